This is an optimization exercise on Yosys and OpenROAD, whose aim is small area, a short achievable clock period and few clock cycles per item, not a production implementation.
Function was checked by simulation only, so behaviour that the tests miss may differ from the original.
The runs stand in the order in which they began. Some may have run side by side, so a run need not build on the results above it, and the first need not be the original design.
Not every run is shown, and edits may drop behaviour that the tests do not exercise.

==> flow/design.v <==
`timescale 1ns/1ps
package coproc_pkg;
	localparam int data_width = 8;
	localparam int axis_width = 32;
	localparam int a_rows   = 64;
	localparam int a_cols   = 7;
	localparam int b_words  = 16;
	localparam int c_words  = 3;
	localparam int n_hidden = 2;
	localparam int a_words   = a_rows * a_cols;
	localparam int in_words  = a_words + b_words + c_words;
	localparam int out_words = a_rows;
	localparam int a_addr_bits   = 9;
	localparam int b_addr_bits   = 4;
	localparam int c_addr_bits   = 2;
	localparam int res_addr_bits = 6;
	localparam int acc_width  = 19;
	localparam int frac_shift = 8;
endpackage
`timescale 1ns/1ps
import coproc_pkg::*;
module sample_ram #(
	parameter int depth_bits = 9
) (
	input  logic                   ACLK,
	input  logic                   wr_en,
	input  logic [a_addr_bits-1:0] wr_addr,
	input  logic [data_width-1:0]  wr_data,
	input  logic                   rd0_en,
	input  logic [a_addr_bits-1:0] rd0_addr,
	input  logic                   rd1_en,
	input  logic [a_addr_bits-1:0] rd1_addr,
	output logic [data_width-1:0]  rd_data0,
	output logic [data_width-1:0]  rd_data1
);
	logic [data_width-1:0] mem [0:2**depth_bits-1];
	always_ff @(posedge ACLK) begin
		if (wr_en) begin
			mem[wr_addr[depth_bits-1:0]] <= wr_data;
		end
	end
	always_ff @(posedge ACLK) begin
		if (rd0_en) begin
			rd_data0 <= mem[rd0_addr[depth_bits-1:0]];
		end
		if (rd1_en) begin
			rd_data1 <= mem[rd1_addr[depth_bits-1:0]];
		end
	end
endmodule
`timescale 1ns/1ps
import coproc_pkg::*;
module frame_loader (
	input  logic                   ACLK,
	input  logic                   ARESETN,
	input  logic                   s_axis_tvalid,
	input  logic [axis_width-1:0]  s_axis_tdata,
	output logic                   s_axis_tready,
	input  logic                   frame_sent,
	output logic                   a_wr_en,
	output logic [a_addr_bits-1:0] a_wr_addr,
	output logic                   b_wr_en,
	output logic [a_addr_bits-1:0] b_wr_addr,
	output logic                   c_wr_en,
	output logic [a_addr_bits-1:0] c_wr_addr,
	output logic [data_width-1:0]  wr_data,
	output logic                   start
);
	localparam logic st_load = 1'b0;
	localparam logic st_wait = 1'b1;
	logic state;
	logic [$clog2(in_words)-1:0] word_cnt;
	logic [$clog2(in_words)-1:0] wr_idx;
	logic [data_width-1:0]       wr_byte;
	logic                        a_wen;
	logic                        b_wen;
	logic                        c_wen;
	logic                        accept;
	assign s_axis_tready = (state == st_load);
	assign accept        = s_axis_tvalid & s_axis_tready;
	always_ff @(posedge ACLK) begin
		if (!ARESETN) begin
			state    <= st_load;
			word_cnt <= '0;
			a_wen    <= 1'b0;
			b_wen    <= 1'b0;
			c_wen    <= 1'b0;
			start    <= 1'b0;
		end else begin
			a_wen <= accept && (word_cnt < a_words);
			b_wen <= accept && (word_cnt >= a_words) && (word_cnt < a_words + b_words);
			c_wen <= accept && (word_cnt >= a_words + b_words);
			start <= c_wen && (wr_idx == in_words - 1);
			if (accept) begin
				if (word_cnt == in_words - 1) begin
					word_cnt <= '0;
					state    <= st_wait;
				end else begin
					word_cnt <= word_cnt + 1'b1;
				end
			end
			if (state == st_wait && frame_sent) begin
				state <= st_load;
			end
		end
	end
	always_ff @(posedge ACLK) begin
		if (accept) begin
			wr_idx  <= word_cnt;
			wr_byte <= s_axis_tdata[data_width-1:0];
		end
	end
	assign a_wr_en   = a_wen;
	assign a_wr_addr = wr_idx;
	assign b_wr_en   = b_wen;
	assign b_wr_addr = a_addr_bits'(wr_idx - a_words);
	assign c_wr_en   = c_wen;
	assign c_wr_addr = a_addr_bits'(wr_idx - a_words - b_words);
	assign wr_data   = wr_byte;
endmodule
`timescale 1ns/1ps
import coproc_pkg::*;
module mlp_engine (
	input  logic                     ACLK,
	input  logic                     ARESETN,
	input  logic                     start,
	output logic                     a_rd_en,
	output logic [a_addr_bits-1:0]   a_rd_addr,
	output logic                     b_rd_en,
	output logic [a_addr_bits-1:0]   b_rd0_addr,
	output logic [a_addr_bits-1:0]   b_rd1_addr,
	output logic                     c_rd_en,
	output logic [a_addr_bits-1:0]   c_rd_addr,
	input  logic [data_width-1:0]    a_data,
	input  logic [data_width-1:0]    b_data0,
	input  logic [data_width-1:0]    b_data1,
	input  logic [data_width-1:0]    c_data,
	output logic                     res_wr_en,
	output logic [a_addr_bits-1:0]   res_wr_addr,
	output logic [data_width-1:0]    res_wr_data,
	output logic                     done
);
	localparam logic [1:0] st_idle   = 2'd0;
	localparam logic [1:0] st_load_c = 2'd1;
	localparam logic [1:0] st_run    = 2'd2;
	logic [1:0]               state;
	logic [3:0]               phase;
	logic [res_addr_bits-1:0] row;
	logic [a_addr_bits-1:0]   a_ptr;
	logic [c_addr_bits-1:0]   c_cnt;
	logic                     c_cap;
	logic [c_addr_bits-1:0]   c_cap_idx;
	logic [data_width-1:0]    c_reg0;
	logic [data_width-1:0]    c_reg1;
	logic [data_width-1:0]    c_reg2;
	logic [acc_width-1:0]     acc0;
	logic [acc_width-1:0]     acc1;
	logic [acc_width-1:0]     acc_next0;
	logic [acc_width-1:0]     acc_next1;
	logic [data_width-1:0]    hidden0;
	logic [data_width-1:0]    hidden1;
	logic [acc_width-1:0]     out_sum;
	logic                     last_phase;
	logic                     res_wen;
	logic [res_addr_bits-1:0] res_row;
	logic [data_width-1:0]    res_byte;
	function automatic logic [data_width-1:0] sat_shift(input logic [acc_width-1:0] v);
		logic [acc_width-1:0] s;
		s = v >> frac_shift;
		if (s > acc_width'({data_width{1'b1}})) begin
			sat_shift = {data_width{1'b1}};
		end else begin
			sat_shift = s[data_width-1:0];
		end
	endfunction
	assign last_phase = (phase == 4'(a_cols + 1));
	assign a_rd_en    = state == st_run && phase != 0 && !last_phase;
	assign a_rd_addr  = a_ptr;
	assign b_rd_en    = state == st_run && !last_phase;
	assign b_rd0_addr = a_addr_bits'({phase[2:0], 1'b0});
	assign b_rd1_addr = a_addr_bits'({phase[2:0], 1'b1});
	assign c_rd_en    = state == st_load_c;
	assign c_rd_addr  = a_addr_bits'(c_cnt);
	always_comb begin
		acc_next0 = acc0 + acc_width'(a_data) * acc_width'(b_data0);
		acc_next1 = acc1 + acc_width'(a_data) * acc_width'(b_data1);
		hidden0   = sat_shift(acc_next0);
		hidden1   = sat_shift(acc_next1);
		out_sum   = acc_width'(c_reg0) + acc_width'(c_reg1) * acc_width'(hidden0)
			+ acc_width'(c_reg2) * acc_width'(hidden1);
	end
	always_ff @(posedge ACLK) begin
		if (!ARESETN) begin
			state   <= st_idle;
			phase   <= '0;
			row     <= '0;
			a_ptr   <= '0;
			c_cnt   <= '0;
			c_cap   <= 1'b0;
			res_wen <= 1'b0;
			done    <= 1'b0;
		end else begin
			c_cap   <= (state == st_load_c);
			res_wen <= (state == st_run) && last_phase;
			done    <= res_wen && (res_row == res_addr_bits'(a_rows - 1));
			if (a_rd_en) begin
				a_ptr <= a_ptr + 1'b1;
			end
			case (state)
				st_idle: begin
					if (start) begin
						state <= st_load_c;
						c_cnt <= '0;
						a_ptr <= '0;
						row   <= '0;
						phase <= '0;
					end
				end
				st_load_c: begin
					c_cnt <= c_cnt + 1'b1;
					if (c_cnt == c_addr_bits'(c_words - 1)) begin
						state <= st_run;
					end
				end
				st_run: begin
					if (last_phase) begin
						phase <= '0;
						row   <= row + 1'b1;
						if (row == res_addr_bits'(a_rows - 1)) begin
							state <= st_idle;
						end
					end else begin
						phase <= phase + 1'b1;
					end
				end
				default: state <= st_idle;
			endcase
		end
	end
	always_ff @(posedge ACLK) begin
		c_cap_idx <= c_cnt;
		if (c_cap) begin
			case (c_cap_idx)
				2'd0: c_reg0 <= c_data;
				2'd1: c_reg1 <= c_data;
				2'd2: c_reg2 <= c_data;
				default: ;
			endcase
		end
		if (state == st_run) begin
			acc0 <= (phase == 4'd1) ? acc_width'(b_data0) : acc_next0;
			acc1 <= (phase == 4'd1) ? acc_width'(b_data1) : acc_next1;
		end
		if (last_phase) begin
			res_row  <= row;
			res_byte <= sat_shift(out_sum);
		end
	end
	assign res_wr_en   = res_wen;
	assign res_wr_addr = a_addr_bits'(res_row);
	assign res_wr_data = res_byte;
endmodule
`timescale 1ns/1ps
import coproc_pkg::*;
module result_streamer (
	input  logic                   ACLK,
	input  logic                   ARESETN,
	input  logic                   done,
	output logic                   res_rd_en,
	output logic [a_addr_bits-1:0] res_rd_addr,
	input  logic [data_width-1:0]  res_data,
	output logic                   m_axis_tvalid,
	output logic [axis_width-1:0]  m_axis_tdata,
	output logic                   m_axis_tlast,
	input  logic                   m_axis_tready,
	output logic                   frame_sent
);
	logic                     rd_active;
	logic [res_addr_bits-1:0] rd_cnt;
	logic                     rd_vld;
	logic                     rd_last;
	logic                     out_vld;
	logic                     out_last;
	logic [data_width-1:0]    out_data;
	logic                     out_free;
	logic                     move;
	logic                     issue;
	assign out_free = !out_vld || m_axis_tready;
	assign move     = rd_vld && out_free;
	assign issue    = rd_active && (!rd_vld || move);
	always_ff @(posedge ACLK) begin
		if (!ARESETN) begin
			rd_active <= 1'b0;
			rd_cnt    <= '0;
			rd_vld    <= 1'b0;
			rd_last   <= 1'b0;
			out_vld   <= 1'b0;
			out_last  <= 1'b0;
		end else begin
			if (done) begin
				rd_active <= 1'b1;
				rd_cnt    <= '0;
			end else if (issue) begin
				rd_cnt <= rd_cnt + 1'b1;
				if (rd_cnt == res_addr_bits'(out_words - 1)) begin
					rd_active <= 1'b0;
				end
			end
			if (issue) begin
				rd_vld  <= 1'b1;
				rd_last <= (rd_cnt == res_addr_bits'(out_words - 1));
			end else if (move) begin
				rd_vld <= 1'b0;
			end
			if (move) begin
				out_vld  <= 1'b1;
				out_last <= rd_last;
			end else if (m_axis_tready) begin
				out_vld  <= 1'b0;
				out_last <= 1'b0;
			end
		end
	end
	always_ff @(posedge ACLK) begin
		if (move) begin
			out_data <= res_data;
		end
	end
	assign res_rd_en     = issue;
	assign res_rd_addr   = a_addr_bits'(rd_cnt);
	assign m_axis_tvalid = out_vld;
	assign m_axis_tdata  = {{(axis_width - data_width){1'b0}}, out_data};
	assign m_axis_tlast  = out_last;
	assign frame_sent    = out_vld && m_axis_tready && out_last;
endmodule
`timescale 1ns/1ps
import coproc_pkg::*;
module mlp_coproc (
	input  logic        ACLK,
	input  logic        ARESETN,
	input  logic        s_axis_tvalid,
	input  logic [31:0] s_axis_tdata,
	output logic        s_axis_tready,
	output logic        m_axis_tvalid,
	output logic [31:0] m_axis_tdata,
	output logic        m_axis_tlast,
	input  logic        m_axis_tready
);
	logic                   a_wr_en;
	logic [a_addr_bits-1:0] a_wr_addr;
	logic                   b_wr_en;
	logic [a_addr_bits-1:0] b_wr_addr;
	logic                   c_wr_en;
	logic [a_addr_bits-1:0] c_wr_addr;
	logic [data_width-1:0]  wr_data;
	logic                   res_wr_en;
	logic [a_addr_bits-1:0] res_wr_addr;
	logic [data_width-1:0]  res_wr_data;
	logic                   a_rd_en;
	logic [a_addr_bits-1:0] a_rd_addr;
	logic                   b_rd_en;
	logic [a_addr_bits-1:0] b_rd0_addr;
	logic [a_addr_bits-1:0] b_rd1_addr;
	logic                   c_rd_en;
	logic [a_addr_bits-1:0] c_rd_addr;
	logic                   res_rd_en;
	logic [a_addr_bits-1:0] res_rd_addr;
	logic [data_width-1:0] a_data;
	logic [data_width-1:0] b_data0;
	logic [data_width-1:0] b_data1;
	logic [data_width-1:0] c_data;
	logic [data_width-1:0] res_data;
	logic start;
	logic done;
	logic frame_sent;
	sample_ram #(.depth_bits(a_addr_bits)) a_ram (
		.ACLK(ACLK), .wr_en(a_wr_en), .wr_addr(a_wr_addr), .wr_data(wr_data),
		.rd0_en(a_rd_en), .rd0_addr(a_rd_addr), .rd1_en(1'b0), .rd1_addr('0),
		.rd_data0(a_data), .rd_data1()
	);
	sample_ram #(.depth_bits(b_addr_bits)) b_ram (
		.ACLK(ACLK), .wr_en(b_wr_en), .wr_addr(b_wr_addr), .wr_data(wr_data),
		.rd0_en(b_rd_en), .rd0_addr(b_rd0_addr), .rd1_en(b_rd_en), .rd1_addr(b_rd1_addr),
		.rd_data0(b_data0), .rd_data1(b_data1)
	);
	sample_ram #(.depth_bits(c_addr_bits)) c_ram (
		.ACLK(ACLK), .wr_en(c_wr_en), .wr_addr(c_wr_addr), .wr_data(wr_data),
		.rd0_en(c_rd_en), .rd0_addr(c_rd_addr), .rd1_en(1'b0), .rd1_addr('0),
		.rd_data0(c_data), .rd_data1()
	);
	sample_ram #(.depth_bits(res_addr_bits)) res_ram (
		.ACLK(ACLK), .wr_en(res_wr_en), .wr_addr(res_wr_addr), .wr_data(res_wr_data),
		.rd0_en(res_rd_en), .rd0_addr(res_rd_addr), .rd1_en(1'b0), .rd1_addr('0),
		.rd_data0(res_data), .rd_data1()
	);
	frame_loader loader (
		.ACLK(ACLK), .ARESETN(ARESETN), .s_axis_tvalid(s_axis_tvalid),
		.s_axis_tdata(s_axis_tdata), .s_axis_tready(s_axis_tready), .frame_sent(frame_sent),
		.a_wr_en(a_wr_en), .a_wr_addr(a_wr_addr), .b_wr_en(b_wr_en), .b_wr_addr(b_wr_addr),
		.c_wr_en(c_wr_en), .c_wr_addr(c_wr_addr), .wr_data(wr_data), .start(start)
	);
	mlp_engine engine (
		.ACLK(ACLK), .ARESETN(ARESETN), .start(start),
		.a_rd_en(a_rd_en), .a_rd_addr(a_rd_addr), .b_rd_en(b_rd_en), .b_rd0_addr(b_rd0_addr),
		.b_rd1_addr(b_rd1_addr), .c_rd_en(c_rd_en), .c_rd_addr(c_rd_addr),
		.a_data(a_data), .b_data0(b_data0), .b_data1(b_data1), .c_data(c_data),
		.res_wr_en(res_wr_en), .res_wr_addr(res_wr_addr), .res_wr_data(res_wr_data),
		.done(done)
	);
	result_streamer streamer (
		.ACLK(ACLK), .ARESETN(ARESETN), .done(done), .res_rd_en(res_rd_en),
		.res_rd_addr(res_rd_addr), .res_data(res_data), .m_axis_tvalid(m_axis_tvalid),
		.m_axis_tdata(m_axis_tdata), .m_axis_tlast(m_axis_tlast),
		.m_axis_tready(m_axis_tready), .frame_sent(frame_sent)
	);
endmodule
==> flow/run.sh <==
#!/bin/bash
# synth_recipe.tcl (not shown) runs the flow's synth.tcl, then flattens the netlist and writes it again
# the make line also repeats each setting of config.mk as NAME=value (left out here)
make -C /OpenROAD-flow-scripts/flow DESIGN_CONFIG=/design/flow/config.mk WORK_HOME=/design/flow/orfs CLKGATE_MAP_FILE= SYNTH_SCRIPT=/design/flow/synth_recipe.tcl finish
==> flow/config.mk <==
export PLATFORM = sky130hd
export DESIGN_NAME = mlp_coproc
export DESIGN_NICKNAME = mlp_coproc
export VERILOG_FILES = /design/flow/design.v
export SDC_FILE = /design/flow/constraint.sdc
export NUM_CORES = 4
export LEC_CHECK = 0
export CAP_MARGIN = 20
export CORE_MARGIN = 2
export CORE_UTILIZATION = 40
export SLEW_MARGIN = 20
==> flow/constraint.sdc <==
create_clock -name core_clock -period 11.0 [get_ports {ACLK}]
set_input_delay 2.2000 -clock core_clock [delete_from_list [all_inputs] [get_ports {ACLK}]]
set_output_delay 2.2000 -clock core_clock [all_outputs]
set_load 0.01 [all_outputs]
==> notes.md, run 1 <==
outcome=complete, no violations; Detailed Route WL=519800 um; via count=100400; Setup WS pre-CTS=0.2163 ns; Wirelength per Cell=29.87 um; Worst Setup SP=b_ram.rd_data0[3]; dominant register cell in the synthesized netlist=edfxtp_1; Synth Instances=10110; simple-gate share of the synthesized area=3.501%; Max Cap Violations=0; antenna viol nets, final=0; ys async rst share=0%; core area=501600 um^2; worst-margin pin slew=1.271 ns; CTS clk-pin slew, worst paths=0.06 ns; CP dominant cell by count=fa_1; Filler cells=42250; first-pass GRT wire length=742800 um; startpoint type of the worst setup path=flop; largest family of logic cells by synthesized area=multiplexers; num rows=260; CTS tree=done; RR Endpoint=engine.res_byte[5]; CTS Buf Count=473; post-synthesis compound-gate area fraction=2.832%; register area share after synthesis=73.62%; slowest CP cell=edfxtp_1; drt pass-1 iters=6; R2R setup slack=0.54 ns; Num Clock Sinks=4962; setup ws final=0.5424 ns; crit path DAT=11.22 ns; final core occ=44.90%; post-synthesis xor/xnor area fraction=0.3040%; critical-path maximum fanout=7; R2R Path Start=b_ram.rd_data0[3]; chip width=714.1 um; Vias/cell=5.771; mux cell area share after synthesis=14.59%; Slew Limit Fails=0; initial antenna violation count=22; capture point of the worst path=engine.res_byte[5]; CTS Hold Bufs=0; Required @ worst endpoint=11.76 ns; register area=148500 um^2; layout cell share with drive strength beyond 1=20.67%; Design Area, Final=225200 um^2; Ys Warns=7; CTS max path bufs=4; nets@finish=10700; Worst Reg2Reg Path Length in Cells=40; Final Hold Viols=0; largest net degree at the start of global routing=225; total track usage=20.03%; f_max=95.62 MHz; Remaining DRCs=0; Starting Density=40.20%; Synth cell types=86; GPL Wtd Cong=0.8234; DP Wirelength=307300 um; Setup Viol. Count Final=0; Area after DPL=209500 um^2; adder-cell area share of the yosys netlist=2.937%; Post-synth EDFFs=4909; H-tree levels=5; input/output buffers=22; final worst path period share=95.07%; Die ar.=509900 um^2; I/O pins=71; Hold Path Class=flop to flop; Layout Area Growth over Synthesis=11.68%; min Tclk post-route=10.46 ns; relative slew slack=14.72%; GR Overflow Total=0; area occupied by multi-input gates=49220 um^2; kind of critical path=flop to flop; mapped cell area=201700 um^2; Crit path largest cell delay=0.51 ns; Critical Path End Type=flop; Starting DRT DRC Count=12410; Seq cells post-synth=4962; vias in the first global route=101500; Setup Skew=0.1173 ns; Syn Area/Cell=19.94 um^2; Clk Tree Root Cell=clkbuf_16; Total Neg Setup Slack=0 ns; Chip Height=714.1 um; Clock Latency Late Sink=1.07 ns
[cells by family after synthesis]
logic type,count (synthesis)
xor+xnor,70
flops,4962
simple gates,1550
mux,1451
fa+ha+maj,366
compound gates,814
buf+inv,900
other cells,1
[layout by cell type (no fill, tap or decap), types with 30 or more instances in the layout]
cell	netlist	layout
a211oi_1	51	48
a21oi_1	147	144
a221oi_1	59	59
a22o_1	41	41
a22oi_1	151	151
and2_1	95	94
buf_12	6	30
buf_4	57	202
bufinv_16	0	48
clkbuf_1	291	96
clkbuf_16	0	479
clkinv_1	1	119
clkinv_2	0	92
dfxtp_1	53	42
edfxtp_1	4909	4909
fa_1	179	179
ha_1	187	187
inv_1	321	320
mux2i_1	251	250
mux4_2	1184	1184
nand2_1	323	311
nand2b_1	39	38
nand3_1	73	68
nor2_1	717	710
nor2b_1	130	125
nor3_1	60	54
o21ai_0	93	89
o221ai_1	30	30
o22ai_1	67	67
xnor2_1	43	42
[worst max-delay path, delay by kind of cell, from the launching register on]
kind / cells / cell delay [ns]
adder cells (fa/ha/maj): 12 / 4.82
AO/OA/AOI/OAI: 13 / 2.55
buffers and inverters: 8 / 0.91
AND/OR/NAND/NOR: 5 / 0.81
flip-flops: 1 / 0.51
multiplexers: 1 / 0.43
XOR/XNOR: 1 / 0.20
[layer usage]
layer	vias to the layer above	global-route usage, %	share of wire, %	wire, um
met3	871	3.294	8.2	42620
li1	41270	-	-	-
met5	-	0	0.0052	27
met4	4	7.258	3.8	19730
met2	4511	31.86	47	246700
met1	53780	28.05	41	210700
[how the worst min path moves through the flow]
stage                                   start              endpoint  slack [ns]  depth (start not counted)
after floorplan               engine.c_cnt[0]   engine.c_cap_idx[0]        0.33                          0
after global placement    res_ram.rd_data0[1]  streamer.out_data[1]        0.41                          0
after detailed placement  res_ram.rd_data0[5]  streamer.out_data[5]        0.41                          0
after CTS                 res_ram.rd_data0[0]  streamer.out_data[0]        0.42                          0
after global routing      res_ram.rd_data0[3]  streamer.out_data[3]        0.43                          0
final                     res_ram.rd_data0[0]  streamer.out_data[0]        0.42                          0
[timing repair]
action                     4_1_cts  5_1_grt
resized for setup                0       15
setup buffers                    0       17
setup endpoints to repair        0        7
[state kept, by name, indices dropped and copies added (netlist names), 4 cells and up]
signal             cells
a_ram.mem           4096
a_ram.rd_data0         8
b_ram.mem            128
b_ram.rd_data0         8
b_ram.rd_data1         8
c_ram.mem             32
c_ram.rd_data0         8
engine.a_ptr           9
engine.acc0           19
engine.acc1           19
engine.c_reg0          8
engine.c_reg1          8
engine.c_reg2          8
engine.phase           4
engine.res_byte        8
engine.res_row         6
engine.row             6
loader.word_cnt        9
loader.wr_byte         8
loader.wr_idx          9
res_ram.mem          512
res_ram.rd_data0       8
streamer.out_data      8
streamer.rd_cnt        6
[cells in the mapped netlist, types with 22 or more instances]
library cell  count  share of area, %
a21o_1           23             0.086
mux2i_1         251               1.2
buf_6            60              0.34
o221ai_1         30              0.13
ha_1            187               1.2
a221oi_1         59              0.26
nor2_1          717               1.3
buf_2           116              0.29
o211ai_1         22             0.082
mux4_2         1184                13
edfxtp_1       4909                73
and2_1           95              0.29
fa_1            179               1.8
xnor2_1          43              0.19
nand3_1          73              0.18
a211oi_1         51              0.19
o21ai_0          93              0.23
inv_1           321              0.60
a22oi_1         151              0.56
a21oi_1         147              0.36
a22o_1           41              0.18
buf_1            30             0.056
clkbuf_1        291              0.54
a31oi_1          23             0.071
nand2b_1         39              0.12
nor2b_1         130              0.40
xor2_1           27              0.12
nand2_1         323              0.60
nor3_1           60              0.15
o22ai_1          67              0.21
dfxtp_1          53              0.53
buf_4            57              0.21
nand4_1          24             0.074
[metrics by stage]
| stage | hold WS, ns | instances |
|---|---|---|
| 3_3_place_gp | 0.4092 | 16480 |
| 6_report | 0.4191 | 17400 |
| 5_1_grt | 0.4279 | 17390 |
| 4_1_cts | 0.4243 | 17370 |
| 2_1_floorplan | 0.3290 | 10140 |
| 3_5_place_dp | 0.4108 | 16490 |
[layout make-up]
type | count | area share, %
repair buffers | 262 | 1.101
flip-flops and latches | 4962 | 65.94
clock inverters | 298 | 1.288
multi-input cells | 4275 | 21.85
well taps | 6681 | 3.711
diodes | 15 | 0.01667
clock buffers | 586 | 5.549
inverters | 325 | 0.5455
Testbench counts, summed over its fixed seeds: cycles 35,712, frames 32.
Power of run 1 is not shown: the default activity estimate is doubtful for this run.
==> run 2: changes to the inputs <==
==> flow/design.v (replaced) <==
`timescale 1ns/1ps
package coproc_pkg;
	localparam int data_width = 8;
	localparam int axis_width = 32;
	localparam int a_rows   = 64;
	localparam int a_cols   = 7;
	localparam int b_words  = 16;
	localparam int c_words  = 3;
	localparam int n_hidden = 2;
	localparam int a_words   = a_rows * a_cols;
	localparam int in_words  = a_words + b_words + c_words;
	localparam int out_words = a_rows;
	localparam int a_addr_bits   = 9;
	localparam int b_addr_bits   = 4;
	localparam int c_addr_bits   = 2;
	localparam int res_addr_bits = 6;
	localparam int acc_width  = 19;
	localparam int frac_shift = 8;
endpackage
`timescale 1ns/1ps
import coproc_pkg::*;
module mlp_coproc (
	input  logic        ACLK,
	input  logic        ARESETN,
	input  logic        s_axis_tvalid,
	input  logic [31:0] s_axis_tdata,
	output logic        s_axis_tready,
	output logic        m_axis_tvalid,
	output logic [31:0] m_axis_tdata,
	output logic        m_axis_tlast,
	input  logic        m_axis_tready
);
	localparam int L   = in_words;
	localparam int TAP = L - 3;
	localparam int NQ = 8;
	localparam logic [9*NQ-1:0] QV = {9'd408, 9'd350, 9'd292, 9'd233, 9'd175, 9'd117, 9'd58, 9'd0};
	localparam int NBC = b_words + c_words;
	function automatic logic [8:0] inc_mod(input logic [8:0] v);
		inc_mod = (v == 9'(L - 1)) ? 9'd0 : v + 9'd1;
	endfunction
	function automatic logic [7:0] sat_hi(input logic [acc_width-1:0] v);
		sat_hi = (|v[acc_width-1:16]) ? 8'hff : v[15:8];
	endfunction
	function automatic logic [NQ+NBC:0] plan(input logic [8:0] w, input logic [8:0] dd,
		input logic full, input logic [8:0] ci);
		logic [NQ-1:0]  a;
		logic [NBC-1:0] bc;
		logic           r;
		a  = '0;
		bc = '0;
		r  = 1'b0;
		if (w < 9'(a_words)) begin
			if (!full || ci > w) begin
				for (int m = 0; m < NQ; m++) begin
					a[m] = (dd == QV[9*m +: 9]);
				end
			end
			r = |a;
		end else begin
			for (int j = 0; j < NBC; j++) begin
				bc[j] = (w == 9'(a_words + j));
			end
			r = (w >= 9'(a_words + b_words)) || !full;
			if (!r) begin
				bc = '0;
			end
		end
		plan = {r, a, bc};
	endfunction
	logic [8:0]     widx;
	logic [8:0]     d;
	logic           tready_q;
	logic [NQ-1:0]  arm_a;
	logic [NBC-1:0] arm_bc;
	logic           accept;
	logic [7:0]     din;
	logic [8:0] ts;
	logic [8:0] cidx;
	logic [2:0] kk;
	logic       rd_full;
	logic [1:0] cred;
	logic       row_go;
	logic       consume;
	assign accept        = s_axis_tvalid & tready_q;
	assign din           = s_axis_tdata[7:0];
	assign s_axis_tready = tready_q;
	logic [NQ+NBC:0] plan_acc;
	logic [NQ+NBC:0] plan_idle;
	always_comb begin
		plan_acc  = plan(inc_mod(widx), d, rd_full, cidx);
		plan_idle = plan(widx, inc_mod(d), rd_full, cidx);
	end
	always_ff @(posedge ACLK) begin
		if (!ARESETN) begin
			widx     <= '0;
			d        <= '0;
			tready_q <= 1'b1;
			arm_a    <= NQ'(1);
			arm_bc   <= '0;
		end else begin
			if (accept) begin
				widx <= inc_mod(widx);
				{tready_q, arm_a, arm_bc} <= plan_acc;
			end else begin
				d <= inc_mod(d);
				{tready_q, arm_a, arm_bc} <= plan_idle;
			end
		end
	end
	logic [8*L-1:0] ring;
	always_ff @(posedge ACLK) begin
		ring <= {ring[8*(L-1)-1:0], ring[8*L-1 -: 8]};
		for (int m = 0; m < NQ; m++) begin
			if (s_axis_tvalid && arm_a[m]) begin
				ring[8*QV[9*m +: 9] +: 8] <= din;
			end
		end
	end
	logic [7:0] bmem [0:b_words-1];
	logic [7:0] c0;
	logic [7:0] c1;
	logic [7:0] c2;
	always_ff @(posedge ACLK) begin
		for (int j = 0; j < b_words; j++) begin
			if (s_axis_tvalid && arm_bc[j]) begin
				bmem[j] <= din;
			end
		end
		if (s_axis_tvalid && arm_bc[b_words]) c0 <= din;
		if (s_axis_tvalid && arm_bc[b_words + 1]) c1 <= din;
		if (s_axis_tvalid && arm_bc[b_words + 2]) c2 <= din;
	end
	assign row_go  = rd_full && (kk == 3'd0) && (ts == cidx) && (cred != 2'd0);
	assign consume = (kk != 3'd0) || row_go;
	logic take;
	assign take = m_axis_tvalid && m_axis_tready;
	always_ff @(posedge ACLK) begin
		if (!ARESETN) begin
			ts      <= 9'd2;
			cidx    <= '0;
			kk      <= '0;
			rd_full <= 1'b0;
			cred    <= 2'd2;
		end else begin
			ts <= inc_mod(ts);
			if (consume) begin
				kk <= (kk == 3'd6) ? 3'd0 : kk + 3'd1;
				if (cidx == 9'(a_words - 1)) begin
					cidx    <= '0;
					rd_full <= 1'b0;
				end else begin
					cidx <= cidx + 9'd1;
				end
			end
			if (s_axis_tvalid && arm_bc[b_words - 1]) begin
				rd_full <= 1'b1;
				cidx    <= '0;
			end
			cred <= cred - 2'(row_go) + 2'(take);
		end
	end
	logic       v1, f0_1, f6_1;
	logic       v2, f0_2, f6_2;
	logic       v3, v4;
	logic [7:0] bs0, bs1;
	logic [15:0] p0, p1;
	logic [acc_width-1:0] acc0, acc1;
	logic [15:0] m0, m1;
	logic [7:0]  a_now;
	logic [16:0] osum;
	logic [7:0]  y;
	assign a_now = ring[8*(TAP + 1) +: 8];
	always_ff @(posedge ACLK) begin
		if (!ARESETN) begin
			v1 <= 1'b0;
			v2 <= 1'b0;
			v3 <= 1'b0;
			v4 <= 1'b0;
		end else begin
			v1 <= consume;
			v2 <= v1;
			v3 <= v2 && f6_2;
			v4 <= v3;
		end
	end
	always_ff @(posedge ACLK) begin
		f0_1 <= (kk == 3'd0);
		f6_1 <= (kk == 3'd6);
		bs0  <= bmem[{kk + 3'd1, 1'b0}];
		bs1  <= bmem[{kk + 3'd1, 1'b1}];
		f0_2 <= f0_1;
		f6_2 <= f6_1;
		p0   <= a_now * bs0;
		p1   <= a_now * bs1;
		if (v2) begin
			acc0 <= (f0_2 ? acc_width'(bmem[0]) : acc0) + acc_width'(p0);
			acc1 <= (f0_2 ? acc_width'(bmem[1]) : acc1) + acc_width'(p1);
		end
		m0 <= c1 * sat_hi(acc0);
		m1 <= c2 * sat_hi(acc1);
	end
	assign osum = 17'(c0) + 17'(m0) + 17'(m1);
	assign y    = osum[16] ? 8'hff : osum[15:8];
	logic       out_v, out_l, sk_v, sk_l;
	logic [7:0] out_d, sk_d;
	logic [5:0] rcnt;
	logic       y_l;
	assign y_l = (rcnt == 6'd63);
	always_ff @(posedge ACLK) begin
		if (!ARESETN) begin
			out_v <= 1'b0;
			sk_v  <= 1'b0;
			rcnt  <= '0;
		end else begin
			if (v4) begin
				rcnt <= rcnt + 6'd1;
			end
			if (!out_v || take) begin
				if (sk_v) begin
					out_v <= 1'b1;
					sk_v  <= v4;
				end else begin
					out_v <= v4;
				end
			end else if (v4) begin
				sk_v <= 1'b1;
			end
		end
	end
	always_ff @(posedge ACLK) begin
		if (!out_v || take) begin
			if (sk_v) begin
				out_d <= sk_d;
				out_l <= sk_l;
			end else begin
				out_d <= y;
				out_l <= y_l;
			end
		end
		if (v4) begin
			sk_d <= y;
			sk_l <= y_l;
		end
	end
	assign m_axis_tvalid = out_v;
	assign m_axis_tdata  = {24'd0, out_d};
	assign m_axis_tlast  = out_l;
endmodule
==> notes.md, run 2 <==
outcome=complete, no violations (unchanged); vias in the first global route=42770 (was 101500); kind of critical path=flop to flop (unchanged); RSZ-0062 raised after global routing=false; nets@finish=6936 (was 10700); drt pass-1 iters=5 (was 6); Hold Path Class=flop to flop (unchanged); min Tclk post-route=5.716 ns (was 10.46 ns); Area after DPL=104600 um^2 (was 209500 um^2); worst hold margin=0.2549 ns (was 0.4191 ns); commonest non-fill, non-tap cell in the layout=dfxtp_1 (was edfxtp_1); CTS tree=done (unchanged); Total Neg Setup Slack=0 ns (unchanged); f_max=175.0 MHz (was 95.62 MHz); layout cell share with drive strength beyond 1=10.78% (was 20.67%); core area=249100 um^2 (was 501600 um^2); post-synth top area cell=dfxtp_1 (was edfxtp_1); CTS max path bufs=4 (unchanged); chip width=505.1 um (was 714.1 um); Synth area leaders=dfxtp_1, edfxtp_1, fa_1 (was edfxtp_1, mux4_2, fa_1); Remaining DRCs=0 (unchanged); mapped cell area=100400 um^2 (was 201700 um^2); Clock Latency Late Sink=0.93 ns (was 1.07 ns); via count=41170 (was 100400); worst-margin pin slew=1.061 ns (was 1.271 ns); Synth Instances=6169 (was 10110); Max Cap Violations=0 (unchanged); top cell type's share of synthesized area=77.78% (was 73.10%); Critical Path End Type=flop (unchanged); Starting DRT DRC Count=1938 (was 12410); Die ar.=255100 um^2 (was 509900 um^2); Setup Viol. Count Final=0 (unchanged); Post-CTS Setup Inserts=0 (unchanged); Design Area, Final=116900 um^2 (was 225200 um^2); Starting Density=40.31% (was 40.20%); I/O pins=71 (unchanged); top cells by count, synth=dfxtp_1, inv_1, ha_1 (was edfxtp_1, mux4_2, nor2_1); CTS Buf Count=373 (was 473); Slew Limit Fails=0 (unchanged); Clk Tree Root Cell=clkbuf_16 (unchanged); relative slew slack=29.16% (was 14.72%); Placed Cells=9471 (was 16490); initial antenna violation count=7 (was 22); Post-synth EDFFs=208 (was 4909); DP Wirelength=78330 um (was 307300 um); GR Overflow Total=0 (unchanged); Syn Area/Cell=16.28 um^2 (was 19.94 um^2); Final Hold Viols=0 (unchanged); ys async rst share=0% (unchanged); Required @ worst endpoint=11.81 ns (was 11.76 ns); Seq cells post-synth=4110 (was 4962); Chip Height=505.1 um (was 714.1 um); CTS clk-pin slew, worst paths=0.06 ns (about the same); first-pass GRT wire length=225700 um (was 742800 um); Ys Warns=2 (was 7); critical-path maximum fanout=20 (was 7); total track usage=10.88% (was 20.03%); Synth cell types=74 (was 86); num rows=183 (was 260); Wirelength per Cell=13.59 um (was 29.87 um); GPL Wtd Cong=0.7845 (was 0.8234); post-CTS resize count=0 (unchanged); most frequent cell after synthesis=dfxtp_1 (was edfxtp_1); Num Clock Sinks=4110 (was 4962); final worst path period share=51.96% (was 95.07%); dominant register cell in the synthesized netlist=dfxtp_1 (was edfxtp_1); Layout Area Growth over Synthesis=16.37% (was 11.68%); register area share after synthesis=84.00% (was 73.62%); startpoint type of the worst setup path=flop (unchanged); H-tree levels=5 (unchanged); final cell count without fillers=10130 (was 17400); most frequent cells in the layout=dfxtp_1, clkbuf_16, inv_1 (was edfxtp_1, mux4_2, nor2_1); antenna viol nets, final=0 (unchanged); largest net degree at the start of global routing=54 (was 225); input/output buffers=22 (unchanged); Setup Skew=0.07213 ns (was 0.1173 ns); CTS Hold Bufs=0 (unchanged); Vias/cell=4.063 (was 5.771); max FFs per register=3736 (was 4096); Detailed Route WL=137700 um (was 519800 um); crit path DAT=6.52 ns (was 11.22 ns)
## run 2: logic make-up after synthesis
logic type                 after synthesis  synth area share [%]
AOI/OAI and AO/OA                      347                 2.223
xor gates and xnor gates               122                 1.064
adders and majority gates              384                 5.928
buffers and inverters                  331                 1.337
DFF                                   4110                 84.00
muxes                                  127                 1.600
other                                    1              0.003734
and+or+nand+nor                        747                 3.841
## run 2: routing by layer
| layer | share of wire (%) | routed length (um) | global-route usage, % |
|---|---|---|---|
| met5 | 0 | 0 | 0 |
| met3 | 4.4 | 6118 | 2.700 |
| met4 | 2.8 | 3922 | 4.379 |
| met2 | 42 | 57350 | 15.92 |
| met1 | 51 | 70310 | 15.41 |
## run 2: critical path: stages (launching register included)
cell and delay (ns):
edfxtp_1 0.42, or3_1 0.62, nor2_1 0.60, nor2b_1 0.15, fa_1 0.47, fa_1 0.55
inv_1 0.06, fa_1 0.47, fa_1 0.54, inv_1 0.04, ha_1 0.32, o21a_1 0.12
nor2_1 0.16, o21bai_1 0.11, a31o_2 0.26, a41o_1 0.26, o41ai_1 0.31, xnor2_1 0.15
## run 2: worst paths after layout
check / from / slack, ns / end / cells after the start
worst max-delay path: acc0[17] / 5.28 / m0[15] / 17
worst min-delay path: ring[2529] / 0.25 / ring[2537] / 0
worst max register to register: acc0[17] / 5.28 / m0[15] / 17
worst min register to register: ring[2529] / 0.25 / ring[2537] / 0
## run 2: cell type report
class	count	area (um^2)
fill	21150	132300
sequential	4110	84360
multi-input combinational	1751	14810
clock buffer	542	10950
tap	3330	4167
clock inverter	116	1336
inverter	242	908.4
timing repair buffer	38	325.3
antenna	3	7.507
## run 2: stage by stage
stage	worst slack [ns]	utilization, %
finish	5.284	46.91
global route	4.881	46.91
CTS	5.275	46.91
detailed placement	5.325	41.98
global placement	5.307	41.98
floorplan	5.972	-
Testbench counts for the RTL of run 2, summed over its fixed seeds: cycles 18,552, frames 32.
Power of run 2 is not shown: the default activity estimate is doubtful for this run.
==> run 3: changes to the inputs <==
==> flow/design.v (replaced) <==
`timescale 1ns/1ps
package coproc_pkg;
	localparam int data_width = 8;
	localparam int axis_width = 32;
	localparam int a_rows   = 64;
	localparam int a_cols   = 7;
	localparam int b_words  = 16;
	localparam int c_words  = 3;
	localparam int n_hidden = 2;
	localparam int a_words   = a_rows * a_cols;
	localparam int in_words  = a_words + b_words + c_words;
	localparam int out_words = a_rows;
	localparam int a_addr_bits   = 9;
	localparam int b_addr_bits   = 4;
	localparam int c_addr_bits   = 2;
	localparam int res_addr_bits = 6;
	localparam int acc_width  = 19;
	localparam int frac_shift = 8;
endpackage
`timescale 1ns/1ps
import coproc_pkg::*;
module mlp_coproc (
	input  logic        ACLK,
	input  logic        ARESETN,
	input  logic        s_axis_tvalid,
	input  logic [31:0] s_axis_tdata,
	output logic        s_axis_tready,
	output logic        m_axis_tvalid,
	output logic [31:0] m_axis_tdata,
	output logic        m_axis_tlast,
	input  logic        m_axis_tready
);
	localparam int L   = in_words;
	localparam int TAP = L - 3;
	localparam int NQ = 8;
	localparam logic [9*NQ-1:0] QV = {9'd408, 9'd350, 9'd292, 9'd233, 9'd175, 9'd117, 9'd58, 9'd0};
	localparam logic [1:0] n_credits = 2'd3;
	function automatic logic [8:0] inc_mod(input logic [8:0] v);
		inc_mod = (v == 9'(L - 1)) ? 9'd0 : v + 9'd1;
	endfunction
	function automatic logic [7:0] sat_hi(input logic [acc_width-1:0] v);
		sat_hi = (|v[acc_width-1:16]) ? 8'hff : v[15:8];
	endfunction
	function automatic logic in_q(input logic [8:0] dd);
		in_q = 1'b0;
		for (int m = 0; m < NQ; m++) begin
			if (dd == QV[9*m +: 9]) begin
				in_q = 1'b1;
			end
		end
	endfunction
	logic       tready_q;
	logic       in_v;
	logic [7:0] din;
	logic [8:0] widx_l;
	logic [8:0] d_l;
	logic [8:0] widx_c;
	logic [8:0] d_c;
	logic       accept;
	logic       rdy_acc;
	logic       rdy_idle;
	logic [8:0] ts;
	logic [8:0] cidx;
	logic [2:0] kk;
	logic       rd_full;
	logic [1:0] cred;
	logic       row_go;
	logic       consume;
	logic       take;
	function automatic logic ready_for(input logic [8:0] w, input logic [8:0] dd,
		input logic full, input logic [8:0] ci);
		if (w < 9'(a_words)) begin
			ready_for = in_q(dd) && (!full || ci > w);
		end else begin
			ready_for = (w >= 9'(a_words + b_words)) || !full;
		end
	endfunction
	assign accept        = s_axis_tvalid & tready_q;
	assign s_axis_tready = tready_q;
	assign widx_c = in_v ? inc_mod(widx_l) : widx_l;
	assign d_c    = in_v ? d_l : inc_mod(d_l);
	always_comb begin
		rdy_acc  = ready_for(inc_mod(widx_c), d_c, rd_full, cidx);
		rdy_idle = ready_for(widx_c, inc_mod(d_c), rd_full, cidx);
	end
	always_ff @(posedge ACLK) begin
		if (!ARESETN) begin
			widx_l   <= '0;
			d_l      <= 9'(L - 1);
			in_v     <= 1'b0;
			tready_q <= 1'b1;
		end else begin
			widx_l   <= widx_c;
			d_l      <= d_c;
			in_v     <= accept;
			tready_q <= accept ? rdy_acc : rdy_idle;
		end
		din <= s_axis_tdata[7:0];
	end
	logic is_a;
	assign is_a = (widx_l < 9'(a_words));
	logic [8*L-1:0] ring;
	always_ff @(posedge ACLK) begin
		ring <= {ring[8*(L-1)-1:0], ring[8*L-1 -: 8]};
		for (int m = 0; m < NQ; m++) begin
			if (in_v && is_a && d_l == QV[9*m +: 9]) begin
				ring[8*(QV[9*m +: 9] + 1) +: 8] <= din;
			end
		end
	end
	logic [7:0] bmem [0:b_words-1];
	logic [7:0] c0;
	logic [7:0] c1;
	logic [7:0] c2;
	always_ff @(posedge ACLK) begin
		for (int j = 0; j < b_words; j++) begin
			if (in_v && widx_l == 9'(a_words + j)) begin
				bmem[j] <= din;
			end
		end
		if (in_v && widx_l == 9'(a_words + b_words)) c0 <= din;
		if (in_v && widx_l == 9'(a_words + b_words + 1)) c1 <= din;
		if (in_v && widx_l == 9'(a_words + b_words + 2)) c2 <= din;
	end
	assign row_go  = rd_full && (kk == 3'd0) && (ts == cidx) && (cred != 2'd0);
	assign consume = (kk != 3'd0) || row_go;
	always_ff @(posedge ACLK) begin
		if (!ARESETN) begin
			ts      <= 9'd2;
			cidx    <= '0;
			kk      <= '0;
			rd_full <= 1'b0;
			cred    <= n_credits;
		end else begin
			ts <= inc_mod(ts);
			if (consume) begin
				kk <= (kk == 3'd6) ? 3'd0 : kk + 3'd1;
				if (cidx == 9'(a_words - 1)) begin
					cidx    <= '0;
					rd_full <= 1'b0;
				end else begin
					cidx <= cidx + 9'd1;
				end
			end
			if (in_v && widx_l == 9'(a_words + b_words - 1)) begin
				rd_full <= 1'b1;
				cidx    <= '0;
			end
			cred <= cred - 2'(row_go) + 2'(take);
		end
	end
	logic        v1, f0_1, f6_1;
	logic        v2, f0_2, f6_2;
	logic        v3;
	logic [7:0]  bs0, bs1;
	logic [11:0] p0l, p0h, p1l, p1h;
	logic [acc_width-1:0] acc0, acc1;
	logic [7:0]  a_now;
	assign a_now = ring[8*(TAP + 1) +: 8];
	always_ff @(posedge ACLK) begin
		if (!ARESETN) begin
			v1 <= 1'b0;
			v2 <= 1'b0;
			v3 <= 1'b0;
		end else begin
			v1 <= consume;
			v2 <= v1;
			v3 <= v2 && f6_2;
		end
	end
	always_ff @(posedge ACLK) begin
		f0_1 <= (kk == 3'd0);
		f6_1 <= (kk == 3'd6);
		bs0  <= bmem[{kk + 3'd1, 1'b0}];
		bs1  <= bmem[{kk + 3'd1, 1'b1}];
		f0_2 <= f0_1;
		f6_2 <= f6_1;
		p0l  <= a_now * bs0[3:0];
		p0h  <= a_now * bs0[7:4];
		p1l  <= a_now * bs1[3:0];
		p1h  <= a_now * bs1[7:4];
		if (v2) begin
			acc0 <= (f0_2 ? acc_width'(bmem[0]) : acc0) + acc_width'(p0l) + acc_width'({p0h, 4'd0});
			acc1 <= (f0_2 ? acc_width'(bmem[1]) : acc1) + acc_width'(p1l) + acc_width'({p1h, 4'd0});
		end
	end
	logic [7:0]  h0, h1;
	logic [5:2]  st;
	logic [7:0]  sat0;
	logic [7:0]  c_sel;
	logic [3:0]  nib;
	logic [11:0] prod;
	logic [16:0] osum;
	logic        yv;
	logic [7:0]  y;
	always_ff @(posedge ACLK) begin
		if (!ARESETN) begin
			st <= '0;
			yv <= 1'b0;
		end else begin
			st <= {st[4:2], v3};
			yv <= st[5];
		end
	end
	always_comb begin
		sat0  = sat_hi(acc0);
		c_sel = (v3 || st[2]) ? c1 : c2;
		nib   = v3 ? sat0[3:0] : st[2] ? h0[7:4] : st[3] ? h1[3:0] : h1[7:4];
	end
	always_ff @(posedge ACLK) begin
		if (v3) begin
			h0 <= sat0;
			h1 <= sat_hi(acc1);
		end
		prod <= c_sel * nib;
		if (st[2] || st[3] || st[4] || st[5]) begin
			osum <= (st[2] ? 17'(c0) : osum) + ((st[3] || st[5]) ? 17'({prod, 4'd0}) : 17'(prod));
		end
	end
	assign y = osum[16] ? 8'hff : osum[15:8];
	logic       e0_v, e1_v, e2_v;
	logic [8:0] e0, e1, e2;
	logic [8:0] yl;
	logic [5:0] rcnt;
	assign take = e0_v && m_axis_tready;
	assign yl   = {rcnt == 6'd63, y};
	always_ff @(posedge ACLK) begin
		if (!ARESETN) begin
			e0_v <= 1'b0;
			e1_v <= 1'b0;
			e2_v <= 1'b0;
			rcnt <= '0;
		end else begin
			if (yv) begin
				rcnt <= rcnt + 6'd1;
			end
			if (take) begin
				e0_v <= e1_v || yv;
				e1_v <= e2_v || (e1_v && yv);
				e2_v <= e2_v && yv;
			end else if (!e0_v) begin
				e0_v <= yv;
			end else if (!e1_v) begin
				e1_v <= yv;
			end else if (!e2_v) begin
				e2_v <= yv;
			end
		end
	end
	always_ff @(posedge ACLK) begin
		if (take) begin
			e0 <= e1_v ? e1 : yl;
			e1 <= e2_v ? e2 : yl;
			e2 <= yl;
		end else if (!e0_v) begin
			e0 <= yl;
		end else if (!e1_v) begin
			e1 <= yl;
		end else if (!e2_v) begin
			e2 <= yl;
		end
	end
	assign m_axis_tvalid = e0_v;
	assign m_axis_tdata  = {24'd0, e0[7:0]};
	assign m_axis_tlast  = e0[8];
endmodule
--- a/flow/config.mk
+++ b/flow/config.mk
@@ -5,7 +5,9 @@
 export SDC_FILE = /design/flow/constraint.sdc
 export NUM_CORES = 4
 export LEC_CHECK = 0
+export ABC_CLOCK_PERIOD_IN_PS = 3500
 export CAP_MARGIN = 20
 export CORE_MARGIN = 2
 export CORE_UTILIZATION = 40
+export SETUP_SLACK_MARGIN = 5
 export SLEW_MARGIN = 20
==> notes.md, run 3 <==
Starting DRT DRC Count=2027 (was 1938); vias in the first global route=41060 (was 42770); DP Wirelength=70410 um (was 78330 um); num rows=182 (was 183); Clk Tree Root Cell=clkbuf_16 (unchanged); CTS tree=done (unchanged); Detailed Route WL=130600 um (was 137700 um); CTS max path bufs=4 (unchanged); Layout Area Growth over Synthesis=16.44% (was 16.37%); mapped cell area=98640 um^2 (was 100400 um^2); R2R Path Start=v3 (was acc0[17]); Setup Skew=0.07516 ns (was 0.07213 ns); Final Hold Viols=0 (unchanged); most frequent cell after synthesis=dfxtp_1 (unchanged); post-CTS resize count=0 (unchanged); Required @ worst endpoint=11.81 ns (about the same); antenna viol nets, final=0 (unchanged); relative slew slack=29.90% (was 29.16%); largest net degree at the start of global routing=63 (was 54); Synth cell types=83 (was 74); Min-Delay Path Depth=0 (unchanged); Chip Height=500.6 um (was 505.1 um); Design Area, Final=114900 um^2 (was 116900 um^2); Total Neg Setup Slack=0 ns (unchanged); crit path DAT=5.58 ns (was 6.52 ns); startpoint type of the worst setup path=flop (unchanged); Worst Setup SP=v3 (was acc0[17]); dominant register cell in the synthesized netlist=dfxtp_1 (unchanged); top cells by count, synth=dfxtp_1, edfxtp_1, nand2_1 (was dfxtp_1, inv_1, ha_1); Remaining DRCs=0 (unchanged); Hold Startpoint=ring[732] (was ring[2529]); kind of critical path=flop to flop (unchanged); Syn Area/Cell=16.50 um^2 (was 16.28 um^2); register area share after synthesis=86.34% (was 84.00%); CTS Buf Count=373 (unchanged); Num Clock Sinks=4131 (was 4110); chip width=500.6 um (was 505.1 um); Setup Viol. Count Final=0 (unchanged); nets@finish=6615 (was 6936); Synth Instances=5977 (was 6169); commonest non-fill, non-tap cell in the layout=dfxtp_1 (unchanged); H-tree levels=5 (unchanged); Wirelength per Cell=13.30 um (was 13.59 um); Seq cells post-synth=4131 (was 4110); ys async rst share=0% (unchanged); Ys Warns=2 (unchanged); min Tclk post-route=4.773 ns (was 5.716 ns); Worst Reg2Reg Path Length in Cells=17 (unchanged); Slew Limit Fails=0 (unchanged); layout cell share with drive strength beyond 1=11.23% (was 10.78%); total track usage=10.50% (was 10.88%); Post-synth EDFFs=246 (was 208); Hold Path Class=flop to flop (unchanged); f_max=209.5 MHz (was 175.0 MHz); Starting Density=40.18% (was 40.31%); Vias/cell=4.095 (was 4.063); Filler cells=20770 (was 21150); drt pass-1 iters=5 (unchanged); RR Endpoint=prod[11] (was m0[15]); Synth area leaders=dfxtp_1, edfxtp_1, ha_1 (was dfxtp_1, edfxtp_1, fa_1); post-synth top area cell=dfxtp_1 (unchanged); worst hold margin=0.2733 ns (was 0.2549 ns); Post-CTS Setup Inserts=0 (unchanged); RSZ-0062 raised after global routing=false (unchanged); register area=85170 um^2 (was 84360 um^2); GR Overflow Total=0 (unchanged); R2R setup slack=6.23 ns (was 5.28 ns); worst-margin pin slew=1.050 ns (was 1.061 ns); via count=40210 (was 41170); max FFs per register=3736 (unchanged); top cell type's share of synthesized area=78.85% (was 77.78%); worst hold endpoint=ring[740] (was ring[2537]); first-pass GRT wire length=215800 um (was 225700 um); most frequent cells in the layout=dfxtp_1, clkbuf_16, edfxtp_1 (was dfxtp_1, clkbuf_16, inv_1); input/output buffers=22 (unchanged); GPL Wtd Cong=0.7539 (was 0.7845); Clock Latency Late Sink=0.93 ns (about the same); area occupied by multi-input gates=12600 um^2 (was 14810 um^2); critical-path maximum fanout=22 (was 20); final worst path period share=43.39% (was 51.96%); Area after DPL=102700 um^2 (was 104600 um^2); I/O pins=71 (unchanged); Critical Path End Type=flop (unchanged); Max Cap Violations=0 (unchanged); core area=245500 um^2 (was 249100 um^2); initial antenna violation count=3 (was 7); CTS Hold Bufs=0 (unchanged); outcome=complete, no violations (unchanged); Die ar.=250600 um^2 (was 255100 um^2); CTS clk-pin slew, worst paths=0.06 ns (about the same)
==> run 3: area by class of cell <==
class,instances,area share [%]
diodes,3,0.006536
clock buffers,539,9.512
clock inverters,115,1.076
inverters,140,0.4575
multi-input cells,1630,10.97
flip-flops and latches,4131,74.15
well taps,3220,3.508
repair buffers,42,0.3224
==> run 3: cells by family (layout without fill, tap and decap cells) <==
group           Yosys count  in the layout  synth area share [%]
other cells               1             27              0.003802
fa+ha+maj               261            261                 3.912
buf+inv                 239            836                 1.020
compound gates          350            350                 2.287
simple gates            730            730                 3.703
xor+xnor                129            129                 1.145
flops                  4131           4131                 86.34
mux                     136            136                 1.594
==> run 3: critical path, cell delays in order, from the launching register on <==
cell and delay, ns:
dfxtp_1 0.55, nor2_1 0.78, mux2i_1 0.38, inv_1 0.10
nand2_1 0.10, fa_1 0.43, fa_1 0.55, inv_1 0.07
ha_1 0.28, a21o_1 0.16, a21oi_1 0.22, o21bai_1 0.10
a21oi_1 0.22, o21bai_1 0.09, a21oi_1 0.24, o21bai_1 0.11
a21oi_1 0.18, xnor2_1 0.13
==> run 3: metrics by stage <==
stage               std cells  setup WS, ns  util (%)
floorplan                6000         6.790         -
global placement         9163         6.233     41.83
detailed placement       9163         6.237     41.83
CTS                      9817         6.198     46.78
global route             9817         5.873     46.79
finish                   9820         6.227     46.79
==> run 3: worst max path at each step <==
stage | to | slack [ns] | depth (start not counted)
after floorplan | prod[11] | 6.79 | 17
after global placement | prod[11] | 6.23 | 17
after detailed placement | prod[11] | 6.24 | 17
after CTS | prod[11] | 6.20 | 17
after global routing | prod[11] | 5.87 | 17
final | prod[11] | 6.23 | 17
==> run 3: routing by layer <==
metal	wire, um	vias to the layer above	global-route usage (%)
met4	4232	0	4.438
met5	0	-	0
met2	52950	659	14.87
li1	-	20120	-
met3	5657	333	2.354
met1	67750	19100	15.37
Testbench counts for the RTL of run 3, summed over its fixed seeds: cycles 18,584, frames 32.
Power of run 3 is not shown: the default activity estimate is doubtful for this run.
==> run 4: changes to the inputs <==
==> flow/flow/run.sh (new file) <==
#!/bin/bash
set -euo pipefail
SETUP_MARGIN=7.2
bash standard.sh SETUP_SLACK_MARGIN=$SETUP_MARGIN finish > flow_standard.log 2>&1
==> flow/standard.sh (new file) <==
#!/bin/bash
# synth_recipe.tcl (not shown) runs the flow's synth.tcl, then flattens the netlist and writes it again
# the make line also repeats each setting of config.mk as NAME=value (left out here)
make -C /OpenROAD-flow-scripts/flow DESIGN_CONFIG=/design/flow/config.mk WORK_HOME=/design/flow/orfs CLKGATE_MAP_FILE= SYNTH_SCRIPT=/design/flow/synth_recipe.tcl "${@:-finish}"
--- a/flow/config.mk
+++ b/flow/config.mk
@@ -9,5 +9,6 @@
 export CAP_MARGIN = 20
 export CORE_MARGIN = 2
 export CORE_UTILIZATION = 40
-export SETUP_SLACK_MARGIN = 5
+export CTS_CLUSTER_DIAMETER = 80
+export CTS_CLUSTER_SIZE = 25
 export SLEW_MARGIN = 20
removed: flow/run.sh
==> notes.md, run 4 <==
f_max=264.9 MHz (was 209.5 MHz); Clk Tree Root Cell=clkbuf_16 (unchanged); Seq cells post-synth=4131 (unchanged); R2R setup slack=7.23 ns (was 6.23 ns); Synth Instances=5977 (unchanged); Total Neg Setup Slack=0 ns (unchanged); Num Clock Sinks=4131 (unchanged); top cell type's share of synthesized area=78.85% (unchanged); total track usage=10.08% (was 10.50%); max FFs per register=3736 (unchanged); worst-margin pin slew=1.014 ns (was 1.050 ns); post-synth top area cell=dfxtp_1 (unchanged); simple-gate share of the synthesized area=3.703% (unchanged); final worst path period share=34.32% (was 43.39%); Slew Limit Fails=0 (unchanged); antenna viol nets, final=0 (unchanged); Vias/cell=4.107 (was 4.095); Clock Latency Late Sink=0.87 ns (was 0.93 ns); first-pass GRT wire length=207000 um (was 215800 um); GR Overflow Total=0 (unchanged); startpoint type of the worst setup path=flop (unchanged); nets@finish=6468 (was 6615); Synth area leaders=dfxtp_1, edfxtp_1, ha_1 (unchanged); most frequent cell after synthesis=dfxtp_1 (unchanged); outcome=complete, no violations (unchanged); Hold Path Class=flop to flop (unchanged); Remaining DRCs=0 (unchanged); RSZ-0062 raised after global routing=true (was false); critical-path maximum fanout=6 (was 22); Starting DRT DRC Count=2156 (was 2027); H-tree levels=4 (was 5); CTS max path bufs=3 (was 4); Max Cap Violations=0 (unchanged); CTS Hold Bufs=0 (unchanged); CTS clk-pin slew, worst paths=0.09 ns (was 0.06 ns); initial antenna violation count=7 (was 3); largest net degree at the start of global routing=62 (was 63); DP Wirelength=69860 um (was 70410 um); Synth cell types=83 (unchanged); Required @ worst endpoint=11.78 ns (was 11.81 ns); Post-synth EDFFs=246 (unchanged); layout cell share with drive strength beyond 1=8.475% (was 11.23%); mux cell area share after synthesis=1.594% (unchanged); Ys Warns=2 (unchanged); top cells by count, synth=dfxtp_1, edfxtp_1, nand2_1 (unchanged); Wirelength per Cell=13.35 um (was 13.30 um); via count=38790 (was 40210); CTS Buf Count=191 (was 373); post-synthesis compound-gate area fraction=2.287% (unchanged); Min-Delay Path Depth=0 (unchanged); Die ar.=250600 um^2 (unchanged); Area after DPL=102700 um^2 (about the same); dominant register cell in the synthesized netlist=dfxtp_1 (unchanged); mapped cell area=98640 um^2 (unchanged); Filler cells=21200 (was 20770); largest family of logic cells by synthesized area=adder cells (unchanged); CTS tree=done (unchanged); most frequent cells in the layout=dfxtp_1, edfxtp_1, clkbuf_16 (was dfxtp_1, clkbuf_16, edfxtp_1); core area=245500 um^2 (unchanged); final core occ=44.46% (was 46.79%); Worst Reg2Reg Path Length in Cells=19 (was 17); Detailed Route WL=126000 um (was 130600 um); vias in the first global route=39030 (was 41060); Chip Height=500.6 um (unchanged); kind of critical path=flop to flop (unchanged); I/O pins=71 (unchanged); min Tclk post-route=3.775 ns (was 4.773 ns); adder-cell area share of the yosys netlist=3.912% (unchanged); ys async rst share=0% (unchanged); relative slew slack=31.89% (was 29.90%); post-synthesis xor/xnor area fraction=1.145% (unchanged); Starting Density=40.18% (unchanged); Design Area, Final=109100 um^2 (was 114900 um^2); Critical Path End Type=flop (unchanged); register area share after synthesis=86.34% (unchanged); Syn Area/Cell=16.50 um^2 (unchanged); Setup Skew=0.07699 ns (was 0.07516 ns); chip width=500.6 um (unchanged); drt pass-1 iters=5 (unchanged); Setup Viol. Count Final=0 (unchanged); GPL Wtd Cong=0.7446 (was 0.7539); Final Hold Viols=0 (unchanged); commonest non-fill, non-tap cell in the layout=dfxtp_1 (unchanged); Layout Area Growth over Synthesis=10.64% (was 16.44%); crit path DAT=4.56 ns (was 5.58 ns); num rows=182 (unchanged); input/output buffers=22 (unchanged)
run 4: cell count changes in the layout (fill, tap and decap cells not counted), sizes merged, moves of 4 or more:
cell,change
dlygate4sd2,+6
clkinv,-48
buf,+33
clkdlybuf4s50,-11
clkinvlp,-12
clkbuf,-333
bufinv,-17
clkdlybuf4s15,+4
run 4: cells by family after synthesis:
kind of cell,after synthesis
other,1
DFF,4131
buffers and inverters,239
muxes,136
adders and majority gates,261
and+or+nand+nor,730
xor gates and xnor gates,129
AOI/OAI and AO/OA,350
run 4: area by class of cell:
class | count | area [um^2] | share of cell area [%]
tap | 3220 | 4029 | 3.691
clock buffer | 205 | 4906 | 4.495
sequential | 4131 | 85220 | 78.09
clock inverter | 35 | 635.6 | 0.5824
multi-input combinational | 1630 | 13060 | 11.97
timing repair buffer | 77 | 739.5 | 0.6775
antenna | 6 | 15.01 | 0.01376
inverter | 140 | 526.8 | 0.4826
run 4: worst paths after layout:
check	from	endpoint
setup / recovery	widx_l[5]	tready_q
hold / removal	ring[596]	ring[604]
setup reg to reg	widx_l[5]	tready_q
hold reg to reg	ring[596]	ring[604]
run 4: worst max-delay path, stage by stage, from the launching register on:
cell and delay [ns]:
dfxtp_2 0.39, and4b_2 0.29, nand4_1 0.21, a21oi_2 0.11
buf_4 0.15, inv_1 0.09, ha_1 0.19, nand4_1 0.15
or3_4 0.40, xor2_2 0.15, nand2_1 0.08, ha_1 0.28
nand2_1 0.06, a21oi_1 0.14, a221o_1 0.16, a21oi_1 0.06
o21ai_0 0.24, a31oi_1 0.12, o311a_1 0.38, o211ai_2 0.07
run 4: stage by stage:
step                      cells  worst slack [ns]  hold WS (ns)
final                      9444             7.225        0.2978
after global routing       9439             7.027        0.3000
after CTS                  9425             6.964        0.2911
after detailed placement   9163             5.852        0.3121
after global placement     9163             5.926        0.3104
after floorplan            6000             7.188        0.3096
run 4: routing by layer:
metal | global-route usage, % | vias up | part of all wire, %
met5 | 0 | - | 0
met4 | 3.149 | 0 | 2.4
met3 | 1.895 | 221 | 4.0
met2 | 14.49 | 504 | 41
met1 | 15.27 | 18500 | 53
li1 | - | 19560 | -
run 4: timing repair:
action                                 in CTS  in global routing
pin swaps                                  31                 27
endpoints found under the hold margin       0                  0
setup buffers                              21                 12
setup endpoints to repair                  72                 24
gates resized for setup                    82                 65
gates cloned                                1                  1
Power of run 4 is not shown: the default activity estimate is doubtful for this run.
==> run 5: changes to the inputs <==
==> flow/run.sh (new file) <==
#!/bin/bash
# synth_recipe.tcl (not shown) runs the flow's synth.tcl, then flattens the netlist and writes it again
# the make line also repeats each setting of config.mk as NAME=value (left out here)
make -C /OpenROAD-flow-scripts/flow DESIGN_CONFIG=/design/flow/config.mk WORK_HOME=/design/flow/orfs CLKGATE_MAP_FILE= SYNTH_SCRIPT=/design/flow/synth_recipe.tcl finish
--- a/flow/config.mk
+++ b/flow/config.mk
@@ -11,4 +11,5 @@
 export CORE_UTILIZATION = 40
 export CTS_CLUSTER_DIAMETER = 80
 export CTS_CLUSTER_SIZE = 25
+export SETUP_SLACK_MARGIN = 5
 export SLEW_MARGIN = 20
removed: flow/flow/run.sh
removed: flow/standard.sh
==> notes.md, run 5 <==
num rows=182 (unchanged); Starting DRT DRC Count=2189 (was 2156); Hold Path Class=flop to flop (unchanged); register area=85170 um^2 (was 85220 um^2); post-synth top area cell=dfxtp_1 (unchanged); Starting Density=40.18% (unchanged); Slew Limit Fails=0 (unchanged); Design Area, Final=108100 um^2 (was 109100 um^2); RR Endpoint=prod[11] (was tready_q); CTS Buf Count=191 (unchanged); Chip Height=500.6 um (unchanged); Synth area leaders=dfxtp_1, edfxtp_1, ha_1 (unchanged); H-tree levels=4 (unchanged); Crit path max-delay family=compound AO/OA/AOI/OAI gates (unchanged); Synth cell types=83 (unchanged); nets@finish=6433 (was 6468); drt pass-1 iters=6 (was 5); Placed Cells=9163 (unchanged); Ys Warns=2 (unchanged); Seq cells post-synth=4131 (unchanged); Clk Tree Root Cell=clkbuf_16 (unchanged); R2R Path Start=v3 (was widx_l[5]); final worst path period share=43.57% (was 34.32%); cells along the critical path=nor2_1, mux2_2, nand2_1, fa_1, fa_1, inv_1, ha_1, a21o_1, a21oi_1, o21bai_1, a21oi_1, o21bai_1, a21oi_1, o21bai_1, a21oi_1, xnor2_1 (was and4b_2, nand4_1, a21oi_2, buf_4, inv_1, ha_1, nand4_1, or3_4, xor2_2, nand2_1, ha_1, nand2_1, a21oi_1, a221o_1, a21oi_1, o21ai_0, a31oi_1, o311a_1, o211ai_2); CTS clk-pin slew, worst paths=0.09 ns (about the same); ys async rst share=0% (unchanged); most frequent cells in the layout=dfxtp_1, edfxtp_1, nand2_1, clkbuf_16, nor2_1 (was dfxtp_1, edfxtp_1, clkbuf_16); register area share after synthesis=86.34% (unchanged); Synth Instances=5977 (unchanged); top cells by count, synth=dfxtp_1, edfxtp_1, nand2_1 (unchanged); worst-margin pin slew=1.034 ns (was 1.014 ns); post-CTS resize count=0 (was 82); first-pass GRT wire length=205000 um (was 207000 um); relative slew slack=30.96% (was 31.89%); vias in the first global route=38760 (was 39030); critical-path maximum fanout=22 (was 6); most frequent cell after synthesis=dfxtp_1 (unchanged); Clock Latency Late Sink=0.85 ns (was 0.87 ns); Remaining DRCs=0 (unchanged); Post-synth EDFFs=246 (unchanged); RSZ-0062 raised after global routing=false (was true); Post-CTS Setup Inserts=0 (was 21); Final Hold Viols=0 (unchanged); Max Cap Violations=0 (unchanged); crit path DAT=5.53 ns (was 4.56 ns); slowest CP cell=nor2_1 (was or3_4); kind of critical path=flop to flop (unchanged); Area after DPL=102700 um^2 (about the same); largest net degree at the start of global routing=63 (was 62); CTS Hold Bufs=0 (unchanged); Die ar.=250600 um^2 (unchanged); layout cell share with drive strength beyond 1=6.391% (was 8.475%); critical path depth in cells=16 (was 19); Total Neg Setup Slack=0 ns (unchanged); CTS max path bufs=3 (unchanged); I/O pins=71 (unchanged); DP Wirelength=70410 um (was 69860 um); Worst Reg2Reg Path Length in Cells=16 (was 19); min Tclk post-route=4.793 ns (was 3.775 ns); core area=245500 um^2 (unchanged); area occupied by multi-input gates=12600 um^2 (was 13060 um^2); Vias/cell=4.119 (was 4.107); capture point of the worst path=prod[11] (was tready_q); Filler cells=21390 (was 21200); chip width=500.6 um (unchanged); top cell type's share of synthesized area=78.85% (unchanged); Critical Path End Type=flop (unchanged); Required @ worst endpoint=11.74 ns (was 11.78 ns); Setup Viol. Count Final=0 (unchanged); Syn Area/Cell=16.50 um^2 (unchanged); GPL Wtd Cong=0.7539 (was 0.7446); Num Clock Sinks=4131 (unchanged); max FFs per register=3736 (unchanged); input/output buffers=22 (unchanged); dominant register cell in the synthesized netlist=dfxtp_1 (unchanged); CP dominant cell by count=a21oi_1; GR Overflow Total=0 (unchanged); Detailed Route WL=125200 um (was 126000 um); mapped cell area=98640 um^2 (unchanged); final cell count without fillers=9402 (was 9444); worst path bufs/invs=1 (was 2); initial antenna violation count=3 (was 7); Wirelength per Cell=13.31 um (was 13.35 um); CTS tree=done (unchanged); via count=38730 (was 38790); commonest non-fill, non-tap cell in the layout=dfxtp_1 (unchanged); R2R setup slack=6.21 ns (was 7.23 ns); final core occ=44.04% (was 44.46%); f_max=208.7 MHz (was 264.9 MHz); startpoint type of the worst setup path=flop (unchanged); Setup Skew=0.05286 ns (was 0.07699 ns); outcome=complete, no violations (unchanged); total track usage=10.00% (was 10.08%); Worst Setup SP=v3 (was widx_l[5]); antenna viol nets, final=0 (unchanged); Crit path largest cell delay=0.78 ns (was 0.40 ns); Layout Area Growth over Synthesis=9.611% (was 10.64%)
## run 5: area by class of cell
class	instances	area share (%)
clock buffers	202	4.518
inverters	140	0.4860
multi-input cells	1630	11.65
flip-flops and latches	4131	78.77
well taps	3220	3.726
diodes	1	0.002314
clock inverters	36	0.5034
repair buffers	42	0.3425
## run 5: layer usage
layer	vias to the layer above	share of wire [%]	global-route usage, %
met5	-	0	0
met1	18520	53	15.07
met3	213	4.2	2.077
li1	19480	-	-
met2	516	40	14.21
met4	0	2.6	3.336
## run 5: logic make-up after synthesis
family / share of synthesized area (%)
AO/OA/AOI/OAI: 2.287
XOR/XNOR: 1.145
adder cells (fa/ha/maj): 3.912
buffers and inverters: 1.020
flip-flops: 86.34
multiplexers: 1.594
other: 0.003802
AND/OR/NAND/NOR: 3.703
## run 5: stage by stage
stage	hold slack [ns]	setup slack, ns
final	0.3083	6.207
after floorplan	0.3096	6.790
after global placement	0.3097	6.233
after detailed placement	0.3121	6.237
after CTS	0.3111	6.184
after global routing	0.3161	5.849
## run 5: worst min-delay path by stage
stage / startpoint / end / slack (ns) / cells past startpoint
2_1_floorplan: f0_1 / f0_2 / 0.31 / 0
3_3_place_gp: ring[1092] / ring[1100] / 0.31 / 0
3_5_place_dp: ring[1079] / ring[1087] / 0.31 / 0
4_1_cts: ring[113] / ring[121] / 0.31 / 0
5_1_grt: ring[3467] / ring[3475] / 0.32 / 0
6_report: ring[564] / ring[572] / 0.31 / 0
Power of run 5 is not shown: the default activity estimate is doubtful for this run.
==> run 6: changes to the inputs <==
--- a/flow/design.v
+++ b/flow/design.v
@@ -32,8 +32,8 @@
 );
 	localparam int L   = in_words;
 	localparam int TAP = L - 3;
-	localparam int NQ = 8;
-	localparam logic [9*NQ-1:0] QV = {9'd408, 9'd350, 9'd292, 9'd233, 9'd175, 9'd117, 9'd58, 9'd0};
+	localparam int NQ = 4;
+	localparam logic [9*NQ-1:0] QV = {9'd350, 9'd233, 9'd117, 9'd0};
 	localparam logic [1:0] n_credits = 2'd3;
 	function automatic logic [8:0] inc_mod(input logic [8:0] v);
 		inc_mod = (v == 9'(L - 1)) ? 9'd0 : v + 9'd1;
@@ -185,8 +185,7 @@
 		end
 	end
 	logic [7:0]  h0, h1;
-	logic [5:2]  st;
-	logic [7:0]  sat0;
+	logic [6:2]  st;
 	logic [7:0]  c_sel;
 	logic [3:0]  nib;
 	logic [11:0] prod;
@@ -198,23 +197,22 @@
 			st <= '0;
 			yv <= 1'b0;
 		end else begin
-			st <= {st[4:2], v3};
-			yv <= st[5];
+			st <= {st[5:2], v3};
+			yv <= st[6];
 		end
 	end
 	always_comb begin
-		sat0  = sat_hi(acc0);
-		c_sel = (v3 || st[2]) ? c1 : c2;
-		nib   = v3 ? sat0[3:0] : st[2] ? h0[7:4] : st[3] ? h1[3:0] : h1[7:4];
+		c_sel = (st[2] || st[3]) ? c1 : c2;
+		nib   = st[2] ? h0[3:0] : st[3] ? h0[7:4] : st[4] ? h1[3:0] : h1[7:4];
 	end
 	always_ff @(posedge ACLK) begin
 		if (v3) begin
-			h0 <= sat0;
+			h0 <= sat_hi(acc0);
 			h1 <= sat_hi(acc1);
 		end
 		prod <= c_sel * nib;
-		if (st[2] || st[3] || st[4] || st[5]) begin
-			osum <= (st[2] ? 17'(c0) : osum) + ((st[3] || st[5]) ? 17'({prod, 4'd0}) : 17'(prod));
+		if (st[3] || st[4] || st[5] || st[6]) begin
+			osum <= (st[3] ? 17'(c0) : osum) + ((st[4] || st[6]) ? 17'({prod, 4'd0}) : 17'(prod));
 		end
 	end
 	assign y = osum[16] ? 8'hff : osum[15:8];
==> flow/flow/run.sh (new file) <==
#!/bin/bash
set -euo pipefail
SETUP_MARGIN=7.2
bash standard.sh SETUP_SLACK_MARGIN=$SETUP_MARGIN "BUFFER_PORTS_ARGS=-buffer_cell sky130_fd_sc_hd__buf_4" finish > flow_standard.log 2>&1
==> flow/standard.sh (new file) <==
#!/bin/bash
# synth_recipe.tcl (not shown) runs the flow's synth.tcl, then flattens the netlist and writes it again
# the make line also repeats each setting of config.mk as NAME=value (left out here)
make -C /OpenROAD-flow-scripts/flow DESIGN_CONFIG=/design/flow/config.mk WORK_HOME=/design/flow/orfs CLKGATE_MAP_FILE= SYNTH_SCRIPT=/design/flow/synth_recipe.tcl "${@:-finish}"
--- a/flow/config.mk
+++ b/flow/config.mk
@@ -11,5 +11,4 @@
 export CORE_UTILIZATION = 40
 export CTS_CLUSTER_DIAMETER = 80
 export CTS_CLUSTER_SIZE = 25
-export SETUP_SLACK_MARGIN = 5
 export SLEW_MARGIN = 20
removed: flow/run.sh
==> notes.md, run 6 <==
largest net degree at the start of global routing=60 (was 63); first-pass GRT wire length=202500 um (was 205000 um); drt pass-1 iters=5 (was 6); mapped cell area=98360 um^2 (was 98640 um^2); CTS max path bufs=3 (unchanged); Setup Skew=0.06048 ns (was 0.05286 ns); outcome=complete, no violations (unchanged); critical-path maximum fanout=5 (was 22); area occupied by multi-input gates=12410 um^2 (was 12600 um^2); Min-Delay Path Depth=0 (unchanged); met3 global-route usage=1.994% (was 2.077%); Syn Area/Cell=16.58 um^2 (was 16.50 um^2); GPL Wtd Cong=0.7620 (was 0.7539); most frequent cell after synthesis=dfxtp_1 (unchanged); RSZ-0062 raised after global routing=true (was false); startpoint type of the worst setup path=flop (unchanged); Clk Tree Root Cell=clkbuf_16 (unchanged); core area=245300 um^2 (was 245500 um^2); Setup Viol. Count Final=0 (unchanged); DP Wirelength=67230 um (was 70410 um); I/O pins=71 (unchanged); CTS Buf Count=193 (was 191); Synth Instances=5932 (was 5977); Die ar.=249900 um^2 (was 250600 um^2); most frequent cells in the layout=dfxtp_1, edfxtp_1, nor2_1, clkbuf_16, ha_1 (was dfxtp_1, edfxtp_1, nand2_1, clkbuf_16, nor2_1); register area share after synthesis=86.72% (was 86.34%); max FFs per register=3736 (unchanged); layout cell share with drive strength beyond 1=7.378% (was 6.391%); met1 Use GR=14.39% (was 15.07%); Final Hold Viols=0 (unchanged); Total Neg Setup Slack=0 ns (unchanged); crit path DAT=4.68 ns (was 5.53 ns); vias in the first global route=38850 (was 38760); setup ws final=7.093 ns (was 6.207 ns); Slew Limit Fails=0 (unchanged); Num Clock Sinks=4136 (was 4131); relative slew slack=32.61% (was 30.96%); Synth area leaders=dfxtp_1, edfxtp_1, ha_1 (unchanged); Filler cells=21090 (was 21390); input/output buffers=22 (unchanged); Vias/cell=4.107 (was 4.119); Starting Density=40.11% (was 40.18%); kind of critical path=flop to flop (unchanged); Critical Path End Type=flop (unchanged); adder-cell area share of the yosys netlist=3.933% (was 3.912%); GR peak layer=met1 (unchanged); Setup WS pre-CTS=6.215 ns (was 6.237 ns); H-tree levels=4 (unchanged); nets@finish=6416 (was 6433); Ys Warns=2 (unchanged); largest family of logic cells by synthesized area=adder cells (unchanged); CTS tree=done (unchanged); Detailed Route WL=121500 um (was 125200 um); Clock Latency Late Sink=0.87 ns (was 0.85 ns); min Tclk post-route=3.907 ns (was 4.793 ns); top cell type's share of synthesized area=79.09% (was 78.85%); Starting DRT DRC Count=1874 (was 2189); CTS Hold Bufs=0 (unchanged); post-synthesis xor/xnor area fraction=1.122% (was 1.145%); post-synth top area cell=dfxtp_1 (unchanged); top cells by count, synth=dfxtp_1, edfxtp_1, nor2_1 (was dfxtp_1, edfxtp_1, nand2_1); Remaining DRCs=0 (unchanged); Hold Path Class=flop to flop (unchanged); f_max=256.0 MHz (was 208.7 MHz); final worst path period share=35.52% (was 43.57%); Chip Height=499.9 um (was 500.6 um); Wirelength per Cell=12.94 um (was 13.31 um); antenna viol nets, final=0 (unchanged); initial antenna violation count=4 (was 3); worst-margin pin slew=1.007 ns (was 1.034 ns); Required @ worst endpoint=11.77 ns (was 11.74 ns); CTS clk-pin slew, worst paths=0.09 ns (about the same); dominant register cell in the synthesized netlist=dfxtp_1 (unchanged); chip width=499.9 um (was 500.6 um); total track usage=9.786% (was 10.00%); ys async rst share=0% (unchanged); worst hold margin=0.2876 ns (was 0.3083 ns); GR Overflow Total=0 (unchanged); via count=38560 (was 38730); mux cell area share after synthesis=1.215% (was 1.594%); GR Util met2=14.28% (was 14.21%); Synth cell types=83 (unchanged); Seq cells post-synth=4136 (was 4131); Worst Reg2Reg Path Length in Cells=17 (was 16); Post-synth EDFFs=250 (was 246); commonest non-fill, non-tap cell in the layout=dfxtp_1 (unchanged); register area=85350 um^2 (was 85170 um^2); post-synthesis compound-gate area fraction=2.366% (was 2.287%); num rows=182 (unchanged); simple-gate share of the synthesized area=3.680% (was 3.703%); Layout Area Growth over Synthesis=10.24% (was 9.611%); Max Cap Violations=0 (unchanged)
==> run 6: cell types whose count changed after synthesis, moves of 6 or more <==
cell	previous run	this run
nand2_1	194	157
mux2_2	109	80
nand2b_1	17	44
a221oi_1	7	20
nor3_1	31	44
inv_1	137	126
nand3_1	52	42
nor2_1	189	199
o21bai_1	32	25
and2_1	87	81
clkbuf_1	54	60
==> run 6: worst paths after layout <==
check | startpoint | endpoint | slack, ns
worst max-delay path | st[4] | prod[11] | 7.09
worst max register to register | st[4] | prod[11] | 7.09
worst min register to register | ring[1393] | ring[1401] | 0.29
worst min-delay path | ring[1393] | ring[1401] | 0.29
==> run 6: routing by layer <==
metal | vias up | part of all wire, %
met5 | - | 0
met4 | 0 | 2.6
met3 | 224 | 4.1
met2 | 500 | 41
met1 | 18420 | 52
li1 | 19420 | -
==> run 6: cells by family after synthesis <==
logic type / count (synthesis)
flip-flops: 4136
other: 1
buffers and inverters: 224
AND/OR/NAND/NOR: 719
adder cells (fa/ha/maj): 262
XOR/XNOR: 126
AO/OA/AOI/OAI: 356
multiplexers: 108
==> run 6: metrics by stage <==
| step | utilization (%) | std cells | area [um^2] |
|---|---|---|---|
| final | 44.21 | 9388 | 108400 |
| after global routing | 44.21 | 9388 | 108400 |
| after CTS | 44.11 | 9376 | 108200 |
| after detailed placement | 41.76 | 9124 | 102400 |
| after global placement | 41.75 | 9124 | 102400 |
| after floorplan | - | 5955 | 98520 |
==> run 6: timing repair <==
item,CTS,global route
cloned,0,2
setup buffers,9,9
pin swaps,5,14
endpoints found under the setup margin,24,15
gates resized for setup,32,33
==> run 6: layout make-up <==
| cell class | instances | area share, % |
|---|---|---|
| Antenna cell | 1 | 0.002308 |
| Clock buffer | 201 | 4.482 |
| Clock inverter | 42 | 0.6635 |
| Inverter | 130 | 0.4546 |
| Multi-Input combinational cell | 1595 | 11.45 |
| Sequential cell | 4136 | 78.70 |
| Tap cell | 3220 | 3.715 |
| Timing Repair Buffer | 63 | 0.5296 |
==> run 6: critical path, stage by stage (launching register included) <==
cell and delay, ns:
dfxtp_4 0.38, mux2i_2 0.18, or2_4 0.25, a21oi_4 0.14
a21oi_4 0.06, or2_4 0.25, fa_1 0.50, fa_1 0.51
inv_2 0.05, ha_1 0.27, a21o_1 0.12, a21oi_2 0.06
o21bai_1 0.16, a21oi_2 0.09, o21bai_1 0.17, a21oi_2 0.09
or4b_4 0.49, o2111ai_2 0.09
Testbench counts for the RTL of run 6, summed over its fixed seeds: cycles 18,592, frames 32.
Power of run 6 is not shown: the default activity estimate is doubtful for this run.
==> run 7: changes to the inputs <==
--- a/flow/design.v
+++ b/flow/design.v
@@ -54,8 +54,6 @@
 	logic [7:0] din;
 	logic [8:0] widx_l;
 	logic [8:0] d_l;
-	logic [8:0] widx_c;
-	logic [8:0] d_c;
 	logic       accept;
 	logic       rdy_acc;
 	logic       rdy_idle;
@@ -77,21 +75,36 @@
 	endfunction
 	assign accept        = s_axis_tvalid & tready_q;
 	assign s_axis_tready = tready_q;
-	assign widx_c = in_v ? inc_mod(widx_l) : widx_l;
-	assign d_c    = in_v ? d_l : inc_mod(d_l);
+	logic [8:0] widx_1, widx_2;
+	logic [8:0] d_1, d_2;
+	logic r_20, r_11, r_02;
 	always_comb begin
-		rdy_acc  = ready_for(inc_mod(widx_c), d_c, rd_full, cidx);
-		rdy_idle = ready_for(widx_c, inc_mod(d_c), rd_full, cidx);
-	end
-	always_ff @(posedge ACLK) begin
-		if (!ARESETN) begin
-			widx_l   <= '0;
+		r_20     = ready_for(widx_2, d_l, rd_full, cidx);
+		r_11     = ready_for(widx_1, d_1, rd_full, cidx);
+		r_02     = ready_for(widx_l, d_2, rd_full, cidx);
+		rdy_acc  = in_v ? r_20 : r_11;
+		rdy_idle = in_v ? r_11 : r_02;
+	end
+	always_ff @(posedge ACLK) begin
+		if (!ARESETN) begin
+			widx_l   <= 9'd0;
+			widx_1   <= 9'd1;
+			widx_2   <= 9'd2;
 			d_l      <= 9'(L - 1);
+			d_1      <= 9'd0;
+			d_2      <= 9'd1;
 			in_v     <= 1'b0;
 			tready_q <= 1'b1;
 		end else begin
-			widx_l   <= widx_c;
-			d_l      <= d_c;
+			if (in_v) begin
+				widx_l <= widx_1;
+				widx_1 <= widx_2;
+				widx_2 <= inc_mod(widx_2);
+			end else begin
+				d_l <= d_1;
+				d_1 <= d_2;
+				d_2 <= inc_mod(d_2);
+			end
 			in_v     <= accept;
 			tready_q <= accept ? rdy_acc : rdy_idle;
 		end
==> flow/flow/run.sh (replaced) <==
#!/bin/bash
set -euo pipefail
SETUP_MARGIN=7.5
bash standard.sh SETUP_SLACK_MARGIN=$SETUP_MARGIN "BUFFER_PORTS_ARGS=-buffer_cell sky130_fd_sc_hd__buf_4" finish > flow_standard.log 2>&1
==> notes.md, run 7 <==
f_max=253.5 MHz (was 256.0 MHz); first-pass GRT wire length=207300 um (was 202500 um); chip width=502.4 um (was 499.9 um); input/output buffers=22 (unchanged); Vias/cell=4.073 (was 4.107); num rows=182 (unchanged); Chip Height=502.4 um (was 499.9 um); most frequent cells in the layout=dfxtp_1, edfxtp_1, nor2_1 (was dfxtp_1, edfxtp_1, nor2_1, clkbuf_16, ha_1); Clock Latency Late Sink=0.84 ns (was 0.87 ns); startpoint type of the worst setup path=flop (unchanged); CTS tree=done (unchanged); Clk Tree Root Cell=clkbuf_16 (unchanged); Layout Area Growth over Synthesis=11.12% (was 10.24%); Filler cells=21450 (was 21090); ys async rst share=0% (unchanged); Detailed Route WL=125100 um (was 121500 um); initial antenna violation count=4 (unchanged); Total Neg Setup Slack=0 ns (unchanged); Setup Viol. Count Final=0 (unchanged); Synth Instances=6004 (was 5932); Max Cap Violations=0 (unchanged); crit path DAT=4.72 ns (was 4.68 ns); nets@finish=6542 (was 6416); relative slew slack=22.69% (was 32.61%); Ys Warns=2 (unchanged); Syn Area/Cell=16.55 um^2 (was 16.58 um^2); Setup Skew=0.09086 ns (was 0.06048 ns); Num Clock Sinks=4172 (was 4136); worst hold margin=0.2757 ns (was 0.2876 ns); GR Overflow Total=0 (unchanged); Post-synth EDFFs=250 (unchanged); outcome=complete, no violations (unchanged); Starting Density=40.33% (was 40.11%); dominant register cell in the synthesized netlist=dfxtp_1 (unchanged); Synth cell types=81 (was 83); Synth area leaders=dfxtp_1, edfxtp_1, ha_1 (unchanged); vias in the first global route=39410 (was 38850); register area share after synthesis=86.57% (was 86.72%); Remaining DRCs=0 (unchanged); final core occ=44.81% (was 44.21%); Die ar.=252400 um^2 (was 249900 um^2); max FFs per register=3736 (unchanged); I/O pins=71 (unchanged); RSZ-0062 raised after global routing=true (unchanged); DP Wirelength=68870 um (was 67230 um); layout cell share with drive strength beyond 1=9.022% (was 7.378%); largest net degree at the start of global routing=54 (was 60); CTS clk-pin slew, worst paths=0.10 ns (was 0.09 ns); top cells by count, synth=dfxtp_1, edfxtp_1, nor2_1 (unchanged); CTS max path bufs=3 (unchanged); CTS Buf Count=193 (unchanged); via count=39140 (was 38560); Required @ worst endpoint=11.77 ns (about the same); total track usage=9.955% (was 9.786%); final worst path period share=35.86% (was 35.52%); commonest non-fill, non-tap cell in the layout=dfxtp_1 (unchanged); min Tclk post-route=3.944 ns (was 3.907 ns); most frequent cell after synthesis=dfxtp_1 (unchanged); drt pass-1 iters=5 (unchanged); post-synth top area cell=dfxtp_1 (unchanged); mapped cell area=99370 um^2 (was 98360 um^2); Slew Limit Fails=0 (unchanged); top cell type's share of synthesized area=79.02% (was 79.09%); kind of critical path=flop to flop (unchanged); Hold Path Class=flop to flop (unchanged); GPL Wtd Cong=0.7572 (was 0.7620); critical-path maximum fanout=8 (was 5); Seq cells post-synth=4172 (was 4136); Starting DRT DRC Count=2034 (was 1874); Critical Path End Type=flop (unchanged); core area=246400 um^2 (was 245300 um^2); Wirelength per Cell=13.02 um (was 12.94 um); H-tree levels=4 (unchanged); Final Hold Viols=0 (unchanged); worst-margin pin slew=1.158 ns (was 1.007 ns); antenna viol nets, final=0 (unchanged)
==> run 7: cell count changes after synthesis, moves of 13 or more <==
cell	delta
nor3_1	-18
a21o_1	+13
xnor2_1	-19
dfxtp_1	+36
nor2_1	+35
nand2_1	-32
xor2_1	+13
o21bai_1	-13
and2_1	+16
a21oi_1	+16
inv_1	+37
mux2i_1	+29
nand2b_1	-15
==> run 7: cell families after synthesis <==
kind of cell               count (synthesis)  share of synthesized area (%)
AOI/OAI and AO/OA                        356                          2.326
xor gates and xnor gates                 120                          1.058
adders and majority gates                263                          3.906
buffers and inverters                    254                          1.072
DFF                                     4172                          86.57
muxes                                    137                          1.517
other                                      1                       0.003774
and+or+nand+nor                          701                          3.546
==> run 7: layout make-up <==
type,instances,area [um^2],share of cell area (%)
flip-flops and latches,4172,86070,77.95
multi-input cells,1601,12960,11.74
clock buffers,214,4982,4.512
well taps,3312,4144,3.753
repair buffers,112,1055,0.9553
inverters,164,615.6,0.5575
clock inverters,33,580.6,0.5258
diodes,2,5.005,0.004533
==> run 7: routing by layer <==
layer / track usage, % / routed length [um] / vias up
li1: - / - / 19690
met1: 15.03 / 66880 / 18770
met2: 14.27 / 50450 / 462
met3: 1.984 / 4827 / 220
met4: 3.127 / 2996 / 0
met5: 0 / 0 / -
==> run 7: what timing repair did <==
item,4_1_cts,5_1_grt
cloned,2,1
endpoints found under the hold margin,0,0
hold buffers,0,0
pin swaps,43,49
gates resized for setup,97,60
setup buffers,41,21
endpoints found under the setup margin,47,39
==> run 7: worst paths after layout <==
| kind | startpoint | end | slack (ns) | depth (start not counted) |
|---|---|---|---|---|
| max | st[4] | prod[11] | 7.06 | 17 |
| min | ring[3009] | ring[3017] | 0.28 | 0 |
| max reg2reg | st[4] | prod[11] | 7.06 | 17 |
| min reg2reg | ring[3009] | ring[3017] | 0.28 | 0 |
==> run 7: per-stage QoR <==
stage	worst slack [ns]	area [um^2]	std cells
final	7.056	110400	9610
after global routing	6.871	110400	9609
after CTS	6.950	110000	9586
after detailed placement	6.520	103600	9296
after global placement	6.498	103600	9296
after floorplan	7.381	99550	6027
==> run 7: critical path, stage by stage (launching register included) <==
cell and delay (ns):
dfxtp_4 0.41, mux2i_4 0.21, nor2_2 0.10, a21oi_2 0.05
nor2_2 0.13, a21oi_4 0.08, or2_4 0.26, fa_1 0.56
inv_2 0.04, fa_1 0.56, ha_1 0.24, a21o_1 0.19
a21oi_4 0.17, o21bai_4 0.09, a2111oi_4 0.35, o31ai_1 0.13
a21oi_1 0.17, xnor2_1 0.13
Testbench counts for the RTL of run 7, summed over its fixed seeds: cycles 18,592, frames 32.
Power of run 7 is not shown: the default activity estimate is doubtful for this run.
==> run 8: changes to the inputs <==
--- a/flow/design.v
+++ b/flow/design.v
@@ -198,13 +198,15 @@
 		end
 	end
 	logic [7:0]  h0, h1;
+	logic [7:0]  sat0;
 	logic [6:2]  st;
-	logic [7:0]  c_sel;
-	logic [3:0]  nib;
+	logic [7:0]  opc;
+	logic [3:0]  opn;
 	logic [11:0] prod;
 	logic [16:0] osum;
 	logic        yv;
 	logic [7:0]  y;
+	assign sat0 = sat_hi(acc0);
 	always_ff @(posedge ACLK) begin
 		if (!ARESETN) begin
 			st <= '0;
@@ -214,16 +216,14 @@
 			yv <= st[6];
 		end
 	end
-	always_comb begin
-		c_sel = (st[2] || st[3]) ? c1 : c2;
-		nib   = st[2] ? h0[3:0] : st[3] ? h0[7:4] : st[4] ? h1[3:0] : h1[7:4];
-	end
 	always_ff @(posedge ACLK) begin
 		if (v3) begin
-			h0 <= sat_hi(acc0);
+			h0 <= sat0;
 			h1 <= sat_hi(acc1);
 		end
-		prod <= c_sel * nib;
+		opc  <= (v3 || st[2]) ? c1 : c2;
+		opn  <= v3 ? sat0[3:0] : st[2] ? h0[7:4] : st[3] ? h1[3:0] : h1[7:4];
+		prod <= opc * opn;
 		if (st[3] || st[4] || st[5] || st[6]) begin
 			osum <= (st[3] ? 17'(c0) : osum) + ((st[4] || st[6]) ? 17'({prod, 4'd0}) : 17'(prod));
 		end
==> notes.md, run 8 <==
outcome=complete, no violations (unchanged); crit path DAT=1.40 ns (was 4.72 ns); mapped cell area=99440 um^2 (was 99370 um^2); Syn Area/Cell=16.50 um^2 (was 16.55 um^2); Critical Path End Type=primary output (was flop); Crit path largest cell delay=0.40 ns (was 0.56 ns); input/output buffers=22 (unchanged); area occupied by multi-input gates=12410 um^2 (was 12960 um^2); register area share after synthesis=86.63% (was 86.57%); worst path bufs/invs=1 (unchanged); Setup Viol. Count Final=0 (unchanged); post-synth top area cell=dfxtp_1 (unchanged); Setup Skew=0.09289 ns (was 0.09086 ns); RR Endpoint=acc0[17] (was prod[11]); Max Cap Violations=0 (unchanged); Total Neg Setup Slack=0 ns (unchanged); chip width=502.6 um (was 502.4 um); worst-margin pin slew=1.012 ns (was 1.158 ns); CTS Buf Count=192 (was 193); Wirelength per Cell=12.99 um (was 13.02 um); Ys Warns=2 (unchanged); min Tclk post-route=3.600 ns (was 3.944 ns); Remaining DRCs=0 (unchanged); dominant register cell in the synthesized netlist=dfxtp_1 (unchanged); Hold Startpoint=ring[2939] (was ring[3009]); Die ar.=252600 um^2 (was 252400 um^2); RSZ-0062 raised after global routing=true (unchanged); Starting Density=40.10% (was 40.33%); Post-synth EDFFs=246 (was 250); nets@finish=6499 (was 6542); Vias/cell=4.044 (was 4.073); commonest non-fill, non-tap cell in the layout=dfxtp_1 (unchanged); Crit path max-delay family=flip-flops (was adder cells); Final Hold Viols=0 (unchanged); initial antenna violation count=5 (was 4); f_max=277.8 MHz (was 253.5 MHz); register area=86180 um^2 (was 86070 um^2); num rows=183 (was 182); total track usage=9.927% (was 9.955%); Detailed Route WL=124500 um (was 125100 um); Required @ worst endpoint=8.80 ns (was 11.77 ns); Min-Delay Path Depth=0 (unchanged); Synth cell types=75 (was 81); first-pass GRT wire length=205900 um (was 207300 um); top cells by count, synth=dfxtp_1, edfxtp_1, nor2_1 (unchanged); critical-path maximum fanout=1 (was 8); top cell type's share of synthesized area=79.20% (was 79.02%); Seq cells post-synth=4180 (was 4172); startpoint type of the worst setup path=flop (unchanged); Synth area leaders=dfxtp_1, edfxtp_1, ha_1 (unchanged); slowest CP cell=edfxtp_1 (was fa_1); H-tree levels=4 (unchanged); GPL Wtd Cong=0.7722 (was 0.7572); kind of critical path=flop to primary output (was flop to flop); I/O pins=71 (unchanged); CTS tree=done (unchanged); R2R Path Start=f0_2 (was st[4]); CTS max path bufs=3 (unchanged); CTS Hold Bufs=0 (unchanged); largest net degree at the start of global routing=56 (was 54); Hold Path Class=flop to flop (unchanged); Clock Latency Late Sink=0.86 ns (was 0.84 ns); layout cell share with drive strength beyond 1=6.848% (was 9.022%); most frequent cells in the layout=dfxtp_1, edfxtp_1, nor2_1 (unchanged); final worst path period share=32.73% (was 35.86%); Layout Area Growth over Synthesis=10.20% (was 11.12%); R2R setup slack=7.63 ns (was 7.06 ns); ys async rst share=0% (unchanged); Synth Instances=6027 (was 6004); via count=38750 (was 39140); Filler cells=21490 (was 21450); cells along the critical path=buf_6 (was mux2i_4, nor2_2, a21oi_2, nor2_2, a21oi_4, or2_4, fa_1, inv_2, fa_1, ha_1, a21o_1, a21oi_4, o21bai_4, a2111oi_4, o31ai_1, a21oi_1, xnor2_1); worst hold endpoint=ring[2947] (was ring[3017]); Starting DRT DRC Count=2028 (was 2034); DP Wirelength=69960 um (was 68870 um); vias in the first global route=39210 (was 39410); core area=248000 um^2 (was 246400 um^2); CTS clk-pin slew, worst paths=0.09 ns (was 0.10 ns); drt pass-1 iters=5 (unchanged); Chip Height=502.6 um (was 502.4 um); GR Overflow Total=0 (unchanged); Slew Limit Fails=0 (unchanged); most frequent cell after synthesis=dfxtp_1 (unchanged); antenna viol nets, final=0 (unchanged); Clk Tree Root Cell=clkbuf_16 (unchanged); max FFs per register=3736 (unchanged); Worst Reg2Reg Path Length in Cells=12 (was 17); Num Clock Sinks=4180 (was 4172); relative slew slack=32.47% (was 22.69%)
==> run 8: cell types whose count changed in the layout (fill, tap and decap cells not counted), sizes merged, moves of 8 or more <==
cell | before | now
buf | 110 | 52
nand3 | 45 | 32
dfxtp | 3922 | 3934
nor2 | 237 | 204
nor3 | 27 | 36
o21ai | 62 | 72
and2 | 97 | 133
nand4 | 16 | 24
inv | 183 | 191
or2 | 11 | 1
==> run 8: cells by family (layout without fill, tap and decap cells) <==
kind of cell / after synthesis / count (layout) / synth area share (%)
other cells: 1 / 26 / 0.003771
buf+inv: 275 / 475 / 1.139
fa+ha+maj: 262 / 262 / 3.893
flops: 4180 / 4180 / 86.63
xor+xnor: 117 / 117 / 1.031
simple gates: 684 / 684 / 3.440
compound gates: 374 / 374 / 2.402
mux: 134 / 134 / 1.460
==> run 8: final cells by class <==
| type | instances | share of cell area, % |
|---|---|---|
| Antenna cell | 2 | 0.004568 |
| Inverter | 178 | 0.6120 |
| Sequential cell | 4180 | 78.65 |
| Tap cell | 3330 | 3.802 |
| Timing Repair Buffer | 54 | 0.4899 |
| Clock buffer | 209 | 4.452 |
| Clock inverter | 34 | 0.6600 |
| Multi-Input combinational cell | 1595 | 11.33 |
==> run 8: stage by stage <==
step	setup slack, ns	util (%)	std cells	cell area, um^2	hold slack [ns]
3_5_place_dp	6.596	41.77	9326	103600	0.3121
5_1_grt	7.279	44.19	9581	109600	0.2372
3_3_place_gp	6.582	41.76	9325	103600	0.3098
2_1_floorplan	7.519	-	6050	99520	0.3096
4_1_cts	7.274	44.09	9574	109300	0.2282
6_report	7.400	44.19	9582	109600	0.2437
==> run 8: timing repair <==
action / in CTS / in global routing
pin swaps: 1 / 14
cloned: 1 / 1
setup buffers: 4 / 5
setup endpoints to repair: 34 / 30
gates resized for setup: 34 / 49
==> run 8: worst max path at each step <==
stage / from / slack (ns) / to / depth (start not counted)
after floorplan: f0_2 / 7.52 / acc1[18] / 13
after global placement: ARESETN / 6.58 / tready_q / 8
after detailed placement: ARESETN / 6.60 / tready_q / 8
after CTS: e0[7] / 7.27 / m_axis_tdata[7] / 1
after global routing: e0[6] / 7.28 / m_axis_tdata[6] / 1
final: e0[7] / 7.40 / m_axis_tdata[7] / 1
==> run 8: layer usage <==
layer	up-vias	global-route usage [%]	wire, um
met5	-	0	0
met4	0	3.385	3271
met3	219	2.024	4564
met2	394	14.45	51000
met1	18550	14.66	65640
li1	19590	-	-
Testbench counts for the RTL of run 8, summed over its fixed seeds: cycles 18,592, frames 32.
Power of run 8 is not shown: the default activity estimate is doubtful for this run.
==> run 9: changes to the inputs <==
==> flow/flow/run.sh (replaced) <==
#!/bin/bash
set -euo pipefail
SETUP_MARGIN=7.5
bash standard.sh SETUP_SLACK_MARGIN=$SETUP_MARGIN "BUFFER_PORTS_ARGS=-buffer_cell sky130_fd_sc_hd__buf_4" MATCH_CELL_FOOTPRINT=0 finish > flow_standard.log 2>&1
==> notes.md, run 9 <==
outcome=complete, no violations (unchanged); Total Neg Setup Slack=0 ns (unchanged); worst-margin pin slew=1.007 ns (was 1.012 ns); Chip Height=502.6 um (unchanged); Synth area leaders=dfxtp_1, edfxtp_1, ha_1 (unchanged); slowest CP cell=edfxtp_1 (unchanged); GPL Wtd Cong=0.7722 (unchanged); Required @ worst endpoint=8.80 ns (about the same); worst hold margin=0.2428 ns (was 0.2437 ns); crit path DAT=1.40 ns (about the same); first-pass GRT wire length=205900 um (unchanged); mapped cell area=99440 um^2 (unchanged); DP Wirelength=69960 um (about the same); Final Hold Viols=0 (unchanged); core area=248000 um^2 (unchanged); Vias/cell=4.048 (was 4.044); Setup WS pre-CTS=6.596 ns (unchanged); post-synth top area cell=dfxtp_1 (unchanged); commonest non-fill, non-tap cell in the layout=dfxtp_1 (unchanged); f_max=277.5 MHz (was 277.8 MHz); total track usage=9.927% (unchanged); Wirelength per Cell=13.00 um (was 12.99 um); Layout Area Growth over Synthesis=10.19% (was 10.20%); vias in the first global route=39210 (unchanged); CTS Hold Bufs=0 (unchanged); initial antenna violation count=5 (unchanged); RSZ-0062 raised after global routing=true (unchanged); cells along the critical path=buf_6 (unchanged); Setup Skew=0.09337 ns (was 0.09289 ns); Detailed Route WL=124500 um (about the same); CTS max path bufs=3 (unchanged); Syn Area/Cell=16.50 um^2 (unchanged); Filler cells=21490 (unchanged); Crit path largest cell delay=0.40 ns (about the same); Ys Warns=2 (unchanged); input/output buffers=22 (unchanged); I/O pins=71 (unchanged); kind of critical path=flop to primary output (unchanged); critical-path maximum fanout=1 (unchanged); Hold Path Class=flop to flop (unchanged); Synth cell types=75 (unchanged); top cell type's share of synthesized area=79.20% (unchanged); CTS tree=done (unchanged); Seq cells post-synth=4180 (unchanged); dominant register cell in the synthesized netlist=dfxtp_1 (unchanged); antenna viol nets, final=0 (unchanged); Starting DRT DRC Count=2097 (was 2028); num rows=183 (unchanged); top cells by count, synth=dfxtp_1, edfxtp_1, nor2_1 (unchanged); final worst path period share=32.76% (was 32.73%); layout cell share with drive strength beyond 1=6.831% (was 6.848%); largest net degree at the start of global routing=56 (unchanged); Clock Latency Late Sink=0.86 ns (about the same); via count=38790 (was 38750); Synth Instances=6027 (unchanged); chip width=502.6 um (unchanged); GR Overflow Total=0 (unchanged); Max Cap Violations=0 (unchanged); H-tree levels=4 (unchanged); CTS clk-pin slew, worst paths=0.09 ns (about the same); Critical Path End Type=primary output (unchanged); ys async rst share=0% (unchanged); Setup Viol. Count Final=0 (unchanged); min Tclk post-route=3.603 ns (was 3.600 ns); startpoint type of the worst setup path=flop (unchanged); Die ar.=252600 um^2 (unchanged); Starting Density=40.10% (unchanged); Remaining DRCs=0 (unchanged); drt pass-1 iters=5 (unchanged); Num Clock Sinks=4180 (unchanged); relative slew slack=32.78% (was 32.47%); Slew Limit Fails=0 (unchanged); most frequent cell after synthesis=dfxtp_1 (unchanged); Post-synth EDFFs=246 (unchanged); Crit path max-delay family=flip-flops (unchanged); nets@finish=6500 (was 6499); register area share after synthesis=86.63% (unchanged); most frequent cells in the layout=dfxtp_1, edfxtp_1, nor2_1 (unchanged); max FFs per register=3736 (unchanged); CTS Buf Count=192 (unchanged); Clk Tree Root Cell=clkbuf_16 (unchanged); setup ws final=7.397 ns (was 7.400 ns); worst path bufs/invs=1 (unchanged)
[run 9: changes by cell type in the layout (fill, tap and decap cells not counted), sizes merged]
cell / before / now
bufbuf: 1 / 0
clkbuf: 210 / 212
diode: 2 / 1
[run 9: per-stage QoR]
step / std cells / instance area, um^2 / util (%)
global placement: 9325 / 103600 / 41.76
global route: 9582 / 109600 / 44.18
floorplan: 6050 / 99520 / -
finish: 9582 / 109600 / 44.18
CTS: 9574 / 109300 / 44.09
detailed placement: 9326 / 103600 / 41.77
[run 9: layout make-up]
cell class / count / area [um^2] / area share [%]
antenna: 1 / 2.502 / 0.002284
tap: 3330 / 4167 / 3.803
multi-input combinational: 1595 / 12390 / 11.31
inverter: 178 / 670.6 / 0.6121
clock buffer: 209 / 4878 / 4.453
timing repair buffer: 55 / 549.3 / 0.5013
clock inverter: 34 / 723.2 / 0.6601
sequential: 4180 / 86180 / 78.66
[run 9: cell families (layout without fill, tap and decap cells)]
kind of cell	count (synthesis)	after routing	share of synthesized area, %
fa+ha+maj	262	262	3.893
buf+inv	275	476	1.139
xor+xnor	117	117	1.031
simple gates	684	684	3.440
mux	134	134	1.460
compound gates	374	374	2.402
flops	4180	4180	86.63
other cells	1	25	0.003771
[run 9: layer usage]
layer	vias up	global-route usage (%)	part of all wire [%]
li1	19590	-	-
met1	18560	14.66	53
met2	414	14.45	41
met3	220	2.024	3.7
met4	0	3.385	2.6
met5	-	0	0
[run 9: worst paths after layout]
| path | cells past startpoint | slack (ns) | to | from |
|---|---|---|---|---|
| hold / removal | 0 | 0.24 | ring[2947] | ring[2939] |
| hold reg to reg | 0 | 0.24 | ring[2947] | ring[2939] |
| setup reg to reg | 11 | 7.63 | acc0[17] | f0_2 |
| setup / recovery | 1 | 7.40 | m_axis_tdata[5] | e0[5] |
[run 9: what timing repair did]
| action | 4_1_cts | 5_1_grt |
|---|---|---|
| gates resized for setup | 35 | 47 |
| cloned | 1 | 1 |
| endpoints found under the setup margin | 34 | 30 |
| setup buffers | 4 | 6 |
| pin swaps | 1 | 14 |
Power of run 9 is not shown: the default activity estimate is doubtful for this run.
==> run 10: changes to the inputs <==
==> flow/flow/run.sh (replaced) <==
#!/bin/bash
set -euo pipefail
SETUP_MARGIN=7.5
bash standard.sh SETUP_SLACK_MARGIN=$SETUP_MARGIN "BUFFER_PORTS_ARGS=-buffer_cell sky130_fd_sc_hd__buf_4" finish > flow_standard.log 2>&1
--- a/flow/config.mk
+++ b/flow/config.mk
@@ -8,7 +8,7 @@
 export ABC_CLOCK_PERIOD_IN_PS = 3500
 export CAP_MARGIN = 20
 export CORE_MARGIN = 2
-export CORE_UTILIZATION = 40
+export CORE_UTILIZATION = 65
 export CTS_CLUSTER_DIAMETER = 80
 export CTS_CLUSTER_SIZE = 25
 export SLEW_MARGIN = 20
==> notes.md, run 10 <==
outcome=complete, no violations (unchanged); top cells by count, synth=dfxtp_1, edfxtp_1, nor2_1 (unchanged); CTS tree=done (unchanged); Worst Setup SP=e0[4] (was e0[5]); CTS Buf Count=189 (was 192); final worst path period share=32.63% (was 32.76%); cells along the critical path=buf_6 (unchanged); max FFs per register=3736 (unchanged); min Tclk post-route=3.589 ns (was 3.603 ns); largest net degree at the start of global routing=48 (was 56); startpoint type of the worst setup path=flop (unchanged); post-synth top area cell=dfxtp_1 (unchanged); Starting Density=65.46% (was 40.10%); Remaining DRCs=0 (unchanged); core area=151900 um^2 (was 248000 um^2); DP Wirelength=69320 um (was 69960 um); most frequent cells in the layout=dfxtp_1, edfxtp_1, nor2_1 (unchanged); vias in the first global route=38690 (was 39210); GPL Wtd Cong=0.7911 (was 0.7722); chip width=395.1 um (was 502.6 um); worst hold margin=0.2972 ns (was 0.2428 ns); R2R setup slack=7.66 ns (was 7.63 ns); Detailed Route WL=123500 um (was 124500 um); f_max=278.6 MHz (was 277.5 MHz); total track usage=16.17% (was 9.927%); H-tree levels=4 (unchanged); Layout Area Growth over Synthesis=8.264% (was 10.19%); critical path depth in cells=1 (unchanged); Synth area leaders=dfxtp_1, edfxtp_1, ha_1 (unchanged); drt pass-1 iters=5 (unchanged); Crit path largest cell delay=0.41 ns (was 0.40 ns); Setup Skew=0.04309 ns (was 0.09337 ns); GR Util met2=23.83% (was 14.45%); CTS clk-pin slew, worst paths=0.09 ns (about the same); Ys Warns=2 (unchanged); Clock Latency Late Sink=0.84 ns (was 0.86 ns); Synth cell types=75 (unchanged); Hold Startpoint=ring[1969] (was ring[2939]); Slew Limit Fails=0 (unchanged); Chip Height=395.1 um (was 502.6 um); Hold Path Class=flop to flop (unchanged); Clk Tree Root Cell=clkbuf_16 (unchanged); met1 Use GR=24.45% (was 14.66%); Seq cells post-synth=4180 (unchanged); Total Neg Setup Slack=0 ns (unchanged); initial antenna violation count=4 (was 5); most frequent cell after synthesis=dfxtp_1 (unchanged); mapped cell area=99440 um^2 (unchanged); Num Clock Sinks=4180 (unchanged); num rows=143 (was 183); Vias/cell=4.676 (was 4.048); Crit path max-delay family=flip-flops (unchanged); Synth Instances=6027 (unchanged); I/O pins=71 (unchanged); commonest non-fill, non-tap cell in the layout=dfxtp_1 (unchanged); Worst Reg2Reg Path Length in Cells=11 (unchanged); Syn Area/Cell=16.50 um^2 (unchanged); register area share after synthesis=86.63% (unchanged); RR Endpoint=prod[11] (was acc0[17]); Final Hold Viols=0 (unchanged); top cell type's share of synthesized area=79.20% (unchanged); Setup Viol. Count Final=0 (unchanged); R2R Path Start=opn[3] (was f0_2); GR Overflow Total=0 (unchanged); dominant register cell in the synthesized netlist=dfxtp_1 (unchanged); ys async rst share=0% (unchanged); Wirelength per Cell=14.91 um (was 13.00 um); antenna viol nets, final=0 (unchanged); CTS Hold Bufs=0 (unchanged); slowest CP cell=edfxtp_1 (unchanged); critical-path maximum fanout=1 (unchanged); Starting DRT DRC Count=1791 (was 2097); relative slew slack=27.42% (was 32.78%); crit path DAT=1.39 ns (was 1.40 ns); layout cell share with drive strength beyond 1=6.621% (was 6.831%); worst path bufs/invs=1 (unchanged); kind of critical path=flop to primary output (unchanged); worst-margin pin slew=1.085 ns (was 1.007 ns); GR peak layer=met1 (unchanged); input/output buffers=22 (unchanged); Critical Path End Type=primary output (unchanged); CTS max path bufs=3 (unchanged); Max Cap Violations=0 (unchanged); via count=38730 (was 38790); ant diodes=0 (was 1); worst hold endpoint=ring[1977] (was ring[2947]); Die ar.=156100 um^2 (was 252600 um^2); first-pass GRT wire length=203000 um (was 205900 um); Post-synth EDFFs=246 (unchanged); Required @ worst endpoint=8.80 ns (about the same); nets@finish=6502 (was 6500); met3 global-route usage=2.921% (was 2.024%); Min-Delay Path Depth=0 (unchanged); RSZ-0062 raised after global routing=true (unchanged)
[run 10: cell counts after synthesis]
No cell type changed its count.
[run 10: cells by family after synthesis]
logic type,after synthesis,synth area share [%]
AOI/OAI and AO/OA,374,2.402
xor gates and xnor gates,117,1.031
adders and majority gates,262,3.893
buffers and inverters,275,1.139
DFF,4180,86.63
muxes,134,1.460
other,1,0.003771
and+or+nand+nor,684,3.440
[run 10: final cells by class]
cell class              instances  area (um^2)
multi-input cells            1595        12330
inverters                     178        668.1
fillers                      9812        44250
clock inverters                29        479.2
clock buffers                 211         4895
flip-flops and latches       4180        86180
repair buffers                 60        566.8
well taps                    2030         2540
[run 10: layer usage]
layer / wire, um / share of wire (%)
met3: 4391 / 3.6
met1: 64740 / 52
met5: 19 / 0.015
met4: 3080 / 2.5
met2: 51290 / 42
[run 10: worst max path at each step]
| stage | end |
|---|---|
| 4_1_cts | m_axis_tdata[4] |
| 3_5_place_dp | e2[1] |
| 3_3_place_gp | e2[5] |
| 5_1_grt | m_axis_tdata[4] |
| 6_report | m_axis_tdata[4] |
| 2_1_floorplan | acc1[18] |
[run 10: per-stage QoR]
step	utilization [%]	area, um^2	worst slack, ns	std cells
4_1_cts	70.75	107500	7.310	8275
6_report	70.87	107700	7.411	8283
2_1_floorplan	-	99520	7.519	6050
3_5_place_dp	67.13	102000	6.834	8032
3_3_place_gp	67.13	102000	6.915	8032
5_1_grt	70.87	107700	7.320	8283
[run 10: what timing repair did]
item	in CTS	in global routing
gates cloned	1	1
setup buffers	2	7
pin swaps	0	9
endpoints found under the setup margin	37	30
hold endpoints to repair	0	0
resized for setup	27	35
Power of run 10 is not shown: the default activity estimate is doubtful for this run.
==> run 11: changes to the inputs <==
--- a/flow/design.v
+++ b/flow/design.v
@@ -41,10 +41,10 @@
 	function automatic logic [7:0] sat_hi(input logic [acc_width-1:0] v);
 		sat_hi = (|v[acc_width-1:16]) ? 8'hff : v[15:8];
 	endfunction
-	function automatic logic in_q(input logic [8:0] dd);
+	function automatic logic in_q(input logic [8:0] dd, input int k);
 		in_q = 1'b0;
 		for (int m = 0; m < NQ; m++) begin
-			if (dd == QV[9*m +: 9]) begin
+			if (dd == 9'((int'(QV[9*m +: 9]) + L - k) % L)) begin
 				in_q = 1'b1;
 			end
 		end
@@ -65,10 +65,10 @@
 	logic       row_go;
 	logic       consume;
 	logic       take;
-	function automatic logic ready_for(input logic [8:0] w, input logic [8:0] dd,
+	function automatic logic ready_for(input logic [8:0] w, input logic q_ok,
 		input logic full, input logic [8:0] ci);
 		if (w < 9'(a_words)) begin
-			ready_for = in_q(dd) && (!full || ci > w);
+			ready_for = q_ok && (!full || ci > w);
 		end else begin
 			ready_for = (w >= 9'(a_words + b_words)) || !full;
 		end
@@ -76,12 +76,11 @@
 	assign accept        = s_axis_tvalid & tready_q;
 	assign s_axis_tready = tready_q;
 	logic [8:0] widx_1, widx_2;
-	logic [8:0] d_1, d_2;
 	logic r_20, r_11, r_02;
 	always_comb begin
-		r_20     = ready_for(widx_2, d_l, rd_full, cidx);
-		r_11     = ready_for(widx_1, d_1, rd_full, cidx);
-		r_02     = ready_for(widx_l, d_2, rd_full, cidx);
+		r_20     = ready_for(widx_2, in_q(d_l, 0), rd_full, cidx);
+		r_11     = ready_for(widx_1, in_q(d_l, 1), rd_full, cidx);
+		r_02     = ready_for(widx_l, in_q(d_l, 2), rd_full, cidx);
 		rdy_acc  = in_v ? r_20 : r_11;
 		rdy_idle = in_v ? r_11 : r_02;
 	end
@@ -91,8 +90,6 @@
 			widx_1   <= 9'd1;
 			widx_2   <= 9'd2;
 			d_l      <= 9'(L - 1);
-			d_1      <= 9'd0;
-			d_2      <= 9'd1;
 			in_v     <= 1'b0;
 			tready_q <= 1'b1;
 		end else begin
@@ -101,9 +98,7 @@
 				widx_1 <= widx_2;
 				widx_2 <= inc_mod(widx_2);
 			end else begin
-				d_l <= d_1;
-				d_1 <= d_2;
-				d_2 <= inc_mod(d_2);
+				d_l <= inc_mod(d_l);
 			end
 			in_v     <= accept;
 			tready_q <= accept ? rdy_acc : rdy_idle;
==> notes.md, run 11 <==
nets@finish=6444 (was 6502); worst path bufs/invs=1 (unchanged); CTS max path bufs=3 (unchanged); Final Hold Viols=0 (unchanged); Synth area leaders=dfxtp_1, edfxtp_1, ha_1 (unchanged); crit path DAT=1.34 ns (was 1.39 ns); adder-cell area share of the yosys netlist=3.918% (was 3.893%); final cell count without fillers=8222 (was 8283); DP Wirelength=68270 um (was 69320 um); Synth cell types=76 (was 75); critical-path maximum fanout=1 (unchanged); Post-synth EDFFs=246 (unchanged); worst-margin pin slew=0.9947 ns (was 1.085 ns); Die ar.=155100 um^2 (was 156100 um^2); GR Overflow Total=0 (unchanged); RSZ-0062 raised after global routing=true (unchanged); Ys Warns=2 (unchanged); Setup Skew=0.03009 ns (was 0.04309 ns); top cell type's share of synthesized area=79.35% (was 79.20%); CTS Buf Count=189 (unchanged); Seq cells post-synth=4162 (was 4180); GR Util met2=22.83% (was 23.83%); met1 Use GR=24.03% (was 24.45%); first-pass GRT wire length=198300 um (was 203000 um); relative slew slack=33.44% (was 27.42%); largest net degree at the start of global routing=59 (was 48); slowest CP cell=edfxtp_1 (unchanged); CTS clk-pin slew, worst paths=0.09 ns (about the same); CTS tree=done (unchanged); cells along the critical path=buf_6 (unchanged); Hold Path Class=flop to flop (unchanged); post-synthesis xor/xnor area fraction=1.071% (was 1.031%); critical path depth in cells=1 (unchanged); Required @ worst endpoint=8.80 ns (about the same); chip width=393.9 um (was 395.1 um); GPL Wtd Cong=0.7959 (was 0.7911); max FFs per register=3736 (unchanged); Detailed Route WL=120900 um (was 123500 um); simple-gate share of the synthesized area=3.279% (was 3.440%); Remaining DRCs=0 (unchanged); met3 global-route usage=2.993% (was 2.921%); CTS Hold Bufs=0 (unchanged); Syn Area/Cell=16.60 um^2 (was 16.50 um^2); dominant register cell in the synthesized netlist=dfxtp_1 (unchanged); outcome=complete, no violations (unchanged); Max Cap Violations=0 (unchanged); Critical Path End Type=primary output (unchanged); final worst path period share=32.19% (was 32.63%); largest family of logic cells by synthesized area=adder cells (unchanged); Clock Latency Late Sink=0.82 ns (was 0.84 ns); H-tree levels=4 (unchanged); input/output buffers=22 (unchanged); Starting DRT DRC Count=1843 (was 1791); mapped cell area=98790 um^2 (was 99440 um^2); Total Neg Setup Slack=0 ns (unchanged); min Tclk post-route=3.541 ns (was 3.589 ns); layout cell share with drive strength beyond 1=7.349% (was 6.621%); Crit path max-delay family=flip-flops (unchanged); worst hold margin=0.3134 ns (was 0.2972 ns); Num Clock Sinks=4162 (was 4180); initial antenna violation count=8 (was 4); Wirelength per Cell=14.71 um (was 14.91 um); Min-Delay Path Depth=0 (unchanged); startpoint type of the worst setup path=flop (unchanged); mux cell area share after synthesis=1.398% (was 1.460%); Starting Density=65.27% (was 65.46%); Layout Area Growth over Synthesis=8.623% (was 8.264%); post-synthesis compound-gate area fraction=2.400% (was 2.402%); Placed Cells=7960 (was 8032); Crit path largest cell delay=0.41 ns (about the same); total track usage=15.81% (was 16.17%); Slew Limit Fails=0 (unchanged); vias in the first global route=38200 (was 38690); Clk Tree Root Cell=clkbuf_16 (unchanged); drt pass-1 iters=4 (was 5); Vias/cell=4.644 (was 4.676); kind of critical path=flop to primary output (unchanged); f_max=282.4 MHz (was 278.6 MHz); I/O pins=71 (unchanged); most frequent cell after synthesis=dfxtp_1 (unchanged); via count=38180 (was 38730); Chip Height=393.9 um (was 395.1 um); ys async rst share=0% (unchanged); register area share after synthesis=86.83% (was 86.63%); num rows=143 (unchanged); post-synth top area cell=dfxtp_1 (unchanged); antenna viol nets, final=0 (unchanged); Worst Reg2Reg Path Length in Cells=13 (was 11); core area=151400 um^2 (was 151900 um^2); commonest non-fill, non-tap cell in the layout=dfxtp_1 (unchanged); most frequent cells in the layout=dfxtp_1, edfxtp_1, clkbuf_16 (was dfxtp_1, edfxtp_1, nor2_1); top cells by count, synth=dfxtp_1, edfxtp_1, ha_1 (was dfxtp_1, edfxtp_1, nor2_1); Synth Instances=5952 (was 6027); Setup Viol. Count Final=0 (unchanged); GR peak layer=met1 (unchanged)
run 11: cell types whose count changed after synthesis, moves of 6 or more:
cell,change
nor2_1,-23
xnor2_1,+17
a211oi_1,-7
mux2i_1,-25
dfxtp_1,-18
xor2_1,-15
and3_1,-6
and2_1,-7
a21oi_1,-11
nand2_1,+14
mux2_2,+8
run 11: logic make-up after synthesis:
group | after synthesis
mux | 121
simple gates | 651
fa+ha+maj | 262
other cells | 1
buf+inv | 264
flops | 4162
xor+xnor | 120
compound gates | 371
run 11: repair_timing:
action	4_1_cts	5_1_grt
endpoints found under the setup margin	43	34
pin swaps	2	24
gates resized for setup	40	49
setup buffers	9	13
gates cloned	1	1
run 11: layout make-up:
class	count	area (um^2)
clock inverter	25	469.2
antenna	1	2.502
multi-input combinational	1549	12270
sequential	4162	85830
fill	9992	44050
timing repair buffer	72	673.1
tap	2030	2540
clock buffer	211	4886
inverter	172	645.6
run 11: routing by layer:
layer,up-vias,routed length [um]
met2,497,49370
met1,18040,62760
met3,244,4873
li1,19390,-
met4,4,3912
met5,-,23
run 11: per-stage QoR:
step	worst slack, ns	area [um^2]	utilization, %
2_1_floorplan	7.510	98910	-
3_3_place_gp	6.902	101300	66.95
3_5_place_dp	6.875	101400	66.96
4_1_cts	7.381	106900	70.64
5_1_grt	7.380	107300	70.89
6_report	7.459	107300	70.90
run 11: final timing paths:
path | from | endpoint | slack (ns)
max | e0[0] | m_axis_tdata[0] | 7.46
min | ring[3381] | ring[3389] | 0.31
max reg2reg | ring[3722] | p0h[11] | 7.54
min reg2reg | ring[3381] | ring[3389] | 0.31
Testbench counts for the RTL of run 11, summed over its fixed seeds: cycles 18,592, frames 32.
Power of run 11 is not shown: the default activity estimate is doubtful for this run.
==> run 12: changes to the inputs <==
--- a/flow/design.v
+++ b/flow/design.v
@@ -187,10 +187,8 @@
 		p0h  <= a_now * bs0[7:4];
 		p1l  <= a_now * bs1[3:0];
 		p1h  <= a_now * bs1[7:4];
-		if (v2) begin
-			acc0 <= (f0_2 ? acc_width'(bmem[0]) : acc0) + acc_width'(p0l) + acc_width'({p0h, 4'd0});
-			acc1 <= (f0_2 ? acc_width'(bmem[1]) : acc1) + acc_width'(p1l) + acc_width'({p1h, 4'd0});
-		end
+		acc0 <= (f0_2 ? acc_width'(bmem[0]) : acc0) + acc_width'(p0l) + acc_width'({p0h, 4'd0});
+		acc1 <= (f0_2 ? acc_width'(bmem[1]) : acc1) + acc_width'(p1l) + acc_width'({p1h, 4'd0});
 	end
 	logic [7:0]  h0, h1;
 	logic [7:0]  sat0;
@@ -219,9 +217,7 @@
 		opc  <= (v3 || st[2]) ? c1 : c2;
 		opn  <= v3 ? sat0[3:0] : st[2] ? h0[7:4] : st[3] ? h1[3:0] : h1[7:4];
 		prod <= opc * opn;
-		if (st[3] || st[4] || st[5] || st[6]) begin
-			osum <= (st[3] ? 17'(c0) : osum) + ((st[4] || st[6]) ? 17'({prod, 4'd0}) : 17'(prod));
-		end
+		osum <= (st[3] ? 17'(c0) : osum) + ((st[4] || st[6]) ? 17'({prod, 4'd0}) : 17'(prod));
 	end
 	assign y = osum[16] ? 8'hff : osum[15:8];
 	logic       e0_v, e1_v, e2_v;
==> notes.md, run 12 <==
worst path bufs/invs=1 (unchanged); Hold Startpoint=ring[3478] (was ring[3381]); Slew Limit Fails=0 (unchanged); Crit path max-delay family=flip-flops (unchanged); ant diodes=0 (was 1); mapped cell area=98100 um^2 (was 98790 um^2); Final Hold Viols=0 (unchanged); setup ws final=7.422 ns (was 7.459 ns); Setup Viol. Count Final=0 (unchanged); ys async rst share=0% (unchanged); Chip Height=392.5 um (was 393.9 um); GPL Wtd Cong=0.7967 (was 0.7959); relative slew slack=39.49% (was 33.44%); Min-Delay Path Depth=0 (unchanged); RSZ-0062 raised after global routing=true (unchanged); Setup Skew=0.04629 ns (was 0.03009 ns); Hold Path Class=flop to flop (unchanged); num rows=142 (was 143); final worst path period share=32.53% (was 32.19%); top cell type's share of synthesized area=81.04% (was 79.35%); Total Neg Setup Slack=0 ns (unchanged); H-tree levels=4 (unchanged); Crit path largest cell delay=0.40 ns (was 0.41 ns); input/output buffers=22 (unchanged); Synth area leaders=dfxtp_1, edfxtp_1, ha_1 (unchanged); Synth Instances=5939 (was 5952); top cells by count, synth=dfxtp_1, nor2_1, edfxtp_1 (was dfxtp_1, edfxtp_1, ha_1); largest net degree at the start of global routing=56 (was 59); crit path DAT=1.38 ns (was 1.34 ns); chip width=392.5 um (was 393.9 um); final core occ=71.23% (was 70.90%); worst hold endpoint=ring[3486] (was ring[3389]); Area after DPL=100600 um^2 (was 101400 um^2); total track usage=16.03% (was 15.81%); Setup WS pre-CTS=6.936 ns (was 6.875 ns); DP Wirelength=68100 um (was 68270 um); vias in the first global route=37820 (was 38200); R2R Path Start=f0_2 (was ring[3722]); dominant register cell in the synthesized netlist=dfxtp_1 (unchanged); CTS clk-pin slew, worst paths=0.10 ns (was 0.09 ns); Ys Warns=2 (unchanged); f_max=279.5 MHz (was 282.4 MHz); CTS tree=done (unchanged); nets@finish=6436 (was 6444); Remaining DRCs=0 (unchanged); drt pass-1 iters=9 (was 4); Detailed Route WL=121400 um (was 120900 um); Max Cap Violations=0 (unchanged); Starting DRT DRC Count=1640 (was 1843); I/O pins=71 (unchanged); Vias/cell=4.622 (was 4.644); Filler cells=9716 (was 9992); layout cell share with drive strength beyond 1=7.376% (was 7.349%); Critical Path End Type=primary output (unchanged); startpoint type of the worst setup path=flop (unchanged); Die ar.=154000 um^2 (was 155100 um^2); Required @ worst endpoint=8.80 ns (about the same); Num Clock Sinks=4162 (unchanged); Post-synth EDFFs=191 (was 246); Worst Reg2Reg Path Length in Cells=13 (unchanged); commonest non-fill, non-tap cell in the layout=dfxtp_1 (unchanged); most frequent cells in the layout=dfxtp_1, nor2_1, clkbuf_16 (was dfxtp_1, edfxtp_1, clkbuf_16); post-synth top area cell=dfxtp_1 (unchanged); Clk Tree Root Cell=clkbuf_16 (unchanged); R2R setup slack=7.54 ns (about the same); GR Overflow Total=0 (unchanged); Seq cells post-synth=4162 (unchanged); first-pass GRT wire length=197100 um (was 198300 um); Syn Area/Cell=16.52 um^2 (was 16.60 um^2); core area=149800 um^2 (was 151400 um^2); initial antenna violation count=5 (was 8); max FFs per register=3736 (unchanged); Layout Area Growth over Synthesis=8.757% (was 8.623%); kind of critical path=flop to primary output (unchanged); Clock Latency Late Sink=0.83 ns (was 0.82 ns); Starting Density=65.50% (was 65.27%); worst-margin pin slew=0.9043 ns (was 0.9947 ns); min Tclk post-route=3.578 ns (was 3.541 ns); critical-path maximum fanout=1 (unchanged); cells along the critical path=buf_6 (unchanged); Wirelength per Cell=14.80 um (was 14.71 um); Design Area, Final=106700 um^2 (was 107300 um^2); most frequent cell after synthesis=dfxtp_1 (unchanged); RR Endpoint=acc1[16] (was p0h[11]); Synth cell types=69 (was 76); outcome=complete, no violations (unchanged); register area share after synthesis=86.88% (was 86.83%); antenna viol nets, final=0 (unchanged); slowest CP cell=edfxtp_1 (unchanged); via count=37890 (was 38180); CTS max path bufs=3 (unchanged); CTS Buf Count=188 (was 189)
## run 12: cell count changes after synthesis, sizes merged, moves of 12 or more
cell / previous run / this run
dfxtp: 3916 / 3971
edfxtp: 246 / 191
nor2: 182 / 204
nand2: 141 / 121
a211oi: 7 / 19
xnor2: 86 / 74
## run 12: how the worst max path moves through the flow
stage                   from              end  cells past startpoint
2_1_floorplan           f0_2         acc1[16]                     11
3_3_place_gp   m_axis_tready            e2[7]                      5
3_5_place_dp   m_axis_tready            e2[0]                      5
4_1_cts                e0[6]  m_axis_tdata[6]                      1
5_1_grt                e0[4]  m_axis_tdata[4]                      1
6_report               e0[0]  m_axis_tdata[0]                      1
## run 12: metal layers
metal	part of all wire, %	GRT usage (%)	vias up
met5	0.011	0	-
met4	2.2	4.664	2
met3	3.5	3.076	207
met2	42	23.76	438
met1	52	24.14	17910
li1	-	-	19330
## run 12: cell families (layout without fill, tap and decap cells)
logic type | after synthesis | in the layout | synth area share [%]
compound gates | 378 | 378 | 2.440
xor+xnor | 118 | 118 | 1.054
fa+ha+maj | 262 | 262 | 3.946
buf+inv | 249 | 469 | 1.047
flops | 4162 | 4162 | 86.88
mux | 118 | 118 | 1.335
other cells | 1 | 24 | 0.003823
simple gates | 651 | 651 | 3.292
## run 12: metrics by stage
step	hold slack [ns]	instances
6_report	0.2942	8198
2_1_floorplan	0.3095	5962
5_1_grt	0.3011	8198
3_3_place_gp	0.3096	7931
4_1_cts	0.2845	8177
3_5_place_dp	0.3121	7931
## run 12: cell type report
type	count	area (um^2)	share of cell area [%]
tap	2016	2522	2.364
clock buffer	211	4855	4.550
timing repair buffer	74	738.2	0.6919
inverter	161	604.3	0.5664
clock inverter	23	382.9	0.3589
sequential	4162	85280	79.93
multi-input combinational	1551	12310	11.54
## run 12: repair_timing
| action | 4_1_cts | 5_1_grt |
|---|---|---|
| pin swaps | 1 | 29 |
| setup buffers | 10 | 20 |
| hold buffers | 0 | 0 |
| resized for setup | 28 | 70 |
| endpoints found under the hold margin | 0 | 0 |
| cloned | 2 | 1 |
| setup endpoints to repair | 32 | 31 |
Testbench counts for the RTL of run 12, summed over its fixed seeds: cycles 18,592, frames 32.
Power of run 12 is not shown: the default activity estimate is doubtful for this run.
==> run 13: changes to the inputs <==
--- a/flow/design.v
+++ b/flow/design.v
@@ -32,8 +32,8 @@
 );
 	localparam int L   = in_words;
 	localparam int TAP = L - 3;
-	localparam int NQ = 4;
-	localparam logic [9*NQ-1:0] QV = {9'd350, 9'd233, 9'd117, 9'd0};
+	localparam int NQ = 2;
+	localparam logic [9*NQ-1:0] QV = {9'd233, 9'd0};
 	localparam logic [1:0] n_credits = 2'd3;
 	function automatic logic [8:0] inc_mod(input logic [8:0] v);
 		inc_mod = (v == 9'(L - 1)) ? 9'd0 : v + 9'd1;
@@ -249,20 +249,30 @@
 			end
 		end
 	end
-	always_ff @(posedge ACLK) begin
+	logic [8:0] e0_n;
+	logic [8:0] od;
+	always_comb begin
 		if (take) begin
-			e0 <= e1_v ? e1 : yl;
+			e0_n = e1_v ? e1 : yl;
+		end else if (!e0_v) begin
+			e0_n = yl;
+		end else begin
+			e0_n = e0;
+		end
+	end
+	always_ff @(posedge ACLK) begin
+		e0 <= e0_n;
+		od <= e0_n;
+		if (take) begin
 			e1 <= e2_v ? e2 : yl;
 			e2 <= yl;
-		end else if (!e0_v) begin
-			e0 <= yl;
-		end else if (!e1_v) begin
+		end else if (e0_v && !e1_v) begin
 			e1 <= yl;
-		end else if (!e2_v) begin
+		end else if (e1_v && !e2_v) begin
 			e2 <= yl;
 		end
 	end
 	assign m_axis_tvalid = e0_v;
-	assign m_axis_tdata  = {24'd0, e0[7:0]};
-	assign m_axis_tlast  = e0[8];
+	assign m_axis_tdata  = {24'd0, od[7:0]};
+	assign m_axis_tlast  = od[8];
 endmodule
==> flow/flow/run.sh (replaced) <==
#!/bin/bash
set -euo pipefail
SETUP_MARGIN=7.55
bash standard.sh SETUP_SLACK_MARGIN=$SETUP_MARGIN "BUFFER_PORTS_ARGS=-buffer_cell sky130_fd_sc_hd__buf_4" finish > flow_standard.log 2>&1
==> notes.md, run 13 <==
final worst path period share=32.34% (was 32.53%); num rows=142 (unchanged); most frequent cell after synthesis=dfxtp_1 (unchanged); slowest CP cell=edfxtp_1 (unchanged); outcome=complete, no violations (unchanged); layout cell share with drive strength beyond 1=6.735% (was 7.376%); register area share after synthesis=87.26% (was 86.88%); Hold Path Class=flop to flop (unchanged); Design Area, Final=105900 um^2 (was 106700 um^2); top cell type's share of synthesized area=81.39% (was 81.04%); dominant register cell in the synthesized netlist=dfxtp_1 (unchanged); largest net degree at the start of global routing=61 (was 56); antenna viol nets, final=0 (unchanged); CTS tree=done (unchanged); Chip Height=391.6 um (was 392.5 um); Critical Path End Type=primary output (unchanged); startpoint type of the worst setup path=flop (unchanged); CTS Hold Bufs=0 (unchanged); Setup Viol. Count Final=0 (unchanged); core area=149600 um^2 (was 149800 um^2); max FFs per register=3736 (unchanged); min Tclk post-route=3.557 ns (was 3.578 ns); nets@finish=6348 (was 6436); Crit path max-delay family=flip-flops (unchanged); critical-path maximum fanout=1 (unchanged); Vias/cell=4.601 (was 4.622); Worst Setup SP=od[3] (was e0[0]); R2R Path Start=ring[3722] (was f0_2); input/output buffers=22 (unchanged); Seq cells post-synth=4162 (unchanged); Clock Latency Late Sink=0.80 ns (was 0.83 ns); Clk Tree Root Cell=clkbuf_16 (unchanged); relative slew slack=30.10% (was 39.49%); Setup Skew=0.05040 ns (was 0.04629 ns); most frequent cells in the layout=dfxtp_1, clkbuf_16, edfxtp_1 (was dfxtp_1, nor2_1, clkbuf_16); ys async rst share=0% (unchanged); drt pass-1 iters=5 (was 9); worst path bufs/invs=1 (unchanged); Wirelength per Cell=14.25 um (was 14.80 um); Synth Instances=5855 (was 5939); CTS clk-pin slew, worst paths=0.10 ns (about the same); initial antenna violation count=5 (unchanged); Layout Area Growth over Synthesis=8.405% (was 8.757%); via count=37280 (was 37890); Synth area leaders=dfxtp_1, edfxtp_1, ha_1 (unchanged); Max Cap Violations=0 (unchanged); CTS max path bufs=3 (unchanged); Final Hold Viols=0 (unchanged); R2R setup slack=7.63 ns (was 7.54 ns); Starting Density=65.29% (was 65.50%); I/O pins=71 (unchanged); cells along the critical path=buf_6 (unchanged); capture point of the worst path=m_axis_tdata[3] (was m_axis_tdata[0]); chip width=391.6 um (was 392.5 um); Num Clock Sinks=4162 (unchanged); top cells by count, synth=dfxtp_1, edfxtp_1, ha_1 (was dfxtp_1, nor2_1, edfxtp_1); post-synth top area cell=dfxtp_1 (unchanged); RSZ-0062 raised after global routing=true (unchanged); Slew Limit Fails=0 (unchanged); total track usage=15.32% (was 16.03%); Syn Area/Cell=16.68 um^2 (was 16.52 um^2); commonest non-fill, non-tap cell in the layout=dfxtp_1 (unchanged); Crit path largest cell delay=0.41 ns (was 0.40 ns); kind of critical path=flop to primary output (unchanged); Worst Reg2Reg Path Length in Cells=14 (was 13); GR Overflow Total=0 (unchanged); first-pass GRT wire length=190700 um (was 197100 um); Remaining DRCs=0 (unchanged); Total Neg Setup Slack=0 ns (unchanged); critical path depth in cells=1 (unchanged); Area after DPL=100200 um^2 (was 100600 um^2); Synth cell types=74 (was 69); Required @ worst endpoint=8.80 ns (about the same); Die ar.=153400 um^2 (was 154000 um^2); Detailed Route WL=115500 um (was 121400 um); ant diodes=0 (unchanged); vias in the first global route=36790 (was 37820); RR Endpoint=p1l[10] (was acc1[16]); f_max=281.1 MHz (was 279.5 MHz); Post-synth EDFFs=191 (unchanged); DP Wirelength=62860 um (was 68100 um); crit path DAT=1.36 ns (was 1.38 ns); mapped cell area=97670 um^2 (was 98100 um^2); worst-margin pin slew=1.044 ns (was 0.9043 ns); Ys Warns=2 (unchanged); H-tree levels=4 (unchanged); GPL Wtd Cong=0.8089 (was 0.7967); CTS Buf Count=189 (was 188); Starting DRT DRC Count=1564 (was 1640)
## run 13: cell types whose count changed after synthesis, sizes merged, moves of 7 or more
cell    delta
nand4     +11
and2      +12
inv       +13
o211ai    -12
nand2      +8
a21oi     -16
xnor2     -10
nor2      -36
o21bai     +7
a211oi     -8
mux2      -19
clkbuf     -8
## run 13: area by class of cell
class                      count  area (um^2)
timing repair buffer          59        544.3
clock buffer                 200         4813
multi-input combinational   1464        11590
clock inverter                29        484.2
inverter                     174        653.1
fill                        9868        43720
sequential                  4162        85270
tap                         2016         2522
## run 13: logic make-up after synthesis
kind of cell    after synthesis  synth area share, %
mux                         105                1.264
other cells                   1             0.003839
buf+inv                     252                1.066
simple gates                631                3.276
flops                      4162                87.26
compound gates              331                2.168
fa+ha+maj                   262                3.964
xor+xnor                    111               0.9954
## run 13: how the worst min path moves through the flow
stage / from / end / depth (start not counted)
2_1_floorplan: f0_1 / f0_2 / 0
3_3_place_gp: ring[884] / ring[892] / 0
3_5_place_dp: ring[1756] / ring[1764] / 0
4_1_cts: ring[3447] / ring[3455] / 0
5_1_grt: ring[3447] / ring[3455] / 0
6_report: ring[3447] / ring[3455] / 0
## run 13: per-stage QoR
| stage | util, % | worst slack (ns) | instances | hold WS (ns) |
|---|---|---|---|---|
| after floorplan | - | 7.600 | 5878 | 0.3096 |
| after global placement | 66.98 | 7.011 | 7856 | 0.3095 |
| after detailed placement | 66.99 | 7.012 | 7856 | 0.3121 |
| after CTS | 70.62 | 7.359 | 8094 | 0.2886 |
| after global routing | 70.78 | 7.344 | 8104 | 0.3054 |
| final | 70.78 | 7.443 | 8104 | 0.2960 |
## run 13: routing by layer
layer / track usage [%] / vias to the layer above / share of wire [%]
met1: 24.14 / 17710 / 54
met5: 0 / - / 0
li1: - / 19000 / -
met4: 4.531 / 0 / 2.3
met3: 2.826 / 204 / 3.3
met2: 21.62 / 366 / 40
## run 13: timing repair
action / 4_1_cts / 5_1_grt
endpoints found under the setup margin: 42 / 32
pin swaps: 1 / 6
gates cloned: 0 / 2
gates resized for setup: 28 / 40
setup buffers: 9 / 6
Testbench counts for the RTL of run 13, summed over its fixed seeds: cycles 18,592, frames 32.
Power of run 13 is not shown: the default activity estimate is doubtful for this run.
==> run 14: changes to the inputs <==
--- a/flow/design.v
+++ b/flow/design.v
@@ -50,6 +50,8 @@
 		end
 	endfunction
 	logic       tready_q;
+	logic       tready_n;
+	logic       busy_q;
 	logic       in_v;
 	logic [7:0] din;
 	logic [8:0] widx_l;
@@ -73,8 +75,9 @@
 			ready_for = (w >= 9'(a_words + b_words)) || !full;
 		end
 	endfunction
-	assign accept        = s_axis_tvalid & tready_q;
+	assign accept        = s_axis_tvalid & !busy_q;
 	assign s_axis_tready = tready_q;
+	assign tready_n      = accept ? rdy_acc : rdy_idle;
 	logic [8:0] widx_1, widx_2;
 	logic r_20, r_11, r_02;
 	always_comb begin
@@ -92,6 +95,7 @@
 			d_l      <= 9'(L - 1);
 			in_v     <= 1'b0;
 			tready_q <= 1'b1;
+			busy_q   <= 1'b0;
 		end else begin
 			if (in_v) begin
 				widx_l <= widx_1;
@@ -101,7 +105,8 @@
 				d_l <= inc_mod(d_l);
 			end
 			in_v     <= accept;
-			tready_q <= accept ? rdy_acc : rdy_idle;
+			tready_q <= tready_n;
+			busy_q   <= !tready_n;
 		end
 		din <= s_axis_tdata[7:0];
 	end
@@ -224,11 +229,21 @@
 	logic [8:0] e0, e1, e2;
 	logic [8:0] yl;
 	logic [5:0] rcnt;
-	assign take = e0_v && m_axis_tready;
-	assign yl   = {rcnt == 6'd63, y};
+	logic e0_e;
+	logic e0_v_n;
+	assign take = !e0_e && m_axis_tready;
+	always_comb begin
+		if (take) begin
+			e0_v_n = e1_v || yv;
+		end else begin
+			e0_v_n = !e0_e || yv;
+		end
+	end
+	assign yl = {rcnt == 6'd63, y};
 	always_ff @(posedge ACLK) begin
 		if (!ARESETN) begin
 			e0_v <= 1'b0;
+			e0_e <= 1'b1;
 			e1_v <= 1'b0;
 			e2_v <= 1'b0;
 			rcnt <= '0;
@@ -236,15 +251,14 @@
 			if (yv) begin
 				rcnt <= rcnt + 6'd1;
 			end
+			e0_v <= e0_v_n;
+			e0_e <= !e0_v_n;
 			if (take) begin
-				e0_v <= e1_v || yv;
 				e1_v <= e2_v || (e1_v && yv);
 				e2_v <= e2_v && yv;
-			end else if (!e0_v) begin
-				e0_v <= yv;
-			end else if (!e1_v) begin
+			end else if (!e0_e && !e1_v) begin
 				e1_v <= yv;
-			end else if (!e2_v) begin
+			end else if (e1_v && !e2_v) begin
 				e2_v <= yv;
 			end
 		end
@@ -254,7 +268,7 @@
 	always_comb begin
 		if (take) begin
 			e0_n = e1_v ? e1 : yl;
-		end else if (!e0_v) begin
+		end else if (e0_e) begin
 			e0_n = yl;
 		end else begin
 			e0_n = e0;
@@ -266,7 +280,7 @@
 		if (take) begin
 			e1 <= e2_v ? e2 : yl;
 			e2 <= yl;
-		end else if (e0_v && !e1_v) begin
+		end else if (!e0_e && !e1_v) begin
 			e1 <= yl;
 		end else if (e1_v && !e2_v) begin
 			e2 <= yl;
==> flow/flow/run.sh (replaced) <==
#!/bin/bash
set -euo pipefail
SETUP_MARGIN=7.6
bash standard.sh SETUP_SLACK_MARGIN=$SETUP_MARGIN "BUFFER_PORTS_ARGS=-buffer_cell sky130_fd_sc_hd__buf_4" finish > flow_standard.log 2>&1
==> notes.md, run 14 <==
outcome=complete, no violations (unchanged); largest net degree at the start of global routing=61 (unchanged); dominant register cell in the synthesized netlist=dfxtp_1 (unchanged); Detailed Route WL=114800 um (was 115500 um); Layout Area Growth over Synthesis=8.354% (was 8.405%); Crit path max-delay family=flip-flops (unchanged); vias in the first global route=37020 (was 36790); Setup Viol. Count Final=0 (unchanged); Total Neg Setup Slack=0 ns (unchanged); kind of critical path=flop to primary output (unchanged); Synth cell types=71 (was 74); num rows=142 (unchanged); antenna viol nets, final=0 (unchanged); Synth Instances=5889 (was 5855); Wirelength per Cell=14.10 um (was 14.25 um); CTS clk-pin slew, worst paths=0.09 ns (was 0.10 ns); Final Hold Viols=0 (unchanged); GR Overflow Total=0 (unchanged); relative slew slack=28.34% (was 30.10%); Clock Latency Late Sink=0.82 ns (was 0.80 ns); top cell type's share of synthesized area=81.31% (was 81.39%); Synth area leaders=dfxtp_1, edfxtp_1, ha_1 (unchanged); input/output buffers=22 (unchanged); drt pass-1 iters=5 (unchanged); cells along the critical path=buf_6 (unchanged); CTS Buf Count=189 (unchanged); Starting DRT DRC Count=1626 (was 1564); Num Clock Sinks=4164 (was 4162); core area=149600 um^2 (unchanged); top cells by count, synth=dfxtp_1, edfxtp_1, ha_1 (unchanged); Slew Limit Fails=0 (unchanged); CTS tree=done (unchanged); worst hold endpoint=ring[1846] (was ring[3455]); Max Cap Violations=0 (unchanged); Die ar.=153600 um^2 (was 153400 um^2); Post-synth EDFFs=191 (unchanged); Worst Reg2Reg Path Length in Cells=13 (was 14); min Tclk post-route=3.588 ns (was 3.557 ns); Syn Area/Cell=16.61 um^2 (was 16.68 um^2); worst path bufs/invs=1 (unchanged); mapped cell area=97810 um^2 (was 97670 um^2); Vias/cell=4.597 (was 4.601); Hold Path Class=flop to flop (unchanged); Hold Startpoint=ring[1838] (was ring[3447]); Filler cells=9787 (was 9868); post-synth top area cell=dfxtp_1 (unchanged); startpoint type of the worst setup path=flop (unchanged); Critical Path End Type=primary output (unchanged); commonest non-fill, non-tap cell in the layout=dfxtp_1 (unchanged); Clk Tree Root Cell=clkbuf_16 (unchanged); critical-path maximum fanout=1 (unchanged); Remaining DRCs=0 (unchanged); crit path DAT=1.39 ns (was 1.36 ns); register area=85300 um^2 (was 85270 um^2); Crit path largest cell delay=0.43 ns (was 0.41 ns); CTS max path bufs=3 (unchanged); register area share after synthesis=87.18% (was 87.26%); most frequent cells in the layout=dfxtp_1, edfxtp_1, clkbuf_16 (was dfxtp_1, clkbuf_16, edfxtp_1); first-pass GRT wire length=189900 um (was 190700 um); DP Wirelength=64330 um (was 62860 um); total track usage=15.23% (was 15.32%); ys async rst share=0% (unchanged); chip width=391.9 um (was 391.6 um); RSZ-0062 raised after global routing=true (unchanged); RR Endpoint=p0h[11] (was p1l[10]); via count=37420 (was 37280); f_max=278.7 MHz (was 281.1 MHz); Setup Skew=0.05740 ns (was 0.05040 ns); R2R setup slack=7.55 ns (was 7.63 ns); initial antenna violation count=4 (was 5); area occupied by multi-input gates=11760 um^2 (was 11590 um^2); max FFs per register=3736 (unchanged); GPL Wtd Cong=0.7980 (was 0.8089); H-tree levels=4 (unchanged); Starting Density=65.38% (was 65.29%); worst-margin pin slew=1.073 ns (was 1.044 ns); slowest CP cell=edfxtp_1 (unchanged); Ys Warns=2 (unchanged); final worst path period share=32.62% (was 32.34%); nets@finish=6378 (was 6348); R2R Path Start=ring[3721] (was ring[3722]); layout cell share with drive strength beyond 1=6.533% (was 6.735%); I/O pins=71 (unchanged); Chip Height=391.9 um (was 391.6 um); Required @ worst endpoint=8.80 ns (about the same); Seq cells post-synth=4164 (was 4162); most frequent cell after synthesis=dfxtp_1 (unchanged); Min-Delay Path Depth=0 (unchanged)
run 14: cell count changes in the layout (fill, tap and decap cells not counted), moves of 8 or more:
| cell | before | now |
|---|---|---|
| nor2b_1 | 45 | 70 |
| a31oi_1 | 19 | 10 |
| nor2_1 | 166 | 144 |
| clkbuf_1 | 9 | 20 |
| o22a_1 | 9 | 1 |
| nand4_1 | 28 | 19 |
| a21oi_1 | 91 | 110 |
| o21ai_0 | 56 | 69 |
run 14: logic make-up (layout without fill, tap and decap cells):
| group | after synthesis | in the layout | synth area share, % |
|---|---|---|---|
| buffers and inverters | 256 | 467 | 1.083 |
| xor gates and xnor gates | 110 | 110 | 0.9850 |
| and+or+nand+nor | 633 | 633 | 3.337 |
| DFF | 4164 | 4164 | 87.18 |
| muxes | 105 | 105 | 1.185 |
| adders and majority gates | 262 | 262 | 3.958 |
| AOI/OAI and AO/OA | 358 | 358 | 2.271 |
| other | 1 | 25 | 0.003834 |
run 14: area by class of cell:
| cell class | count | share of cell area [%] |
|---|---|---|
| Inverter | 178 | 0.6304 |
| Antenna cell | 1 | 0.002361 |
| Tap cell | 2016 | 2.380 |
| Timing Repair Buffer | 55 | 0.4746 |
| Clock buffer | 210 | 4.557 |
| Sequential cell | 4164 | 80.48 |
| Clock inverter | 24 | 0.3778 |
| Multi-Input combinational cell | 1492 | 11.10 |
run 14: stage by stage:
step / hold WS (ns) / cells / area (um^2) / setup slack, ns / util (%)
floorplan: 0.3095 / 5912 / 97920 / 7.602 / -
global placement: 0.3095 / 7886 / 100300 / 6.994 / 67.05
detailed placement: 0.3121 / 7886 / 100300 / 6.960 / 67.06
CTS: 0.3004 / 8131 / 105800 / 7.323 / 70.70
global route: 0.3190 / 8140 / 106000 / 7.323 / 70.85
finish: 0.3061 / 8140 / 106000 / 7.412 / 70.85
run 14: metal layers:
metal  track usage (%)  share of wire, %
met2             21.47                40
met4             4.881               2.3
met5                 0                 0
met1             23.81                54
met3             2.843               3.3
run 14: what timing repair did:
action / 4_1_cts / 5_1_grt
setup buffers: 10 / 8
cloned: 1 / 0
pin swaps: 5 / 22
setup endpoints to repair: 38 / 32
gates resized for setup: 37 / 40
hold buffers: 0 / 0
run 14: worst max path at each step:
stage	from	endpoint	slack, ns	depth (start not counted)
after global routing	od[8]	m_axis_tlast	7.32	1
final	od[8]	m_axis_tlast	7.41	1
after global placement	ring[3722]	p0h[11]	6.99	12
after floorplan	ring[3721]	p0h[11]	7.60	13
after detailed placement	ring[3722]	p0h[11]	6.96	12
after CTS	od[8]	m_axis_tlast	7.32	1
Testbench counts for the RTL of run 14, summed over its fixed seeds: cycles 18,592, frames 32.
Power of run 14 is not shown: the default activity estimate is doubtful for this run.
==> run 15: changes to the inputs <==
--- a/flow/design.v
+++ b/flow/design.v
@@ -226,7 +226,7 @@
 	end
 	assign y = osum[16] ? 8'hff : osum[15:8];
 	logic       e0_v, e1_v, e2_v;
-	logic [8:0] e0, e1, e2;
+	logic [8:0] e1, e2;
 	logic [8:0] yl;
 	logic [5:0] rcnt;
 	logic e0_e;
@@ -264,6 +264,7 @@
 		end
 	end
 	logic [8:0] e0_n;
+	logic [8:0] e0_i;
 	logic [8:0] od;
 	always_comb begin
 		if (take) begin
@@ -271,12 +272,12 @@
 		end else if (e0_e) begin
 			e0_n = yl;
 		end else begin
-			e0_n = e0;
-		end
-	end
-	always_ff @(posedge ACLK) begin
-		e0 <= e0_n;
-		od <= e0_n;
+			e0_n = ~e0_i;
+		end
+	end
+	always_ff @(posedge ACLK) begin
+		e0_i <= ~e0_n;
+		od   <= e0_n;
 		if (take) begin
 			e1 <= e2_v ? e2 : yl;
 			e2 <= yl;
==> notes.md, run 15 <==
CTS Buf Count=187 (was 189); top cell type's share of synthesized area=81.57% (was 81.31%); cells along the critical path=buf_6 (unchanged); register area share after synthesis=87.15% (was 87.18%); commonest non-fill, non-tap cell in the layout=dfxtp_1 (unchanged); Required @ worst endpoint=8.80 ns (about the same); most frequent cells in the layout=dfxtp_1, clkbuf_16, inv_1 (was dfxtp_1, edfxtp_1, clkbuf_16); Synth Instances=5901 (was 5889); largest family of logic cells by synthesized area=adder cells (unchanged); drt pass-1 iters=5 (unchanged); Setup Viol. Count Final=0 (unchanged); GPL Wtd Cong=0.7944 (was 0.7980); Hold Path Class=flop to flop (unchanged); Setup Skew=0.03589 ns (was 0.05740 ns); initial antenna violation count=5 (was 4); Post-synth EDFFs=182 (was 191); Die ar.=153800 um^2 (was 153600 um^2); via count=37640 (was 37420); mux cell area share after synthesis=1.308% (was 1.185%); startpoint type of the worst setup path=flop (unchanged); num rows=142 (unchanged); Seq cells post-synth=4173 (was 4164); Crit path largest cell delay=0.34 ns (was 0.43 ns); adder-cell area share of the yosys netlist=3.952% (was 3.958%); Synth area leaders=dfxtp_1, edfxtp_1, ha_1 (unchanged); Syn Area/Cell=16.60 um^2 (was 16.61 um^2); most frequent cell after synthesis=dfxtp_1 (unchanged); nets@finish=6390 (was 6378); kind of critical path=flop to primary output (unchanged); worst-margin pin slew=1.112 ns (was 1.073 ns); top cells by count, synth=dfxtp_1, inv_1, ha_1 (was dfxtp_1, edfxtp_1, ha_1); Critical Path End Type=primary output (unchanged); Detailed Route WL=115200 um (was 114800 um); relative slew slack=25.75% (was 28.34%); crit path DAT=1.26 ns (was 1.39 ns); Clk Tree Root Cell=clkbuf_16 (unchanged); GR Overflow Total=0 (unchanged); post-synthesis compound-gate area fraction=2.216% (was 2.271%); outcome=complete, no violations (unchanged); min Tclk post-route=3.458 ns (was 3.588 ns); chip width=392.2 um (was 391.9 um); Total Neg Setup Slack=0 ns (unchanged); input/output buffers=22 (unchanged); ys async rst share=0% (unchanged); final worst path period share=31.43% (was 32.62%); post-synthesis xor/xnor area fraction=0.9568% (was 0.9850%); Synth cell types=67 (was 71); Final Hold Viols=0 (unchanged); total track usage=15.24% (was 15.23%); first-pass GRT wire length=190100 um (was 189900 um); Clock Latency Late Sink=0.80 ns (was 0.82 ns); Vias/cell=4.619 (was 4.597); max FFs per register=3736 (unchanged); Starting DRT DRC Count=1641 (was 1626); largest net degree at the start of global routing=56 (was 61); H-tree levels=4 (unchanged); Slew Limit Fails=0 (unchanged); R2R setup slack=7.56 ns (was 7.55 ns); f_max=289.2 MHz (was 278.7 MHz); CTS Hold Bufs=0 (unchanged); Chip Height=392.2 um (was 391.9 um); Num Clock Sinks=4173 (was 4164); CTS tree=done (unchanged); vias in the first global route=36680 (was 37020); simple-gate share of the synthesized area=3.270% (was 3.337%); mapped cell area=97950 um^2 (was 97810 um^2); RSZ-0062 raised after global routing=true (unchanged); setup ws final=7.542 ns (was 7.412 ns); CTS clk-pin slew, worst paths=0.09 ns (about the same); Wirelength per Cell=14.14 um (was 14.10 um); Crit path max-delay family=flip-flops (unchanged); slowest CP cell=dfxtp_2 (was edfxtp_1); critical-path maximum fanout=1 (unchanged); CTS max path bufs=3 (unchanged); final core occ=70.85% (about the same); dominant register cell in the synthesized netlist=dfxtp_1 (unchanged); post-synth top area cell=dfxtp_1 (unchanged); layout cell share with drive strength beyond 1=6.869% (was 6.533%); Setup WS pre-CTS=6.966 ns (was 6.960 ns); Starting Density=65.40% (was 65.38%); antenna viol nets, final=0 (unchanged); DP Wirelength=63150 um (was 64330 um); core area=149800 um^2 (was 149600 um^2); Max Cap Violations=0 (unchanged); worst path bufs/invs=1 (unchanged); Ys Warns=2 (unchanged); Layout Area Growth over Synthesis=8.330% (was 8.354%); I/O pins=71 (unchanged); Remaining DRCs=0 (unchanged)
-- run 15: cell types whose count changed in the layout (fill, tap and decap cells not counted), moves of 10 or more --
cell,delta
nand2_1,+23
nor2b_1,-25
nor2_1,+10
a21oi_1,-14
dfxtp_2,+12
mux4_2,+12
-- run 15: cell type report --
cell class	count	area (um^2)
Sequential cell	4173	85410
Clock buffer	205	4788
Clock inverter	21	349.1
Tap cell	2016	2522
Timing Repair Buffer	61	590.6
Antenna cell	2	5.005
Fill cell	9700	43670
Multi-Input combinational cell	1482	11740
Inverter	187	701.9
-- run 15: path summary, 6_finish.rpt --
path | start | to | depth (start not counted)
worst min-delay path | ring[2110] | ring[2118] | 0
worst max register to register | bs0[5] | p0h[11] | 12
worst min register to register | ring[2110] | ring[2118] | 0
worst max-delay path | tready_q | s_axis_tready | 1
-- run 15: metal layers --
metal | up-vias | wire length (um) | track usage, %
li1 | 19140 | - | -
met1 | 17880 | 63070 | 24.47
met2 | 415 | 45540 | 21.00
met3 | 208 | 4089 | 2.849
met4 | 0 | 2518 | 4.427
met5 | - | 0 | 0
-- run 15: kinds of logic (layout without fill, tap and decap cells) --
logic type,Yosys count,count (layout)
AO/OA/AOI/OAI,345,345
XOR/XNOR,107,107
adder cells (fa/ha/maj),262,262
buffers and inverters,269,474
flip-flops,4173,4173
multiplexers,103,103
other,1,26
AND/OR/NAND/NOR,641,641
-- run 15: what timing repair did --
action | 4_1_cts | 5_1_grt
gates resized for setup | 52 | 41
hold endpoints to repair | 0 | 0
pin swaps | 2 | 18
cloned | 2 | 0
setup buffers | 11 | 10
endpoints found under the setup margin | 40 | 30
-- run 15: through the flow --
stage	cells	hold WS [ns]	cell area, um^2
after CTS	8135	0.3132	105900
after global placement	7896	0.3095	100400
after detailed placement	7896	0.3121	100400
after floorplan	5924	0.3095	98050
final	8147	0.3157	106100
after global routing	8145	0.3149	106100
Testbench counts for the RTL of run 15, summed over its fixed seeds: cycles 18,592, frames 32.
Power of run 15 is not shown: the default activity estimate is doubtful for this run.
==> run 16: changes to the inputs <==
--- a/flow/config.mk
+++ b/flow/config.mk
@@ -8,7 +8,7 @@
 export ABC_CLOCK_PERIOD_IN_PS = 3500
 export CAP_MARGIN = 20
 export CORE_MARGIN = 2
-export CORE_UTILIZATION = 65
+export CORE_UTILIZATION = 70
 export CTS_CLUSTER_DIAMETER = 80
 export CTS_CLUSTER_SIZE = 25
 export SLEW_MARGIN = 20
==> notes.md, run 16 <==
Critical Path End Type=primary output (unchanged); most frequent cells in the layout=dfxtp_1, clkbuf_16, inv_1 (unchanged); Ys Warns=2 (unchanged); Setup Skew=0.04163 ns (was 0.03589 ns); Chip Height=378.1 um (was 392.2 um); GPL Wtd Cong=0.8165 (was 0.7944); startpoint type of the worst setup path=flop (unchanged); num rows=137 (was 142); Max Cap Violations=0 (unchanged); Crit path max-delay family=flip-flops (unchanged); critical path depth in cells=1 (unchanged); CTS clk-pin slew, worst paths=0.10 ns (was 0.09 ns); worst path bufs/invs=1 (unchanged); setup ws final=7.528 ns (was 7.542 ns); top cells by count, synth=dfxtp_1, inv_1, ha_1 (unchanged); Wirelength per Cell=17.21 um (was 14.14 um); mapped cell area=97950 um^2 (unchanged); CTS Buf Count=187 (unchanged); I/O pins=71 (unchanged); CTS Hold Bufs=0 (unchanged); Synth area leaders=dfxtp_1, edfxtp_1, ha_1 (unchanged); initial antenna violation count=10 (was 5); commonest non-fill, non-tap cell in the layout=dfxtp_1 (unchanged); crit path DAT=1.27 ns (was 1.26 ns); Seq cells post-synth=4173 (unchanged); total track usage=19.78% (was 15.24%); RR Endpoint=p0h[11] (unchanged); nets@finish=6395 (was 6390); Setup Viol. Count Final=0 (unchanged); Worst Reg2Reg Path Length in Cells=12 (unchanged); final worst path period share=31.57% (was 31.43%); Hold Startpoint=ring[2603] (was ring[2110]); Syn Area/Cell=16.60 um^2 (unchanged); Starting DRT DRC Count=2011 (was 1641); relative slew slack=23.44% (was 25.75%); vias in the first global route=39910 (was 36680); min Tclk post-route=3.472 ns (was 3.458 ns); critical-path maximum fanout=1 (unchanged); Hold Path Class=flop to flop (unchanged); Synth cell types=67 (unchanged); Setup WS pre-CTS=6.993 ns (was 6.966 ns); Total Neg Setup Slack=0 ns (unchanged); worst-margin pin slew=1.147 ns (was 1.112 ns); most frequent cell after synthesis=dfxtp_1 (unchanged); worst hold endpoint=ring[2611] (was ring[2118]); kind of critical path=flop to primary output (unchanged); Synth Instances=5901 (unchanged); cells along the critical path=buf_6 (unchanged); input/output buffers=22 (unchanged); Final Hold Viols=0 (unchanged); Min-Delay Path Depth=0 (unchanged); chip width=378.1 um (was 392.2 um); Post-synth EDFFs=182 (unchanged); Filler cells=7735 (was 9700); Num Clock Sinks=4173 (unchanged); Crit path largest cell delay=0.34 ns (about the same); max FFs per register=3736 (unchanged); via count=38250 (was 37640); outcome=complete, no violations (unchanged); f_max=288.0 MHz (was 289.2 MHz); Vias/cell=4.775 (was 4.619); Starting Density=70.37% (was 65.40%); ys async rst share=0% (unchanged); final core occ=76.13% (was 70.85%); RSZ-0062 raised after global routing=true (unchanged); slowest CP cell=dfxtp_2 (unchanged); Clk Tree Root Cell=clkbuf_16 (unchanged); Detailed Route WL=137900 um (was 115200 um); DP Wirelength=68100 um (was 63150 um); Layout Area Growth over Synthesis=8.176% (was 8.330%); largest net degree at the start of global routing=54 (was 56); CTS max path bufs=3 (unchanged); dominant register cell in the synthesized netlist=dfxtp_1 (unchanged); first-pass GRT wire length=220800 um (was 190100 um); antenna viol nets, final=0 (unchanged); GR Overflow Total=0 (unchanged); R2R setup slack=7.62 ns (was 7.56 ns); layout cell share with drive strength beyond 1=6.897% (was 6.869%); core area=139200 um^2 (was 149800 um^2); CTS tree=done (unchanged); Clock Latency Late Sink=0.83 ns (was 0.80 ns); drt pass-1 iters=5 (unchanged); post-synth top area cell=dfxtp_1 (unchanged); Die ar.=142900 um^2 (was 153800 um^2); R2R Path Start=ring[3721] (was bs0[5]); Slew Limit Fails=0 (unchanged); top cell type's share of synthesized area=81.57% (unchanged); register area share after synthesis=87.15% (unchanged); H-tree levels=4 (unchanged); Remaining DRCs=0 (unchanged); Required @ worst endpoint=8.80 ns (about the same)
run 16: logic make-up after synthesis:
kind of cell | Yosys count | synth area share (%)
flip-flops | 4173 | 87.15
AND/OR/NAND/NOR | 641 | 3.270
AO/OA/AOI/OAI | 345 | 2.216
buffers and inverters | 269 | 1.145
adder cells (fa/ha/maj) | 262 | 3.952
XOR/XNOR | 107 | 0.9568
multiplexers | 103 | 1.308
other | 1 | 0.003828
run 16: layout make-up:
class | count | area (um^2) | area share, %
Sequential cell | 4173 | 85410 | 80.61
Multi-Input combinational cell | 1482 | 11730 | 11.07
Clock buffer | 209 | 4836 | 4.564
Tap cell | 1876 | 2347 | 2.215
Inverter | 187 | 701.9 | 0.6624
Timing Repair Buffer | 66 | 650.6 | 0.6140
Clock inverter | 16 | 274.0 | 0.2586
Antenna cell | 1 | 2.502 | 0.002362
run 16: how the worst max path moves through the flow:
stage                     slack [ns]             to  startpoint
after CTS                       7.44  s_axis_tready    tready_q
after global routing            7.46        p0h[11]  ring[3721]
after floorplan                 7.60        p0h[11]  ring[3721]
after global placement          6.98        p0h[11]  ring[3721]
final                           7.53  s_axis_tready    tready_q
after detailed placement        6.99        p0h[11]  ring[3721]
run 16: through the flow:
stage / std cells / hold slack [ns] / instance area, um^2
6_report: 8010 / 0.3083 / 106000
5_1_grt: 8009 / 0.2990 / 106000
4_1_cts: 7998 / 0.3009 / 105700
3_5_place_dp: 7758 / 0.3121 / 100300
3_3_place_gp: 7758 / 0.3096 / 100300
2_1_floorplan: 5924 / 0.3095 / 98050
run 16: what timing repair did:
item                       in CTS  in global routing
pin swaps                       4                 27
setup endpoints to repair      39                 30
setup buffers                  13                 11
gates cloned                    2                  0
gates resized for setup        52                 49
run 16: worst register-to-register path, cell delays in order (launching register included):
cell	delay, ns
dfxtp_4	0.45
nand2_1	0.10
fa_1	0.51
inv_1	0.06
fa_1	0.51
ha_1	0.31
a21o_1	0.17
a21oi_2	0.15
o21bai_1	0.09
a21oi_2	0.19
o21ai_2	0.08
or4b_2	0.60
nand4b_1	0.10
run 16: layer usage:
metal	vias up	share of wire, %	GRT usage [%]
li1	19120	-	-
met1	18520	49	28.85
met2	421	46	31.53
met3	179	2.8	2.839
met4	0	1.9	5.036
met5	-	0	0
Power of run 16 is not shown: the default activity estimate is doubtful for this run.
==> run 17: changes to the inputs <==
--- a/flow/design.v
+++ b/flow/design.v
@@ -67,6 +67,9 @@
 	logic       row_go;
 	logic       consume;
 	logic       take;
+	logic       cdone;
+	logic       abort;
+	logic       v3;
 	function automatic logic ready_for(input logic [8:0] w, input logic q_ok,
 		input logic full, input logic [8:0] ci);
 		if (w < 9'(a_words)) begin
@@ -135,18 +138,23 @@
 		if (in_v && widx_l == 9'(a_words + b_words + 1)) c1 <= din;
 		if (in_v && widx_l == 9'(a_words + b_words + 2)) c2 <= din;
 	end
-	assign row_go  = rd_full && (kk == 3'd0) && (ts == cidx) && (cred != 2'd0);
-	assign consume = (kk != 3'd0) || row_go;
+	assign abort   = v3 && !cdone;
+	assign row_go  = rd_full && (kk == 3'd0) && (ts == cidx) && (cred != 2'd0) && !abort;
+	assign consume = ((kk != 3'd0) || row_go) && !abort;
 	always_ff @(posedge ACLK) begin
 		if (!ARESETN) begin
 			ts      <= 9'd2;
 			cidx    <= '0;
 			kk      <= '0;
 			rd_full <= 1'b0;
+			cdone   <= 1'b0;
 			cred    <= n_credits;
 		end else begin
 			ts <= inc_mod(ts);
-			if (consume) begin
+			if (abort) begin
+				kk   <= '0;
+				cidx <= '0;
+			end else if (consume) begin
 				kk <= (kk == 3'd6) ? 3'd0 : kk + 3'd1;
 				if (cidx == 9'(a_words - 1)) begin
 					cidx    <= '0;
@@ -158,13 +166,16 @@
 			if (in_v && widx_l == 9'(a_words + b_words - 1)) begin
 				rd_full <= 1'b1;
 				cidx    <= '0;
-			end
-			cred <= cred - 2'(row_go) + 2'(take);
+				cdone   <= 1'b0;
+			end
+			if (in_v && widx_l == 9'(in_words - 1)) begin
+				cdone <= 1'b1;
+			end
+			cred <= cred - 2'(row_go) + 2'(take) + (abort ? 2'd1 + 2'(kk != 3'd0) : 2'd0);
 		end
 	end
 	logic        v1, f0_1, f6_1;
 	logic        v2, f0_2, f6_2;
-	logic        v3;
 	logic [7:0]  bs0, bs1;
 	logic [11:0] p0l, p0h, p1l, p1h;
 	logic [acc_width-1:0] acc0, acc1;
@@ -210,7 +221,7 @@
 			st <= '0;
 			yv <= 1'b0;
 		end else begin
-			st <= {st[5:2], v3};
+			st <= {st[5:2], v3 && cdone};
 			yv <= st[6];
 		end
 	end
--- a/flow/config.mk
+++ b/flow/config.mk
@@ -8,7 +8,7 @@
 export ABC_CLOCK_PERIOD_IN_PS = 3500
 export CAP_MARGIN = 20
 export CORE_MARGIN = 2
-export CORE_UTILIZATION = 70
+export CORE_UTILIZATION = 65
 export CTS_CLUSTER_DIAMETER = 80
 export CTS_CLUSTER_SIZE = 25
 export SLEW_MARGIN = 20
==> notes.md, run 17 <==
Seq cells post-synth=4174 (was 4173); vias in the first global route=37180 (was 39910); Remaining DRCs=0 (unchanged); DP Wirelength=63740 um (was 68100 um); Synth Instances=5921 (was 5901); Starting DRT DRC Count=1594 (was 2011); Chip Height=392.8 um (was 378.1 um); ant diodes=0 (was 1); cells along the critical path=buf_6 (unchanged); startpoint type of the worst setup path=flop (unchanged); most frequent cells in the layout=dfxtp_1, clkbuf_16, edfxtp_1 (was dfxtp_1, clkbuf_16, inv_1); GR Overflow Total=0 (unchanged); num rows=142 (was 137); Max Cap Violations=0 (unchanged); drt pass-1 iters=5 (unchanged); Wirelength per Cell=14.25 um (was 17.21 um); post-synth top area cell=dfxtp_1 (unchanged); crit path DAT=1.27 ns (about the same); Final Hold Viols=0 (unchanged); Die ar.=154300 um^2 (was 142900 um^2); Crit path largest cell delay=0.36 ns (was 0.34 ns); RSZ-0062 raised after global routing=true (unchanged); Critical Path End Type=primary output (unchanged); Synth cell types=89 (was 67); first-pass GRT wire length=191800 um (was 220800 um); Hold Path Class=flop to flop (unchanged); Starting Density=65.52% (was 70.37%); CTS Hold Bufs=0 (unchanged); max FFs per register=3736 (unchanged); min Tclk post-route=3.471 ns (was 3.472 ns); mapped cell area=98240 um^2 (was 97950 um^2); Crit path max-delay family=flip-flops (unchanged); antenna viol nets, final=0 (unchanged); commonest non-fill, non-tap cell in the layout=dfxtp_1 (unchanged); ys async rst share=0% (unchanged); kind of critical path=flop to primary output (unchanged); slowest CP cell=dfxtp_2 (unchanged); dominant register cell in the synthesized netlist=dfxtp_1 (unchanged); input/output buffers=22 (unchanged); CTS tree=done (unchanged); H-tree levels=4 (unchanged); via count=37620 (was 38250); most frequent cell after synthesis=dfxtp_1 (unchanged); Layout Area Growth over Synthesis=8.521% (was 8.176%); GPL Wtd Cong=0.7931 (was 0.8165); top cell type's share of synthesized area=81.35% (was 81.57%); total track usage=15.34% (was 19.78%); Total Neg Setup Slack=0 ns (unchanged); Ys Warns=2 (unchanged); critical-path maximum fanout=1 (unchanged); Vias/cell=4.608 (was 4.775); Setup Skew=0.03912 ns (was 0.04163 ns); Synth area leaders=dfxtp_1, edfxtp_1, ha_1 (unchanged); I/O pins=71 (unchanged); Required @ worst endpoint=8.80 ns (about the same); nets@finish=6410 (was 6395); Slew Limit Fails=0 (unchanged); top cells by count, synth=dfxtp_1, edfxtp_1, ha_1 (was dfxtp_1, inv_1, ha_1); layout cell share with drive strength beyond 1=7.530% (was 6.897%); register area share after synthesis=86.91% (was 87.15%); CTS max path bufs=3 (unchanged); CTS Buf Count=188 (was 187); Detailed Route WL=116400 um (was 137900 um); Setup Viol. Count Final=0 (unchanged); chip width=392.8 um (was 378.1 um); worst-margin pin slew=1.112 ns (was 1.147 ns); Num Clock Sinks=4174 (was 4173); Clk Tree Root Cell=clkbuf_16 (unchanged); CTS clk-pin slew, worst paths=0.10 ns (about the same); relative slew slack=25.74% (was 23.44%); f_max=288.1 MHz (was 288.0 MHz); Syn Area/Cell=16.59 um^2 (was 16.60 um^2); initial antenna violation count=2 (was 10); Post-synth EDFFs=182 (unchanged); largest net degree at the start of global routing=65 (was 54); outcome=complete, no violations (unchanged); final worst path period share=31.56% (was 31.57%); Clock Latency Late Sink=0.81 ns (was 0.83 ns); Filler cells=9822 (was 7735); core area=150000 um^2 (was 139200 um^2); worst path bufs/invs=1 (unchanged)
==> run 17: cell count changes after synthesis, moves of 13 or more <==
cell,before,now
inv_1,186,169
xnor2_1,69,82
a21oi_1,111,79
nor2b_1,45,67
nand2_1,156,137
o21bai_1,18,5
==> run 17: kinds of logic (layout without fill, tap and decap cells) <==
kind of cell	Yosys count	in the layout	share of synthesized area, %
compound gates	345	345	2.357
other cells	1	24	0.003817
xor+xnor	117	117	1.043
mux	100	100	1.130
flops	4174	4174	86.91
fa+ha+maj	262	262	3.948
buf+inv	257	462	1.086
simple gates	665	665	3.523
==> run 17: what timing repair did <==
action                     4_1_cts  5_1_grt
gates resized for setup         71       36
hold endpoints to repair         0        0
gates cloned                     3        0
setup buffers                   14       11
pin swaps                       38       14
setup endpoints to repair       40       29
==> run 17: through the flow <==
stage | hold WS (ns) | utilization [%] | area, um^2 | setup slack [ns] | instances
after floorplan | 0.3096 | - | 98380 | 7.532 | 5944
after global placement | 0.3098 | 67.17 | 100700 | 7.055 | 7910
after detailed placement | 0.3121 | 67.18 | 100700 | 7.041 | 7910
after CTS | 0.2999 | 70.93 | 106400 | 7.441 | 8154
after global routing | 0.3085 | 71.10 | 106600 | 7.415 | 8165
final | 0.2972 | 71.10 | 106600 | 7.529 | 8165
==> run 17: final timing paths <==
path	end	slack, ns	depth (start not counted)	start
max	s_axis_tready	7.53	1	tready_q
min	ring[2136]	0.30	0	ring[2128]
max reg2reg	p1h[11]	7.56	14	ring[3721]
min reg2reg	ring[2136]	0.30	0	ring[2128]
==> run 17: cell type report <==
type,count,area (um^2),share of cell area (%)
clock inverters,23,376.6,0.3532
clock buffers,204,4806,4.508
flip-flops and latches,4174,85450,80.15
inverters,172,645.6,0.6056
multi-input cells,1513,12160,11.41
well taps,2016,2522,2.366
repair buffers,63,650.6,0.6103
==> run 17: per-layer routing <==
metal	up-vias	wire length, um	part of all wire (%)	track usage (%)
met5	-	0	0	0
met4	0	2842	2.4	4.744
met3	194	4344	3.7	3.051
met2	405	45870	39	21.36
met1	17840	63310	54	24.18
li1	19180	-	-	-
Testbench counts for the RTL of run 17, summed over its fixed seeds: cycles 18,592, frames 32.
Power of run 17 is not shown: the default activity estimate is doubtful for this run.
==> run 18: changes to the inputs <==
--- a/flow/config.mk
+++ b/flow/config.mk
@@ -8,7 +8,7 @@
 export ABC_CLOCK_PERIOD_IN_PS = 3500
 export CAP_MARGIN = 20
 export CORE_MARGIN = 2
-export CORE_UTILIZATION = 65
-export CTS_CLUSTER_DIAMETER = 80
-export CTS_CLUSTER_SIZE = 25
+export CORE_UTILIZATION = 60
+export CTS_CLUSTER_DIAMETER = 60
+export CTS_CLUSTER_SIZE = 20
 export SLEW_MARGIN = 20
==> notes.md, run 18 <==
CTS Buf Count=237 (was 188); H-tree levels=4 (unchanged); Detailed Route WL=117400 um (was 116400 um); startpoint type of the worst setup path=flop (unchanged); GPL Wtd Cong=0.7807 (was 0.7931); layout cell share with drive strength beyond 1=8.223% (was 7.530%); nets@finish=6460 (was 6410); largest net degree at the start of global routing=58 (was 65); GR Overflow Total=0 (unchanged); worst-margin pin slew=1.169 ns (was 1.112 ns); top cell type's share of synthesized area=81.35% (unchanged); R2R setup slack=7.56 ns (about the same); Starting DRT DRC Count=1827 (was 1594); num rows=148 (was 142); relative slew slack=22.08% (was 25.74%); Setup Skew=0.04418 ns (was 0.03912 ns); Vias/cell=4.524 (was 4.608); CTS max path bufs=3 (unchanged); dominant register cell in the synthesized netlist=dfxtp_1 (unchanged); Hold Path Class=flop to flop (unchanged); Critical Path End Type=primary output (unchanged); antenna viol nets, final=0 (unchanged); input/output buffers=22 (unchanged); DP Wirelength=63730 um (was 63740 um); Synth area leaders=dfxtp_1, edfxtp_1, ha_1 (unchanged); Total Neg Setup Slack=0 ns (unchanged); Max Cap Violations=0 (unchanged); vias in the first global route=37450 (was 37180); Post-synth EDFFs=182 (unchanged); Crit path largest cell delay=0.33 ns (was 0.36 ns); kind of critical path=flop to primary output (unchanged); CTS tree=done (unchanged); Synth cell types=89 (unchanged); cells along the critical path=buf_6 (unchanged); Starting Density=60.36% (was 65.52%); f_max=287.5 MHz (was 288.1 MHz); Layout Area Growth over Synthesis=10.01% (was 8.521%); final worst path period share=31.62% (was 31.56%); initial antenna violation count=4 (was 2); Clk Tree Root Cell=clkbuf_16 (unchanged); Slew Limit Fails=0 (unchanged); Crit path max-delay family=flip-flops (unchanged); RSZ-0062 raised after global routing=true (unchanged); Wirelength per Cell=14.00 um (was 14.25 um); min Tclk post-route=3.479 ns (was 3.471 ns); max FFs per register=3736 (unchanged); Chip Height=408.6 um (was 392.8 um); Required @ worst endpoint=8.80 ns (about the same); total track usage=14.27% (was 15.34%); critical-path maximum fanout=1 (unchanged); Remaining DRCs=0 (unchanged); core area=162800 um^2 (was 150000 um^2); CTS clk-pin slew, worst paths=0.08 ns (was 0.10 ns); crit path DAT=1.28 ns (was 1.27 ns); I/O pins=71 (unchanged); worst hold margin=0.2976 ns (was 0.2972 ns); slowest CP cell=dfxtp_2 (unchanged); ys async rst share=0% (unchanged); CTS Hold Bufs=0 (unchanged); Num Clock Sinks=4174 (unchanged); Die ar.=167000 um^2 (was 154300 um^2); post-synth top area cell=dfxtp_1 (unchanged); Setup Viol. Count Final=0 (unchanged); Ys Warns=2 (unchanged); commonest non-fill, non-tap cell in the layout=dfxtp_1 (unchanged); worst path bufs/invs=1 (unchanged); most frequent cells in the layout=dfxtp_1, clkbuf_16, edfxtp_1 (unchanged); drt pass-1 iters=5 (unchanged); mapped cell area=98240 um^2 (unchanged); first-pass GRT wire length=194600 um (was 191800 um); most frequent cell after synthesis=dfxtp_1 (unchanged); Clock Latency Late Sink=0.85 ns (was 0.81 ns); register area share after synthesis=86.91% (unchanged); Final Hold Viols=0 (unchanged); Seq cells post-synth=4174 (unchanged); outcome=complete, no violations (unchanged); top cells by count, synth=dfxtp_1, edfxtp_1, ha_1 (unchanged); via count=37960 (was 37620); chip width=408.6 um (was 392.8 um); Syn Area/Cell=16.59 um^2 (unchanged); Synth Instances=5921 (unchanged)
[run 18: metrics by stage]
| stage | utilization (%) | worst slack (ns) | std cells | instance area, um^2 |
|---|---|---|---|---|
| after CTS | 66.21 | 7.434 | 8374 | 107800 |
| final | 66.40 | 7.521 | 8390 | 108100 |
| after floorplan | - | 7.532 | 5944 | 98380 |
| after global routing | 66.40 | 7.414 | 8389 | 108100 |
| after global placement | 62.03 | 6.982 | 8073 | 101000 |
| after detailed placement | 62.03 | 6.988 | 8073 | 101000 |
[run 18: per-layer routing]
metal  GRT usage [%]  share of wire (%)  up-vias
met3           3.013                4.1      215
met1           22.29                 54    17990
met5               0                  0        -
met2           19.80                 40      446
met4           4.613                2.2        0
li1                -                  -    19310
[run 18: final timing paths]
kind                    from              end  depth (start not counted)
setup / recovery       od[7]  m_axis_tdata[7]                          1
hold / removal    ring[3715]       ring[3723]                          0
setup reg to reg  ring[3721]          p1l[11]                         13
hold reg to reg   ring[3715]       ring[3723]                          0
[run 18: timing repair]
| action | CTS | global route |
|---|---|---|
| hold endpoints to repair | 0 | 0 |
| gates cloned | 2 | 0 |
| pin swaps | 4 | 23 |
| gates resized for setup | 47 | 38 |
| setup buffers | 8 | 15 |
| endpoints found under the setup margin | 39 | 29 |
[run 18: cells by family (layout without fill, tap and decap cells)]
kind of cell / Yosys count / count (layout) / share of synthesized area, %
DFF: 4174 / 4174 / 86.91
other: 1 / 25 / 0.003817
AOI/OAI and AO/OA: 345 / 345 / 2.357
muxes: 100 / 100 / 1.130
xor gates and xnor gates: 117 / 117 / 1.043
and+or+nand+nor: 665 / 665 / 3.523
buffers and inverters: 257 / 527 / 1.086
adders and majority gates: 262 / 262 / 3.948
[run 18: final cells by class]
cell class / instances / area [um^2]
flip-flops and latches: 4174 / 85450
fillers: 11370 / 54700
multi-input cells: 1513 / 12110
clock buffers: 260 / 6111
well taps: 2175 / 2721
inverters: 172 / 645.6
repair buffers: 64 / 591.8
clock inverters: 31 / 442.9
diodes: 1 / 2.502
Power of run 18 is not shown: the default activity estimate is doubtful for this run.

## afterwards: timing with drivers on the ports
In the flow no input, the clock included, has a driving cell. The finished layouts below were timed again as built, in two steps.
Step 1 sets driving cells, clkbuf_16 on the clock port and buf_2 on the other inputs (assumed; they add their load-dependent delay and slew).
Step 2 moves the port delays by t, midway between the first and last clock arrival at a register: inputs arrive t later, outputs are due t later. That takes back most of the time a late clock gives input paths.
Three values: no drivers, after step 1, after step 2; two values: the first two.
| run | shift t [ns] | setup WS [ns] | worst setup path after step 2 | worst slew at a driven data input, ns | pins driven straight from the clock port |
|---|---|---|---|---|---|
| run 1 | 1.123 | 0.542 / 0.542 / 0.542 | register to register | 0.05 | 1 |
| run 2 | 0.974 | 5.284 / 5.284 / 5.284 | register to register | 0.07 | 1 |
| run 3 | 0.977 | 6.227 / 6.227 / 6.227 | register to register | 0.06 | 1 |
| run 4 | 0.909 | 7.225 / 7.225 / 6.525 | input to register | 0.07 | 1 |
| run 5 | 0.911 | 6.207 / 6.207 / 6.207 | register to register | 0.06 | 1 |
| run 6 | 0.931 | 7.093 / 7.093 / 6.927 | input to register | 0.08 | 1 |
| run 7 | 0.886 | 7.056 / 7.056 / 7.056 | register to register | 0.13 | 1 |
| run 8 | 0.897 | 7.400 / 7.318 / 6.789 | input to register | 0.09 | 1 |
| run 9 | 0.896 | 7.397 / 7.315 / 6.789 | input to register | 0.09 | 1 |
| run 10 | 0.902 | 7.411 / 7.331 / 6.875 | input to register | 0.10 | 1 |
| run 11 | 0.877 | 7.459 / 7.384 / 6.946 | input to register | 0.08 | 1 |
| run 12 | 0.893 | 7.422 / 7.341 / 6.980 | input to register | 0.13 | 1 |
| run 13 | 0.857 | 7.443 / 7.369 / 7.329 | input to register | 0.05 | 1 |
| run 14 | 0.865 | 7.412 / 7.336 / 7.271 | input to register | 0.04 | 1 |
| run 15 | 0.863 | 7.542 / 7.466 / 7.357 | input to register | 0.04 | 1 |
| run 16 | 0.889 | 7.528 / 7.451 / 7.310 | input to register | 0.04 | 1 |
| run 17 | 0.863 | 7.529 / 7.455 / 7.324 | input to register | 0.04 | 1 |
| run 18 | 0.898 | 7.521 / 7.449 / 7.276 | input to register | 0.03 | 1 |
After both steps every run listed still meets setup and hold. The setup slack of run 4, which loses most, moves by 0.000 ns with the drivers and by -0.700 ns with both steps.
